Background: an optimization exercise with open tools, aiming at small area and a short achievable clock period. Do not read the settings as production practice.
RTL that was checked went through simulation tests only; none was proved equivalent to the original.
Order is by start time. A run may have started before the one above it ended, and the first run may already hold edits.
Not every run is shown, and edits may drop behaviour that the tests do not exercise.
For runs 3 to 10 and 13, only the layout was checked, not whether the RTL still works.
No activity file was given, so power comes from the tool's default toggle rates.

==> design.v <==
`default_nettype none
package frontend_pkg;
    typedef logic [31:0] inst_t;       
    typedef logic [31:0] addr_t;       
    typedef logic [4:0]  areg_t;       
    typedef logic [5:0]  preg_t;       
    typedef logic [5:0]  rob_idx_t;    
    typedef logic [31:0] imm_t;        
    typedef logic [3:0]  alu_op_t;
    typedef logic [1:0]  mem_size_t;   
    typedef logic [1:0]  fu_t;
    localparam logic [6:0] OP_R_TYPE = 7'b0110011;   
    localparam logic [6:0] OP_I_TYPE = 7'b0010011;   
    localparam logic [6:0] OP_LOAD   = 7'b0000011;   
    localparam logic [6:0] OP_STORE  = 7'b0100011;   
    localparam logic [6:0] OP_LUI    = 7'b0110111;
    localparam alu_op_t ALU_ADD  = 4'd0;
    localparam alu_op_t ALU_XOR  = 4'd1;
    localparam alu_op_t ALU_OR   = 4'd2;
    localparam alu_op_t ALU_SRA  = 4'd3;
    localparam alu_op_t ALU_PASS = 4'd4;    
    localparam mem_size_t MEM_BYTE = 2'd0;
    localparam mem_size_t MEM_WORD = 2'd2;
    localparam fu_t FU_ALU0 = 2'd0;
    localparam fu_t FU_ALU1 = 2'd1;
    localparam fu_t FU_MEM  = 2'd2;
    localparam int NUM_AREGS = 32;
    localparam int NUM_PREGS = 64;
    localparam int ROB_DEPTH = 64;
    localparam int IQ_DEPTH  = 8;
endpackage
`default_nettype wire
`timescale 1ns/1ns
`default_nettype none
module frontend_ctrl (
    input  logic                clk,
    input  logic                rst_n,
    input  logic                inst_valid,
    input  logic                dec_legal,
    input  logic                dec_reg_write,
    input  frontend_pkg::areg_t dec_rd,
    input  logic                has_free,
    input  logic                iq_full,
    output logic                inst_ready,
    output logic                dec_load,
    output logic                dec_valid,
    output logic                advance,
    output logic                alloc_en
);
    logic needs_tag;    
    assign needs_tag = dec_reg_write && (dec_rd != '0);
    assign advance  = dec_valid && !iq_full && (has_free || !needs_tag);
    assign alloc_en = advance && needs_tag && dec_legal;
    assign inst_ready = !dec_valid || advance;    
    assign dec_load   = inst_valid && inst_ready;
    always_ff @(posedge clk or negedge rst_n) begin
        if (!rst_n) begin
            dec_valid <= 1'b0;
        end else if (dec_load) begin
            dec_valid <= 1'b1;     
        end else if (advance) begin
            dec_valid <= 1'b0;
        end
    end
endmodule
`default_nettype wire
`timescale 1ns/1ns
`default_nettype none
module inst_decoder (
    input  logic                    clk,
    input  logic                    rst_n,
    input  logic                    dec_load,
    input  frontend_pkg::inst_t     inst,
    input  frontend_pkg::addr_t     inst_pc,
    output logic                    dec_legal,
    output frontend_pkg::addr_t     dec_pc,
    output logic [6:0]              dec_opcode,
    output frontend_pkg::areg_t     dec_rd,
    output frontend_pkg::areg_t     dec_rs1,
    output frontend_pkg::areg_t     dec_rs2,
    output frontend_pkg::imm_t      dec_imm,
    output logic                    dec_alu_src,     
    output logic                    dec_mem_read,
    output logic                    dec_mem_write,
    output logic                    dec_reg_write,
    output frontend_pkg::alu_op_t   dec_alu_op,
    output frontend_pkg::mem_size_t dec_mem_size
);
    logic [6:0] opcode;
    logic [2:0] funct3;
    logic [6:0] funct7;
    frontend_pkg::imm_t       imm_i;
    frontend_pkg::mem_size_t  size;
    logic       n_legal;
    frontend_pkg::areg_t      n_rd;
    frontend_pkg::areg_t      n_rs1;
    frontend_pkg::areg_t      n_rs2;
    frontend_pkg::imm_t       n_imm;
    logic       n_alu_src;
    logic       n_mem_read;
    logic       n_mem_write;
    logic       n_reg_write;
    frontend_pkg::alu_op_t    n_alu_op;
    assign opcode = inst[6:0];
    assign funct3 = inst[14:12];
    assign funct7 = inst[31:25];
    assign imm_i  = {{20{inst[31]}}, inst[31:20]};
    assign size   = (funct3 == 3'b000) ? frontend_pkg::MEM_BYTE : frontend_pkg::MEM_WORD;    
    always_comb begin
        n_legal     = 1'b1;
        n_rd        = '0;      
        n_rs1       = '0;
        n_rs2       = '0;
        n_imm       = '0;
        n_alu_src   = 1'b0;
        n_mem_read  = 1'b0;
        n_mem_write = 1'b0;
        n_reg_write = 1'b0;
        n_alu_op    = frontend_pkg::ALU_ADD;
        case (opcode)
            frontend_pkg::OP_R_TYPE: begin
                n_rd        = inst[11:7];
                n_rs1       = inst[19:15];
                n_rs2       = inst[24:20];
                n_reg_write = 1'b1;
                if ({funct7, funct3} == 10'b0000000_100) begin
                    n_alu_op = frontend_pkg::ALU_XOR;
                end
            end
            frontend_pkg::OP_I_TYPE: begin
                n_rd        = inst[11:7];
                n_rs1       = inst[19:15];
                n_imm       = imm_i;
                n_alu_src   = 1'b1;
                n_reg_write = 1'b1;
                if (funct3 == 3'b110) begin
                    n_alu_op = frontend_pkg::ALU_OR;                         
                end else if (funct3 == 3'b101 && inst[31:26] == 6'b010000) begin
                    n_alu_op = frontend_pkg::ALU_SRA;                        
                    n_imm    = {27'b0, inst[24:20]};           
                end
            end
            frontend_pkg::OP_LOAD: begin
                n_rd        = inst[11:7];
                n_rs1       = inst[19:15];
                n_imm       = imm_i;
                n_alu_src   = 1'b1;
                n_mem_read  = 1'b1;
                n_reg_write = 1'b1;
            end
            frontend_pkg::OP_STORE: begin
                n_rs1       = inst[19:15];
                n_rs2       = inst[24:20];
                n_imm       = {{20{inst[31]}}, inst[31:25], inst[11:7]};   
                n_alu_src   = 1'b1;
                n_mem_write = 1'b1;
            end
            frontend_pkg::OP_LUI: begin
                n_rd        = inst[11:7];
                n_imm       = {inst[31:12], 12'b0};
                n_alu_src   = 1'b1;
                n_reg_write = 1'b1;
                n_alu_op    = frontend_pkg::ALU_PASS;
            end
            default: n_legal = 1'b0;    
        endcase
    end
    always_ff @(posedge clk or negedge rst_n) begin
        if (!rst_n) begin
            dec_legal     <= 1'b0;
            dec_rd        <= '0;
            dec_rs1       <= '0;
            dec_rs2       <= '0;
            dec_mem_read  <= 1'b0;
            dec_mem_write <= 1'b0;
            dec_reg_write <= 1'b0;
        end else if (dec_load) begin
            dec_legal     <= n_legal;
            dec_rd        <= n_rd;
            dec_rs1       <= n_rs1;
            dec_rs2       <= n_rs2;
            dec_mem_read  <= n_mem_read;
            dec_mem_write <= n_mem_write;
            dec_reg_write <= n_reg_write;
        end
    end
    always_ff @(posedge clk) begin
        if (dec_load) begin
            dec_pc       <= inst_pc;
            dec_opcode   <= opcode;
            dec_imm      <= n_imm;
            dec_alu_src  <= n_alu_src;
            dec_alu_op   <= n_alu_op;
            dec_mem_size <= (n_mem_read || n_mem_write) ? size : frontend_pkg::MEM_WORD;
        end
    end
endmodule
`default_nettype wire
`timescale 1ns/1ns
`default_nettype none
module rename_table (
    input  logic                clk,
    input  logic                rst_n,
    input  frontend_pkg::areg_t dec_rs1,
    input  frontend_pkg::areg_t dec_rs2,
    input  frontend_pkg::areg_t dec_rd,
    input  logic                alloc_en,
    output frontend_pkg::preg_t rs1_p,
    output frontend_pkg::preg_t rs2_p,
    output frontend_pkg::preg_t rd_p,
    output logic                has_free
);
    frontend_pkg::preg_t                rat [frontend_pkg::NUM_AREGS];    
    logic [frontend_pkg::NUM_PREGS-1:0] free_list;          
    frontend_pkg::preg_t                first_free;
    always_comb begin
        first_free = '0;
        for (int i = frontend_pkg::NUM_PREGS - 1; i >= 0; i--) begin
            if (free_list[i]) begin
                first_free = frontend_pkg::preg_t'(i);
            end
        end
    end
    assign has_free = |free_list;
    assign rs1_p = (dec_rs1 == '0) ? '0 : rat[dec_rs1];    
    assign rs2_p = (dec_rs2 == '0) ? '0 : rat[dec_rs2];
    assign rd_p  = (dec_rd == '0) ? '0 : first_free;
    always_ff @(posedge clk or negedge rst_n) begin
        if (!rst_n) begin
            for (int k = 0; k < frontend_pkg::NUM_AREGS; k++) begin
                rat[k] <= frontend_pkg::preg_t'(k);         
            end
            for (int k = 0; k < frontend_pkg::NUM_PREGS; k++) begin
                free_list[k] <= (k >= frontend_pkg::NUM_AREGS);    
            end
        end else if (alloc_en) begin
            rat[dec_rd]     <= rd_p;
            free_list[rd_p] <= 1'b0;    
        end
    end
endmodule
`default_nettype wire
`timescale 1ns/1ns
`default_nettype none
module reorder_buffer (
    input  logic                   clk,
    input  logic                   rst_n,
    input  logic                   alloc_en,
    input  frontend_pkg::preg_t    rd_p,
    input  frontend_pkg::preg_t    rs1_p,
    input  frontend_pkg::preg_t    rs2_p,
    output frontend_pkg::rob_idx_t head_idx,
    output logic                   src1_busy,
    output logic                   src2_busy
);
    frontend_pkg::preg_t                rob_tag [frontend_pkg::ROB_DEPTH];    
    logic [frontend_pkg::ROB_DEPTH-1:0] rob_used;               
    logic                 hit1;
    logic                 hit2;
    always_ff @(posedge clk or negedge rst_n) begin
        if (!rst_n) begin
            head_idx <= '0;
            rob_used <= '0;
        end else if (alloc_en) begin
            rob_used[head_idx] <= 1'b1;
            head_idx <= (head_idx == frontend_pkg::rob_idx_t'(frontend_pkg::ROB_DEPTH - 1)) ? '0 : head_idx + 1'b1;
        end
    end
    always_ff @(posedge clk) begin
        if (alloc_en) begin
            rob_tag[head_idx] <= rd_p;
        end
    end
    always_comb begin
        hit1 = 1'b0;
        hit2 = 1'b0;
        for (int i = 0; i < frontend_pkg::ROB_DEPTH; i++) begin
            if (rob_used[i] && rob_tag[i] == rs1_p) hit1 = 1'b1;
            if (rob_used[i] && rob_tag[i] == rs2_p) hit2 = 1'b1;
        end
    end
    assign src1_busy = hit1 && (rs1_p != '0);    
    assign src2_busy = hit2 && (rs2_p != '0);
endmodule
`default_nettype wire
`timescale 1ns/1ns
`default_nettype none
module issue_queue (
    input  logic                    clk,
    input  logic                    rst_n,
    input  logic                    advance,
    input  logic                    dec_legal,
    input  frontend_pkg::addr_t     dec_pc,
    input  logic [6:0]              dec_opcode,
    input  frontend_pkg::imm_t      dec_imm,
    input  logic                    dec_alu_src,
    input  logic                    dec_mem_read,
    input  logic                    dec_mem_write,
    input  logic                    dec_reg_write,
    input  frontend_pkg::alu_op_t   dec_alu_op,
    input  frontend_pkg::mem_size_t dec_mem_size,
    input  frontend_pkg::preg_t     rd_p,
    input  frontend_pkg::preg_t     rs1_p,
    input  frontend_pkg::preg_t     rs2_p,
    input  logic                    src1_busy,
    input  logic                    src2_busy,
    input  frontend_pkg::rob_idx_t  head_idx,
    input  logic                    iss_ready,
    output logic                    iq_full,
    output logic                    iss_valid,
    output frontend_pkg::addr_t     iss_pc,
    output frontend_pkg::rob_idx_t  iss_rob_idx,
    output frontend_pkg::preg_t     iss_rd_p,
    output frontend_pkg::preg_t     iss_rs1_p,
    output frontend_pkg::preg_t     iss_rs2_p,
    output logic                    iss_rs1_ready,
    output logic                    iss_rs2_ready,
    output frontend_pkg::fu_t       iss_fu,
    output frontend_pkg::alu_op_t   iss_alu_op,
    output frontend_pkg::imm_t      iss_imm,
    output logic                    iss_alu_src,
    output logic                    iss_mem_read,
    output logic                    iss_mem_write,
    output logic                    iss_reg_write,
    output frontend_pkg::mem_size_t iss_mem_size
);
    localparam int PTR_W = $clog2(frontend_pkg::IQ_DEPTH);
    frontend_pkg::addr_t     q_pc        [frontend_pkg::IQ_DEPTH];
    frontend_pkg::rob_idx_t  q_rob_idx   [frontend_pkg::IQ_DEPTH];
    frontend_pkg::preg_t     q_rd_p      [frontend_pkg::IQ_DEPTH];
    frontend_pkg::preg_t     q_rs1_p     [frontend_pkg::IQ_DEPTH];
    frontend_pkg::preg_t     q_rs2_p     [frontend_pkg::IQ_DEPTH];
    logic      q_rs1_ready [frontend_pkg::IQ_DEPTH];
    logic      q_rs2_ready [frontend_pkg::IQ_DEPTH];
    frontend_pkg::fu_t       q_fu        [frontend_pkg::IQ_DEPTH];
    frontend_pkg::alu_op_t   q_alu_op    [frontend_pkg::IQ_DEPTH];
    frontend_pkg::imm_t      q_imm       [frontend_pkg::IQ_DEPTH];
    logic      q_alu_src   [frontend_pkg::IQ_DEPTH];
    logic      q_mem_read  [frontend_pkg::IQ_DEPTH];
    logic      q_mem_write [frontend_pkg::IQ_DEPTH];
    logic      q_reg_write [frontend_pkg::IQ_DEPTH];
    frontend_pkg::mem_size_t q_mem_size  [frontend_pkg::IQ_DEPTH];
    logic [PTR_W-1:0] wr_ptr;      
    logic [PTR_W-1:0] rd_ptr;
    logic [PTR_W:0]   count;
    logic             alu_sel;     
    logic             wr_en;
    logic             rd_en;
    logic             is_mem;
    frontend_pkg::fu_t              new_fu;
    assign wr_en  = advance && dec_legal;
    assign rd_en  = iss_valid && iss_ready;
    assign is_mem = (dec_opcode == frontend_pkg::OP_LOAD) || (dec_opcode == frontend_pkg::OP_STORE);
    assign new_fu = is_mem ? frontend_pkg::FU_MEM : (alu_sel ? frontend_pkg::FU_ALU1 : frontend_pkg::FU_ALU0);
    assign iq_full   = (count == frontend_pkg::IQ_DEPTH);
    assign iss_valid = (count != '0);
    always_ff @(posedge clk or negedge rst_n) begin
        if (!rst_n) begin
            wr_ptr  <= '0;
            rd_ptr  <= '0;
            count   <= '0;
            alu_sel <= 1'b0;
        end else begin
            if (wr_en) wr_ptr <= wr_ptr + 1'b1;
            if (rd_en) rd_ptr <= rd_ptr + 1'b1;
            case ({wr_en, rd_en})
                2'b10:   count <= count + 1'b1;
                2'b01:   count <= count - 1'b1;
                default: ;                          
            endcase
            if (wr_en && !is_mem) alu_sel <= !alu_sel;    
        end
    end
    always_ff @(posedge clk) begin
        if (wr_en) begin
            q_pc[wr_ptr]        <= dec_pc;
            q_rob_idx[wr_ptr]   <= head_idx;
            q_rd_p[wr_ptr]      <= rd_p;
            q_rs1_p[wr_ptr]     <= rs1_p;
            q_rs2_p[wr_ptr]     <= rs2_p;
            q_rs1_ready[wr_ptr] <= !src1_busy;
            q_rs2_ready[wr_ptr] <= !src2_busy;
            q_fu[wr_ptr]        <= new_fu;
            q_alu_op[wr_ptr]    <= dec_alu_op;
            q_imm[wr_ptr]       <= dec_imm;
            q_alu_src[wr_ptr]   <= dec_alu_src;
            q_mem_read[wr_ptr]  <= dec_mem_read;
            q_mem_write[wr_ptr] <= dec_mem_write;
            q_reg_write[wr_ptr] <= dec_reg_write;
            q_mem_size[wr_ptr]  <= dec_mem_size;
        end
    end
    assign iss_pc        = q_pc[rd_ptr];
    assign iss_rob_idx   = q_rob_idx[rd_ptr];
    assign iss_rd_p      = q_rd_p[rd_ptr];
    assign iss_rs1_p     = q_rs1_p[rd_ptr];
    assign iss_rs2_p     = q_rs2_p[rd_ptr];
    assign iss_rs1_ready = q_rs1_ready[rd_ptr];
    assign iss_rs2_ready = q_rs2_ready[rd_ptr];
    assign iss_fu        = q_fu[rd_ptr];
    assign iss_alu_op    = q_alu_op[rd_ptr];
    assign iss_imm       = q_imm[rd_ptr];
    assign iss_alu_src   = q_alu_src[rd_ptr];
    assign iss_mem_read  = q_mem_read[rd_ptr];
    assign iss_mem_write = q_mem_write[rd_ptr];
    assign iss_reg_write = q_reg_write[rd_ptr];
    assign iss_mem_size  = q_mem_size[rd_ptr];
endmodule
`default_nettype wire
`timescale 1ns/1ns
`default_nettype none
module frontend_top (
    input  logic                    clk,
    input  logic                    rst_n,
    input  logic                    inst_valid,
    input  frontend_pkg::inst_t     inst,
    input  frontend_pkg::addr_t     inst_pc,
    output logic                    inst_ready,
    output logic                    iss_valid,
    output frontend_pkg::addr_t     iss_pc,
    output frontend_pkg::rob_idx_t  iss_rob_idx,
    output frontend_pkg::preg_t     iss_rd_p,
    output frontend_pkg::preg_t     iss_rs1_p,
    output frontend_pkg::preg_t     iss_rs2_p,
    output logic                    iss_rs1_ready,
    output logic                    iss_rs2_ready,
    output frontend_pkg::fu_t       iss_fu,
    output frontend_pkg::alu_op_t   iss_alu_op,
    output frontend_pkg::imm_t      iss_imm,
    output logic                    iss_alu_src,
    output logic                    iss_mem_read,
    output logic                    iss_mem_write,
    output logic                    iss_reg_write,
    output frontend_pkg::mem_size_t iss_mem_size,
    input  logic                    iss_ready
);
    logic       dec_load;
    logic       advance;
    logic       alloc_en;
    logic       dec_legal;
    frontend_pkg::addr_t      dec_pc;
    logic [6:0] dec_opcode;
    frontend_pkg::areg_t      dec_rd;
    frontend_pkg::areg_t      dec_rs1;
    frontend_pkg::areg_t      dec_rs2;
    frontend_pkg::imm_t       dec_imm;
    logic       dec_alu_src;
    logic       dec_mem_read;
    logic       dec_mem_write;
    logic       dec_reg_write;
    frontend_pkg::alu_op_t    dec_alu_op;
    frontend_pkg::mem_size_t  dec_mem_size;
    frontend_pkg::preg_t      rs1_p;
    frontend_pkg::preg_t      rs2_p;
    frontend_pkg::preg_t      rd_p;
    logic       has_free;
    frontend_pkg::rob_idx_t   head_idx;
    logic       src1_busy;
    logic       src2_busy;
    logic       iq_full;
    frontend_ctrl u_ctrl (
        .*,
        .dec_valid ()        
    );
    inst_decoder u_decoder (.*);
    rename_table u_rename (.*);
    reorder_buffer u_rob (.*);
    issue_queue u_iq (.*);
endmodule
`default_nettype wire
==> run.sh <==
#!/bin/bash
# synth_recipe.tcl (not shown) runs the flow's synth.tcl, then flattens the netlist and writes it again
# the make line also repeats each setting of config.mk as NAME=value (left out here)
make -C /OpenROAD-flow-scripts/flow DESIGN_CONFIG=/design/flow/config.mk WORK_HOME=/design/flow/orfs CLKGATE_MAP_FILE= SYNTH_SCRIPT=/design/flow/synth_recipe.tcl finish
==> config.mk <==
export PLATFORM = sky130hd
export DESIGN_NAME = frontend_top
export DESIGN_NICKNAME = frontend_top
export VERILOG_FILES = /design/flow/design.v
export SDC_FILE = /design/flow/constraint.sdc
export NUM_CORES = 4
export LEC_CHECK = 0
export CAP_MARGIN = 20
export CORE_MARGIN = 2
export CORE_UTILIZATION = 40
export SETUP_SLACK_MARGIN = 0.3
export SLEW_MARGIN = 20
==> constraint.sdc <==
create_clock -name core_clock -period 6.5 [get_ports {clk}]
set_input_delay 1.3000 -clock core_clock [delete_from_list [all_inputs] [get_ports {clk}]]
set_output_delay 1.3000 -clock core_clock [all_outputs]
set_load 0.01 [all_outputs]
==> impl_metrics.json, run 1 <==
{
  "status": "no timing/DRC/antenna violations",
  "drcViolationCount": 0,
  "routed_wl_mm": 222,
  "clk_path_buf_depth": 3,
  "start_util": 0.402,
  "fin_tns_setup_ns": 0,
  "fmax_ghz": 0.167,
  "pwr-share-seq": 0.441,
  "fin_worst_skew_ns": 0.0542,
  "hp-class": "input pin to async pin",
  "crit_required_ns": 7.12,
  "syn2layout_area_growth_pct": 15.5,
  "netlist_instances": 4888,
  "grt_antenna_before_repair": 5,
  "chipHeight_microns": 427,
  "avgSynthCellArea_sq_um": 14.7,
  "p_sw_frac": 0.259,
  "max_cap_viol_count": 0,
  "track_usage": 0.242,
  "die_x_microns": 427,
  "grt_first_pass_wirelength_mm": 320,
  "final_common_cell": "edfxtp_1",
  "nFillCells": 15400,
  "synth_flop_cell": "edfxtp_1",
  "synth_edf_count": 1259,
  "power.density_nw_per_um2": 320,
  "root_buffer": "clkbuf_16",
  "coreArea_sq_um": 178000,
  "grt_max_degree": 172,
  "yosys_warnings": 6,
  "detail-route-antenna-nets": 0,
  "clk_pin_slew_ns": 0.06,
  "synth_comb_area_leader": "XOR/XNOR gates",
  "switching_power_w": 0.00688,
  "syn_area_sq_um": 71700,
  "p_leak_nw": 26.6,
  "synth-seq-cells": 1610,
  "drive_gt1_frac": 0.182,
  "hold_buffers": 0,
  "async_reset_ff_frac": 0.218,
  "slew_headroom": 0.150,
  "multi_input_area_sq_um": 23700,
  "tightestPinTransition_ns": 1.27,
  "portBuffers": 169,
  "synth_seq_area_share": 0.652,
  "critPathKind": "register to register",
  "overflow": 0,
  "hpwlAfterDp_mm": 141,
  "rows": 155,
  "insertion_delay_ns": 0.84,
  "viasPerCell": 5.78,
  "startpoint_type": "register",
  "cts_tree": "built",
  "place.gp.congestion": 0.993,
  "dr.pass1.iters": 8,
  "synthAdderAreaFrac": 0.00272,
  "r2r_cells": 20,
  "layout_common_cells": "1,259 x edfxtp_1, 421 x xor2_1, 343 x xnor2_1",
  "endpoint_kind": "register",
  "synth_compound_area_frac": 0.0572,
  "synth_mux_area_frac": 0.0879,
  "period_minus_slack_ns": 5.99,
  "synth.distinct_cells": 86,
  "rsz0062_at_grt": "no",
  "synth-simple-area-share": 0.0855,
  "power_w": 0.0265,
  "hold_viol_final": 0,
  "intPower_w": 0.0197,
  "htreeDepth": 4,
  "worst-path-max-fanout": 16,
  "post_drt_wl_per_cell_microns": 29.1,
  "synth_xor_area_frac": 0.0934,
  "period_share": 0.921,
  "combPwrFrac": 0.190,
  "slew_violations": 0,
  "p_clk_frac": 0.369,
  "setup_viol": 0,
  "die_area_sq_um": 183000,
  "first_iter_violations": 4350,
  "seq_area_sq_um": 46700,
  "grt_pass1_vias": 43700,
  "cts_buffers": 167,
  "io_pins": 172,
  "cts_sinks": 1610,
  "final_nets": 5193,
  "vias": 44000,
  "ir_drop_mv": 0.277,
  "critPathArrivalTime_ns": 6.61
}
[power by group through the flow]
stage / clock [W] / combinational (W) / sequential, W
3_5_place_dp: 0 / 0.00510 / 0.0119
2_1_floorplan: 0 / 0.00317 / 0.0116
3_3_place_gp: 0 / 0.00509 / 0.0119
4_1_cts: 0.00999 / 0.00513 / 0.0117
5_1_grt: 0.0104 / 0.00535 / 0.0117
6_report: 0.00979 / 0.00504 / 0.0117
[worst max-delay path, stage by stage (launching register included)]
cell and delay [ns]:
dfrtp_1 0.60, buf_4 0.31, and3b_1 0.37, buf_4 0.25, nand3_1 0.09, nand4_1 0.11, nor4_1 0.49, buf_4 0.25
and3_1 0.17, or2_2 0.28, clkinv_2 0.39, buf_12 0.31, xnor2_1 0.14, nand4_1 0.09, nor4_1 0.07, nor4_1 0.35
nand4_1 0.30, buf_4 0.23, nor4b_1 0.54, buf_4 0.20, a31o_1 0.24
[flip-flops by register name (all words and copies together), names as in the netlist, 64 cells and up]
register            flops
u_rob.rob_used         64
u_rename.free_list     64
u_iq.q_imm            256
u_iq.q_pc             256
u_rename.rat          186
u_rob.rob_tag         384
[cell type report]
type | instances | share of cell area
Timing Repair Buffer | 359 | 0.0441
Inverter | 35 | 0.00166
Tap cell | 2355 | 0.0356
Clock inverter | 103 | 0.0142
Multi-Input combinational cell | 2937 | 0.286
Clock buffer | 212 | 0.0542
Sequential cell | 1610 | 0.564
Antenna cell | 5 | 0.000151
[synthesized netlist by cell type (11+ instances only)]
cell	instances	area (sq um)
nor2b_1	17	106
o21bai_1	65	488
edfxtp_1	1259	37800
nor4_1	142	888
o21ai_0	204	1020
mux2_2	147	1660
nand2b_1	20	125
mux4_2	200	4500
a22o_1	13	114
nor3b_1	13	97.6
ha_1	14	175
a21oi_1	46	230
o21a_1	52	390
or4_1	12	90.1
nand3_1	146	731
mux2i_1	14	140
xor2_1	421	3690
nand2_1	318	1190
and3_1	56	350
nand3b_1	11	82.6
clkbuf_1	156	586
a32o_1	18	180
nand4_1	165	1030
a32oi_1	32	280
o31a_1	16	140
and3b_1	11	96.3
a2111oi_0	21	184
a31oi_1	32	200
and2_1	25	156
dfstp_2	112	2940
a21o_1	27	203
buf_4	25	188
nor3_1	41	205
buf_1	40	150
dfrtp_1	239	5980
xnor2_1	343	3000
buf_2	80	400
nor2_1	173	649
inv_1	33	124
[cells by family after synthesis]
| kind of cell | Yosys count |
|---|---|
| mux | 361 |
| fa+ha+maj | 15 |
| other cells | 1 |
| buf+inv | 342 |
| compound gates | 606 |
| simple gates | 1189 |
| xor+xnor | 764 |
| flops | 1610 |
[timing repair]
item	in CTS	in global routing
setup buffers	0	0
gates resized for setup	0	3
setup endpoints to repair	0	8
[layer usage]
layer  vias to the layer above  share of wire  global-route usage  wire, microns
met4                         4          0.035              0.0873           7830
met2                      1691           0.46               0.375         102000
met5                         -        0.00011                   0             25
met3                       374          0.064              0.0391          14100
met1                     22900           0.44               0.343          97800
li1                      19000              -                   -              -
[path summary, 6_finish.rpt]
kind                                        to            startpoint  slack (ns)
hold reg to reg                   u_iq.alu_sel          u_iq.alu_sel        0.46
setup reg to reg           u_iq.q_rs1_ready[5]  u_decoder.dec_rs1[2]        0.51
setup / recovery           u_iq.q_rs1_ready[5]  u_decoder.dec_rs1[2]        0.51
min in group core_clock           u_iq.alu_sel          u_iq.alu_sel        0.46
hold / removal              u_rob.rob_used[45]                 rst_n        0.36
max in group asynchronous   u_rename.rat[4][5]                 rst_n        4.86
[per-stage QoR]
step | utilization | cell area (sq um) | worst slack [ns] | std cells | hold WS (ns)
floorplan | - | 71700 | 0.0917 | 4889 | 0.434
global placement | 0.433 | 77100 | 0.475 | 7296 | 0.451
detailed placement | 0.433 | 77100 | 0.470 | 7296 | 0.460
CTS | 0.465 | 82800 | 0.471 | 7611 | 0.308
global route | 0.465 | 82800 | 0.345 | 7612 | 0.335
finish | 0.465 | 82800 | 0.512 | 7616 | 0.362
==> run 2: changes to the inputs <==
==> design.v (replaced) <==
`timescale 1ns/1ns
`default_nettype none
module frontend_top (
    input  logic        clk,
    input  logic        rst_n,
    input  logic        inst_valid,
    input  logic [31:0] inst,
    input  logic [31:0] inst_pc,
    output logic        inst_ready,
    output logic        iss_valid,
    output logic [31:0] iss_pc,
    output logic [5:0]  iss_rob_idx,
    output logic [5:0]  iss_rd_p,
    output logic [5:0]  iss_rs1_p,
    output logic [5:0]  iss_rs2_p,
    output logic        iss_rs1_ready,
    output logic        iss_rs2_ready,
    output logic [1:0]  iss_fu,
    output logic [3:0]  iss_alu_op,
    output logic [31:0] iss_imm,
    output logic        iss_alu_src,
    output logic        iss_mem_read,
    output logic        iss_mem_write,
    output logic        iss_reg_write,
    output logic [1:0]  iss_mem_size,
    input  logic        iss_ready
);
    logic [6:0] opc;
    logic [2:0] f3;
    logic       c_r, c_i, c_l, c_s, c_u, c_legal;
    logic       n_srai;
    logic [6:0] n_f;         
    logic [4:0] n_lo;        
    logic [1:0] n_op;        
    logic       n_msz;       
    logic       n_needs;     
    logic [4:0] n_rs2;       
    assign opc     = inst[6:0];
    assign f3      = inst[14:12];
    assign c_r     = (opc == 7'b0110011);
    assign c_i     = (opc == 7'b0010011);
    assign c_l     = (opc == 7'b0000011);
    assign c_s     = (opc == 7'b0100011);
    assign c_u     = (opc == 7'b0110111);
    assign c_legal = c_r | c_i | c_l | c_s | c_u;
    assign n_srai  = c_i && (f3 == 3'b101) && (inst[31:26] == 6'b010000);
    always_comb begin
        n_f = (c_r | n_srai) ? 7'd0 : inst[31:25];
        if (c_s)
            n_lo = inst[11:7];
        else if (c_i | c_l)
            n_lo = inst[24:20];
        else if (c_u)
            n_lo = {2'b00, f3};
        else
            n_lo = 5'd0;
        n_op = 2'd0;
        if (c_r && inst[31:25] == 7'd0 && f3 == 3'b100) n_op = 2'd1;
        if (c_i && f3 == 3'b110) n_op = 2'd2;
        if (n_srai) n_op = 2'd3;
    end
    assign n_msz   = !((c_l | c_s) && f3 == 3'b000);
    assign n_needs = (c_r | c_i | c_l | c_u) && (inst[11:7] != 5'd0);
    assign n_rs2   = (c_r | c_s | c_u) ? inst[24:20] : 5'd0;
    logic        dv;
    logic [31:0] d_pc;
    logic [4:0]  d_rs1, d_rs2, d_rd;
    logic        d_legal, d_needs, d_u, d_src, d_mr, d_mw, d_msz, d_rs2look;
    logic [1:0]  d_op;
    logic [6:0]  d_f;
    logic [4:0]  d_lo;
    logic        advance;
    logic        alloc;
    logic        iq_full;
    logic [5:0]  cnt;        
    assign advance    = dv && !iq_full && (!cnt[5] || !d_needs);
    assign alloc      = advance && d_needs;
    assign inst_ready = !dv || advance;
    always_ff @(posedge clk or negedge rst_n) begin
        if (!rst_n)
            dv <= 1'b0;
        else if (inst_ready)
            dv <= inst_valid;
    end
    always_ff @(posedge clk) begin
        if (inst_ready) begin
            d_pc      <= inst_pc;
            d_rs1     <= c_u ? inst[19:15] : ((c_r | c_i | c_l | c_s) ? inst[19:15] : 5'd0);
            d_rs2     <= n_rs2;
            d_rd      <= inst[11:7];
            d_legal   <= c_legal;
            d_needs   <= n_needs;
            d_u       <= c_u;
            d_src     <= c_i | c_l | c_s | c_u;
            d_mr      <= c_l;
            d_mw      <= c_s;
            d_msz     <= n_msz;
            d_rs2look <= c_r | c_s;
            d_op      <= n_op;
            d_f       <= n_f;
            d_lo      <= n_lo;
        end
    end
    logic [31:1] rn;             
    logic [4:0]  rj [32];        
    always_ff @(posedge clk or negedge rst_n) begin
        if (!rst_n) begin
            cnt <= 6'd0;
            rn  <= '0;
        end else if (alloc) begin
            cnt       <= cnt + 6'd1;
            rn[d_rd]  <= 1'b1;
        end
    end
    always_ff @(posedge clk) begin
        if (alloc) rj[d_rd] <= cnt[4:0];
    end
    logic [5:0] a_val, b_val;
    logic       rn1, rn2;
    assign rn1   = (d_rs1 != 5'd0) && rn[d_rs1] && !d_u;
    assign rn2   = (d_rs2 != 5'd0) && rn[d_rs2] && d_rs2look;
    assign a_val = rn1 ? {1'b1, rj[d_rs1]} : {1'b0, d_rs1};
    assign b_val = rn2 ? {1'b1, rj[d_rs2]} : {1'b0, d_rs2};
    logic [31:0] q_pc  [8];
    logic [6:0]  q_f   [8];
    logic [5:0]  q_a   [8];
    logic [5:0]  q_b   [8];
    logic [4:0]  q_lo  [8];
    logic [1:0]  q_op  [8];
    logic        q_u   [8];
    logic        q_src [8];
    logic        q_mr  [8];
    logic        q_mw  [8];
    logic        q_msz [8];
    logic        q_rd  [8];
    logic [2:0]  wp, rp;
    logic [3:0]  qc;
    logic [5:0]  h_rob;      
    logic        h_sel;      
    logic        wr_en, rd_en;
    assign wr_en     = advance && d_legal;
    assign rd_en     = iss_valid && iss_ready;
    assign iq_full   = qc[3];
    assign iss_valid = (qc != 4'd0);
    always_ff @(posedge clk or negedge rst_n) begin
        if (!rst_n) begin
            wp    <= 3'd0;
            rp    <= 3'd0;
            qc    <= 4'd0;
            h_rob <= 6'd0;
            h_sel <= 1'b0;
        end else begin
            if (wr_en) wp <= wp + 3'd1;
            if (rd_en) begin
                rp    <= rp + 3'd1;
                h_rob <= h_rob + {5'd0, q_rd[rp]};
                if (!(q_mr[rp] || q_mw[rp])) h_sel <= !h_sel;
            end
            if (wr_en && !rd_en) qc <= qc + 4'd1;
            else if (!wr_en && rd_en) qc <= qc - 4'd1;
        end
    end
    always_ff @(posedge clk) begin
        if (wr_en) begin
            q_pc[wp]  <= d_pc;
            q_f[wp]   <= d_f;
            q_a[wp]   <= a_val;
            q_b[wp]   <= b_val;
            q_lo[wp]  <= d_lo;
            q_op[wp]  <= d_op;
            q_u[wp]   <= d_u;
            q_src[wp] <= d_src;
            q_mr[wp]  <= d_mr;
            q_mw[wp]  <= d_mw;
            q_msz[wp] <= d_msz;
            q_rd[wp]  <= d_needs;
        end
    end
    logic [6:0] h_f;
    logic [5:0] h_a, h_b;
    logic [4:0] h_lo;
    logic       h_u, h_mem;
    assign h_f   = q_f[rp];
    assign h_a   = q_a[rp];
    assign h_b   = q_b[rp];
    assign h_lo  = q_lo[rp];
    assign h_u   = q_u[rp];
    assign h_mem = q_mr[rp] | q_mw[rp];
    assign iss_pc        = q_pc[rp];
    assign iss_rob_idx   = h_rob;
    assign iss_rd_p      = q_rd[rp] ? {1'b1, h_rob[4:0]} : 6'd0;
    assign iss_rs1_p     = {h_a[5], h_a[4:0] & {5{!h_u}}};
    assign iss_rs2_p     = {h_b[5], h_b[4:0] & {5{!h_u}}};
    assign iss_rs1_ready = !h_a[5];
    assign iss_rs2_ready = !h_b[5];
    assign iss_fu        = h_mem ? 2'd2 : {1'b0, h_sel};
    assign iss_alu_op    = {1'b0, h_u, q_op[rp]};
    assign iss_imm[31]    = h_f[6];
    assign iss_imm[30:25] = h_u ? h_f[5:0]  : {6{h_f[6]}};
    assign iss_imm[24:20] = h_u ? h_b[4:0]  : {5{h_f[6]}};
    assign iss_imm[19:15] = h_u ? h_a[4:0]  : {5{h_f[6]}};
    assign iss_imm[14:12] = h_u ? h_lo[2:0] : {3{h_f[6]}};
    assign iss_imm[11]    = !h_u && h_f[6];
    assign iss_imm[10:5]  = h_u ? 6'd0 : h_f[5:0];
    assign iss_imm[4:0]   = h_u ? 5'd0 : h_lo;
    assign iss_alu_src   = q_src[rp];
    assign iss_mem_read  = q_mr[rp];
    assign iss_mem_write = q_mw[rp];
    assign iss_reg_write = !q_mw[rp];
    assign iss_mem_size  = {q_msz[rp], 1'b0};
endmodule
`default_nettype wire
==> run 2 against run 1 <==
Clock skew fell by 0.015 ns. Synthesized cell count down 65%. Critical path depth is 14 lower. Clock-buffer cell count decreased by 108. Fmax increased by 12%. Flip-flop and latch count shrank 804. Sequential share of layout area rose by 4.6 points. Synthesized area decreased by 54%. Worst hold slack better by 0.11 ns. Via count fell by 61%. Critical endpoint is now iss_rd_p[0].
==> impl_metrics.json, run 2 <==
{
  "place.gp.congestion": 0.792,
  "synth_most_common_cell": "edfxtp_1",
  "dr.pass1.iters": 5,
  "io_pins": 172,
  "synth-simple-area-share": 0.0388,
  "clk_pin_slew_ns": 0.06,
  "post_cts_buffers": 0,
  "hpwlAfterDp_mm": 47.1,
  "grt_first_pass_wirelength_mm": 115,
  "cts_buffers": 84,
  "rrSetupSlack_ns": 2.39,
  "hp-start": "h_rob[5]",
  "fin_tns_setup_ns": 0,
  "synth_mux_area_frac": 0.179,
  "synth_compound_area_frac": 0.0331,
  "cts_sinks": 806,
  "hold_path_end": "h_rob[5]",
  "root_buffer": "clkbuf_16",
  "drive_gt1_frac": 0.237,
  "whs_path_depth": 1,
  "crit_family": "buffers and inverters",
  "synth_xor_area_frac": 0.00742,
  "path_buf_inv": 3,
  "r2r-start": "d_rd[0]",
  "n_antenna_cell": 0,
  "p_leak_nw": 12.7,
  "whs_ns": 0.473,
  "fmax_ghz": 0.187,
  "htreeDepth": 3,
  "post-place-cells": 2879,
  "regMostFlops": "q_pc",
  "overflow": 0,
  "reg_top3": "q_pc x256, rj x160, q_f x56",
  "grt_max_degree": 59,
  "final_common_cell": "edfxtp_1",
  "vias": 17000,
  "avgSynthCellArea_sq_um": 19.7,
  "ir_drop_mv": 0.242,
  "crit_chain": "buf_4, mux4_2, mux2i_1, inv_1, ha_1, clkdlybuf4s50_1",
  "yosysTopAreaCellShare": 0.670,
  "rows": 105,
  "routed_wl_mm": 77.2,
  "instances_no_fill": 3036,
  "synth_flop_cell": "edfxtp_1",
  "cts_resized": 0,
  "hp-class": "register to register",
  "syn2layout_area_growth_pct": 17.7,
  "syn_area_sq_um": 33200,
  "worst-path-max-fanout": 58,
  "finalCoreUtilization": 0.476,
  "critPathArrivalTime_ns": 4.04,
  "startpoint_type": "register",
  "critPathKind": "register to output port",
  "cts_tree": "built",
  "period_minus_slack_ns": 5.34,
  "netlist_instances": 1690,
  "tightestPinTransition_ns": 1.02,
  "post-synth-top-area-cell": "edfxtp_1",
  "power.density_nw_per_um2": 455,
  "first_iter_violations": 1353,
  "die_x_microns": 292,
  "die_area_sq_um": 85300,
  "layout_common_cells": "741 x edfxtp_1, 212 x mux4_2, 168 x clkdlybuf4s50_1",
  "synth_edf_count": 741,
  "status": "no timing/DRC/antenna violations",
  "period_share": 0.822,
  "endpoint_kind": "output port",
  "hold_viol_final": 0,
  "synth.distinct_cells": 68,
  "insertion_delay_ns": 0.65,
  "synth-seq-cells": 806,
  "viasPerCell": 5.60,
  "track_usage": 0.182,
  "largest_reg_flops": 256,
  "async_reset_ff_frac": 0.0682,
  "slew_headroom": 0.317,
  "synthAdderAreaFrac": 0.00889,
  "chipHeight_microns": 292,
  "max_cap_viol_count": 0,
  "synth_seq_area_share": 0.717,
  "slew_violations": 0,
  "crit_required_ns": 5.20,
  "hold_buffers": 0,
  "drcViolationCount": 0,
  "setup_viol": 0,
  "detail-route-antenna-nets": 0,
  "slowest_delay_ns": 0.80,
  "grt_pass1_vias": 17700,
  "synth_comb_area_leader": "multiplexers",
  "r2r_cells": 12,
  "fin_worst_skew_ns": 0.0392,
  "cp_slowest_cell": "dfrtp_4",
  "yosys_warnings": 1,
  "post_drt_wl_per_cell_microns": 25.4,
  "synthTopCellsByCount": "741 x edfxtp_1, 212 x mux4_2, 82 x nor2_1, 56 x mux2_2, 55 x dfrtp_1",
  "portBuffers": 169,
  "start_util": 0.404,
  "coreArea_sq_um": 82100,
  "rsz0062_at_grt": "no",
  "r2r-end": "rn[8]",
  "ys_top_cells_by_area": "edfxtp_1 67%, mux4_2 14%, dfrtp_1 4.1%, mux2_2 1.9%, mux2i_1 1.3%",
  "grt_antenna_before_repair": 4,
  "clk_path_buf_depth": 3,
  "final_nets": 1986
}
## run 2: where the power goes
| part | total (W) | internal (W) | switching [W] | leakage (nW) |
|---|---|---|---|---|
| combinational | 0.00554 | 0.00271 | 0.00283 | 3.76 |
| clock | 0.00493 | 0.00289 | 0.00204 | 1.39 |
| sequential | 0.00733 | 0.00665 | 0.000673 | 7.53 |
## run 2: logic make-up (layout without fill, tap and decap cells)
group,Yosys count,after routing
buffers and inverters,109,384
other,1,2
AO/OA/AOI/OAI,156,156
adder cells (fa/ha/maj),23,23
flip-flops,806,806
AND/OR/NAND/NOR,252,252
XOR/XNOR,26,26
multiplexers,317,317
## run 2: area by class of cell
cell class / instances / area, sq um
fillers: 6712 / 43000
flip-flops and latches: 806 / 23800
multi-input cells: 776 / 8960
clock buffers: 104 / 2210
repair buffers: 204 / 1990
well taps: 1070 / 1340
clock inverters: 53 / 663
inverters: 23 / 86.3
## run 2: through the flow
stage | setup WS [ns] | total power [W] | instance area [sq um]
final | 1.16 | 0.0178 | 39100
after global routing | 0.965 | 0.0186 | 39100
after CTS | 1.05 | 0.0180 | 39100
after detailed placement | 1.74 | 0.0131 | 36200
after global placement | 1.78 | 0.0130 | 36200
after floorplan | 0.502 | 0.0106 | 33200
## run 2: layer usage
layer | global-route usage | part of all wire
met1 | 0.253 | 0.44
met3 | 0.0395 | 0.059
met2 | 0.292 | 0.48
met4 | 0.0476 | 0.019
met5 | 0 | 0.00034
## run 2: worst max-delay path by stage
stage,startpoint,endpoint,slack (ns),depth (start not counted)
CTS,rp[1],iss_rd_p[0],1.05,6
floorplan,d_needs,q_a[1][0],0.50,4
detailed placement,rp[1],iss_rd_p[0],1.74,6
finish,rp[1],iss_rd_p[0],1.16,6
global placement,rp[1],iss_rd_p[0],1.78,6
global route,rp[1],iss_rd_p[0],0.96,6
==> run 3: changes to the inputs <==
==> design.v (replaced) <==
`timescale 1ns/1ns
`default_nettype none
module frontend_top (
    input  logic        clk,
    input  logic        rst_n,
    input  logic        inst_valid,
    input  logic [31:0] inst,
    input  logic [31:0] inst_pc,
    output logic        inst_ready,
    output logic        iss_valid,
    output logic [31:0] iss_pc,
    output logic [5:0]  iss_rob_idx,
    output logic [5:0]  iss_rd_p,
    output logic [5:0]  iss_rs1_p,
    output logic [5:0]  iss_rs2_p,
    output logic        iss_rs1_ready,
    output logic        iss_rs2_ready,
    output logic [1:0]  iss_fu,
    output logic [3:0]  iss_alu_op,
    output logic [31:0] iss_imm,
    output logic        iss_alu_src,
    output logic        iss_mem_read,
    output logic        iss_mem_write,
    output logic        iss_reg_write,
    output logic [1:0]  iss_mem_size,
    input  logic        iss_ready
);
    logic [6:0] opc;
    logic       c_r, c_i, c_l, c_s, c_u;
    assign opc = inst[6:0];
    assign c_r = (opc == 7'b0110011);
    assign c_i = (opc == 7'b0010011);
    assign c_l = (opc == 7'b0000011);
    assign c_s = (opc == 7'b0100011);
    assign c_u = (opc == 7'b0110111);
    logic        dv;
    logic [31:0] d_pc;
    logic [31:7] d_in;           
    logic        d_r, d_i, d_l, d_s, d_u, d_legal, d_needs;
    logic        advance;
    logic        alloc;
    logic        enq;
    logic        iq_full;
    logic [5:0]  cnt;            
    assign advance    = dv && !iq_full && (!cnt[5] || !d_needs);
    assign alloc      = advance && d_needs;
    assign enq        = advance && d_legal;
    assign inst_ready = !dv || advance;
    always_ff @(posedge clk or negedge rst_n) begin
        if (!rst_n)
            dv <= 1'b0;
        else if (inst_ready)
            dv <= inst_valid;
    end
    always_ff @(posedge clk) begin
        if (inst_ready) begin
            d_pc    <= inst_pc;
            d_in    <= inst[31:7];
            d_r     <= c_r;
            d_i     <= c_i;
            d_l     <= c_l;
            d_s     <= c_s;
            d_u     <= c_u;
            d_legal <= c_r | c_i | c_l | c_s | c_u;
            d_needs <= (c_r | c_i | c_l | c_u) && (inst[11:7] != 5'd0);
        end
    end
    logic [31:1] rn;             
    logic [4:0]  rj [32];        
    logic [4:0]  d_rd, d_rs1, d_rs2;
    assign d_rd  = d_in[11:7];
    assign d_rs1 = d_in[19:15];
    assign d_rs2 = d_in[24:20];
    always_ff @(posedge clk or negedge rst_n) begin
        if (!rst_n) begin
            cnt <= 6'd0;
            rn  <= '0;
        end else if (alloc) begin
            cnt      <= cnt + 6'd1;
            rn[d_rd] <= 1'b1;
        end
    end
    always_ff @(posedge clk) begin
        if (alloc) rj[d_rd] <= cnt[4:0];
    end
    typedef struct packed {
        logic [31:0] pc;
        logic [6:0]  f;
        logic [5:0]  a;
        logic [5:0]  b;
        logic [4:0]  lo;
        logic [1:0]  op;
        logic        u;
        logic        src;
        logic        mr;
        logic        mw;
        logic        msz;
        logic        rd;
    } ent_t;
    ent_t       w;
    logic [2:0] d_f3;
    logic       d_srai;
    logic       rn1, rn2;
    assign d_f3   = d_in[14:12];
    assign d_srai = d_i && (d_f3 == 3'b101) && (d_in[31:26] == 6'b010000);
    assign rn1    = (d_rs1 != 5'd0) && rn[d_rs1] && !d_u;
    assign rn2    = (d_rs2 != 5'd0) && rn[d_rs2] && (d_r || d_s);
    always_comb begin
        w.pc  = d_pc;
        w.f   = (d_r || d_srai) ? 7'd0 : d_in[31:25];
        w.a   = rn1 ? {1'b1, rj[d_rs1]} : {1'b0, d_rs1};
        w.b   = rn2 ? {1'b1, rj[d_rs2]} : {1'b0, (d_r || d_s || d_u) ? d_rs2 : 5'd0};
        if (d_s)
            w.lo = d_in[11:7];
        else if (d_i || d_l)
            w.lo = d_in[24:20];
        else if (d_u)
            w.lo = {2'b00, d_f3};
        else
            w.lo = 5'd0;
        w.op = 2'd0;
        if (d_r && d_in[31:25] == 7'd0 && d_f3 == 3'b100) w.op = 2'd1;
        if (d_i && d_f3 == 3'b110) w.op = 2'd2;
        if (d_srai) w.op = 2'd3;
        w.u   = d_u;
        w.src = !d_r;
        w.mr  = d_l;
        w.mw  = d_s;
        w.msz = !((d_l || d_s) && d_f3 == 3'b000);
        w.rd  = d_needs;
    end
    logic [63:0] q [7];          
    logic [6:0] wp, rp;          
    logic [2:0] fc;              
    logic       fe;              
    logic       hv;              
    logic       refill, pop, push;
    ent_t       qh;              
    ent_t       nx;              
    assign iq_full = (fc == 3'd7);
    assign refill  = !hv || iss_ready;
    assign pop     = iss_ready && !fe;
    assign push    = enq && !(refill && fe);
    always_comb begin
        qh = '0;
        for (int e = 0; e < 7; e++)
            if (rp[e]) qh = qh | q[e];
    end
    assign nx = fe ? w : qh;
    always_ff @(posedge clk or negedge rst_n) begin
        if (!rst_n) begin
            wp <= 7'd1;
            rp <= 7'd1;
            fc <= 3'd0;
            fe <= 1'b1;
            hv <= 1'b0;
        end else begin
            if (push) wp <= {wp[5:0], wp[6]};
            if (pop)  rp <= {rp[5:0], rp[6]};
            if (push && !pop) begin
                fc <= fc + 3'd1;
                fe <= 1'b0;
            end else if (pop && !push) begin
                fc <= fc - 3'd1;
                fe <= (fc == 3'd1);
            end
            hv <= (hv && !(iss_ready && fe)) || enq;
        end
    end
    always_ff @(posedge clk) begin
        for (int e = 0; e < 7; e++)
            if (enq && wp[e]) q[e] <= w;
    end
    logic [5:0] rob;             
    logic       sel;             
    logic [5:0] rob_n;
    logic       sel_n;
    assign rob_n = hv ? rob + {5'd0, iss_rd_p[5]} : rob;
    assign sel_n = hv ? sel ^ !iss_fu[1] : sel;
    always_ff @(posedge clk or negedge rst_n) begin
        if (!rst_n) begin
            rob <= 6'd0;
            sel <= 1'b0;
        end else if (refill) begin
            rob <= rob_n;
            sel <= sel_n;
        end
    end
    logic [2:0] h_op;
    logic       h_msz;
    assign iss_rob_idx  = rob;
    assign iss_alu_op   = {1'b0, h_op};
    assign iss_mem_size = {h_msz, 1'b0};
    assign iss_valid   = hv;
    always_ff @(posedge clk) begin
        if (refill) begin
            iss_pc         <= nx.pc;
            iss_rd_p       <= nx.rd ? {1'b1, rob_n[4:0]} : 6'd0;
            iss_rs1_p      <= {nx.a[5], nx.a[4:0] & {5{!nx.u}}};
            iss_rs2_p      <= {nx.b[5], nx.b[4:0] & {5{!nx.u}}};
            iss_rs1_ready  <= !nx.a[5];
            iss_rs2_ready  <= !nx.b[5];
            iss_fu         <= (nx.mr || nx.mw) ? 2'd2 : {1'b0, sel_n};
            h_op           <= {nx.u, nx.op};
            iss_imm[31]    <= nx.f[6];
            iss_imm[30:25] <= nx.u ? nx.f[5:0]  : {6{nx.f[6]}};
            iss_imm[24:20] <= nx.u ? nx.b[4:0]  : {5{nx.f[6]}};
            iss_imm[19:15] <= nx.u ? nx.a[4:0]  : {5{nx.f[6]}};
            iss_imm[14:12] <= nx.u ? nx.lo[2:0] : {3{nx.f[6]}};
            iss_imm[11]    <= !nx.u && nx.f[6];
            iss_imm[10:5]  <= nx.u ? 6'd0 : nx.f[5:0];
            iss_imm[4:0]   <= nx.u ? 5'd0 : nx.lo;
            iss_alu_src    <= nx.src;
            iss_mem_read   <= nx.mr;
            iss_mem_write  <= nx.mw;
            iss_reg_write  <= !nx.mw;
            h_msz          <= nx.msz;
        end
    end
endmodule
`default_nettype wire
==> run 3 against run 2 <==
Still clean. Total power is 11% lower. Critical path depth stayed put. Core utilization is 0.22 points lower. First-iteration DRC count is 39% higher. Via count is 16% higher. Synthesized area is 2.3% higher. Sequential power is 3.0% higher. Flip-flop and latch count is 34 higher. Final area is 1.6% higher. Critical path type unchanged. Critical endpoint is now inst_ready. Largest cell class unchanged.
==> impl_metrics.json, run 3 <==
{
  "largest_reg_flops": 448,
  "grt_max_degree": 72,
  "grt_antenna_before_repair": 0,
  "layout_common_cells": "766 x edfxtp_1, 168 x clkdlybuf4s50_1, 116 x a22oi_1",
  "detail-route-antenna-nets": 0,
  "async_reset_ff_frac": 0.0762,
  "cts_tree": "built",
  "slew_headroom": 0.277,
  "synthTopCellsByCount": "766 x edfxtp_1, 116 x a22oi_1, 95 x mux4_2, 90 x nor2_1, 89 x nand2_1",
  "rsz0062_at_grt": "no",
  "grt_first_pass_wirelength_mm": 130,
  "track_usage": 0.201,
  "start_util": 0.405,
  "use_met2": 0.346,
  "rows": 106,
  "place.gp.congestion": 0.861,
  "die_x_microns": 295,
  "vias": 19700,
  "slew_violations": 0,
  "cts_sinks": 840,
  "status": "no timing/DRC/antenna violations",
  "hold_viol_final": 0,
  "drive_gt1_frac": 0.145,
  "endpoint_kind": "output port",
  "post-synth-top-area-cell": "edfxtp_1",
  "tightestPinTransition_ns": 1.08,
  "finalCoreUtilization": 0.474,
  "grt_pass1_vias": 20000,
  "clk_pin_slew_ns": 0.06,
  "synth_edf_count": 766,
  "yosysTopAreaCellShare": 0.677,
  "post_drt_wl_per_cell_microns": 26.1,
  "grt_use_met3": 0.0310,
  "synth_mux_area_frac": 0.0840,
  "final_common_cell": "edfxtp_1",
  "insertion_delay_ns": 0.65,
  "cp_slowest_cell": "clkdlybuf4s50_1",
  "period_share": 0.709,
  "ys_top_cells_by_area": "edfxtp_1 68%, mux4_2 6.3%, dfrtp_1 4.5%, a22oi_1 2.6%, a222oi_1 1.6%",
  "synth_flop_cell": "edfxtp_1",
  "setup_viol": 0,
  "synth_compound_area_frac": 0.0917,
  "viasPerCell": 5.82,
  "nFillCells": 7109,
  "syn2layout_area_growth_pct": 16.9,
  "power.density_nw_per_um2": 397,
  "cts_resized": 0,
  "synth_xor_area_frac": 0.00692,
  "io_pins": 172,
  "fin_tns_setup_ns": 0,
  "top_usage_layer": "met2",
  "routed_wl_mm": 88.3,
  "p_leak_nw": 13.2,
  "first_iter_violations": 1881,
  "hp-class": "register to register",
  "final_nets": 2263,
  "synth_seq_area_share": 0.730,
  "yosys_warnings": 2,
  "layout_setup_ws_ns": 1.89,
  "coreArea_sq_um": 83800,
  "htreeDepth": 3,
  "critPathMostFrequentCell": "ha_1",
  "use_met1": 0.264,
  "slowest_delay_ns": 0.69,
  "drcViolationCount": 0,
  "chipHeight_microns": 295,
  "synth_most_common_cell": "edfxtp_1",
  "hpwlAfterDp_mm": 53.1,
  "portBuffers": 169,
  "dpl_worst_slack_ns": 2.41,
  "fmax_ghz": 0.217,
  "syn_area_sq_um": 34000,
  "clk_path_buf_depth": 3,
  "root_buffer": "clkbuf_16",
  "dr.pass1.iters": 8,
  "netlist_instances": 2011,
  "period_minus_slack_ns": 4.61,
  "startpoint_type": "register",
  "synthAdderAreaFrac": 0.00810,
  "synth.distinct_cells": 83,
  "hold_buffers": 0,
  "die_area_sq_um": 87300,
  "overflow": 0,
  "fin_worst_skew_ns": 0.0330,
  "avgSynthCellArea_sq_um": 16.9,
  "cts_buffers": 88,
  "critPathKind": "register to output port",
  "crit_required_ns": 5.20,
  "regMostFlops": "q",
  "critPathArrivalTime_ns": 3.31,
  "synth-seq-cells": 840,
  "reg_top3": "q x448, rj x160",
  "n_antenna_cell": 0,
  "ir_drop_mv": 0.217,
  "crit_chain": "ha_1, ha_1, nor2b_1, a21boi_1, nand2b_4, clkdlybuf4s50_1",
  "post_cts_buffers": 0,
  "synth-simple-area-share": 0.0590,
  "max_cap_viol_count": 0,
  "synth_comb_area_leader": "compound AO/OA/AOI/OAI gates",
  "worst-path-max-fanout": 25
}
## run 3: cell types whose count changed in the layout (fill, tap and decap cells not counted), sizes merged, moves of 13 or more
cell	change
and3	+29
o21a	+39
edfxtp	+25
and2	-13
a22oi	+100
o22ai	+13
nor4	+17
a222oi	+51
mux4	-120
clkbuf	+21
nand4	+44
nand2	+47
o21ai	+34
mux2	-39
## run 3: logic make-up after synthesis
family | after synthesis
mux | 164
other cells | 1
fa+ha+maj | 22
simple gates | 390
flops | 840
xor+xnor | 26
compound gates | 408
buf+inv | 160
## run 3: layout make-up
class	instances	area (sq um)	share of cell area
Sequential cell	840	24800	0.625
Multi-Input combinational cell	1012	8520	0.214
Clock buffer	125	2470	0.0622
Timing Repair Buffer	202	1950	0.0490
Tap cell	1134	1420	0.0357
Clock inverter	40	427	0.0107
Inverter	29	110	0.00277
## run 3: per-stage QoR
stage	hold WS [ns]	power (W)	area (sq um)	instances
after floorplan	0.444	0.00940	34000	2012
after global placement	0.454	0.0108	36800	3216
after detailed placement	0.468	0.0109	36800	3216
after CTS	0.475	0.0159	39700	3381
after global routing	0.498	0.0164	39700	3382
final	0.478	0.0158	39700	3382
## run 3: worst max-delay path: cells and delay by family (launching register included)
family / cells / cell delay (ns)
buf+inv: 1 / 0.69
simple gates: 2 / 0.61
compound gates: 1 / 0.53
flops: 1 / 0.42
fa+ha+maj: 2 / 0.41
## run 3: power by group
group	switching [W]	internal (W)
clock	0.00210	0.00287
combinational	0.00188	0.00137
sequential	0.000692	0.00686
total	0.00467	0.0111
## run 3: final timing paths
kind	end	startpoint	cells after the start	slack, ns
max in group asynchronous	rp[5]	rst_n	2	4.96
worst max register to register	q[1][19]	d_in[15]	9	2.40
worst min-delay path	wp[0]	wp[0]	2	0.48
min in group asynchronous	cnt[1]	rst_n	2	0.85
worst min register to register	wp[0]	wp[0]	2	0.48
worst max-delay path	inst_ready	fc[0]	6	1.89
## run 3: routing by layer
metal,up-vias,wire length [microns]
met5,-,0
li1,8559,-
met3,154,5620
met2,771,44400
met4,0,2340
met1,10200,35900
==> run 4: changes to the inputs <==
--- a/config.mk
+++ b/config.mk
@@ -8,5 +8,5 @@
 export CAP_MARGIN = 20
 export CORE_MARGIN = 2
 export CORE_UTILIZATION = 40
-export SETUP_SLACK_MARGIN = 0.3
+export SETUP_SLACK_MARGIN = 3.8
 export SLEW_MARGIN = 20
==> run 4 against run 3 <==
Clock-buffer cell count fell by 25. Critical path depth did not move. Clock skew rose by 0.041 ns. Via count grew 4.0%. Fmax up 38%.
==> impl_metrics.json, run 4 <==
{
  "status": "no timing/DRC/antenna violations",
  "synth.distinct_cells": 83,
  "ir_drop_mv": 0.283,
  "slowest_delay_ns": 0.40,
  "nFillCells": 6959,
  "intPower_w": 0.0116,
  "cts_buffers": 88,
  "power.density_nw_per_um2": 401,
  "rsz0062_at_grt": "yes",
  "grt_pass1_vias": 20600,
  "root_buffer": "clkbuf_16",
  "post_drt_wl_per_cell_microns": 26.4,
  "avgSynthCellArea_sq_um": 16.9,
  "period_minus_slack_ns": 3.34,
  "track_usage": 0.208,
  "finalCoreUtilization": 0.499,
  "synth_edf_count": 766,
  "dr.pass1.iters": 7,
  "clk_path_buf_depth": 3,
  "fmax_ghz": 0.300,
  "yosys_warnings": 2,
  "worst-path-max-fanout": 2,
  "fin_worst_skew_ns": 0.0742,
  "pwr-share-seq": 0.442,
  "cts_tree": "built",
  "first_iter_violations": 2283,
  "syn2layout_area_growth_pct": 23.2,
  "period_share": 0.513,
  "clk_pin_slew_ns": 0.07,
  "crit_chain": "ha_2, ha_4, nor2b_4, a21boi_4, nand2b_4, buf_6",
  "combPwrFrac": 0.256,
  "synth-seq-cells": 840,
  "switching_power_w": 0.00517,
  "largest_reg_flops": 448,
  "synth_seq_area_share": 0.730,
  "crit_family": "flip-flops",
  "start_util": 0.405,
  "final_nets": 2375,
  "slew_violations": 0,
  "overflow": 0,
  "detail-route-antenna-nets": 0,
  "p_clk_frac": 0.302,
  "p_leak_nw": 14.2,
  "hold_viol_final": 0,
  "insertion_delay_ns": 0.66,
  "rows": 106,
  "grt_first_pass_wirelength_mm": 134,
  "drcViolationCount": 0,
  "synth_most_common_cell": "edfxtp_1",
  "multi_input_area_sq_um": 9560,
  "htreeDepth": 3,
  "synth_flop_cell": "edfxtp_1",
  "yosysTopAreaCellShare": 0.677,
  "path_buf_inv": 1,
  "cts_sinks": 840,
  "place.gp.congestion": 0.831,
  "hpwlAfterDp_mm": 52.4,
  "drive_gt1_frac": 0.249,
  "slew_headroom": 0.246,
  "tightestPinTransition_ns": 1.12,
  "netlist_instances": 2011,
  "grt_max_degree": 63,
  "layout_common_cells": "766 x edfxtp_1, 116 x a22oi_1, 95 x mux4_2",
  "portBuffers": 169,
  "setup_viol": 0,
  "grt_antenna_before_repair": 0,
  "hold_buffers": 0,
  "coreArea_sq_um": 83800,
  "max_cap_viol_count": 0,
  "cp_slowest_cell": "dfrtp_1",
  "ys_top_cells_by_area": "edfxtp_1 68%, mux4_2 6.3%, dfrtp_1 4.5%, a22oi_1 2.6%, a222oi_1 1.6%",
  "crit_required_ns": 5.20,
  "final_common_cell": "edfxtp_1",
  "hp-class": "register to register",
  "vias": 20500,
  "post-synth-top-area-cell": "edfxtp_1",
  "routed_wl_mm": 92.4,
  "io_pins": 172,
  "viasPerCell": 5.86,
  "startpoint_type": "register",
  "endpoint_kind": "output port",
  "seq_area_sq_um": 24800,
  "fin_tns_setup_ns": 0,
  "reg_top3": "q x448, rj x160",
  "p_sw_frac": 0.308,
  "chipHeight_microns": 295,
  "critPathArrivalTime_ns": 2.04,
  "synthTopCellsByCount": "766 x edfxtp_1, 116 x a22oi_1, 95 x mux4_2, 90 x nor2_1, 89 x nand2_1",
  "async_reset_ff_frac": 0.0762,
  "regMostFlops": "q",
  "critPathKind": "register to output port",
  "die_x_microns": 295,
  "die_area_sq_um": 87300,
  "syn_area_sq_um": 34000
}
[run 4: area by class of cell]
type	count	share of cell area
sequential	840	0.594
multi-input combinational	1021	0.228
timing repair buffer	305	0.0698
clock buffer	100	0.0539
tap	1134	0.0339
clock inverter	63	0.0168
inverter	29	0.00344
antenna	1	0.0000598
[run 4: power by group through the flow]
stage	logic (W)	registers, W	clock network [W]
after floorplan	0.00218	0.00735	0
after global placement	0.00328	0.00762	0
after detailed placement	0.00335	0.00765	0
after CTS	0.00400	0.00741	0.00514
after global routing	0.00457	0.00748	0.00536
final	0.00430	0.00741	0.00506
[run 4: path summary, 6_finish.rpt]
kind                            startpoint  depth (start not counted)  slack, ns          end
worst max register to register    d_in[15]                         12       3.52  iss_imm[16]
worst min register to register       wp[0]                          2       0.47        wp[0]
min in group asynchronous            rst_n                          1       0.76       cnt[1]
worst min-delay path                 wp[0]                          2       0.47        wp[0]
worst max-delay path                 fc[0]                          6       3.16   inst_ready
max in group asynchronous            rst_n                          2       4.70        rp[6]
[run 4: cell families (layout without fill, tap and decap cells)]
kind of cell	Yosys count	after routing	share of synthesized area
and+or+nand+nor	390	398	0.0590
DFF	840	840	0.730
other	1	3	0.000110
adders and majority gates	22	22	0.00810
buffers and inverters	160	497	0.0201
muxes	164	164	0.0840
xor gates and xnor gates	26	26	0.00692
AOI/OAI and AO/OA	408	409	0.0917
[run 4: worst register-to-register path: stages (launching register included)]
cell	delay (ns)
edfxtp_1	0.44
clkinv_4	0.09
ha_4	0.32
buf_6	0.14
mux4_2	0.34
mux2i_4	0.18
a21oi_2	0.10
o311ai_4	0.34
buf_4	0.18
nor3_4	0.04
buf_6	0.13
mux2i_4	0.29
a221oi_2	0.12
[run 4: timing repair]
action	4_1_cts	5_1_grt
endpoints found under the setup margin	805	351
gates resized for setup	278	92
setup buffers	73	33
pin swaps	40	44
gates cloned	8	2
[run 4: layer usage]
layer	track usage	part of all wire	vias up
li1	-	-	8784
met1	0.278	0.40	10600
met2	0.349	0.49	938
met3	0.0383	0.083	136
met4	0.0555	0.024	0
met5	0	0	-
[run 4: stage by stage]
| step | power, W | cell area, sq um | worst slack, ns | cells | hold WS [ns] |
|---|---|---|---|---|---|
| floorplan | 0.00954 | 34400 | 3.43 | 2012 | 0.444 |
| global placement | 0.0109 | 37000 | 2.67 | 3213 | 0.458 |
| detailed placement | 0.0110 | 37000 | 2.52 | 3213 | 0.467 |
| CTS | 0.0166 | 41200 | 3.14 | 3457 | 0.476 |
| global route | 0.0174 | 41800 | 3.07 | 3492 | 0.487 |
| finish | 0.0168 | 41800 | 3.16 | 3493 | 0.474 |
==> run 5: changes to the inputs <==
--- a/design.v
+++ b/design.v
@@ -42,15 +42,33 @@
     logic        enq;
     logic        iq_full;
     logic [5:0]  cnt;            
-    assign advance    = dv && !iq_full && (!cnt[5] || !d_needs);
-    assign alloc      = advance && d_needs;
-    assign enq        = advance && d_legal;
-    assign inst_ready = !dv || advance;
-    always_ff @(posedge clk or negedge rst_n) begin
-        if (!rst_n)
-            dv <= 1'b0;
-        else if (inst_ready)
-            dv <= inst_valid;
+    logic        in_needs, in_legal;
+    logic        dv_n, needs_n, legal_n, full_n, cnt5_n, adv_n;
+    logic        fe, pop, fc6;
+    assign in_legal = c_r | c_i | c_l | c_s | c_u;
+    assign in_needs = (c_r | c_i | c_l | c_u) && (inst[11:7] != 5'd0);
+    assign dv_n    = inst_ready ? inst_valid : dv;
+    assign needs_n = inst_ready ? in_needs : d_needs;
+    assign legal_n = inst_ready ? in_legal : d_legal;
+    assign full_n  = !pop && (iq_full || (fc6 && enq));
+    assign cnt5_n  = cnt[5] || (alloc && (&cnt[4:0]));
+    assign adv_n   = dv_n && !full_n && (!cnt5_n || !needs_n);
+    always_ff @(posedge clk or negedge rst_n) begin
+        if (!rst_n) begin
+            dv         <= 1'b0;
+            advance    <= 1'b0;
+            alloc      <= 1'b0;
+            enq        <= 1'b0;
+            iq_full    <= 1'b0;
+            inst_ready <= 1'b1;
+        end else begin
+            dv         <= dv_n;
+            advance    <= adv_n;
+            alloc      <= adv_n && needs_n;
+            enq        <= adv_n && legal_n;
+            iq_full    <= full_n;
+            inst_ready <= !dv_n || adv_n;
+        end
     end
     always_ff @(posedge clk) begin
         if (inst_ready) begin
@@ -61,8 +79,8 @@
             d_l     <= c_l;
             d_s     <= c_s;
             d_u     <= c_u;
-            d_legal <= c_r | c_i | c_l | c_s | c_u;
-            d_needs <= (c_r | c_i | c_l | c_u) && (inst[11:7] != 5'd0);
+            d_legal <= in_legal;
+            d_needs <= in_needs;
         end
     end
     logic [31:1] rn;             
@@ -132,12 +150,11 @@
     logic [63:0] q [7];          
     logic [6:0] wp, rp;          
     logic [2:0] fc;              
-    logic       fe;              
     logic       hv;              
-    logic       refill, pop, push;
+    logic       refill, push;
     ent_t       qh;              
     ent_t       nx;              
-    assign iq_full = (fc == 3'd7);
+    assign fc6     = (fc == 3'd6);
     assign refill  = !hv || iss_ready;
     assign pop     = iss_ready && !fe;
     assign push    = enq && !(refill && fe);
--- a/config.mk
+++ b/config.mk
@@ -8,5 +8,5 @@
 export CAP_MARGIN = 20
 export CORE_MARGIN = 2
 export CORE_UTILIZATION = 40
-export SETUP_SLACK_MARGIN = 3.8
+export SETUP_SLACK_MARGIN = 4.2
 export SLEW_MARGIN = 20
==> run 5 against run 4 <==
Clock-buffer cell count is 4 higher. Largest cell class unchanged. Critical path type is now register to register. Critical path depth is 9 higher. Cell count is 3.4% lower. Sequential share of layout area is 1.7 points higher. Register-to-register slack worse by 0.37 ns. Worst hold slack better by 0.00098 ns.
==> impl_metrics.json, run 5 <==
{
  "worst-path-max-fanout": 7,
  "async_reset_ff_frac": 0.0806,
  "viasPerCell": 5.98,
  "hpwlAfterDp_mm": 53.3,
  "yosysTopAreaCellShare": 0.681,
  "portBuffers": 169,
  "synth_seq_area_share": 0.739,
  "synth_most_common_cell": "edfxtp_1",
  "synth_flop_cell": "edfxtp_1",
  "max_cap_viol_count": 0,
  "cp_slowest_cell": "or3_4",
  "stdcell_area_sq_um": 40800,
  "p_leak_nw": 14.4,
  "r2r-start": "d_in[8]",
  "rrSetupSlack_ns": 3.15,
  "hp-start": "wp[0]",
  "clk_pin_slew_ns": 0.06,
  "clk_path_buf_depth": 3,
  "grt_first_pass_wirelength_mm": 136,
  "rows": 106,
  "avgSynthCellArea_sq_um": 17.3,
  "dr.pass1.iters": 5,
  "synth.distinct_cells": 69,
  "combPwrFrac": 0.132,
  "root_buffer": "clkbuf_16",
  "synthTopCellsByCount": "764 x edfxtp_1, 137 x a22oi_1, 94 x mux4_2, 89 x nand2_1, 78 x clkbuf_1",
  "place.gp.congestion": 0.856,
  "overflow": 0,
  "synthAdderAreaFrac": 0.00854,
  "layout_common_cells": "764 x edfxtp_1, 137 x a22oi_1, 94 x mux4_2",
  "path_buf_inv": 2,
  "io_pins": 172,
  "whs_path_depth": 2,
  "drive_gt1_frac": 0.275,
  "first_iter_violations": 2441,
  "tightestPinTransition_ns": 0.926,
  "rsz0062_at_grt": "yes",
  "hold_path_end": "wp[0]",
  "yosys_warnings": 2,
  "netlist_instances": 1947,
  "crit_chain": "inv_4, ha_4, nor3_4, a21oi_2, o22ai_2, nand3_2, inv_2, ha_4, nor4b_4, nand4_1, nor4_1, a31oi_1, or3_4, nor3_4, a41o_1",
  "slew_violations": 0,
  "r2r-end": "rn[16]",
  "power_w": 0.0132,
  "synth_mux_area_frac": 0.0859,
  "final_nets": 2312,
  "critPathKind": "register to register",
  "ir_drop_mv": 0.231,
  "dpl-instance-area_sq_um": 36800,
  "fin_worst_skew_ns": 0.0272,
  "chipHeight_microns": 294,
  "drcViolationCount": 0,
  "period_share": 0.515,
  "die_x_microns": 294,
  "post_drt_wl_per_cell_microns": 27.6,
  "track_usage": 0.214,
  "nFillCells": 6899,
  "start_util": 0.403,
  "synth_compound_area_frac": 0.0905,
  "fin_tns_setup_ns": 0,
  "slowest_delay_ns": 0.44,
  "cts_tree": "built",
  "power.density_nw_per_um2": 323,
  "synth_comb_area_leader": "compound AO/OA/AOI/OAI gates",
  "cts_buffers": 87,
  "period_minus_slack_ns": 3.35,
  "intPower_w": 0.00980,
  "p_sw_frac": 0.257,
  "switching_power_w": 0.00339,
  "reg_top3": "q x448, rj x160",
  "ys_top_cells_by_area": "edfxtp_1 68%, mux4_2 6.3%, dfrtp_1 4.8%, a22oi_1 3.1%, a222oi_1 1.9%",
  "vias": 20200,
  "detail-route-antenna-nets": 0,
  "largest_reg_flops": 448,
  "fmax_ghz": 0.299,
  "grt_pass1_vias": 20400,
  "critPathArrivalTime_ns": 3.91,
  "synth-simple-area-share": 0.0505,
  "hold_viol_final": 0,
  "setup_viol": 0,
  "cts_sinks": 844,
  "syn2layout_area_growth_pct": 21.3,
  "insertion_delay_ns": 0.65,
  "pwr-share-seq": 0.499,
  "coreArea_sq_um": 83600,
  "grt_antenna_before_repair": 5,
  "final_common_cell": "edfxtp_1",
  "crit_required_ns": 7.07,
  "p_clk_frac": 0.369,
  "startpoint_type": "register",
  "endpoint_kind": "register",
  "r2r_cells": 15,
  "synth-seq-cells": 844,
  "status": "no timing/DRC/antenna violations",
  "crit_family": "simple AND/OR/NAND/NOR gates",
  "hp-class": "register to register",
  "regMostFlops": "q",
  "htreeDepth": 3,
  "grt_max_degree": 77,
  "post-synth-top-area-cell": "edfxtp_1",
  "routed_wl_mm": 93.2,
  "synth_xor_area_frac": 0.00728,
  "synth_edf_count": 764,
  "syn_area_sq_um": 33700,
  "die_area_sq_um": 86500,
  "slew_headroom": 0.383
}
==> run 5: cell types whose count changed in the layout (fill, tap and decap cells not counted), sizes merged, moves of 15 or more <==
cell	change
buf	+94
dlygate4sd2	-78
a41o	+30
and3	-29
a22oi	+21
o21bai	-21
nor2	-16
nor4	-15
==> run 5: area by class of cell <==
type,instances,area (sq um),area share
Timing Repair Buffer,306,2700,0.0660
Clock inverter,57,494,0.0121
Tap cell,1080,1350,0.0331
Timing Repair inverter,1,7.51,0.000184
Sequential cell,844,24900,0.611
Antenna cell,1,2.50,0.0000613
Multi-Input combinational cell,956,8950,0.219
Clock buffer,104,2280,0.0559
Inverter,25,118,0.00288
==> run 5: per-layer routing <==
layer	up-vias	global-route usage	wire, microns
li1	8596	-	-
met1	10500	0.298	38700
met2	928	0.342	44200
met3	156	0.0405	7530
met4	6	0.0628	2730
met5	-	0	47
==> run 5: timing repair <==
item	CTS	global route
cloned	8	0
setup endpoints to repair	487	438
resized for setup	539	55
hold buffers	0	0
setup buffers	87	19
pin swaps	47	17
==> run 5: metrics by stage <==
| stage | utilization | cells | hold WS [ns] | setup slack [ns] |
|---|---|---|---|---|
| 4_1_cts | 0.485 | 3353 | 0.475 | 3.26 |
| 3_5_place_dp | 0.440 | 3097 | 0.461 | 2.59 |
| 3_3_place_gp | 0.440 | 3097 | 0.460 | 2.65 |
| 6_report | 0.489 | 3374 | 0.475 | 3.15 |
| 2_1_floorplan | - | 1948 | 0.436 | 3.35 |
| 5_1_grt | 0.489 | 3373 | 0.492 | 3.02 |
==> run 5: how the worst max path moves through the flow <==
stage	cells after the start	to	slack (ns)	start
global placement	5	rob[3]	2.65	iss_ready
finish	15	rn[16]	3.15	d_in[8]
CTS	15	rn[16]	3.26	d_in[8]
global route	15	rn[8]	3.02	d_in[8]
floorplan	15	rn[10]	3.35	d_in[7]
detailed placement	5	rob[3]	2.59	iss_ready
==> run 5: cells by family (layout without fill, tap and decap cells) <==
group                      after synthesis  after routing
AOI/OAI and AO/OA                      394            394
xor gates and xnor gates                28             28
adders and majority gates               23             23
buffers and inverters                  152            493
DFF                                    844            844
muxes                                  168            168
other                                    1              3
and+or+nand+nor                        337            341
==> run 5: power groups by stage <==
stage	combinational (W)	sequential, W	clock (W)
final	0.00174	0.00658	0.00486
after global routing	0.00188	0.00661	0.00516
after CTS	0.00167	0.00659	0.00494
after detailed placement	0.00158	0.00674	0
after global placement	0.00156	0.00673	0
after floorplan	0.000793	0.00665	0
==> run 5: worst min-delay path, cell delays in order, from the launching register on <==
cell,delay [ns]
dfstp_2,0.38
nand2_1,0.05
nand2_1,0.05
==> run 6: changes to the inputs <==
--- a/design.v
+++ b/design.v
@@ -36,7 +36,8 @@
     logic        dv;
     logic [31:0] d_pc;
     logic [31:7] d_in;           
-    logic        d_r, d_i, d_l, d_s, d_u, d_legal, d_needs;
+    logic [3:0]  d_k;            
+    logic        d_legal, d_needs;
     logic        advance;
     logic        alloc;
     logic        enq;
@@ -45,6 +46,21 @@
     logic        in_needs, in_legal;
     logic        dv_n, needs_n, legal_n, full_n, cnt5_n, adv_n;
     logic        fe, pop, fc6;
+    logic [3:0] in_k;
+    logic [2:0] in_f3;
+    logic       in_srai;
+    assign in_f3   = inst[14:12];
+    assign in_srai = (in_f3 == 3'b101) && (inst[31:26] == 6'b010000);
+    always_comb begin
+        if (c_l || c_s)
+            in_k = {1'b1, c_s, 1'b0, in_f3 != 3'b000};
+        else if (c_u)
+            in_k = 4'b0101;
+        else if (c_i)
+            in_k = {2'b01, (in_f3 == 3'b110) ? 2'b10 : (in_srai ? 2'b11 : 2'b00)};
+        else
+            in_k = {3'b000, inst[31:25] == 7'd0 && in_f3 == 3'b100};
+    end
     assign in_legal = c_r | c_i | c_l | c_s | c_u;
     assign in_needs = (c_r | c_i | c_l | c_u) && (inst[11:7] != 5'd0);
     assign dv_n    = inst_ready ? inst_valid : dv;
@@ -74,60 +90,73 @@
         if (inst_ready) begin
             d_pc    <= inst_pc;
             d_in    <= inst[31:7];
-            d_r     <= c_r;
-            d_i     <= c_i;
-            d_l     <= c_l;
-            d_s     <= c_s;
-            d_u     <= c_u;
+            d_k     <= in_k;
             d_legal <= in_legal;
             d_needs <= in_needs;
         end
     end
-    logic [31:1] rn;             
-    logic [4:0]  rj [32];        
-    logic [4:0]  d_rd, d_rs1, d_rs2;
+    logic [31:0]  rn;            
+    logic [159:0] rj_flat;       
+    logic [4:0]   d_rd, d_rs1, d_rs2;
     assign d_rd  = d_in[11:7];
     assign d_rs1 = d_in[19:15];
     assign d_rs2 = d_in[24:20];
     always_ff @(posedge clk or negedge rst_n) begin
-        if (!rst_n) begin
+        if (!rst_n)
             cnt <= 6'd0;
-            rn  <= '0;
-        end else if (alloc) begin
-            cnt      <= cnt + 6'd1;
-            rn[d_rd] <= 1'b1;
-        end
-    end
-    always_ff @(posedge clk) begin
-        if (alloc) rj[d_rd] <= cnt[4:0];
-    end
+        else if (alloc)
+            cnt <= cnt + 6'd1;
+    end
+    assign rn[0]         = 1'b0;     
+    assign rj_flat[4:0]  = 5'd0;
+    for (genvar g = 1; g < 32; g++) begin : g_rat
+        logic       we;
+        logic       rn_q;
+        logic [4:0] rj_q;
+        assign we = alloc && (d_rd == 5'(g));
+        always_ff @(posedge clk or negedge rst_n) begin
+            if (!rst_n)
+                rn_q <= 1'b0;
+            else if (we)
+                rn_q <= 1'b1;
+        end
+        always_ff @(posedge clk) begin
+            if (we) rj_q <= cnt[4:0];
+        end
+        assign rn[g]            = rn_q;
+        assign rj_flat[g*5 +: 5] = rj_q;
+    end
+    function automatic logic [5:0] rat_rd(input logic [4:0] r, input logic [31:0] f,
+                                         input logic [159:0] t);
+        rat_rd = f[r] ? {1'b1, t[r*5 +: 5]} : {1'b0, r};
+    endfunction
     typedef struct packed {
         logic [31:0] pc;
         logic [6:0]  f;
         logic [5:0]  a;
         logic [5:0]  b;
         logic [4:0]  lo;
-        logic [1:0]  op;
-        logic        u;
-        logic        src;
-        logic        mr;
-        logic        mw;
-        logic        msz;
+        logic [3:0]  k;
         logic        rd;
     } ent_t;
     ent_t       w;
     logic [2:0] d_f3;
-    logic       d_srai;
-    logic       rn1, rn2;
+    logic       d_r, d_i, d_l, d_s, d_u, d_srai;
+    logic [5:0] m1, m2;
     assign d_f3   = d_in[14:12];
-    assign d_srai = d_i && (d_f3 == 3'b101) && (d_in[31:26] == 6'b010000);
-    assign rn1    = (d_rs1 != 5'd0) && rn[d_rs1] && !d_u;
-    assign rn2    = (d_rs2 != 5'd0) && rn[d_rs2] && (d_r || d_s);
+    assign d_r    = !d_k[3] && !d_k[2];
+    assign d_u    = !d_k[3] && d_k[2] && (d_k[1:0] == 2'b01);
+    assign d_i    = !d_k[3] && d_k[2] && (d_k[1:0] != 2'b01);
+    assign d_srai = !d_k[3] && d_k[2] && (d_k[1:0] == 2'b11);
+    assign d_l    = d_k[3] && !d_k[2];
+    assign d_s    = d_k[3] && d_k[2];
+    assign m1     = rat_rd(d_rs1, rn, rj_flat);
+    assign m2     = rat_rd(d_rs2, rn, rj_flat);
     always_comb begin
         w.pc  = d_pc;
         w.f   = (d_r || d_srai) ? 7'd0 : d_in[31:25];
-        w.a   = rn1 ? {1'b1, rj[d_rs1]} : {1'b0, d_rs1};
-        w.b   = rn2 ? {1'b1, rj[d_rs2]} : {1'b0, (d_r || d_s || d_u) ? d_rs2 : 5'd0};
+        w.a   = d_u ? {1'b0, d_rs1} : m1;
+        w.b   = (d_r || d_s) ? m2 : (d_u ? {1'b0, d_rs2} : 6'd0);
         if (d_s)
             w.lo = d_in[11:7];
         else if (d_i || d_l)
@@ -136,18 +165,10 @@
             w.lo = {2'b00, d_f3};
         else
             w.lo = 5'd0;
-        w.op = 2'd0;
-        if (d_r && d_in[31:25] == 7'd0 && d_f3 == 3'b100) w.op = 2'd1;
-        if (d_i && d_f3 == 3'b110) w.op = 2'd2;
-        if (d_srai) w.op = 2'd3;
-        w.u   = d_u;
-        w.src = !d_r;
-        w.mr  = d_l;
-        w.mw  = d_s;
-        w.msz = !((d_l || d_s) && d_f3 == 3'b000);
+        w.k   = d_k;
         w.rd  = d_needs;
     end
-    logic [63:0] q [7];          
+    logic [60:0] q [7];          
     logic [6:0] wp, rp;          
     logic [2:0] fc;              
     logic       hv;              
@@ -209,29 +230,31 @@
     assign iss_alu_op   = {1'b0, h_op};
     assign iss_mem_size = {h_msz, 1'b0};
     assign iss_valid   = hv;
+    logic nu;
+    assign nu = !nx.k[3] && nx.k[2] && (nx.k[1:0] == 2'b01);
     always_ff @(posedge clk) begin
         if (refill) begin
             iss_pc         <= nx.pc;
             iss_rd_p       <= nx.rd ? {1'b1, rob_n[4:0]} : 6'd0;
-            iss_rs1_p      <= {nx.a[5], nx.a[4:0] & {5{!nx.u}}};
-            iss_rs2_p      <= {nx.b[5], nx.b[4:0] & {5{!nx.u}}};
+            iss_rs1_p      <= {nx.a[5], nx.a[4:0] & {5{!nu}}};
+            iss_rs2_p      <= {nx.b[5], nx.b[4:0] & {5{!nu}}};
             iss_rs1_ready  <= !nx.a[5];
             iss_rs2_ready  <= !nx.b[5];
-            iss_fu         <= (nx.mr || nx.mw) ? 2'd2 : {1'b0, sel_n};
-            h_op           <= {nx.u, nx.op};
+            iss_fu         <= nx.k[3] ? 2'd2 : {1'b0, sel_n};
+            h_op           <= {nu, (nx.k[3] || nu) ? 2'b00 : nx.k[1:0]};
             iss_imm[31]    <= nx.f[6];
-            iss_imm[30:25] <= nx.u ? nx.f[5:0]  : {6{nx.f[6]}};
-            iss_imm[24:20] <= nx.u ? nx.b[4:0]  : {5{nx.f[6]}};
-            iss_imm[19:15] <= nx.u ? nx.a[4:0]  : {5{nx.f[6]}};
-            iss_imm[14:12] <= nx.u ? nx.lo[2:0] : {3{nx.f[6]}};
-            iss_imm[11]    <= !nx.u && nx.f[6];
-            iss_imm[10:5]  <= nx.u ? 6'd0 : nx.f[5:0];
-            iss_imm[4:0]   <= nx.u ? 5'd0 : nx.lo;
-            iss_alu_src    <= nx.src;
-            iss_mem_read   <= nx.mr;
-            iss_mem_write  <= nx.mw;
-            iss_reg_write  <= !nx.mw;
-            h_msz          <= nx.msz;
+            iss_imm[30:25] <= nu ? nx.f[5:0]  : {6{nx.f[6]}};
+            iss_imm[24:20] <= nu ? nx.b[4:0]  : {5{nx.f[6]}};
+            iss_imm[19:15] <= nu ? nx.a[4:0]  : {5{nx.f[6]}};
+            iss_imm[14:12] <= nu ? nx.lo[2:0] : {3{nx.f[6]}};
+            iss_imm[11]    <= !nu && nx.f[6];
+            iss_imm[10:5]  <= nu ? 6'd0 : nx.f[5:0];
+            iss_imm[4:0]   <= nu ? 5'd0 : nx.lo;
+            iss_alu_src    <= nx.k[3] || nx.k[2];
+            iss_mem_read   <= nx.k[3] && !nx.k[2];
+            iss_mem_write  <= nx.k[3] && nx.k[2];
+            iss_reg_write  <= !(nx.k[3] && nx.k[2]);
+            h_msz          <= !nx.k[3] || nx.k[0];
         end
     end
 endmodule
--- a/config.mk
+++ b/config.mk
@@ -5,8 +5,11 @@
 export SDC_FILE = /design/flow/constraint.sdc
 export NUM_CORES = 4
 export LEC_CHECK = 0
+export ABC_CLOCK_PERIOD_IN_PS = 2500
 export CAP_MARGIN = 20
 export CORE_MARGIN = 2
-export CORE_UTILIZATION = 40
+export CORE_UTILIZATION = 55
+export CTS_CLUSTER_DIAMETER = 100
+export CTS_CLUSTER_SIZE = 25
 export SETUP_SLACK_MARGIN = 4.2
 export SLEW_MARGIN = 20
==> run 6 against run 5 <==
Largest power group unchanged. Worst hold slack better by 0.0042 ns. Synthesized cell count down 4.0%. Sequential share of layout area rose by 1.8 points. Highest routed layer unchanged. Critical path depth fell by 7. Synthesized area down 4.6%. Total power is 17% lower. Cell count shrank 13%. Register-to-register slack better by 0.65 ns. Core utilization is 17 points higher.
==> impl_metrics.json, run 6 <==
{
  "synthTopCellsByCount": "737 x edfxtp_1, 121 x a22oi_1, 87 x nand2_1, 82 x nor2_1, 72 x clkbuf_1",
  "grt_pass1_vias": 18700,
  "chipHeight_microns": 246,
  "fmax_ghz": 0.370,
  "use_met2": 0.467,
  "critPathMostFrequentCell": "mux2i_4",
  "syn_area_sq_um": 32100,
  "stdcell_area_sq_um": 38000,
  "synth-seq-cells": 807,
  "post-place-cells": 2718,
  "cp_slowest_cell": "mux4_2",
  "regMostFlops": "q",
  "grt_first_pass_wirelength_mm": 127,
  "top_usage_layer": "met2",
  "endpoint_kind": "register",
  "use_met1": 0.414,
  "crit_chain": "buf_6, buf_8, mux4_2, mux2i_4, mux2i_4, a32o_2, a32oi_4, inv_2",
  "hp-class": "input pin to async pin",
  "max_cap_viol_count": 0,
  "rrSetupSlack_ns": 3.80,
  "rsz0062_at_grt": "yes",
  "worst-path-max-fanout": 7,
  "startpoint_type": "register",
  "dr.pass1.iters": 6,
  "p_leak_nw": 13.3,
  "synth.distinct_cells": 83,
  "drcViolationCount": 0,
  "avgSynthCellArea_sq_um": 17.2,
  "first_iter_violations": 2341,
  "cts_sinks": 807,
  "grt_antenna_before_repair": 1,
  "async_reset_ff_frac": 0.0843,
  "n_antenna_cell": 0,
  "crit_family": "multiplexers",
  "routed_wl_mm": 87.1,
  "final_nets": 2241,
  "dpl_worst_slack_ns": 2.23,
  "portBuffers": 169,
  "cts_buffers": 38,
  "grt_max_degree": 68,
  "cts_tree": "built",
  "vias": 19100,
  "rows": 88,
  "htreeDepth": 2,
  "drive_gt1_frac": 0.300,
  "post_drt_wl_per_cell_microns": 29.7,
  "detail-route-antenna-nets": 0,
  "critPathArrivalTime_ns": 3.03,
  "layout_common_cells": "737 x edfxtp_1, 120 x a22oi_1, 111 x buf_4",
  "die_area_sq_um": 60400,
  "slew_headroom": 0.284,
  "power.density_nw_per_um2": 287,
  "slowest_delay_ns": 0.53,
  "whs_ns": 0.479,
  "slew_violations": 0,
  "ys_top_cells_by_area": "edfxtp_1 69%, dfrtp_1 5.0%, mux4_2 4.1%, a22oi_1 2.8%, a222oi_1 1.7%",
  "tightestPinTransition_ns": 1.06,
  "viasPerCell": 6.50,
  "ir_drop_mv": 0.202,
  "root_buffer": "clkbuf_16",
  "track_usage": 0.288,
  "hold_viol_final": 0,
  "synth_most_common_cell": "edfxtp_1",
  "synth_edf_count": 737,
  "syn2layout_area_growth_pct": 18.4,
  "yosys_warnings": 2,
  "dpl-instance-area_sq_um": 34500,
  "io_pins": 172,
  "layout_setup_ws_ns": 3.80,
  "period_share": 0.416,
  "crit_required_ns": 6.83,
  "final_common_cell": "edfxtp_1",
  "largest_reg_flops": 427,
  "nFillCells": 4009,
  "instances_no_fill": 2938,
  "start_util": 0.557,
  "synth_flop_cell": "edfxtp_1",
  "setup_viol": 0,
  "hpwlAfterDp_mm": 48.8,
  "clk_path_buf_depth": 3,
  "clk_pin_slew_ns": 0.09,
  "critPathKind": "register to register",
  "status": "no timing/DRC/antenna violations",
  "period_minus_slack_ns": 2.70,
  "reg_top3": "q x427, g_rat.rj_q x155",
  "path_buf_inv": 3,
  "fin_worst_skew_ns": 0.0301,
  "synth_seq_area_share": 0.743,
  "insertion_delay_ns": 0.61,
  "yosysTopAreaCellShare": 0.689,
  "overflow": 0,
  "coreArea_sq_um": 57700,
  "netlist_instances": 1870,
  "grt_use_met3": 0.0337,
  "place.gp.congestion": 0.926,
  "die_x_microns": 246,
  "post-synth-top-area-cell": "edfxtp_1",
  "fin_tns_setup_ns": 0
}
run 6: path summary, 6_finish.rpt:
check	start	endpoint	depth (start not counted)
max	d_in[20]	q[0][13]	8
min	rst_n	g_rat[31].rn_q	1
max reg2reg	d_in[20]	q[0][13]	8
min reg2reg	cnt[5]	cnt[5]	1
max in group asynchronous	rst_n	rp[5]	2
min in group core_clock	cnt[5]	cnt[5]	1
run 6: through the flow:
step / power (W) / util
6_report: 0.0109 / 0.659
4_1_cts: 0.0108 / 0.648
5_1_grt: 0.0113 / 0.659
3_3_place_gp: 0.00796 / 0.598
2_1_floorplan: 0.00714 / -
3_5_place_dp: 0.00798 / 0.598
run 6: cells by family (layout without fill, tap and decap cells):
kind of cell,count (synthesis),count (layout),share of synthesized area
flops,807,807,0.743
compound gates,382,382,0.0921
simple gates,358,360,0.0564
mux,150,150,0.0771
buf+inv,142,442,0.0217
xor+xnor,17,17,0.00463
fa+ha+maj,13,13,0.00506
other cells,1,2,0.000117
run 6: repair_timing:
action,CTS,global route
endpoints found under the setup margin,531,271
setup buffers,124,30
pin swaps,54,37
hold buffers,0,0
gates resized for setup,666,92
gates cloned,13,0
run 6: report_power, final:
part	internal (W)	switching, W	leakage, nW
registers	0.00606	0.000238	7.86
logic	0.000831	0.00111	4.91
clock network	0.00112	0.00155	0.518
total	0.00801	0.00290	13.3
run 6: cell type report:
class / count / area (sq um) / area share
Clock buffer: 48 / 1010 / 0.0265
Clock inverter: 5 / 55.1 / 0.00145
Inverter: 23 / 135 / 0.00355
Multi-Input combinational cell: 924 / 8540 / 0.224
Sequential cell: 807 / 23900 / 0.629
Tap cell: 765 / 957 / 0.0252
Timing Repair Buffer: 364 / 3380 / 0.0889
Timing Repair inverter: 2 / 50.0 / 0.00132
run 6: metal layers:
layer  up-vias  routed length (microns)
met5         -                       13
met4         2                     2940
met3       150                     6240
met2       882                    42600
met1      9914                    35400
li1       8152                        -
==> run 7: changes to the inputs <==
==> config.mk (replaced) <==
export PLATFORM = sky130hd
export DESIGN_NAME = frontend_top
export DESIGN_NICKNAME = frontend_top
export VERILOG_FILES = /design/flow/design.v
export SDC_FILE = /design/flow/constraint.sdc
export NUM_CORES = 4
export LEC_CHECK = 0
export CAP_MARGIN = 20
export CORE_MARGIN = 2
export CORE_UTILIZATION = 55
export SETUP_SLACK_MARGIN = 4.2
export SLEW_MARGIN = 20
==> run 7 against run 6 <==
Still clean on timing, DRC and antenna. Register-to-register slack about the same. Final area is 5.2% higher. Cell count up 4.0%. Flip-flop and latch count unchanged.
==> impl_metrics.json, run 7 <==
{
  "status": "no timing/DRC/antenna violations",
  "synthTopCellsByCount": "737 x edfxtp_1, 121 x a22oi_1, 87 x nand2_1, 82 x nor2_1, 72 x clkbuf_1",
  "synth.distinct_cells": 83,
  "die_x_microns": 246,
  "ir_drop_mv": 0.236,
  "n_antenna_cell": 0,
  "yosysTopAreaCellShare": 0.689,
  "drive_gt1_frac": 0.330,
  "grt_first_pass_wirelength_mm": 129,
  "routed_wl_mm": 88.8,
  "hpwlAfterDp_mm": 48.8,
  "htreeDepth": 3,
  "post_drt_wl_per_cell_microns": 29.1,
  "startpoint_type": "register",
  "ys_top_cells_by_area": "edfxtp_1 69%, dfrtp_1 5.0%, mux4_2 4.1%, a22oi_1 2.8%, a222oi_1 1.7%",
  "largest_reg_flops": 427,
  "synth-seq-cells": 807,
  "nFillCells": 3776,
  "overflow": 0,
  "io_pins": 172,
  "rows": 88,
  "cts_buffers": 84,
  "slew_headroom": 0.309,
  "post-synth-top-area-cell": "edfxtp_1",
  "slew_violations": 0,
  "grt_pass1_vias": 19300,
  "endpoint_kind": "register",
  "async_reset_ff_frac": 0.0843,
  "stdcell_area_sq_um": 40000,
  "vias": 19600,
  "setup_viol": 0,
  "reg_top3": "q x427, g_rat.rj_q x155",
  "max_cap_viol_count": 0,
  "power_w": 0.0130,
  "yosys_warnings": 2,
  "critPathArrivalTime_ns": 3.09,
  "die_area_sq_um": 60400,
  "p_leak_nw": 14.2,
  "power.density_nw_per_um2": 324,
  "whs_ns": 0.452,
  "period_share": 0.418,
  "start_util": 0.557,
  "tightestPinTransition_ns": 1.03,
  "period_minus_slack_ns": 2.71,
  "synth_flop_cell": "edfxtp_1",
  "drcViolationCount": 0,
  "chipHeight_microns": 246,
  "fmax_ghz": 0.368,
  "multi_input_area_sq_um": 8680,
  "synth_seq_area_share": 0.743,
  "hold_viol_final": 0,
  "syn_area_sq_um": 32100,
  "hold_buffers": 0,
  "grt_antenna_before_repair": 2,
  "clk_pin_slew_ns": 0.06,
  "final_common_cell": "edfxtp_1",
  "layout_common_cells": "737 x edfxtp_1, 126 x buf_4, 120 x a22oi_1",
  "synth_most_common_cell": "edfxtp_1",
  "root_buffer": "clkbuf_16",
  "coreArea_sq_um": 57700,
  "seq_area_sq_um": 23900,
  "crit_required_ns": 6.87,
  "clk_path_buf_depth": 3,
  "fin_worst_skew_ns": 0.0170,
  "synth_edf_count": 737,
  "final_nets": 2303,
  "dpl-instance-area_sq_um": 34500,
  "track_usage": 0.295,
  "hp-class": "input pin to async pin",
  "worst-path-max-fanout": 7,
  "netlist_instances": 1870,
  "dr.pass1.iters": 8,
  "regMostFlops": "q",
  "insertion_delay_ns": 0.63,
  "cts_tree": "built",
  "portBuffers": 169,
  "avgSynthCellArea_sq_um": 17.2,
  "critPathKind": "register to register",
  "place.gp.congestion": 0.926,
  "grt_max_degree": 68,
  "detail-route-antenna-nets": 0,
  "syn2layout_area_growth_pct": 24.5,
  "first_iter_violations": 2323,
  "rsz0062_at_grt": "yes",
  "viasPerCell": 6.43,
  "fin_tns_setup_ns": 0,
  "cts_sinks": 807
}
## run 7: what timing repair did
item | CTS | global route
setup endpoints to repair | 530 | 285
pin swaps | 58 | 48
setup buffers | 124 | 44
gates resized for setup | 673 | 99
cloned | 13 | 2
## run 7: area by class of cell
cell class | instances | area share
flip-flops and latches | 807 | 0.598
multi-input cells | 924 | 0.217
repair buffers | 379 | 0.0892
clock buffers | 105 | 0.0563
well taps | 765 | 0.0239
clock inverters | 50 | 0.0107
inverters | 23 | 0.00363
repair inverters | 3 | 0.00178
## run 7: path summary, 6_finish.rpt
kind / startpoint / slack (ns) / endpoint / cells past startpoint
setup / recovery: d_in[15] / 3.79 / q[0][16] / 10
hold / removal: rst_n / 0.45 / g_rat[29].rn_q / 1
setup reg to reg: d_in[15] / 3.79 / q[0][16] / 10
hold reg to reg: d_legal / 0.48 / d_legal / 2
max in group asynchronous: rst_n / 4.78 / rp[2] / 2
min in group core_clock: d_legal / 0.48 / d_legal / 2
## run 7: per-stage QoR
stage	std cells	setup slack [ns]	util
2_1_floorplan	1871	3.50	-
3_3_place_gp	2718	2.32	0.598
3_5_place_dp	2718	2.23	0.598
4_1_cts	3010	3.76	0.679
5_1_grt	3056	3.71	0.694
6_report	3056	3.79	0.694
## run 7: critical path, stage by stage (launching register included)
cell and delay [ns]:
edfxtp_1 0.41, buf_6 0.14, buf_6 0.11, buf_6 0.11, buf_8 0.13, buf_16 0.15, mux4_2 0.45, nand2b_1 0.20
a2bb2oi_2 0.23, o32ai_4 0.17, mux2_4 0.35
## run 7: routing by layer
layer  vias to the layer above  global-route usage  share of wire
li1                       8347                   -              -
met4                         0               0.108          0.039
met1                     10100               0.410           0.40
met3                       197              0.0535          0.077
met5                         -                   0              0
met2                       969               0.471           0.49
## run 7: report_power, final
part           total [W]  leakage (nW)  switching (W)  internal (W)
clock network    0.00466          1.31        0.00195       0.00270
registers        0.00631          7.86       0.000240       0.00607
logic            0.00199          5.05        0.00112      0.000874
total             0.0130          14.2        0.00331       0.00965
## run 7: cell families after synthesis
family | count (synthesis) | share of synthesized area
DFF | 807 | 0.743
and+or+nand+nor | 358 | 0.0564
muxes | 150 | 0.0771
xor gates and xnor gates | 17 | 0.00463
other | 1 | 0.000117
AOI/OAI and AO/OA | 382 | 0.0921
buffers and inverters | 142 | 0.0217
adders and majority gates | 13 | 0.00506
==> run 8: changes to the inputs <==
==> flow/run.sh (new file) <==
#!/bin/bash
set -e
export BUFFER_PORTS_ARGS="-buffer_cell sky130_fd_sc_hd__buf_2"
bash standard.sh > standard.log 2>&1
==> standard.sh (new file) <==
#!/bin/bash
# synth_recipe.tcl (not shown) runs the flow's synth.tcl, then flattens the netlist and writes it again
# the make line also repeats each setting of config.mk as NAME=value (left out here)
make -C /OpenROAD-flow-scripts/flow DESIGN_CONFIG=/design/flow/config.mk WORK_HOME=/design/flow/orfs CLKGATE_MAP_FILE= SYNTH_SCRIPT=/design/flow/synth_recipe.tcl "${@:-finish}"
--- a/config.mk
+++ b/config.mk
@@ -5,8 +5,11 @@
 export SDC_FILE = /design/flow/constraint.sdc
 export NUM_CORES = 4
 export LEC_CHECK = 0
+export ABC_CLOCK_PERIOD_IN_PS = 2500
 export CAP_MARGIN = 20
 export CORE_MARGIN = 2
 export CORE_UTILIZATION = 55
+export CTS_CLUSTER_DIAMETER = 100
+export CTS_CLUSTER_SIZE = 25
 export SETUP_SLACK_MARGIN = 4.2
 export SLEW_MARGIN = 20
removed: run.sh
==> run 8 against run 7 <==
Still clean. Routed wire length is 0.30% lower. Via count is 2.6% lower. Clock power is about 40% lower. Critical path type is now register to output port. Critical endpoint is now inst_ready.
==> impl_metrics.json, run 8 <==
{
  "status": "no timing/DRC/antenna violations",
  "slew_headroom": 0.293,
  "synth-seq-cells": 807,
  "critPathArrivalTime_ns": 1.40,
  "yosysTopAreaCellShare": 0.689,
  "post_drt_wl_per_cell_microns": 30.3,
  "rows": 88,
  "synth_edf_count": 737,
  "slowest_delay_ns": 0.69,
  "p_leak_nw": 13.3,
  "fmax_ghz": 0.370,
  "period_minus_slack_ns": 2.70,
  "final_nets": 2228,
  "grt_max_degree": 62,
  "rrSetupSlack_ns": 3.80,
  "highest_layer": "met5",
  "synth_compound_area_frac": 0.0921,
  "layout_common_cells": "737 x edfxtp_1, 147 x buf_2, 120 x a22oi_1",
  "crit_chain": "buf_6",
  "intPower_w": 0.00800,
  "grt_pass1_vias": 18800,
  "synth-simple-area-share": 0.0564,
  "regMostFlops": "q",
  "instances_no_fill": 2926,
  "avgSynthCellArea_sq_um": 17.2,
  "dr_wl_met2_mm": 43.5,
  "cts_buffers": 39,
  "post-place-cells": 2716,
  "start_util": 0.557,
  "coreArea_sq_um": 57700,
  "synth_seq_area_share": 0.743,
  "whs_ns": 0.475,
  "cts_tree": "built",
  "cp_slowest_cell": "dfstp_4",
  "path_buf_inv": 1,
  "place.gp.congestion": 0.872,
  "r2r-end": "iss_rs2_p[3]",
  "reg_top3": "q x427, g_rat.rj_q x155",
  "synth_flop_cell": "edfxtp_1",
  "whs_path_depth": 1,
  "startpoint_type": "register",
  "combPwrFrac": 0.168,
  "synthTopCellsByCount": "737 x edfxtp_1, 121 x a22oi_1, 87 x nand2_1, 82 x nor2_1, 72 x clkbuf_1",
  "post-synth-top-area-cell": "edfxtp_1",
  "first_iter_violations": 2099,
  "clk_path_buf_depth": 3,
  "ys_top_cells_by_area": "edfxtp_1 69%, dfrtp_1 5.0%, mux4_2 4.1%, a22oi_1 2.8%, a222oi_1 1.7%",
  "worst-path-max-fanout": 2,
  "async_reset_ff_frac": 0.0843,
  "r2r_cells": 10,
  "wl_met1_mm": 35.1,
  "rsz0062_at_grt": "yes",
  "drcViolationCount": 0,
  "p_sw_frac": 0.266,
  "tightestPinTransition_ns": 1.06,
  "hold_path_end": "cnt[5]",
  "grt_first_pass_wirelength_mm": 127,
  "yosys_warnings": 2,
  "dr.pass1.iters": 6,
  "io_pins": 172,
  "n_antenna_cell": 0,
  "portBuffers": 169,
  "wl_met3_mm": 6.54,
  "seq_area_sq_um": 23900,
  "vias": 19100,
  "endpoint_kind": "output port",
  "critPathKind": "register to output port",
  "switching_power_w": 0.00290,
  "slew_violations": 0,
  "period_share": 0.416,
  "syn_area_sq_um": 32100,
  "power.density_nw_per_um2": 288,
  "cts_sinks": 807,
  "routed_wl_mm": 88.6,
  "synth_most_common_cell": "edfxtp_1",
  "ir_drop_mv": 0.201,
  "die_x_microns": 246,
  "crit_family": "flip-flops",
  "syn2layout_area_growth_pct": 17.6,
  "synth.distinct_cells": 83,
  "viasPerCell": 6.54,
  "detail-route-antenna-nets": 0,
  "dpl_worst_slack_ns": 2.20,
  "max_cap_viol_count": 0,
  "final_common_cell": "edfxtp_1",
  "crit_required_ns": 5.20,
  "synth_comb_area_leader": "compound AO/OA/AOI/OAI gates",
  "hold_viol_final": 0,
  "pwr-share-seq": 0.577,
  "setup_viol": 0,
  "hold_buffers": 0,
  "largest_reg_flops": 427,
  "synth_mux_area_frac": 0.0771,
  "fin_tns_setup_ns": 0,
  "hpwlAfterDp_mm": 48.4,
  "p_clk_frac": 0.255,
  "overflow": 0,
  "nFillCells": 4015,
  "hp-class": "register to register",
  "fin_worst_skew_ns": 0.0264,
  "synthAdderAreaFrac": 0.00506,
  "clk_pin_slew_ns": 0.09,
  "root_buffer": "clkbuf_16",
  "htreeDepth": 2,
  "track_usage": 0.290,
  "grt_antenna_before_repair": 4,
  "multi_input_area_sq_um": 8500,
  "netlist_instances": 1870,
  "hp-start": "cnt[5]",
  "drive_gt1_frac": 0.320,
  "layout_setup_ws_ns": 3.80,
  "chipHeight_microns": 246,
  "r2r-start": "d_in[20]",
  "die_area_sq_um": 60400,
  "insertion_delay_ns": 0.61,
  "synth_xor_area_frac": 0.00463
}
run 8: worst max-delay path by stage:
stage	start	endpoint	slack, ns	cells after the start
global placement	fe	iss_imm[18]	2.32	7
finish	inst_ready	inst_ready	3.80	1
global route	d_in[20]	iss_rs2_p[3]	3.72	10
detailed placement	fe	iss_imm[18]	2.20	7
CTS	inst_ready	inst_ready	3.76	1
floorplan	iss_ready	fc[2]	3.50	8
run 8: what timing repair did:
item | CTS | global route
setup buffers | 114 | 21
pin swaps | 59 | 33
resized for setup | 245 | 73
endpoints found under the hold margin | 0 | 0
setup endpoints to repair | 482 | 350
gates cloned | 17 | 2
run 8: metrics by stage:
step | utilization | area [sq um] | power [W]
after floorplan | - | 32300 | 0.00714
after global placement | 0.583 | 33700 | 0.00775
after detailed placement | 0.584 | 33700 | 0.00778
after CTS | 0.645 | 37200 | 0.0108
after global routing | 0.655 | 37800 | 0.0113
final | 0.655 | 37800 | 0.0109
run 8: power groups by stage:
stage	sequential [W]	clock [W]	combinational, W
6_report	0.00629	0.00278	0.00183
5_1_grt	0.00632	0.00299	0.00196
4_1_cts	0.00629	0.00282	0.00171
3_3_place_gp	0.00643	0	0.00132
3_5_place_dp	0.00643	0	0.00135
2_1_floorplan	0.00640	0	0.000745
run 8: cell families after synthesis:
| group | after synthesis |
|---|---|
| xor+xnor | 17 |
| fa+ha+maj | 13 |
| compound gates | 382 |
| buf+inv | 142 |
| other cells | 1 |
| simple gates | 358 |
| flops | 807 |
| mux | 150 |
run 8: per-layer routing:
metal / global-route usage / vias up
met5: 0 / -
met1: 0.398 / 9942
met4: 0.111 / 6
li1: - / 8145
met2: 0.472 / 874
met3: 0.0449 / 164
run 8: area by class of cell:
| cell class | instances | share of cell area |
|---|---|---|
| timing repair inverter | 2 | 0.000960 |
| timing repair buffer | 350 | 0.0823 |
| clock inverter | 5 | 0.00179 |
| inverter | 23 | 0.00377 |
| tap | 765 | 0.0253 |
| multi-input combinational | 924 | 0.225 |
| sequential | 807 | 0.633 |
| clock buffer | 50 | 0.0281 |
==> run 9: changes to the inputs <==
--- a/design.v
+++ b/design.v
@@ -63,6 +63,8 @@
     end
     assign in_legal = c_r | c_i | c_l | c_s | c_u;
     assign in_needs = (c_r | c_i | c_l | c_u) && (inst[11:7] != 5'd0);
+    logic nir;
+    assign inst_ready = !nir;
     assign dv_n    = inst_ready ? inst_valid : dv;
     assign needs_n = inst_ready ? in_needs : d_needs;
     assign legal_n = inst_ready ? in_legal : d_legal;
@@ -76,14 +78,14 @@
             alloc      <= 1'b0;
             enq        <= 1'b0;
             iq_full    <= 1'b0;
-            inst_ready <= 1'b1;
+            nir        <= 1'b0;
         end else begin
             dv         <= dv_n;
             advance    <= adv_n;
             alloc      <= adv_n && needs_n;
             enq        <= adv_n && legal_n;
             iq_full    <= full_n;
-            inst_ready <= !dv_n || adv_n;
+            nir        <= dv_n && !adv_n;
         end
     end
     always_ff @(posedge clk) begin
@@ -232,8 +234,23 @@
     assign iss_valid   = hv;
     logic nu;
     assign nu = !nx.k[3] && nx.k[2] && (nx.k[1:0] == 2'b01);
-    always_ff @(posedge clk) begin
-        if (refill) begin
+    always_ff @(posedge clk or negedge rst_n) begin
+        if (!rst_n) begin
+            iss_pc <= '0;
+            iss_rd_p <= '0;
+            iss_rs1_p <= '0;
+            iss_rs2_p <= '0;
+            iss_rs1_ready <= '0;
+            iss_rs2_ready <= '0;
+            iss_fu <= '0;
+            h_op <= '0;
+            iss_imm <= '0;
+            iss_alu_src <= '0;
+            iss_mem_read <= '0;
+            iss_mem_write <= '0;
+            iss_reg_write <= '0;
+            h_msz <= '0;
+        end else if (refill) begin
             iss_pc         <= nx.pc;
             iss_rd_p       <= nx.rd ? {1'b1, rob_n[4:0]} : 6'd0;
             iss_rs1_p      <= {nx.a[5], nx.a[4:0] & {5{!nu}}};
@@ -255,7 +272,7 @@
             iss_mem_write  <= nx.k[3] && nx.k[2];
             iss_reg_write  <= !(nx.k[3] && nx.k[2]);
             h_msz          <= !nx.k[3] || nx.k[0];
-        end
+                end
     end
 endmodule
 `default_nettype wire
==> run.sh (new file) <==
#!/bin/bash
# synth_recipe.tcl (not shown) runs the flow's synth.tcl, then flattens the netlist and writes it again
# the make line also repeats each setting of config.mk as NAME=value (left out here)
make -C /OpenROAD-flow-scripts/flow DESIGN_CONFIG=/design/flow/config.mk WORK_HOME=/design/flow/orfs CLKGATE_MAP_FILE= SYNTH_SCRIPT=/design/flow/synth_recipe.tcl finish
removed: flow/run.sh
removed: standard.sh
==> run 9 against run 8 <==
Register-to-register slack lost 0.09 ns. Core utilization about the same. Critical path type is now register to register. Clock power fell by 2%. Worst setup slack worse by 0.093 ns. Non-clock buffer count rose by 4. Sequential share of layout area is 1.2 points lower. Still clean.
==> impl_metrics.json, run 9 <==
{
  "synth-simple-area-share": 0.0610,
  "n_antenna_cell": 0,
  "fmax_ghz": 0.358,
  "synth.distinct_cells": 76,
  "synth-seq-cells": 807,
  "r2r_cells": 10,
  "root_buffer": "clkbuf_16",
  "instances_no_fill": 3056,
  "insertion_delay_ns": 0.60,
  "syn2layout_area_growth_pct": 17.6,
  "detail-route-antenna-nets": 0,
  "use_met2": 0.482,
  "htreeDepth": 2,
  "setup_viol": 0,
  "place.gp.congestion": 0.860,
  "grt_first_pass_wirelength_mm": 130,
  "cts_tree": "built",
  "post-synth-top-area-cell": "edfxtp_1",
  "max_cap_viol_count": 0,
  "final_common_cell": "edfxtp_1",
  "yosysTopAreaCellShare": 0.601,
  "rsz0062_at_grt": "yes",
  "layout_setup_ws_ns": 3.70,
  "track_usage": 0.296,
  "dr.pass1.iters": 6,
  "start_util": 0.557,
  "ir_drop_mv": 0.275,
  "drive_gt1_frac": 0.262,
  "synth_compound_area_frac": 0.105,
  "hp-class": "register to register",
  "avgSynthCellArea_sq_um": 16.1,
  "startpoint_type": "register",
  "synth_comb_area_leader": "compound AO/OA/AOI/OAI gates",
  "synth_most_common_cell": "edfxtp_1",
  "post-place-cells": 2833,
  "async_reset_ff_frac": 0.201,
  "rows": 88,
  "dpl_worst_slack_ns": 2.45,
  "endpoint_kind": "register",
  "chipHeight_microns": 246,
  "grt_max_degree": 97,
  "viasPerCell": 6.50,
  "whs_path_depth": 1,
  "power.density_nw_per_um2": 293,
  "reg_top3": "q x427, g_rat.rj_q x155",
  "status": "no timing/DRC/antenna violations",
  "use_met1": 0.420,
  "synthAdderAreaFrac": 0.00506,
  "ys_top_cells_by_area": "edfxtp_1 60%, dfrtp_1 12%, mux4_2 4.1%, a22oi_1 2.9%, a222oi_1 1.7%",
  "cts_sinks": 807,
  "worst-path-max-fanout": 5,
  "hold_buffers": 0,
  "tightestPinTransition_ns": 1.07,
  "syn_area_sq_um": 32100,
  "vias": 19900,
  "io_pins": 172,
  "regMostFlops": "q",
  "power_w": 0.0111,
  "hold_viol_final": 0,
  "crit_required_ns": 6.99,
  "synth_mux_area_frac": 0.0742,
  "slew_headroom": 0.286,
  "grt_antenna_before_repair": 1,
  "period_share": 0.430,
  "top_usage_layer": "met2",
  "first_iter_violations": 2283,
  "synthTopCellsByCount": "643 x edfxtp_1, 159 x dfrtp_1, 126 x a22oi_1, 99 x nor2_1, 96 x nand2_1",
  "slew_violations": 0,
  "synth_flop_cell": "edfxtp_1",
  "die_x_microns": 246,
  "post_drt_wl_per_cell_microns": 29.3,
  "netlist_instances": 1996,
  "largest_reg_flops": 427,
  "critPathKind": "register to register",
  "yosys_warnings": 2,
  "cts_buffers": 38,
  "final_nets": 2343,
  "overflow": 0,
  "die_area_sq_um": 60300,
  "coreArea_sq_um": 57700,
  "synth_edf_count": 643,
  "synth_xor_area_frac": 0.00382,
  "clk_pin_slew_ns": 0.10,
  "routed_wl_mm": 89.6,
  "fin_tns_setup_ns": 0,
  "period_minus_slack_ns": 2.80,
  "critPathArrivalTime_ns": 3.29,
  "synth_seq_area_share": 0.729,
  "hpwlAfterDp_mm": 49.6,
  "fin_worst_skew_ns": 0.0231,
  "clk_path_buf_depth": 3,
  "grt_use_met3": 0.0394,
  "p_leak_nw": 13.4,
  "grt_pass1_vias": 19600,
  "drcViolationCount": 0,
  "portBuffers": 169,
  "layout_common_cells": "643 x edfxtp_1, 146 x dfrtp_1, 123 x a22oi_1"
}
-- run 9: final timing paths --
path | startpoint | endpoint | slack (ns)
setup / recovery | d_in[20] | iss_rs2_p[3] | 3.70
hold / removal | cnt[5] | cnt[5] | 0.47
setup reg to reg | d_in[20] | iss_rs2_p[3] | 3.70
hold reg to reg | cnt[5] | cnt[5] | 0.47
max in group asynchronous | rst_n | g_rat[29].rn_q | 4.49
min in group asynchronous | rst_n | rob[5] | 0.81
-- run 9: metrics by stage --
stage / util / hold WS (ns) / instance area, sq um
2_1_floorplan: - / 0.427 / 32300
3_3_place_gp: 0.599 / 0.454 / 34600
3_5_place_dp: 0.599 / 0.456 / 34600
4_1_cts: 0.644 / 0.475 / 37200
5_1_grt: 0.655 / 0.499 / 37800
6_report: 0.655 / 0.473 / 37800
-- run 9: cells by family (layout without fill, tap and decap cells) --
kind of cell | after synthesis | count (layout)
fa+ha+maj | 13 | 13
xor+xnor | 14 | 14
mux | 149 | 149
buf+inv | 155 | 446
simple gates | 391 | 394
flops | 807 | 807
other cells | 1 | 2
compound gates | 466 | 466
-- run 9: metal layers --
| layer | wire length [microns] | share of wire |
|---|---|---|
| met4 | 2830 | 0.032 |
| met2 | 44200 | 0.49 |
| met5 | 14 | 0.00016 |
| met3 | 6350 | 0.071 |
| met1 | 36200 | 0.40 |
-- run 9: cell type report --
class / count / area (sq um)
clock inverters: 3 / 33.8
repair inverters: 1 / 5.00
repair buffers: 354 / 3290
fillers: 4210 / 19900
multi-input cells: 1038 / 8860
well taps: 765 / 957
flip-flops and latches: 807 / 23400
clock buffers: 66 / 1080
inverters: 22 / 113
-- run 9: worst max-delay path: stages (launching register included) --
cell,delay [ns]
edfxtp_1,0.42
buf_6,0.17
buf_8,0.15
buf_16,0.14
mux4_2,0.49
mux2_2,0.31
nand3b_1,0.09
o21ai_0,0.24
o21ai_2,0.35
a311oi_2,0.15
a21o_1,0.18
-- run 9: repair_timing --
action / 4_1_cts / 5_1_grt
setup endpoints to repair: 387 / 287
gates cloned: 12 / 2
setup buffers: 100 / 40
gates resized for setup: 639 / 70
pin swaps: 48 / 44
-- run 9: power breakdown --
| group | total [W] | internal [W] | switching (W) | leakage, nW |
|---|---|---|---|---|
| Clock | 0.00272 | 0.00115 | 0.00156 | 0.528 |
| Sequential | 0.00614 | 0.00589 | 0.000253 | 7.89 |
| Combinational | 0.00220 | 0.000954 | 0.00125 | 4.99 |
==> run 10: changes to the inputs <==
--- a/design.v
+++ b/design.v
@@ -34,15 +34,20 @@
     assign c_s = (opc == 7'b0100011);
     assign c_u = (opc == 7'b0110111);
     logic        dv;
-    logic [31:0] d_pc;
-    logic [31:7] d_in;           
-    logic [3:0]  d_k;            
-    logic        d_legal, d_needs;
     logic        advance;
     logic        alloc;
     logic        enq;
     logic        iq_full;
     logic [5:0]  cnt;            
+    typedef struct packed {
+        logic [31:0] pc;
+        logic [6:0]  f;
+        logic [5:0]  a;
+        logic [5:0]  b;
+        logic [4:0]  lo;
+        logic [3:0]  k;
+        logic        rd;
+    } ent_t;
     logic        in_needs, in_legal;
     logic        dv_n, needs_n, legal_n, full_n, cnt5_n, adv_n;
     logic        fe, pop, fc6;
@@ -66,7 +71,7 @@
     logic nir;
     assign inst_ready = !nir;
     assign dv_n    = inst_ready ? inst_valid : dv;
-    assign needs_n = inst_ready ? in_needs : d_needs;
+    assign needs_n = inst_ready ? in_needs : d.rd;
     assign legal_n = inst_ready ? in_legal : d_legal;
     assign full_n  = !pop && (iq_full || (fc6 && enq));
     assign cnt5_n  = cnt[5] || (alloc && (&cnt[4:0]));
@@ -88,21 +93,9 @@
             nir        <= dv_n && !adv_n;
         end
     end
-    always_ff @(posedge clk) begin
-        if (inst_ready) begin
-            d_pc    <= inst_pc;
-            d_in    <= inst[31:7];
-            d_k     <= in_k;
-            d_legal <= in_legal;
-            d_needs <= in_needs;
-        end
-    end
     logic [31:0]  rn;            
     logic [159:0] rj_flat;       
-    logic [4:0]   d_rd, d_rs1, d_rs2;
-    assign d_rd  = d_in[11:7];
-    assign d_rs1 = d_in[19:15];
-    assign d_rs2 = d_in[24:20];
+    logic [4:0]   d_rd;          
     always_ff @(posedge clk or negedge rst_n) begin
         if (!rst_n)
             cnt <= 6'd0;
@@ -129,47 +122,44 @@
         assign rj_flat[g*5 +: 5] = rj_q;
     end
     function automatic logic [5:0] rat_rd(input logic [4:0] r, input logic [31:0] f,
-                                         input logic [159:0] t);
-        rat_rd = f[r] ? {1'b1, t[r*5 +: 5]} : {1'b0, r};
+                                         input logic [159:0] t, input logic fw,
+                                         input logic [4:0] c);
+        rat_rd = fw ? {1'b1, c} : (f[r] ? {1'b1, t[r*5 +: 5]} : {1'b0, r});
     endfunction
-    typedef struct packed {
-        logic [31:0] pc;
-        logic [6:0]  f;
-        logic [5:0]  a;
-        logic [5:0]  b;
-        logic [4:0]  lo;
-        logic [3:0]  k;
-        logic        rd;
-    } ent_t;
-    ent_t       w;
-    logic [2:0] d_f3;
-    logic       d_r, d_i, d_l, d_s, d_u, d_srai;
+    ent_t       d;
+    logic       d_legal;
+    ent_t       in_e;
+    logic [4:0] in_rs1, in_rs2;
     logic [5:0] m1, m2;
-    assign d_f3   = d_in[14:12];
-    assign d_r    = !d_k[3] && !d_k[2];
-    assign d_u    = !d_k[3] && d_k[2] && (d_k[1:0] == 2'b01);
-    assign d_i    = !d_k[3] && d_k[2] && (d_k[1:0] != 2'b01);
-    assign d_srai = !d_k[3] && d_k[2] && (d_k[1:0] == 2'b11);
-    assign d_l    = d_k[3] && !d_k[2];
-    assign d_s    = d_k[3] && d_k[2];
-    assign m1     = rat_rd(d_rs1, rn, rj_flat);
-    assign m2     = rat_rd(d_rs2, rn, rj_flat);
+    assign in_rs1 = inst[19:15];
+    assign in_rs2 = inst[24:20];
+    assign m1     = rat_rd(in_rs1, rn, rj_flat, alloc && (d_rd == in_rs1), cnt[4:0]);
+    assign m2     = rat_rd(in_rs2, rn, rj_flat, alloc && (d_rd == in_rs2), cnt[4:0]);
     always_comb begin
-        w.pc  = d_pc;
-        w.f   = (d_r || d_srai) ? 7'd0 : d_in[31:25];
-        w.a   = d_u ? {1'b0, d_rs1} : m1;
-        w.b   = (d_r || d_s) ? m2 : (d_u ? {1'b0, d_rs2} : 6'd0);
-        if (d_s)
-            w.lo = d_in[11:7];
-        else if (d_i || d_l)
-            w.lo = d_in[24:20];
-        else if (d_u)
-            w.lo = {2'b00, d_f3};
+        in_e.pc = inst_pc;
+        in_e.f  = (c_r || (c_i && in_srai)) ? 7'd0 : inst[31:25];
+        in_e.a  = c_u ? {1'b0, in_rs1} : m1;
+        in_e.b  = (c_r || c_s) ? m2 : (c_u ? {1'b0, in_rs2} : 6'd0);
+        if (c_s)
+            in_e.lo = inst[11:7];
+        else if (c_i || c_l)
+            in_e.lo = inst[24:20];
+        else if (c_u)
+            in_e.lo = {2'b00, in_f3};
         else
-            w.lo = 5'd0;
-        w.k   = d_k;
-        w.rd  = d_needs;
-    end
+            in_e.lo = 5'd0;
+        in_e.k  = in_k;
+        in_e.rd = in_needs;
+    end
+    always_ff @(posedge clk) begin
+        if (inst_ready) begin
+            d       <= in_e;
+            d_rd    <= inst[11:7];
+            d_legal <= in_legal;
+        end
+    end
+    ent_t w;
+    assign w = d;
     logic [60:0] q [7];          
     logic [6:0] wp, rp;          
     logic [2:0] fc;              
==> run 10 against run 9 <==
Sequential share of layout area about the same. Critical path depth down 1. Clock skew up 0.0068 ns. Clock-buffer cell count unchanged. Cell count up 0.98%. Synthesized area up 0.80%. Largest cell class unchanged. Highest routed layer is now met4.
==> impl_metrics.json, run 10 <==
{
  "period_share": 0.425,
  "slew_headroom": 0.285,
  "yosys_warnings": 2,
  "vias": 20100,
  "overflow": 0,
  "period_minus_slack_ns": 2.76,
  "drcViolationCount": 0,
  "viasPerCell": 6.50,
  "dr.pass1.iters": 5,
  "cts_tree": "built",
  "p_leak_nw": 13.8,
  "track_usage": 0.295,
  "synth_edf_count": 648,
  "final_nets": 2368,
  "dr_wl_met2_mm": 43.8,
  "clk_pin_slew_ns": 0.09,
  "path_buf_inv": 3,
  "status": "no timing/DRC/antenna violations",
  "cp_slowest_cell": "mux4_2",
  "crit_family": "compound AO/OA/AOI/OAI gates",
  "regMostFlops": "q",
  "power.density_nw_per_um2": 288,
  "grt_pass1_vias": 20000,
  "fin_tns_setup_ns": 0,
  "clk_path_buf_depth": 3,
  "avgSynthCellArea_sq_um": 16.2,
  "grt_first_pass_wirelength_mm": 131,
  "setup_viol": 0,
  "wl_met3_mm": 6.55,
  "highest_layer": "met4",
  "worst-path-max-fanout": 7,
  "hold_viol_final": 0,
  "detail-route-antenna-nets": 0,
  "layout_common_cells": "648 x edfxtp_1, 164 x buf_4, 148 x dfrtp_1",
  "ir_drop_mv": 0.274,
  "startpoint_type": "input pin",
  "synthTopCellsByCount": "648 x edfxtp_1, 159 x dfrtp_1, 118 x nand2_1, 114 x nor2_1, 105 x a22oi_1",
  "wl_met1_mm": 36.3,
  "synth_seq_area_share": 0.727,
  "critPathKind": "input pin to register",
  "async_reset_ff_frac": 0.200,
  "grt_max_degree": 99,
  "endpoint_kind": "register",
  "die_area_sq_um": 60800,
  "cts_buffers": 39,
  "chipHeight_microns": 247,
  "post_drt_wl_per_cell_microns": 28.8,
  "slew_violations": 0,
  "netlist_instances": 2003,
  "coreArea_sq_um": 57900,
  "tightestPinTransition_ns": 1.07,
  "crit_required_ns": 6.85,
  "rows": 88,
  "largest_reg_flops": 427,
  "die_x_microns": 247,
  "hpwlAfterDp_mm": 49.8,
  "nFillCells": 4188,
  "synth.distinct_cells": 70,
  "synth-seq-cells": 811,
  "fmax_ghz": 0.362,
  "syn_area_sq_um": 32400,
  "finalCoreUtilization": 0.655,
  "start_util": 0.559,
  "synth_flop_cell": "edfxtp_1",
  "max_cap_viol_count": 0,
  "first_iter_violations": 2104,
  "grt_antenna_before_repair": 0,
  "root_buffer": "clkbuf_16",
  "final_common_cell": "edfxtp_1",
  "critPathArrivalTime_ns": 3.11,
  "hp-class": "register to register",
  "post-synth-top-area-cell": "edfxtp_1",
  "cts_sinks": 811,
  "htreeDepth": 2,
  "yosysTopAreaCellShare": 0.601,
  "portBuffers": 169,
  "fin_worst_skew_ns": 0.0299,
  "reg_top3": "q x427, g_rat.rj_q x155, d x61",
  "rrSetupSlack_ns": 4.24,
  "insertion_delay_ns": 0.62,
  "crit_chain": "buf_16, buf_12, buf_4, mux4_2, o22ai_4, a211oi_4, a21oi_2, a21o_1, a22o_1",
  "synth_most_common_cell": "edfxtp_1",
  "place.gp.congestion": 0.893,
  "io_pins": 172,
  "syn2layout_area_growth_pct": 17.3,
  "drive_gt1_frac": 0.270,
  "rsz0062_at_grt": "yes",
  "ys_top_cells_by_area": "edfxtp_1 60%, dfrtp_1 12%, mux4_2 6.1%, a22oi_1 2.4%, nand2_1 1.4%",
  "slowest_delay_ns": 0.41,
  "routed_wl_mm": 88.9
}
## run 10: worst paths after layout
kind | end | depth (start not counted) | start
max | d[10] | 9 | inst[20]
min | d_legal | 2 | d_legal
max reg2reg | g_rat[6].rj_q[4] | 3 | alloc
min reg2reg | d_legal | 2 | d_legal
max in group asynchronous | nir | 2 | rst_n
min in group asynchronous | iss_pc[8] | 1 | rst_n
## run 10: cells by family after synthesis
logic type,Yosys count,synth area share
and+or+nand+nor,405,0.0592
DFF,811,0.727
xor gates and xnor gates,25,0.00676
buffers and inverters,153,0.0211
other,1,0.000116
muxes,147,0.0822
AOI/OAI and AO/OA,452,0.100
adders and majority gates,9,0.00348
## run 10: tightest hold or removal path, cell delays in order, from the launching register on
cell and delay, ns:
dfxtp_1 0.32, nand2_1 0.06, o21ai_2 0.07
## run 10: timing repair
item,in CTS,in global routing
setup buffers,116,46
gates cloned,15,3
endpoints found under the setup margin,377,256
hold buffers,0,0
pin swaps,42,31
gates resized for setup,641,61
## run 10: area by class of cell
cell class | count | area [sq um] | area share
Multi-Input combinational cell | 1043 | 8610 | 0.227
Clock buffer | 66 | 1120 | 0.0295
Timing Repair Buffer | 380 | 3550 | 0.0934
Tap cell | 765 | 957 | 0.0252
Antenna cell | 1 | 2.50 | 0.0000659
Inverter | 16 | 119 | 0.00313
Sequential cell | 811 | 23600 | 0.621
Clock inverter | 4 | 45.0 | 0.00119
## run 10: where the power goes
part           switching [W]  internal, W
Clock                0.00160      0.00121
Combinational        0.00114     0.000899
Sequential          0.000183      0.00589
## run 10: per-stage QoR
stage / cells / power [W] / setup WS, ns / area (sq um) / hold WS, ns
floorplan: 2004 / 0.00710 / 3.28 / 32700 / 0.427
global placement: 2835 / 0.00789 / 2.05 / 34800 / 0.452
detailed placement: 2835 / 0.00793 / 1.97 / 34800 / 0.456
CTS: 3036 / 0.0108 / 3.78 / 37400 / 0.463
global route: 3085 / 0.0113 / 3.73 / 38000 / 0.498
finish: 3086 / 0.0109 / 3.74 / 38000 / 0.474
## run 10: routing by layer
layer  GRT usage  vias to the layer above
li1            -                     8533
met5           0                        -
met4      0.0861                        0
met2       0.480                      876
met1       0.421                    10500
met3      0.0386                      126
==> run 11: changes to the inputs <==
--- a/design.v
+++ b/design.v
@@ -68,11 +68,11 @@
     end
     assign in_legal = c_r | c_i | c_l | c_s | c_u;
     assign in_needs = (c_r | c_i | c_l | c_u) && (inst[11:7] != 5'd0);
-    logic nir;
+    logic nir, ld;
     assign inst_ready = !nir;
-    assign dv_n    = inst_ready ? inst_valid : dv;
-    assign needs_n = inst_ready ? in_needs : d.rd;
-    assign legal_n = inst_ready ? in_legal : d_legal;
+    assign dv_n    = ld ? inst_valid : dv;
+    assign needs_n = ld ? in_needs : d.rd;
+    assign legal_n = ld ? in_legal : d_legal;
     assign full_n  = !pop && (iq_full || (fc6 && enq));
     assign cnt5_n  = cnt[5] || (alloc && (&cnt[4:0]));
     assign adv_n   = dv_n && !full_n && (!cnt5_n || !needs_n);
@@ -84,6 +84,7 @@
             enq        <= 1'b0;
             iq_full    <= 1'b0;
             nir        <= 1'b0;
+            ld         <= 1'b1;
         end else begin
             dv         <= dv_n;
             advance    <= adv_n;
@@ -91,6 +92,7 @@
             enq        <= adv_n && legal_n;
             iq_full    <= full_n;
             nir        <= dv_n && !adv_n;
+            ld         <= !dv_n || adv_n;
         end
     end
     logic [31:0]  rn;            
@@ -122,24 +124,25 @@
         assign rj_flat[g*5 +: 5] = rj_q;
     end
     function automatic logic [5:0] rat_rd(input logic [4:0] r, input logic [31:0] f,
-                                         input logic [159:0] t, input logic fw,
-                                         input logic [4:0] c);
-        rat_rd = fw ? {1'b1, c} : (f[r] ? {1'b1, t[r*5 +: 5]} : {1'b0, r});
+                                         input logic [159:0] t, input logic nr);
+        rat_rd = (f[r] && !nr) ? {1'b1, t[r*5 +: 5]} : {1'b0, r};
     endfunction
     ent_t       d;
     logic       d_legal;
+    logic       d_fw1, d_fw2;
+    logic [4:0] last;            
     ent_t       in_e;
     logic [4:0] in_rs1, in_rs2;
-    logic [5:0] m1, m2;
     assign in_rs1 = inst[19:15];
     assign in_rs2 = inst[24:20];
-    assign m1     = rat_rd(in_rs1, rn, rj_flat, alloc && (d_rd == in_rs1), cnt[4:0]);
-    assign m2     = rat_rd(in_rs2, rn, rj_flat, alloc && (d_rd == in_rs2), cnt[4:0]);
+    always_ff @(posedge clk) begin
+        if (alloc) last <= cnt[4:0];
+    end
     always_comb begin
         in_e.pc = inst_pc;
         in_e.f  = (c_r || (c_i && in_srai)) ? 7'd0 : inst[31:25];
-        in_e.a  = c_u ? {1'b0, in_rs1} : m1;
-        in_e.b  = (c_r || c_s) ? m2 : (c_u ? {1'b0, in_rs2} : 6'd0);
+        in_e.a  = rat_rd(in_rs1, rn, rj_flat, c_u);
+        in_e.b  = rat_rd(in_rs2, rn, rj_flat, !(c_r || c_s));
         if (c_s)
             in_e.lo = inst[11:7];
         else if (c_i || c_l)
@@ -152,14 +155,22 @@
         in_e.rd = in_needs;
     end
     always_ff @(posedge clk) begin
-        if (inst_ready) begin
+        if (ld) begin
             d       <= in_e;
             d_rd    <= inst[11:7];
             d_legal <= in_legal;
+            d_fw1   <= alloc && (d_rd == in_rs1) && !c_u;
+            d_fw2   <= alloc && (d_rd == in_rs2) && (c_r || c_s);
         end
     end
     ent_t w;
-    assign w = d;
+    logic w_useb;                
+    assign w_useb = (d.k[3] == d.k[2]) || (!d.k[3] && d.k[2] && d.k[1:0] == 2'b01);
+    always_comb begin
+        w   = d;
+        w.a = d_fw1 ? {1'b1, last} : d.a;
+        w.b = !w_useb ? 6'd0 : (d_fw2 ? {1'b1, last} : d.b);
+    end
     logic [60:0] q [7];          
     logic [6:0] wp, rp;          
     logic [2:0] fc;              
==> run 11 against run 10 <==
Synthesized cell count up 0.80%. Global-route usage down 0.75 points. Clock-buffer cell count down 1. Flip-flop and latch count up 8. Highest routed layer unchanged. Still clean. Worst setup slack better by 0.037 ns.
==> impl_metrics.json, run 11 <==
{
  "status": "no timing/DRC/antenna violations",
  "dpl-instance-area_sq_um": 35100,
  "synth_flop_cell": "edfxtp_1",
  "drcViolationCount": 0,
  "drive_gt1_frac": 0.266,
  "worst-path-max-fanout": 6,
  "cts_sinks": 819,
  "period_minus_slack_ns": 2.73,
  "fmax_ghz": 0.367,
  "io_pins": 172,
  "grt_first_pass_wirelength_mm": 129,
  "grt_antenna_before_repair": 2,
  "overflow": 0,
  "stdcell_area_sq_um": 38300,
  "max_cap_viol_count": 0,
  "cp_slowest_cell": "mux4_2",
  "ys_top_cells_by_area": "edfxtp_1 60%, dfrtp_1 12%, mux4_2 4.9%, a22oi_1 2.5%, a222oi_1 1.5%",
  "hold_buffers": 0,
  "avgSynthCellArea_sq_um": 16.2,
  "synth_seq_area_share": 0.728,
  "post_drt_wl_per_cell_microns": 28.7,
  "die_x_microns": 248,
  "first_iter_violations": 2224,
  "layout_common_cells": "655 x edfxtp_1, 148 x dfrtp_1, 136 x buf_4",
  "setup_viol": 0,
  "die_area_sq_um": 61300,
  "cts_buffers": 39,
  "nFillCells": 4226,
  "startpoint_type": "input pin",
  "path_buf_inv": 1,
  "ir_drop_mv": 0.258,
  "final_common_cell": "edfxtp_1",
  "synth_edf_count": 655,
  "coreArea_sq_um": 58800,
  "root_buffer": "clkbuf_16",
  "tightestPinTransition_ns": 0.956,
  "largest_reg_flops": 427,
  "syn_area_sq_um": 32600,
  "yosys_warnings": 2,
  "slowest_delay_ns": 0.54,
  "grt_pass1_vias": 19500,
  "p_leak_nw": 13.8,
  "viasPerCell": 6.37,
  "hold_viol_final": 0,
  "slew_headroom": 0.363,
  "clk_path_buf_depth": 3,
  "dr.pass1.iters": 6,
  "synth-seq-cells": 819,
  "vias": 19700,
  "synthTopCellsByCount": "655 x edfxtp_1, 159 x dfrtp_1, 122 x nor2_1, 110 x a22oi_1, 108 x nand2_1",
  "async_reset_ff_frac": 0.199,
  "fin_tns_setup_ns": 0,
  "insertion_delay_ns": 0.60,
  "fin_worst_skew_ns": 0.0290,
  "synth.distinct_cells": 72,
  "critPathKind": "input pin to register",
  "chipHeight_microns": 248,
  "start_util": 0.555,
  "crit_required_ns": 6.86,
  "portBuffers": 169,
  "rsz0062_at_grt": "yes",
  "synth_most_common_cell": "edfxtp_1",
  "hp-class": "register to register",
  "final_nets": 2375,
  "critPathMostFrequentCell": "mux4_2",
  "crit_family": "multiplexers",
  "netlist_instances": 2019,
  "period_share": 0.420,
  "power.density_nw_per_um2": 285,
  "regMostFlops": "q",
  "endpoint_kind": "register",
  "critPathArrivalTime_ns": 3.09,
  "crit_chain": "buf_16, mux4_2, mux4_2, o211ai_4, mux2_4",
  "clk_pin_slew_ns": 0.10,
  "place.gp.congestion": 0.860,
  "syn2layout_area_growth_pct": 17.3,
  "htreeDepth": 2,
  "detail-route-antenna-nets": 0,
  "slew_violations": 0,
  "rows": 89,
  "hpwlAfterDp_mm": 48.7,
  "routed_wl_mm": 89.1,
  "post-synth-top-area-cell": "edfxtp_1",
  "grt_max_degree": 86,
  "reg_top3": "q x427, g_rat.rj_q x155, d x61",
  "yosysTopAreaCellShare": 0.603,
  "track_usage": 0.287,
  "cts_tree": "built"
}
## run 11: cell count changes in the layout (fill, tap and decap cells not counted), moves of 12 or more
cell     previous run  this run
o22ai_1             0        12
nor2_1             99       114
mux4_2             91        75
buf_4             164       136
mux2_2             17        38
## run 11: stage by stage
stage               total power (W)  std cells  hold WS (ns)   util  setup WS (ns)
CTS                          0.0108       3037         0.482  0.639           3.86
finish                       0.0109       3100         0.484  0.651           3.77
global placement            0.00794       2861         0.456  0.596           2.31
detailed placement          0.00798       2861         0.465  0.596           2.24
global route                 0.0113       3099         0.499  0.651           3.75
floorplan                   0.00715       2020         0.442      -           3.26
## run 11: where the power goes
group	leakage, nW	switching (W)	internal (W)	total (W)
Clock	0.535	0.00161	0.00116	0.00277
Sequential	8.02	0.000181	0.00594	0.00613
Combinational	5.19	0.00115	0.000869	0.00202
Total	13.8	0.00294	0.00797	0.0109
## run 11: cells by family (layout without fill, tap and decap cells)
group           count (synthesis)  in the layout  synth area share
compound gates                450            451            0.0986
simple gates                  404            410            0.0595
flops                         819            819             0.728
other cells                     1              3          0.000115
buf+inv                       157            456            0.0222
mux                           154            154            0.0810
xor+xnor                       25             25           0.00671
fa+ha+maj                       9              9           0.00345
## run 11: cell type report
type | count | area, sq um | share of cell area
Sequential cell | 819 | 23800 | 0.622
Multi-Input combinational cell | 1051 | 8710 | 0.228
Timing Repair Buffer | 364 | 3540 | 0.0925
Clock buffer | 65 | 1070 | 0.0280
Tap cell | 773 | 967 | 0.0253
Inverter | 22 | 121 | 0.00317
Clock inverter | 4 | 47.5 | 0.00124
Timing Repair inverter | 1 | 8.76 | 0.000229
Antenna cell | 1 | 2.50 | 0.0000654
## run 11: final timing paths
check / from / end / slack, ns / cells past startpoint
max reg2reg: rp[4] / iss_imm[24] / 4.15 / 9
max: inst[20] / d[10] / 3.77 / 5
min: wp[0] / wp[0] / 0.48 / 2
min reg2reg: wp[0] / wp[0] / 0.48 / 2
min in group asynchronous: rst_n / iss_pc[3] / 0.78 / 1
max in group asynchronous: rst_n / hv / 4.60 / 2
## run 11: tightest hold or removal path, delay by kind of cell, from the launching register on
family / cells / cell delay, ns
flops: 1 / 0.39
simple gates: 2 / 0.10
## run 11: timing repair
item | CTS | global route
endpoints found under the setup margin | 474 | 406
setup buffers | 86 | 57
gates resized for setup | 647 | 54
gates cloned | 21 | 5
pin swaps | 32 | 43
## run 11: layer usage
metal,GRT usage,routed length [microns],vias to the layer above
met5,0,0,-
met3,0.0383,5810,116
met2,0.478,44500,800
met1,0.402,36600,10200
li1,-,-,8570
met4,0.0801,2190,0
==> run 12: changes to the inputs <==
==> flow/run.sh (new file) <==
#!/bin/bash
set -e
export BUFFER_PORTS_ARGS="-buffer_cell sky130_fd_sc_hd__buf_2"
bash standard.sh > standard.log 2>&1
==> standard.sh (new file) <==
#!/bin/bash
# synth_recipe.tcl (not shown) runs the flow's synth.tcl, then flattens the netlist and writes it again
# the make line also repeats each setting of config.mk as NAME=value (left out here)
make -C /OpenROAD-flow-scripts/flow DESIGN_CONFIG=/design/flow/config.mk WORK_HOME=/design/flow/orfs CLKGATE_MAP_FILE= SYNTH_SCRIPT=/design/flow/synth_recipe.tcl "${@:-finish}"
--- a/config.mk
+++ b/config.mk
@@ -5,11 +5,11 @@
 export SDC_FILE = /design/flow/constraint.sdc
 export NUM_CORES = 4
 export LEC_CHECK = 0
-export ABC_CLOCK_PERIOD_IN_PS = 2500
+export ABC_CLOCK_PERIOD_IN_PS = 2000
 export CAP_MARGIN = 20
 export CORE_MARGIN = 2
 export CORE_UTILIZATION = 55
 export CTS_CLUSTER_DIAMETER = 100
 export CTS_CLUSTER_SIZE = 25
-export SETUP_SLACK_MARGIN = 4.2
+export SETUP_SLACK_MARGIN = 4.0
 export SLEW_MARGIN = 20
removed: run.sh
==> run 12 against run 11 <==
Still clean on timing, DRC and antenna. Combinational power down 15%. Sequential share of layout area up 2.9 points. Worst hold slack worse by 0.0066 ns. Synthesized cell count unchanged. Non-clock buffer count down 87. Register-to-register slack worse by 0.09 ns. Synthesized area unchanged. Routed wire length down 4.0%. Total power down 3.6%. Cell count down 3.1%. Final area down 4.4%. First-iteration DRC count down 7.9%. Largest power group unchanged. Highest routed layer is now met5.
==> impl_metrics.json, run 12 <==
{
  "avgSynthCellArea_sq_um": 16.2,
  "synth_edf_count": 655,
  "ys_top_cells_by_area": "edfxtp_1 60%, dfrtp_1 12%, mux4_2 4.9%, a22oi_1 2.5%, a222oi_1 1.5%",
  "root_buffer": "clkbuf_16",
  "power_w": 0.0105,
  "track_usage": 0.280,
  "crit_chain": "buf_16, mux4_2, mux4_2, o211ai_4, mux2_4",
  "finalCoreUtilization": 0.622,
  "clk_path_buf_depth": 3,
  "io_pins": 172,
  "largest_reg_flops": 427,
  "drcViolationCount": 0,
  "place.gp.congestion": 0.854,
  "regMostFlops": "q",
  "rsz0062_at_grt": "yes",
  "chipHeight_microns": 248,
  "instances_no_fill": 3005,
  "rows": 89,
  "stdcell_area_sq_um": 36600,
  "dr.pass1.iters": 7,
  "syn_area_sq_um": 32600,
  "insertion_delay_ns": 0.59,
  "synth_most_common_cell": "edfxtp_1",
  "hold_viol_final": 0,
  "overflow": 0,
  "period_share": 0.413,
  "detail-route-antenna-nets": 0,
  "critPathKind": "input pin to register",
  "fin_worst_skew_ns": 0.0173,
  "tightestPinTransition_ns": 1.14,
  "combPwrFrac": 0.162,
  "critPathMostFrequentCell": "mux4_2",
  "fin_tns_setup_ns": 0,
  "p_sw_frac": 0.266,
  "start_util": 0.555,
  "post-place-cells": 2862,
  "rrSetupSlack_ns": 4.06,
  "p_clk_frac": 0.257,
  "startpoint_type": "input pin",
  "drive_gt1_frac": 0.241,
  "fmax_ghz": 0.373,
  "grt_max_degree": 73,
  "async_reset_ff_frac": 0.199,
  "first_iter_violations": 2049,
  "grt_pass1_vias": 19100,
  "slew_violations": 0,
  "period_minus_slack_ns": 2.68,
  "yosys_warnings": 2,
  "endpoint_kind": "register",
  "die_area_sq_um": 61300,
  "final_nets": 2281,
  "ir_drop_mv": 0.222,
  "final_common_cell": "edfxtp_1",
  "max_cap_viol_count": 0,
  "status": "no timing/DRC/antenna violations",
  "portBuffers": 169,
  "hpwlAfterDp_mm": 49.0,
  "p_leak_nw": 13.1,
  "coreArea_sq_um": 58800,
  "synth_seq_area_share": 0.728,
  "cts_tree": "built",
  "switching_power_w": 0.00280,
  "cts_sinks": 819,
  "clk_pin_slew_ns": 0.11,
  "pwr-share-seq": 0.581,
  "synth-seq-cells": 819,
  "reg_top3": "q x427, g_rat.rj_q x155, d x61",
  "netlist_instances": 2019,
  "layout_common_cells": "655 x edfxtp_1, 159 x buf_2, 150 x dfrtp_1",
  "cp_slowest_cell": "mux4_2",
  "n_antenna_cell": 0,
  "post-synth-top-area-cell": "edfxtp_1",
  "post_drt_wl_per_cell_microns": 28.5,
  "nFillCells": 4391,
  "setup_viol": 0,
  "crit_required_ns": 6.86,
  "intPower_w": 0.00772,
  "yosysTopAreaCellShare": 0.603,
  "htreeDepth": 2,
  "synth.distinct_cells": 72,
  "syn2layout_area_growth_pct": 12.1,
  "cts_buffers": 38,
  "worst-path-max-fanout": 6,
  "slew_headroom": 0.239,
  "routed_wl_mm": 85.5,
  "dpl-instance-area_sq_um": 34200,
  "grt_first_pass_wirelength_mm": 126,
  "grt_antenna_before_repair": 1,
  "slowest_delay_ns": 0.55,
  "synthTopCellsByCount": "655 x edfxtp_1, 159 x dfrtp_1, 122 x nor2_1, 110 x a22oi_1, 108 x nand2_1",
  "viasPerCell": 6.42,
  "die_x_microns": 248,
  "vias": 19300,
  "synth_flop_cell": "edfxtp_1",
  "hp-class": "register to register",
  "critPathArrivalTime_ns": 3.04,
  "power.density_nw_per_um2": 288
}
[run 12: cell count changes in the layout (fill, tap and decap cells not counted), moves of 6 or more]
| cell | previous run | this run |
|---|---|---|
| buf_2 | 85 | 159 |
| buf_4 | 136 | 80 |
| buf_16 | 15 | 8 |
| clkbuf_2 | 6 | 0 |
| buf_12 | 12 | 6 |
| clkdlybuf4s50_1 | 41 | 0 |
| buf_6 | 47 | 10 |
[run 12: kinds of logic (layout without fill, tap and decap cells)]
group	after synthesis	count (layout)	share of synthesized area
adders and majority gates	9	9	0.00345
buffers and inverters	157	367	0.0222
xor gates and xnor gates	25	25	0.00671
and+or+nand+nor	404	406	0.0595
AOI/OAI and AO/OA	450	450	0.0986
other	1	2	0.000115
DFF	819	819	0.728
muxes	154	154	0.0810
[run 12: worst max-delay path, delay by kind of cell]
family,cells,cell delay [ns]
muxes,3,1.37
AOI/OAI and AO/OA,1,0.24
buffers and inverters,1,0.12
[run 12: layout make-up]
class | instances | area, sq um | share of cell area
clock inverters | 2 | 25.0 | 0.000684
inverters | 22 | 110 | 0.00301
well taps | 773 | 967 | 0.0264
repair buffers | 277 | 2160 | 0.0590
flip-flops and latches | 819 | 23800 | 0.651
clock buffers | 66 | 1060 | 0.0289
multi-input cells | 1046 | 8460 | 0.231
[run 12: power groups by stage]
stage	combinational [W]	clock (W)	sequential, W
after floorplan	0.000856	0	0.00629
after global placement	0.00152	0	0.00622
after detailed placement	0.00155	0	0.00623
after CTS	0.00169	0.00277	0.00611
after global routing	0.00186	0.00294	0.00614
final	0.00171	0.00271	0.00611
[run 12: per-layer routing]
layer | vias to the layer above | GRT usage | wire length [microns]
met2 | 825 | 0.458 | 42100
met4 | 2 | 0.0815 | 2390
met3 | 134 | 0.0393 | 5790
met5 | - | 0 | 7
met1 | 9965 | 0.398 | 35200
li1 | 8371 | - | -
[run 12: path summary, 6_finish.rpt]
| check | startpoint | end | depth (start not counted) |
|---|---|---|---|
| max | inst[20] | d[10] | 5 |
| max in group asynchronous | rst_n | hv | 2 |
| min reg2reg | wp[0] | wp[0] | 2 |
| min in group asynchronous | rst_n | iss_pc[3] | 1 |
| max reg2reg | rp[1] | iss_imm[18] | 9 |
| min | wp[0] | wp[0] | 2 |
[run 12: metrics by stage]
step	setup WS, ns	hold slack [ns]
after floorplan	3.26	0.436
after global placement	2.22	0.453
after detailed placement	2.22	0.466
after CTS	3.85	0.481
after global routing	3.80	0.493
final	3.82	0.477
[run 12: what timing repair did]
action,in CTS,in global routing
pin swaps,10,19
setup buffers,49,15
gates resized for setup,81,40
hold buffers,0,0
setup endpoints to repair,132,51
cloned,11,0
==> run 13: changes to the inputs <==
--- a/design.v
+++ b/design.v
@@ -123,10 +123,22 @@
         assign rn[g]            = rn_q;
         assign rj_flat[g*5 +: 5] = rj_q;
     end
-    function automatic logic [5:0] rat_rd(input logic [4:0] r, input logic [31:0] f,
-                                         input logic [159:0] t, input logic nr);
-        rat_rd = (f[r] && !nr) ? {1'b1, t[r*5 +: 5]} : {1'b0, r};
+    function automatic logic [4:0] rj_sel(input logic [31:0] dec, input logic [159:0] t);
+        logic [4:0] r;
+        r = 5'd0;
+        for (int k = 1; k < 32; k++)
+            r = r | (t[k*5 +: 5] & {5{dec[k]}});
+        rj_sel = r;
     endfunction
+    logic [31:0] dec1, dec2;
+    logic        rn1, rn2;
+    logic [4:0]  rj1, rj2;
+    assign dec1 = (32'd1 << inst[19:15]) & {32{!c_u}};
+    assign dec2 = (32'd1 << inst[24:20]) & {32{c_r || c_s}};
+    assign rn1  = |(dec1 & rn);
+    assign rn2  = |(dec2 & rn);
+    assign rj1  = rj_sel(dec1, rj_flat);
+    assign rj2  = rj_sel(dec2, rj_flat);
     ent_t       d;
     logic       d_legal;
     logic       d_fw1, d_fw2;
@@ -141,8 +153,8 @@
     always_comb begin
         in_e.pc = inst_pc;
         in_e.f  = (c_r || (c_i && in_srai)) ? 7'd0 : inst[31:25];
-        in_e.a  = rat_rd(in_rs1, rn, rj_flat, c_u);
-        in_e.b  = rat_rd(in_rs2, rn, rj_flat, !(c_r || c_s));
+        in_e.a  = rn1 ? {1'b1, rj1} : {1'b0, in_rs1};
+        in_e.b  = rn2 ? {1'b1, rj2} : {1'b0, in_rs2};
         if (c_s)
             in_e.lo = inst[11:7];
         else if (c_i || c_l)
@@ -188,6 +200,8 @@
             if (rp[e]) qh = qh | q[e];
     end
     assign nx = fe ? w : qh;
+    logic hv_n;
+    assign hv_n = (hv && !(iss_ready && fe)) || enq;
     always_ff @(posedge clk or negedge rst_n) begin
         if (!rst_n) begin
             wp <= 7'd1;
@@ -205,7 +219,7 @@
                 fc <= fc - 3'd1;
                 fe <= (fc == 3'd1);
             end
-            hv <= (hv && !(iss_ready && fe)) || enq;
+            hv <= hv_n;
         end
     end
     always_ff @(posedge clk) begin
@@ -232,7 +246,12 @@
     assign iss_rob_idx  = rob;
     assign iss_alu_op   = {1'b0, h_op};
     assign iss_mem_size = {h_msz, 1'b0};
-    assign iss_valid   = hv;
+    always_ff @(posedge clk or negedge rst_n) begin
+        if (!rst_n)
+            iss_valid <= 1'b0;
+        else
+            iss_valid <= hv_n;
+    end
     logic nu;
     assign nu = !nx.k[3] && nx.k[2] && (nx.k[1:0] == 2'b01);
     always_ff @(posedge clk or negedge rst_n) begin
==> run 13 against run 12 <==
Still clean on timing, DRC and antenna. Critical path depth is 4 higher. Global-route usage is 4.7 points higher. Clock skew is 0.016 ns higher. Synthesized cell count is 12% higher. Sequential share of layout area is 2.4 points lower. Highest routed layer is now met4.
==> impl_metrics.json, run 13 <==
{
  "grt_antenna_before_repair": 1,
  "crit_required_ns": 6.86,
  "p_sw_frac": 0.266,
  "rsz0062_at_grt": "yes",
  "synth.distinct_cells": 90,
  "final_nets": 2530,
  "grt_first_pass_wirelength_mm": 149,
  "max_cap_viol_count": 0,
  "period_share": 0.468,
  "dpl-instance-area_sq_um": 34800,
  "dr.pass1.iters": 9,
  "root_buffer": "clkbuf_16",
  "cts_buffers": 39,
  "synth-seq-cells": 819,
  "portBuffers": 169,
  "post-place-cells": 3091,
  "critPathArrivalTime_ns": 3.40,
  "rows": 90,
  "syn_area_sq_um": 33300,
  "grt_pass1_vias": 21000,
  "reg_top3": "q x427, g_rat.rj_q x155, d x61",
  "track_usage": 0.328,
  "ys_top_cells_by_area": "edfxtp_1 59%, dfrtp_1 12%, a22oi_1 3.4%, a222oi_1 1.9%, mux2_2 1.8%",
  "yosysTopAreaCellShare": 0.591,
  "startpoint_type": "input pin",
  "start_util": 0.553,
  "instances_no_fill": 3264,
  "post_drt_wl_per_cell_microns": 32.0,
  "die_x_microns": 250,
  "synthTopCellsByCount": "655 x edfxtp_1, 159 x dfrtp_1, 152 x a22oi_1, 139 x nand2_1, 109 x clkbuf_1",
  "hp-class": "register to register",
  "drive_gt1_frac": 0.233,
  "p_clk_frac": 0.264,
  "first_iter_violations": 2697,
  "clk_path_buf_depth": 3,
  "chipHeight_microns": 250,
  "ir_drop_mv": 0.310,
  "critPathKind": "input pin to register",
  "overflow": 0,
  "die_area_sq_um": 62500,
  "insertion_delay_ns": 0.62,
  "vias": 22100,
  "cts_sinks": 819,
  "slowest_delay_ns": 0.75,
  "power.density_nw_per_um2": 281,
  "clk_pin_slew_ns": 0.10,
  "regMostFlops": "q",
  "hold_viol_final": 0,
  "cts_tree": "built",
  "worst-path-max-fanout": 7,
  "routed_wl_mm": 104,
  "syn2layout_area_growth_pct": 14.2,
  "p_leak_nw": 13.5,
  "io_pins": 172,
  "coreArea_sq_um": 60100,
  "slew_violations": 0,
  "post-synth-top-area-cell": "edfxtp_1",
  "hpwlAfterDp_mm": 67.1,
  "layout_common_cells": "655 x edfxtp_1, 152 x buf_2, 148 x a22oi_1",
  "largest_reg_flops": 427,
  "place.gp.congestion": 1.07,
  "crit_chain": "buf_16, buf_12, nor4b_4, buf_4, a222oi_1, nor3_1, a211oi_2, nand3_1, mux2_4",
  "viasPerCell": 6.77,
  "synth_most_common_cell": "edfxtp_1",
  "final_common_cell": "edfxtp_1",
  "drcViolationCount": 0,
  "detail-route-antenna-nets": 0,
  "intPower_w": 0.00784,
  "combPwrFrac": 0.151,
  "yosys_warnings": 2,
  "netlist_instances": 2268,
  "fmax_ghz": 0.329,
  "setup_viol": 0,
  "cp_slowest_cell": "a222oi_1",
  "fin_tns_setup_ns": 0,
  "stdcell_area_sq_um": 38000,
  "synth_edf_count": 655,
  "async_reset_ff_frac": 0.199,
  "synth_seq_area_share": 0.714,
  "tightestPinTransition_ns": 1.09,
  "status": "no timing/DRC/antenna violations",
  "period_minus_slack_ns": 3.04,
  "fin_worst_skew_ns": 0.0337,
  "hold_buffers": 0,
  "htreeDepth": 2,
  "whs_ns": 0.471,
  "endpoint_kind": "register",
  "grt_max_degree": 92,
  "switching_power_w": 0.00284,
  "avgSynthCellArea_sq_um": 14.7,
  "synth_flop_cell": "edfxtp_1",
  "pwr-share-seq": 0.585,
  "slew_headroom": 0.273
}
## run 13: cell count changes in the layout (fill, tap and decap cells not counted), moves of 15 or more
cell      previous run  this run
buf_4               80        97
nand2_1            107       135
a221o_1              1        16
a22oi_1            108       148
nand3_1             26        51
buf_6               10        25
a222oi_1            48        63
mux4_2              74         3
nor2_1             119       102
a211o_1             20         0
a32oi_1              0        17
nand4_1             45        62
mux2i_1             31        47
## run 13: per-layer routing
metal | track usage | vias up | wire length [microns]
met5 | 0 | - | 0
met2 | 0.525 | 1194 | 49200
met1 | 0.454 | 11200 | 40600
met4 | 0.157 | 0 | 6460
li1 | - | 9384 | -
met3 | 0.0375 | 294 | 8030
## run 13: kinds of logic (layout without fill, tap and decap cells)
kind of cell,count (synthesis),after routing,share of synthesized area
flops,819,819,0.714
compound gates,577,577,0.129
simple gates,539,540,0.0854
buf+inv,189,400,0.0248
mux,110,110,0.0368
xor+xnor,24,24,0.00632
fa+ha+maj,9,9,0.00338
other cells,1,3,0.000113
## run 13: metrics by stage
step / setup WS (ns) / power (W) / utilization
finish: 3.46 / 0.0107 / 0.632
global route: 3.47 / 0.0111 / 0.632
CTS: 3.61 / 0.0107 / 0.620
detailed placement: 2.05 / 0.00781 / 0.579
global placement: 2.11 / 0.00777 / 0.579
floorplan: 3.25 / 0.00717 / -
## run 13: final timing paths
path,from,endpoint,slack (ns),depth (start not counted)
worst max-delay path,inst[15],d[16],3.46,9
worst max register to register,d_rd[0],g_rat[23].rj_q[1],4.01,2
min in group asynchronous,rst_n,iss_imm[10],0.80,1
worst min-delay path,rob[5],rob[5],0.47,1
max in group asynchronous,rst_n,rp[1],4.62,2
worst min register to register,rob[5],rob[5],0.47,1
## run 13: area by class of cell
cell class | instances | area, sq um
sequential | 819 | 23800
inverter | 20 | 103
fill | 4441 | 22100
multi-input combinational | 1262 | 9330
tap | 782 | 978
clock buffer | 63 | 1080
antenna | 1 | 2.50
clock inverter | 6 | 118
timing repair buffer | 311 | 2580
## run 13: critical path, delay by kind of cell
kind	cells	cell delay, ns
buffers and inverters	3	0.39
and+or+nand+nor	3	0.42
muxes	1	0.28
AOI/OAI and AO/OA	2	0.99
## run 13: repair_timing
| action | CTS | global route |
|---|---|---|
| gates resized for setup | 172 | 73 |
| cloned | 5 | 6 |
| pin swaps | 25 | 30 |
| setup buffers | 52 | 40 |
| endpoints found under the setup margin | 196 | 76 |
## run 13: power by group through the flow
| stage | Clock, W | Combinational [W] | Sequential, W |
|---|---|---|---|
| 2_1_floorplan | 0 | 0.000803 | 0.00636 |
| 3_3_place_gp | 0 | 0.00141 | 0.00636 |
| 3_5_place_dp | 0 | 0.00144 | 0.00638 |
| 4_1_cts | 0.00287 | 0.00155 | 0.00626 |
| 5_1_grt | 0.00305 | 0.00174 | 0.00629 |
| 6_report | 0.00282 | 0.00161 | 0.00625 |
==> run 14: changes to the inputs <==
--- a/design.v
+++ b/design.v
@@ -123,22 +123,10 @@
         assign rn[g]            = rn_q;
         assign rj_flat[g*5 +: 5] = rj_q;
     end
-    function automatic logic [4:0] rj_sel(input logic [31:0] dec, input logic [159:0] t);
-        logic [4:0] r;
-        r = 5'd0;
-        for (int k = 1; k < 32; k++)
-            r = r | (t[k*5 +: 5] & {5{dec[k]}});
-        rj_sel = r;
+    function automatic logic [5:0] rat_rd(input logic [4:0] r, input logic [31:0] f,
+                                         input logic [159:0] t, input logic nr);
+        rat_rd = (f[r] && !nr) ? {1'b1, t[r*5 +: 5]} : {1'b0, r};
     endfunction
-    logic [31:0] dec1, dec2;
-    logic        rn1, rn2;
-    logic [4:0]  rj1, rj2;
-    assign dec1 = (32'd1 << inst[19:15]) & {32{!c_u}};
-    assign dec2 = (32'd1 << inst[24:20]) & {32{c_r || c_s}};
-    assign rn1  = |(dec1 & rn);
-    assign rn2  = |(dec2 & rn);
-    assign rj1  = rj_sel(dec1, rj_flat);
-    assign rj2  = rj_sel(dec2, rj_flat);
     ent_t       d;
     logic       d_legal;
     logic       d_fw1, d_fw2;
@@ -153,8 +141,8 @@
     always_comb begin
         in_e.pc = inst_pc;
         in_e.f  = (c_r || (c_i && in_srai)) ? 7'd0 : inst[31:25];
-        in_e.a  = rn1 ? {1'b1, rj1} : {1'b0, in_rs1};
-        in_e.b  = rn2 ? {1'b1, rj2} : {1'b0, in_rs2};
+        in_e.a  = rat_rd(in_rs1, rn, rj_flat, c_u);
+        in_e.b  = rat_rd(in_rs2, rn, rj_flat, !(c_r || c_s));
         if (c_s)
             in_e.lo = inst[11:7];
         else if (c_i || c_l)
@@ -200,8 +188,6 @@
             if (rp[e]) qh = qh | q[e];
     end
     assign nx = fe ? w : qh;
-    logic hv_n;
-    assign hv_n = (hv && !(iss_ready && fe)) || enq;
     always_ff @(posedge clk or negedge rst_n) begin
         if (!rst_n) begin
             wp <= 7'd1;
@@ -219,7 +205,7 @@
                 fc <= fc - 3'd1;
                 fe <= (fc == 3'd1);
             end
-            hv <= hv_n;
+            hv <= (hv && !(iss_ready && fe)) || enq;
         end
     end
     always_ff @(posedge clk) begin
@@ -246,12 +232,7 @@
     assign iss_rob_idx  = rob;
     assign iss_alu_op   = {1'b0, h_op};
     assign iss_mem_size = {h_msz, 1'b0};
-    always_ff @(posedge clk or negedge rst_n) begin
-        if (!rst_n)
-            iss_valid <= 1'b0;
-        else
-            iss_valid <= hv_n;
-    end
+    assign iss_valid   = hv;
     logic nu;
     assign nu = !nx.k[3] && nx.k[2] && (nx.k[1:0] == 2'b01);
     always_ff @(posedge clk or negedge rst_n) begin
--- a/config.mk
+++ b/config.mk
@@ -8,7 +8,7 @@
 export ABC_CLOCK_PERIOD_IN_PS = 2000
 export CAP_MARGIN = 20
 export CORE_MARGIN = 2
-export CORE_UTILIZATION = 55
+export CORE_UTILIZATION = 65
 export CTS_CLUSTER_DIAMETER = 100
 export CTS_CLUSTER_SIZE = 25
 export SETUP_SLACK_MARGIN = 4.0
==> run 14 against run 13 <==
Worst setup slack improved by 0.33 ns. Fmax increased by 12%. Sequential share of layout area rose by 2.5 points. Sequential power is 2% lower. Die area is 17% lower. Worst hold slack better by 0.0048 ns. Largest power group unchanged. Highest routed layer is now met5.
==> impl_metrics.json, run 14 <==
{
  "synth-simple-area-share": 0.0595,
  "synth_edf_count": 655,
  "die_area_sq_um": 52000,
  "switching_power_w": 0.00276,
  "stdcell_area_sq_um": 36500,
  "synth_comb_area_leader": "compound AO/OA/AOI/OAI gates",
  "slowest_delay_ns": 0.59,
  "slew_violations": 0,
  "insertion_delay_ns": 0.60,
  "power.density_nw_per_um2": 287,
  "cts_tree": "built",
  "io_pins": 172,
  "period_share": 0.418,
  "n_antenna_cell": 0,
  "routed_wl_mm": 82.0,
  "fin_tns_setup_ns": 0,
  "die_x_microns": 228,
  "nFillCells": 3178,
  "setup_viol": 0,
  "final_nets": 2282,
  "yosysTopAreaCellShare": 0.603,
  "synth-seq-cells": 819,
  "clk_path_buf_depth": 3,
  "layout_common_cells": "655 x edfxtp_1, 159 x buf_2, 149 x dfrtp_1",
  "async_reset_ff_frac": 0.199,
  "synth_seq_area_share": 0.728,
  "whs_ns": 0.476,
  "cts_buffers": 38,
  "syn_area_sq_um": 32600,
  "root_buffer": "clkbuf_16",
  "dpl-instance-area_sq_um": 34100,
  "fmax_ghz": 0.368,
  "netlist_instances": 2019,
  "synthAdderAreaFrac": 0.00345,
  "viasPerCell": 6.69,
  "drcViolationCount": 0,
  "vias": 19400,
  "hpwlAfterDp_mm": 46.3,
  "drive_gt1_frac": 0.241,
  "place.gp.congestion": 0.920,
  "synthTopCellsByCount": "655 x edfxtp_1, 159 x dfrtp_1, 122 x nor2_1, 110 x a22oi_1, 108 x nand2_1",
  "synth_xor_area_frac": 0.00671,
  "first_iter_violations": 2420,
  "critPathArrivalTime_ns": 3.07,
  "reg_top3": "q x427, g_rat.rj_q x155, d x61",
  "fin_worst_skew_ns": 0.0192,
  "period_minus_slack_ns": 2.71,
  "power_w": 0.0105,
  "synth.distinct_cells": 72,
  "slew_headroom": 0.263,
  "largest_reg_flops": 427,
  "p_sw_frac": 0.263,
  "post-synth-top-area-cell": "edfxtp_1",
  "ys_top_cells_by_area": "edfxtp_1 60%, dfrtp_1 12%, mux4_2 4.9%, a22oi_1 2.5%, a222oi_1 1.5%",
  "post_drt_wl_per_cell_microns": 28.2,
  "portBuffers": 169,
  "crit_required_ns": 6.85,
  "dr.pass1.iters": 6,
  "pwr-share-seq": 0.582,
  "coreArea_sq_um": 49900,
  "status": "no timing/DRC/antenna violations",
  "critPathKind": "input pin to register",
  "finalCoreUtilization": 0.732,
  "yosys_warnings": 2,
  "p_leak_nw": 13.1,
  "grt_pass1_vias": 19200,
  "syn2layout_area_growth_pct": 11.9,
  "htreeDepth": 2,
  "clk_pin_slew_ns": 0.10,
  "max_cap_viol_count": 0,
  "detail-route-antenna-nets": 0,
  "regMostFlops": "q",
  "cp_slowest_cell": "mux4_1",
  "chipHeight_microns": 228,
  "overflow": 0,
  "ir_drop_mv": 0.277,
  "final_common_cell": "edfxtp_1",
  "cts_sinks": 819,
  "grt_antenna_before_repair": 1,
  "tightestPinTransition_ns": 1.11,
  "crit_chain": "buf_16, mux4_1, mux4_2, nor2_4, a21oi_1, mux2_4",
  "grt_first_pass_wirelength_mm": 122,
  "grt_max_degree": 73,
  "synth_compound_area_frac": 0.0986,
  "synth_most_common_cell": "edfxtp_1",
  "synth_mux_area_frac": 0.0810,
  "hold_viol_final": 0,
  "hp-class": "register to register",
  "worst-path-max-fanout": 8,
  "rsz0062_at_grt": "yes",
  "track_usage": 0.314,
  "startpoint_type": "input pin",
  "p_clk_frac": 0.255,
  "hold_buffers": 0,
  "rows": 82,
  "avgSynthCellArea_sq_um": 16.2,
  "endpoint_kind": "register",
  "start_util": 0.654,
  "intPower_w": 0.00773,
  "synth_flop_cell": "edfxtp_1",
  "combPwrFrac": 0.163
}
run 14: metal layers:
| layer | GRT usage | routed length (microns) | vias up |
|---|---|---|---|
| met5 | 0 | 7 | - |
| met4 | 0.101 | 2640 | 2 |
| met3 | 0.0530 | 6690 | 130 |
| met2 | 0.508 | 40200 | 946 |
| met1 | 0.445 | 32400 | 9986 |
| li1 | - | - | 8362 |
run 14: metrics by stage:
| stage | worst slack [ns] | cells |
|---|---|---|
| CTS | 3.84 | 2884 |
| global placement | 2.30 | 2757 |
| floorplan | 3.26 | 2020 |
| detailed placement | 2.24 | 2757 |
| global route | 3.79 | 2905 |
| finish | 3.79 | 2905 |
run 14: kinds of logic (layout without fill, tap and decap cells):
| family | after synthesis | count (layout) |
|---|---|---|
| buf+inv | 157 | 369 |
| fa+ha+maj | 9 | 9 |
| flops | 819 | 819 |
| other cells | 1 | 2 |
| xor+xnor | 25 | 25 |
| mux | 154 | 154 |
| simple gates | 404 | 405 |
| compound gates | 450 | 450 |
run 14: layout make-up:
cell class	instances	area, sq um	area share
sequential	819	23800	0.652
multi-input combinational	1045	8400	0.230
timing repair buffer	279	2290	0.0627
clock inverter	2	25.0	0.000685
clock buffer	66	1060	0.0289
inverter	22	104	0.00284
tap	672	841	0.0230
run 14: critical path: cells and delay by family:
kind | cells | cell delay (ns)
mux | 3 | 1.42
buf+inv | 1 | 0.12
compound gates | 1 | 0.07
simple gates | 1 | 0.16
run 14: worst paths after layout:
path / start / endpoint / slack, ns / depth (start not counted)
setup reg to reg: enq / q[0][43] / 4.09 / 2
hold / removal: wp[0] / wp[0] / 0.48 / 2
min in group asynchronous: rst_n / iss_rs1_p[5] / 0.70 / 1
setup / recovery: inst[20] / d[11] / 3.79 / 6
hold reg to reg: wp[0] / wp[0] / 0.48 / 2
max in group asynchronous: rst_n / rob[2] / 4.45 / 2
run 14: timing repair:
item | in CTS | in global routing
gates cloned | 9 | 3
hold endpoints to repair | 0 | 0
pin swaps | 10 | 13
resized for setup | 85 | 36
setup buffers | 50 | 18
endpoints found under the setup margin | 84 | 130
run 14: power groups by stage:
stage / Clock, W / Sequential (W) / Combinational, W
after floorplan: 0 / 0.00629 / 0.000856
after global placement: 0 / 0.00622 / 0.00149
after detailed placement: 0 / 0.00624 / 0.00152
after CTS: 0.00272 / 0.00611 / 0.00166
after global routing: 0.00290 / 0.00614 / 0.00185
final: 0.00268 / 0.00611 / 0.00171
==> run 15: changes to the inputs <==
--- a/design.v
+++ b/design.v
@@ -125,11 +125,12 @@
     end
     function automatic logic [5:0] rat_rd(input logic [4:0] r, input logic [31:0] f,
                                          input logic [159:0] t, input logic nr);
-        rat_rd = (f[r] && !nr) ? {1'b1, t[r*5 +: 5]} : {1'b0, r};
+        rat_rd = {f[r] && !nr, t[r*5 +: 5]};
     endfunction
     ent_t       d;
     logic       d_legal;
     logic       d_fw1, d_fw2;
+    logic [4:0] d_rs1, d_rs2;    
     logic [4:0] last;            
     ent_t       in_e;
     logic [4:0] in_rs1, in_rs2;
@@ -158,6 +159,8 @@
         if (ld) begin
             d       <= in_e;
             d_rd    <= inst[11:7];
+            d_rs1   <= in_rs1;
+            d_rs2   <= in_rs2;
             d_legal <= in_legal;
             d_fw1   <= alloc && (d_rd == in_rs1) && !c_u;
             d_fw2   <= alloc && (d_rd == in_rs2) && (c_r || c_s);
@@ -168,8 +171,8 @@
     assign w_useb = (d.k[3] == d.k[2]) || (!d.k[3] && d.k[2] && d.k[1:0] == 2'b01);
     always_comb begin
         w   = d;
-        w.a = d_fw1 ? {1'b1, last} : d.a;
-        w.b = !w_useb ? 6'd0 : (d_fw2 ? {1'b1, last} : d.b);
+        w.a = d_fw1 ? {1'b1, last} : (d.a[5] ? d.a : {1'b0, d_rs1});
+        w.b = !w_useb ? 6'd0 : (d_fw2 ? {1'b1, last} : (d.b[5] ? d.b : {1'b0, d_rs2}));
     end
     logic [60:0] q [7];          
     logic [6:0] wp, rp;          
@@ -188,6 +191,8 @@
             if (rp[e]) qh = qh | q[e];
     end
     assign nx = fe ? w : qh;
+    logic hv_n;
+    assign hv_n = (hv && !(iss_ready && fe)) || enq;
     always_ff @(posedge clk or negedge rst_n) begin
         if (!rst_n) begin
             wp <= 7'd1;
@@ -205,7 +210,7 @@
                 fc <= fc - 3'd1;
                 fe <= (fc == 3'd1);
             end
-            hv <= (hv && !(iss_ready && fe)) || enq;
+            hv <= hv_n;
         end
     end
     always_ff @(posedge clk) begin
@@ -232,7 +237,12 @@
     assign iss_rob_idx  = rob;
     assign iss_alu_op   = {1'b0, h_op};
     assign iss_mem_size = {h_msz, 1'b0};
-    assign iss_valid   = hv;
+    always_ff @(posedge clk or negedge rst_n) begin
+        if (!rst_n)
+            iss_valid <= 1'b0;
+        else
+            iss_valid <= hv_n;
+    end
     logic nu;
     assign nu = !nx.k[3] && nx.k[2] && (nx.k[1:0] == 2'b01);
     always_ff @(posedge clk or negedge rst_n) begin
--- a/config.mk
+++ b/config.mk
@@ -8,7 +8,7 @@
 export ABC_CLOCK_PERIOD_IN_PS = 2000
 export CAP_MARGIN = 20
 export CORE_MARGIN = 2
-export CORE_UTILIZATION = 65
+export CORE_UTILIZATION = 55
 export CTS_CLUSTER_DIAMETER = 100
 export CTS_CLUSTER_SIZE = 25
 export SETUP_SLACK_MARGIN = 4.0
==> run 15 against run 14 <==
Flip-flop and latch count grew 10. First-iteration DRC count decreased by 12%. Final area fell by 0.85%. Worst hold slack worse by 0.0017 ns. Clock-buffer cell count is 1 higher. Clock power rose by 5%. Non-clock buffer count is 39 lower. Via count fell by 4.5%. Total power rose by 9.3%. Combinational power up 12%. Worst setup slack better by 0.18 ns. Highest routed layer is now met4.
==> impl_metrics.json, run 15 <==
{
  "p_clk_frac": 0.246,
  "rsz0062_at_grt": "yes",
  "critPathKind": "input pin to register",
  "dr.pass1.iters": 6,
  "reg_top3": "q x427, g_rat.rj_q x155, d x61",
  "overflow": 0,
  "viasPerCell": 6.43,
  "htreeDepth": 2,
  "synth_flop_cell": "edfxtp_1",
  "slew_violations": 0,
  "syn_area_sq_um": 32500,
  "crit_required_ns": 6.86,
  "final_nets": 2155,
  "switching_power_w": 0.00319,
  "fin_worst_skew_ns": 0.0129,
  "startpoint_type": "input pin",
  "grt_first_pass_wirelength_mm": 121,
  "drive_gt1_frac": 0.237,
  "routed_wl_mm": 83.1,
  "largest_reg_flops": 427,
  "p_leak_nw": 12.7,
  "rows": 89,
  "yosys_warnings": 2,
  "yosysTopAreaCellShare": 0.614,
  "coreArea_sq_um": 58800,
  "r2r-start": "fe",
  "avgSynthCellArea_sq_um": 16.9,
  "dpl-instance-area_sq_um": 34100,
  "syn2layout_area_growth_pct": 11.3,
  "power.density_nw_per_um2": 317,
  "die_area_sq_um": 61100,
  "tightestPinTransition_ns": 1.18,
  "setup_viol": 0,
  "synth.distinct_cells": 59,
  "synth_seq_area_share": 0.740,
  "synth-seq-cells": 829,
  "grt_max_degree": 84,
  "p_sw_frac": 0.278,
  "critPathArrivalTime_ns": 2.89,
  "combPwrFrac": 0.167,
  "rrSetupSlack_ns": 4.06,
  "intPower_w": 0.00828,
  "hp-class": "register to register",
  "period_share": 0.389,
  "ir_drop_mv": 0.234,
  "track_usage": 0.274,
  "synth_most_common_cell": "edfxtp_1",
  "dpl_worst_slack_ns": 2.52,
  "hold_buffers": 0,
  "async_reset_ff_frac": 0.197,
  "hpwlAfterDp_mm": 47.6,
  "detail-route-antenna-nets": 0,
  "layout_common_cells": "665 x edfxtp_1, 159 x buf_2, 146 x dfrtp_1",
  "cts_tree": "built",
  "max_cap_viol_count": 0,
  "clk_path_buf_depth": 3,
  "place.gp.congestion": 0.845,
  "insertion_delay_ns": 0.60,
  "worst-path-max-fanout": 6,
  "root_buffer": "clkbuf_16",
  "pwr-share-seq": 0.587,
  "netlist_instances": 1926,
  "r2r-end": "iss_imm[22]",
  "fmax_ghz": 0.395,
  "hold_path_end": "rob[5]",
  "drcViolationCount": 0,
  "regMostFlops": "q",
  "first_iter_violations": 2136,
  "clk_pin_slew_ns": 0.10,
  "stdcell_area_sq_um": 36200,
  "die_x_microns": 247,
  "layout_setup_ws_ns": 3.97,
  "io_pins": 172,
  "status": "no timing/DRC/antenna violations",
  "ys_top_cells_by_area": "edfxtp_1 61%, dfrtp_1 12%, mux4_2 7.4%, a22oi_1 2.9%, a222oi_1 1.8%",
  "vias": 18600,
  "endpoint_kind": "register",
  "hold_viol_final": 0,
  "hp-start": "rob[5]",
  "cts_buffers": 39,
  "slew_headroom": 0.207,
  "post-synth-top-area-cell": "edfxtp_1",
  "period_minus_slack_ns": 2.53,
  "synth_edf_count": 665,
  "portBuffers": 169,
  "cts_sinks": 829,
  "fin_tns_setup_ns": 0,
  "post_drt_wl_per_cell_microns": 28.8,
  "start_util": 0.553,
  "grt_pass1_vias": 18400,
  "final_common_cell": "edfxtp_1",
  "grt_antenna_before_repair": 1,
  "whs_path_depth": 1,
  "chipHeight_microns": 247,
  "synthTopCellsByCount": "665 x edfxtp_1, 159 x dfrtp_1, 126 x a22oi_1, 114 x nand2_1, 107 x mux4_2",
  "nFillCells": 4348,
  "r2r_cells": 6
}
run 15: cell types whose count changed after synthesis, moves of 15 or more:
cell | before | now
a221oi_1 | 16 | 1
mux4_2 | 71 | 107
a21oi_1 | 72 | 54
a22oi_1 | 110 | 126
o21ai_1 | 4 | 23
nor2_1 | 122 | 100
o21ai_0 | 76 | 61
a211o_1 | 20 | 0
run 15: cells by family (layout without fill, tap and decap cells):
logic type / after synthesis / in the layout / synth area share
flip-flops: 829 / 829 / 0.740
AO/OA/AOI/OAI: 396 / 396 / 0.0863
AND/OR/NAND/NOR: 362 / 363 / 0.0528
multiplexers: 164 / 164 / 0.0929
buffers and inverters: 141 / 322 / 0.0181
XOR/XNOR: 24 / 24 / 0.00646
adder cells (fa/ha/maj): 9 / 9 / 0.00346
other: 1 / 3 / 0.000115
run 15: stage by stage:
| step | power [W] | utilization | std cells | hold WS [ns] |
|---|---|---|---|---|
| 3_5_place_dp | 0.00862 | 0.581 | 2768 | 0.463 |
| 5_1_grt | 0.0120 | 0.616 | 2882 | 0.487 |
| 6_report | 0.0115 | 0.616 | 2883 | 0.474 |
| 3_3_place_gp | 0.00858 | 0.581 | 2768 | 0.450 |
| 4_1_cts | 0.0115 | 0.611 | 2866 | 0.479 |
| 2_1_floorplan | 0.00779 | - | 1927 | 0.439 |
run 15: worst max path at each step:
stage	start	end	cells past startpoint	slack, ns
2_1_floorplan	inst[15]	d[16]	5	3.48
3_3_place_gp	inst[15]	d[19]	5	2.56
3_5_place_dp	inst[15]	d[19]	5	2.52
4_1_cts	rob[4]	iss_rob_idx[4]	1	3.97
5_1_grt	iss_pc[0]	iss_pc[0]	1	3.96
6_report	inst[15]	d[19]	5	3.97
run 15: repair_timing:
item / in CTS / in global routing
gates resized for setup: 65 / 17
setup buffers: 19 / 10
pin swaps: 2 / 0
setup endpoints to repair: 117 / 80
endpoints found under the hold margin: 0 / 0
gates cloned: 7 / 5
run 15: metal layers:
| metal | global-route usage | wire, microns |
|---|---|---|
| met2 | 0.460 | 42000 |
| met1 | 0.383 | 33500 |
| met5 | 0 | 0 |
| met4 | 0.0685 | 1770 |
| met3 | 0.0348 | 5830 |
run 15: power by group through the flow:
stage	Clock, W	Combinational, W	Sequential (W)
floorplan	0	0.000951	0.00683
CTS	0.00288	0.00187	0.00674
finish	0.00282	0.00191	0.00673
global placement	0	0.00172	0.00685
detailed placement	0	0.00175	0.00688
global route	0.00306	0.00209	0.00680
run 15: final cells by class:
| class | instances | area (sq um) | area share |
|---|---|---|---|
| Multi-Input combinational cell | 958 | 7990 | 0.221 |
| Sequential cell | 829 | 24100 | 0.666 |
| Antenna cell | 1 | 2.50 | 0.0000691 |
| Tap cell | 773 | 967 | 0.0267 |
| Clock buffer | 67 | 1120 | 0.0310 |
| Timing Repair Buffer | 240 | 1910 | 0.0526 |
| Clock inverter | 5 | 47.5 | 0.00131 |
| Inverter | 10 | 63.8 | 0.00176 |
run 15: worst max-delay path, stage by stage:
cell and delay [ns]:
buf_16 0.14, clkbuf_16 0.17, mux4_2 0.50, mux4_2 0.50
mux2_2 0.28
==> run 16: changes to the inputs <==
--- a/config.mk
+++ b/config.mk
@@ -11,5 +11,5 @@
 export CORE_UTILIZATION = 55
 export CTS_CLUSTER_DIAMETER = 100
 export CTS_CLUSTER_SIZE = 25
-export SETUP_SLACK_MARGIN = 4.0
+export SETUP_SLACK_MARGIN = 4.2
 export SLEW_MARGIN = 20
==> run 16 against run 15 <==
Via count increased by 3.4%. Highest routed layer unchanged. Critical endpoint is now d[12]. Fmax shrank 1.1%. Final area increased by 3.6%. Still clean on timing, DRC and antenna.
==> impl_metrics.json, run 16 <==
{
  "clk_pin_slew_ns": 0.10,
  "combPwrFrac": 0.203,
  "critPathArrivalTime_ns": 2.92,
  "drcViolationCount": 0,
  "cp_slowest_cell": "mux4_2",
  "first_iter_violations": 2198,
  "post-synth-top-area-cell": "edfxtp_1",
  "intPower_w": 0.00854,
  "reg_top3": "q x427, g_rat.rj_q x155, d x61",
  "p_leak_nw": 13.3,
  "status": "no timing/DRC/antenna violations",
  "fmax_ghz": 0.391,
  "die_x_microns": 247,
  "worst-path-max-fanout": 8,
  "instances_no_fill": 2982,
  "synth_most_common_cell": "edfxtp_1",
  "avgSynthCellArea_sq_um": 16.9,
  "final_nets": 2257,
  "max_cap_viol_count": 0,
  "rsz0062_at_grt": "yes",
  "syn_area_sq_um": 32500,
  "slowest_delay_ns": 0.52,
  "regMostFlops": "q",
  "drive_gt1_frac": 0.286,
  "synth_flop_cell": "edfxtp_1",
  "whs_ns": 0.470,
  "detail-route-antenna-nets": 0,
  "root_buffer": "clkbuf_16",
  "final_common_cell": "edfxtp_1",
  "synth_edf_count": 665,
  "place.gp.congestion": 0.826,
  "vias": 19200,
  "synthTopCellsByCount": "665 x edfxtp_1, 159 x dfrtp_1, 126 x a22oi_1, 114 x nand2_1, 107 x mux4_2",
  "grt_antenna_before_repair": 0,
  "dr.pass1.iters": 6,
  "critPathKind": "input pin to register",
  "switching_power_w": 0.00334,
  "setup_viol": 0,
  "portBuffers": 169,
  "ir_drop_mv": 0.255,
  "hold_buffers": 0,
  "overflow": 0,
  "cts_tree": "built",
  "netlist_instances": 1926,
  "fin_tns_setup_ns": 0,
  "grt_pass1_vias": 18600,
  "nFillCells": 4228,
  "synth.distinct_cells": 59,
  "start_util": 0.553,
  "insertion_delay_ns": 0.60,
  "hold_viol_final": 0,
  "p_clk_frac": 0.232,
  "slew_violations": 0,
  "rows": 89,
  "yosys_warnings": 2,
  "chipHeight_microns": 247,
  "yosysTopAreaCellShare": 0.614,
  "tightestPinTransition_ns": 1.09,
  "grt_first_pass_wirelength_mm": 122,
  "startpoint_type": "input pin",
  "syn2layout_area_growth_pct": 15.3,
  "hp-class": "register to register",
  "post_drt_wl_per_cell_microns": 28.7,
  "period_minus_slack_ns": 2.56,
  "power.density_nw_per_um2": 317,
  "coreArea_sq_um": 58800,
  "track_usage": 0.276,
  "synth_seq_area_share": 0.740,
  "async_reset_ff_frac": 0.197,
  "die_area_sq_um": 61100,
  "cts_sinks": 829,
  "n_antenna_cell": 0,
  "crit_chain": "buf_16, buf_16, mux4_2, mux4_2, mux2_2",
  "period_share": 0.394,
  "routed_wl_mm": 85.4,
  "largest_reg_flops": 427,
  "hpwlAfterDp_mm": 46.4,
  "synth-seq-cells": 829,
  "layout_common_cells": "665 x edfxtp_1, 149 x dfrtp_1, 136 x buf_2",
  "cts_buffers": 39,
  "io_pins": 172,
  "htreeDepth": 2,
  "fin_worst_skew_ns": 0.0305,
  "grt_max_degree": 123,
  "viasPerCell": 6.43,
  "slew_headroom": 0.277,
  "endpoint_kind": "register",
  "clk_path_buf_depth": 3,
  "post-place-cells": 2771,
  "ys_top_cells_by_area": "edfxtp_1 61%, dfrtp_1 12%, mux4_2 7.4%, a22oi_1 2.9%, a222oi_1 1.8%",
  "p_sw_frac": 0.281,
  "crit_required_ns": 6.86,
  "pwr-share-seq": 0.564
}
run 16: changes by cell type in the layout (fill, tap and decap cells not counted), sizes merged:
cell    delta
diode      -1
bufbuf     -1
buf      +101
run 16: worst max-delay path: cells and delay by family:
kind | cells | cell delay, ns
muxes | 3 | 1.31
buffers and inverters | 2 | 0.29
run 16: layout make-up:
cell class                 instances  area [sq um]  area share
sequential                       829         24100       0.643
multi-input combinational        958          8210       0.219
timing repair buffer             340          3020      0.0806
clock buffer                      67          1090      0.0291
tap                              773           967      0.0258
inverter                          10          55.1     0.00147
clock inverter                     3          33.8    0.000901
timing repair inverter             2          17.5    0.000467
run 16: layer usage:
metal  global-route usage  share of wire  up-vias
met3               0.0369          0.071      133
met4               0.0870          0.033        0
met5                    0              0        -
met2                0.462           0.50      868
met1                0.380           0.40     9940
li1                     -              -     8234
run 16: cells by family after synthesis:
kind of cell | after synthesis | share of synthesized area
AO/OA/AOI/OAI | 396 | 0.0863
XOR/XNOR | 24 | 0.00646
adder cells (fa/ha/maj) | 9 | 0.00346
buffers and inverters | 141 | 0.0181
flip-flops | 829 | 0.740
multiplexers | 164 | 0.0929
other | 1 | 0.000115
AND/OR/NAND/NOR | 362 | 0.0528
run 16: worst paths after layout:
check                              start          to  slack (ns)  cells after the start
worst max-delay path            inst[20]       d[12]        3.94                      5
min in group asynchronous          rst_n       wp[6]        0.64                      1
max in group asynchronous          rst_n       rp[2]        4.67                      2
worst min-delay path              cnt[5]      cnt[5]        0.47                      1
worst max register to register     rp[3]  iss_imm[8]        4.13                     10
worst min register to register    cnt[5]      cnt[5]        0.47                      1
run 16: repair_timing:
item	CTS	global route
endpoints found under the hold margin	0	0
setup buffers	62	54
gates resized for setup	121	65
pin swaps	3	5
cloned	16	9
endpoints found under the setup margin	330	233
run 16: power groups by stage:
stage / Sequential, W / Clock, W / Combinational (W)
final: 0.00670 / 0.00276 / 0.00242
after global routing: 0.00675 / 0.00302 / 0.00260
after CTS: 0.00669 / 0.00283 / 0.00215
after detailed placement: 0.00681 / 0 / 0.00184
after global placement: 0.00680 / 0 / 0.00180
after floorplan: 0.00683 / 0 / 0.000968
run 16: through the flow:
| step | power, W | util | instance area, sq um | worst slack (ns) |
|---|---|---|---|---|
| after floorplan | 0.00780 | - | 32800 | 3.48 |
| after global placement | 0.00860 | 0.582 | 34200 | 2.24 |
| after detailed placement | 0.00865 | 0.582 | 34200 | 2.19 |
| after CTS | 0.0117 | 0.624 | 36700 | 3.98 |
| after global routing | 0.0124 | 0.638 | 37500 | 3.95 |
| final | 0.0119 | 0.638 | 37500 | 3.94 |
==> run 17: changes to the inputs <==
--- a/config.mk
+++ b/config.mk
@@ -9,7 +9,7 @@
 export CAP_MARGIN = 20
 export CORE_MARGIN = 2
 export CORE_UTILIZATION = 55
-export CTS_CLUSTER_DIAMETER = 100
-export CTS_CLUSTER_SIZE = 25
-export SETUP_SLACK_MARGIN = 4.2
+export CTS_CLUSTER_DIAMETER = 80
+export CTS_CLUSTER_SIZE = 30
+export SETUP_SLACK_MARGIN = 4.0
 export SLEW_MARGIN = 20
==> run 17 against run 16 <==
Die area unchanged. Clock skew shrank 0.0014 ns. Global-route usage shrank 0.37 points. Highest routed layer unchanged. Critical path depth decreased by 4.
==> impl_metrics.json, run 17 <==
{
  "grt_first_pass_wirelength_mm": 121,
  "rsz0062_at_grt": "yes",
  "finalCoreUtilization": 0.617,
  "synth.distinct_cells": 59,
  "cp_slowest_cell": "dfrtp_1",
  "reg_top3": "q x427, g_rat.rj_q x155, d x61",
  "grt_max_degree": 84,
  "stdcell_area_sq_um": 36300,
  "first_iter_violations": 2109,
  "async_reset_ff_frac": 0.197,
  "status": "no timing/DRC/antenna violations",
  "hold_path_end": "cnt[5]",
  "vias": 18600,
  "critPathArrivalTime_ns": 1.21,
  "track_usage": 0.272,
  "period_minus_slack_ns": 2.51,
  "ys_top_cells_by_area": "edfxtp_1 61%, dfrtp_1 12%, mux4_2 7.4%, a22oi_1 2.9%, a222oi_1 1.8%",
  "yosysTopAreaCellShare": 0.614,
  "drive_gt1_frac": 0.241,
  "dpl-instance-area_sq_um": 34100,
  "synth-seq-cells": 829,
  "period_share": 0.386,
  "r2r-end": "iss_imm[15]",
  "routed_wl_mm": 82.7,
  "cts_tree": "built",
  "hpwlAfterDp_mm": 47.6,
  "detail-route-antenna-nets": 0,
  "synth_flop_cell": "edfxtp_1",
  "post-synth-top-area-cell": "edfxtp_1",
  "whs_path_depth": 1,
  "die_x_microns": 247,
  "whs_ns": 0.472,
  "yosys_warnings": 2,
  "cts_buffers": 38,
  "start_util": 0.553,
  "fin_tns_setup_ns": 0,
  "setup_viol": 0,
  "place.gp.congestion": 0.845,
  "slew_violations": 0,
  "startpoint_type": "register",
  "crit_chain": "buf_2",
  "hp-class": "register to register",
  "crit_family": "flip-flops",
  "p_leak_nw": 12.7,
  "largest_reg_flops": 427,
  "final_nets": 2152,
  "synth_most_common_cell": "edfxtp_1",
  "critPathKind": "register to output port",
  "crit_required_ns": 5.20,
  "htreeDepth": 2,
  "grt_pass1_vias": 18400,
  "slowest_delay_ns": 0.45,
  "hold_viol_final": 0,
  "nFillCells": 4307,
  "cts_sinks": 829,
  "r2r-start": "fe",
  "r2r_cells": 6,
  "synthTopCellsByCount": "665 x edfxtp_1, 159 x dfrtp_1, 126 x a22oi_1, 114 x nand2_1, 107 x mux4_2",
  "chipHeight_microns": 247,
  "slew_headroom": 0.197,
  "netlist_instances": 1926,
  "synth_edf_count": 665,
  "root_buffer": "clkbuf_16",
  "final_common_cell": "edfxtp_1",
  "syn_area_sq_um": 32500,
  "tightestPinTransition_ns": 1.20,
  "insertion_delay_ns": 0.62,
  "drcViolationCount": 0,
  "rows": 89,
  "post_drt_wl_per_cell_microns": 28.7,
  "dr.pass1.iters": 6,
  "clk_pin_slew_ns": 0.11,
  "max_cap_viol_count": 0,
  "worst-path-max-fanout": 2,
  "multi_input_area_sq_um": 7980,
  "fin_worst_skew_ns": 0.0291,
  "rrSetupSlack_ns": 4.08,
  "syn2layout_area_growth_pct": 11.6,
  "power.density_nw_per_um2": 321,
  "ir_drop_mv": 0.250,
  "synth_seq_area_share": 0.740,
  "coreArea_sq_um": 58800,
  "regMostFlops": "q",
  "viasPerCell": 6.44,
  "clk_path_buf_depth": 3,
  "endpoint_kind": "output port",
  "path_buf_inv": 1,
  "io_pins": 172,
  "fmax_ghz": 0.398,
  "grt_antenna_before_repair": 2,
  "overflow": 0,
  "hp-start": "cnt[5]",
  "layout_common_cells": "665 x edfxtp_1, 156 x buf_2, 146 x dfrtp_1",
  "portBuffers": 169,
  "die_area_sq_um": 61100,
  "seq_area_sq_um": 24100,
  "avgSynthCellArea_sq_um": 16.9
}
-- run 17: cell count changes in the layout (fill, tap and decap cells not counted), sizes merged --
| cell | before | now |
|---|---|---|
| buf | 333 | 233 |
| inv | 10 | 17 |
| clkbuf | 73 | 55 |
| bufinv | 0 | 2 |
| clkinv | 5 | 9 |
| diode | 0 | 5 |
-- run 17: metrics by stage --
| stage | setup WS [ns] | instances | power, W |
|---|---|---|---|
| finish | 3.99 | 2882 | 0.0116 |
| global placement | 2.56 | 2768 | 0.00858 |
| global route | 3.95 | 2877 | 0.0121 |
| floorplan | 3.48 | 1927 | 0.00779 |
| CTS | 3.96 | 2863 | 0.0116 |
| detailed placement | 2.52 | 2768 | 0.00862 |
-- run 17: area by class of cell --
cell class	count	area share
Clock inverter	18	0.00693
Inverter	10	0.00176
Antenna cell	5	0.000345
Sequential cell	829	0.664
Timing Repair Buffer	238	0.0520
Tap cell	773	0.0266
Clock buffer	51	0.0284
Multi-Input combinational cell	958	0.220
-- run 17: how the worst max path moves through the flow --
stage | slack [ns] | end | cells after the start | start
2_1_floorplan | 3.48 | d[16] | 5 | inst[15]
3_3_place_gp | 2.56 | d[19] | 5 | inst[15]
3_5_place_dp | 2.52 | d[19] | 5 | inst[15]
4_1_cts | 3.96 | iss_pc[0] | 1 | iss_pc[0]
5_1_grt | 3.95 | iss_pc[0] | 1 | iss_pc[0]
6_report | 3.99 | iss_pc[0] | 1 | iss_pc[0]
-- run 17: logic make-up (layout without fill, tap and decap cells) --
family	after synthesis	after routing	share of synthesized area
other	1	7	0.000115
muxes	164	164	0.0929
and+or+nand+nor	362	363	0.0528
xor gates and xnor gates	24	24	0.00646
adders and majority gates	9	9	0.00346
AOI/OAI and AO/OA	396	396	0.0863
buffers and inverters	141	317	0.0181
DFF	829	829	0.740
-- run 17: power breakdown --
group | leakage, nW | switching [W] | total [W] | internal (W)
combinational | 3.93 | 0.00117 | 0.00192 | 0.000745
clock | 0.620 | 0.00171 | 0.00298 | 0.00127
sequential | 8.13 | 0.000405 | 0.00674 | 0.00633
-- run 17: what timing repair did --
item	4_1_cts	5_1_grt
resized for setup	64	23
endpoints found under the setup margin	119	78
hold buffers	0	0
pin swaps	2	0
endpoints found under the hold margin	0	0
setup buffers	20	9
gates cloned	6	4
-- run 17: layer usage --
metal | part of all wire | track usage | wire (microns) | up-vias
met4 | 0.025 | 0.0731 | 2090 | 0
met3 | 0.064 | 0.0301 | 5290 | 130
met5 | 0 | 0 | 0 | -
li1 | - | - | - | 8017
met1 | 0.41 | 0.384 | 33800 | 9716
met2 | 0.50 | 0.457 | 41500 | 699
-- run 17: worst reg2reg max path: stages (launching register included) --
cell,delay [ns]
dfstp_4,0.75
clkinv_16,0.17
buf_12,0.22
o22a_2,0.40
o41ai_2,0.37
buf_6,0.25
o211ai_1,0.12
==> run 18: changes to the inputs <==
--- a/config.mk
+++ b/config.mk
@@ -9,7 +9,7 @@
 export CAP_MARGIN = 20
 export CORE_MARGIN = 2
 export CORE_UTILIZATION = 55
-export CTS_CLUSTER_DIAMETER = 80
-export CTS_CLUSTER_SIZE = 30
-export SETUP_SLACK_MARGIN = 4.0
+export CTS_CLUSTER_DIAMETER = 100
+export CTS_CLUSTER_SIZE = 25
+export SETUP_SLACK_MARGIN = 3.9
 export SLEW_MARGIN = 20
==> run 18 against run 17 <==
Largest power group unchanged. Die area is the same. Highest routed layer is now met5. Global-route usage shrank 0.35 points. Largest cell class unchanged. Register-to-register slack lost 0.11 ns. Clock skew shrank 0.0062 ns. Flip-flop and latch count is the same. Combinational power shrank 4%. Routed wire length shrank 1.2%. Clock-buffer cell count grew 15. Critical path depth grew 3. Worst setup slack lost 0.084 ns. Still clean. Via count shrank 1.7%. Synthesized area is the same.
==> impl_metrics.json, run 18 <==
{
  "crit_required_ns": 6.85,
  "die_x_microns": 247,
  "drive_gt1_frac": 0.221,
  "seq_area_sq_um": 24100,
  "viasPerCell": 6.40,
  "slew_headroom": 0.229,
  "hold_path_end": "rob[5]",
  "switching_power_w": 0.00316,
  "htreeDepth": 2,
  "hpwlAfterDp_mm": 47.5,
  "track_usage": 0.269,
  "critPathArrivalTime_ns": 2.94,
  "cts_buffers": 39,
  "dr.pass1.iters": 6,
  "whs_path_depth": 1,
  "intPower_w": 0.00816,
  "overflow": 0,
  "grt_first_pass_wirelength_mm": 120,
  "rows": 89,
  "status": "no timing/DRC/antenna violations",
  "slew_violations": 0,
  "detail-route-antenna-nets": 0,
  "post-synth-top-area-cell": "edfxtp_1",
  "post-place-cells": 2771,
  "multi_input_area_sq_um": 7970,
  "final_nets": 2126,
  "io_pins": 172,
  "worst-path-max-fanout": 28,
  "synth.distinct_cells": 59,
  "r2r_cells": 8,
  "regMostFlops": "q",
  "yosys_warnings": 2,
  "synth_edf_count": 665,
  "die_area_sq_um": 61100,
  "vias": 18200,
  "pwr-share-seq": 0.592,
  "r2r-start": "fe",
  "clk_path_buf_depth": 3,
  "combPwrFrac": 0.162,
  "synth_seq_area_share": 0.740,
  "critPathKind": "input pin to register",
  "hold_buffers": 0,
  "final_common_cell": "edfxtp_1",
  "setup_viol": 0,
  "chipHeight_microns": 247,
  "synth-seq-cells": 829,
  "hp-start": "rob[5]",
  "clk_pin_slew_ns": 0.09,
  "largest_reg_flops": 427,
  "hp-class": "register to register",
  "drcViolationCount": 0,
  "fin_worst_skew_ns": 0.0229,
  "grt_max_degree": 73,
  "layout_common_cells": "665 x edfxtp_1, 165 x buf_2, 151 x dfrtp_1",
  "max_cap_viol_count": 0,
  "place.gp.congestion": 0.841,
  "cts_tree": "built",
  "cts_sinks": 829,
  "period_minus_slack_ns": 2.59,
  "reg_top3": "q x427, g_rat.rj_q x155, d x61",
  "p_sw_frac": 0.279,
  "insertion_delay_ns": 0.61,
  "syn_area_sq_um": 32500,
  "fmax_ghz": 0.386,
  "yosysTopAreaCellShare": 0.614,
  "root_buffer": "clkbuf_16",
  "n_antenna_cell": 0,
  "syn2layout_area_growth_pct": 9.56,
  "instances_no_fill": 2853,
  "startpoint_type": "input pin",
  "p_clk_frac": 0.246,
  "coreArea_sq_um": 58800,
  "synthTopCellsByCount": "665 x edfxtp_1, 159 x dfrtp_1, 126 x a22oi_1, 114 x nand2_1, 107 x mux4_2",
  "period_share": 0.399,
  "async_reset_ff_frac": 0.197,
  "hold_viol_final": 0,
  "p_leak_nw": 12.4,
  "first_iter_violations": 1749,
  "ir_drop_mv": 0.215,
  "ys_top_cells_by_area": "edfxtp_1 61%, dfrtp_1 12%, mux4_2 7.4%, a22oi_1 2.9%, a222oi_1 1.8%",
  "power.density_nw_per_um2": 318,
  "fin_tns_setup_ns": 0,
  "portBuffers": 169,
  "rrSetupSlack_ns": 3.97,
  "rsz0062_at_grt": "yes",
  "synth_most_common_cell": "edfxtp_1",
  "netlist_instances": 1926,
  "r2r-end": "fc[2]",
  "routed_wl_mm": 81.6,
  "synth_flop_cell": "edfxtp_1",
  "nFillCells": 4340,
  "tightestPinTransition_ns": 1.15,
  "grt_antenna_before_repair": 1,
  "endpoint_kind": "register",
  "grt_pass1_vias": 18100,
  "avgSynthCellArea_sq_um": 16.9,
  "start_util": 0.553,
  "post_drt_wl_per_cell_microns": 28.6
}
-- run 18: cell counts after synthesis --
Identical to the previous run, type by type.
-- run 18: repair_timing --
action / 4_1_cts / 5_1_grt
setup endpoints to repair: 91 / 39
resized for setup: 44 / 12
setup buffers: 5 / 1
pin swaps: 2 / 0
gates cloned: 4 / 0
-- run 18: cell type report --
| type | count | area share |
|---|---|---|
| multi-input cells | 958 | 0.223 |
| flip-flops and latches | 829 | 0.676 |
| inverters | 10 | 0.00140 |
| clock inverters | 6 | 0.00144 |
| repair buffers | 211 | 0.0403 |
| clock buffers | 66 | 0.0302 |
| well taps | 773 | 0.0271 |
-- run 18: critical path: stages --
cell and delay [ns]:
bufbuf_16 0.34, mux4_2 0.52, mux4_2 0.49, mux2_2 0.27
-- run 18: how the worst max path moves through the flow --
| stage | from | endpoint | slack, ns | cells after the start |
|---|---|---|---|---|
| after floorplan | inst[15] | d[16] | 3.48 | 5 |
| after global placement | inst[15] | d[16] | 2.53 | 5 |
| after detailed placement | inst[15] | d[17] | 2.51 | 5 |
| after CTS | fe | fc[2] | 3.90 | 8 |
| after global routing | fe | fc[2] | 3.82 | 8 |
| final | inst[20] | d[11] | 3.91 | 4 |
-- run 18: through the flow --
step           area, sq um  total power (W)  utilization  hold WS, ns  worst slack (ns)
6_report             35600           0.0113        0.606        0.469              3.91
3_5_place_dp         34100          0.00862        0.580        0.461              2.51
4_1_cts              35600           0.0114        0.605        0.475              3.90
5_1_grt              35600           0.0118        0.606        0.488              3.82
3_3_place_gp         34100          0.00856        0.580        0.451              2.53
2_1_floorplan        32700          0.00778            -        0.439              3.48
-- run 18: power by group through the flow --
stage                     combinational [W]  clock, W  sequential [W]
after global routing                0.00202   0.00300         0.00676
after floorplan                    0.000946         0         0.00683
after global placement              0.00176         0         0.00681
final                               0.00184   0.00278         0.00670
after detailed placement            0.00179         0         0.00683
after CTS                           0.00185   0.00284         0.00671
-- run 18: cell families (layout without fill, tap and decap cells) --
logic type,after synthesis,in the layout,synth area share
buf+inv,141,293,0.0181
simple gates,362,363,0.0528
fa+ha+maj,9,9,0.00346
other cells,1,2,0.000115
flops,829,829,0.740
compound gates,396,396,0.0863
xor+xnor,24,24,0.00646
mux,164,164,0.0929
-- run 18: layer usage --
layer | GRT usage | vias to the layer above | wire length [microns]
li1 | - | 7957 | -
met1 | 0.379 | 9526 | 33800
met2 | 0.452 | 654 | 40900
met3 | 0.0364 | 110 | 5210
met4 | 0.0595 | 2 | 1710
met5 | 0 | - | 20

afterwards: timing with drivers on the ports:
No port has a modelled driver above. Below, the same layouts with a new extraction and two added sets of constraints. Step 1, drivers: a clkbuf_16 drives clk and a buf_2 each remaining input, both assumed. Step 2 also shifts input and output timing later by t, the mid clock arrival at the registers, as if the neighbouring blocks saw the same clock. Slacks: ideal ports / drivers / drivers and shift; pairs: ideal ports / drivers.
run	t (ns)	setup WS [ns]	hold slack, ns	worst setup path at the end
run 1	0.909	0.512 / 0.512 / 0.512	0.362 / 0.320 / 0.464	register to register
run 2	0.697	1.157 / 1.090 / 1.787	0.473 / 0.473 / 0.473	register to output
run 3	0.699	1.890 / 1.822 / 2.405	0.478 / 0.478 / 0.478	register to register
run 4	0.689	3.165 / 3.103 / 3.221	0.474 / 0.474 / 0.474	input to register
run 5	0.704	3.153 / 3.153 / 3.153	0.475 / 0.475 / 0.475	register to register
run 6	0.658	3.798 / 3.749 / 3.518	0.479 / 0.440 / 0.479	input to register
run 7	0.689	3.786 / 3.734 / 3.498	0.452 / 0.411 / 0.476	input to register
run 8	0.657	3.797 / 3.734 / 3.465	0.475 / 0.475 / 0.475	input to register
run 9	0.647	3.705 / 3.705 / 3.491	0.473 / 0.473 / 0.473	input to register
run 10	0.667	3.736 / 3.546 / 2.880	0.474 / 0.474 / 0.474	input to register
run 11	0.651	3.773 / 3.527 / 2.876	0.484 / 0.484 / 0.484	input to register
run 12	0.645	3.817 / 3.623 / 2.978	0.477 / 0.477 / 0.477	input to register
run 13	0.670	3.457 / 3.412 / 2.742	0.471 / 0.471 / 0.471	input to register
run 14	0.653	3.785 / 3.616 / 2.962	0.476 / 0.476 / 0.476	input to register
run 15	0.658	3.969 / 3.821 / 3.163	0.474 / 0.474 / 0.474	input to register
run 16	0.643	3.940 / 3.774 / 3.131	0.470 / 0.470 / 0.470	input to register
run 17	0.659	3.990 / 3.840 / 3.181	0.472 / 0.472 / 0.472	input to register
run 18	0.654	3.906 / 3.803 / 3.149	0.469 / 0.469 / 0.469	input to register
After both steps every run listed still meets setup and hold. The setup slack of run 11, which loses most, moves by -0.246 ns with the drivers and by -0.897 ns with both steps.
